Source: an optimization exercise on an open RTL-to-GDS flow (aim: small area and a short achievable clock period). Production flows keep margins and buffers that such runs may drop.
Only simulation tests tie the RTL to the original design; equivalence was not proved.
Order is by start time. A run may have started before the one above it ended, and the first run may already hold edits.
Some runs may be left out. An edit can pass the tests and still lose a function that they never use.
Power figures rest on the tool's default switching activity, not on a simulated workload.

`flow/config.mk`:
```
export PLATFORM = sky130hd
export DESIGN_NAME = osd_overlay_top
export DESIGN_NICKNAME = osd_overlay_top
export VERILOG_FILES = /design/flow/design.v
export SDC_FILE = /design/flow/constraint.sdc
export NUM_CORES = 4
export LEC_CHECK = 0
export CAP_MARGIN = 20
export CORE_MARGIN = 2
export CORE_UTILIZATION = 40
export SLEW_MARGIN = 20
```
`flow/constraint.sdc`:
```
create_clock -name core_clock -period 7.0 [get_ports {clk_video}]
set_input_delay 1.4000 -clock core_clock [delete_from_list [all_inputs] [get_ports {clk_video}]]
set_output_delay 1.4000 -clock core_clock [all_outputs]
set_load 0.01 [all_outputs]
```
`flow/design.v`:
```
package osd_pkg;
    localparam logic [7:0] cmd_osd_disable = 8'h40;
    localparam logic [7:0] cmd_osd_enable  = 8'h41;
    localparam logic [7:0] cmd_joystick_0  = 8'h02;
    localparam logic [7:0] cmd_joystick_1  = 8'h03;
    localparam logic [7:0] cmd_status      = 8'h1E;
    localparam logic [3:0] cmd_line_class  = 4'h2;
    localparam int osd_cols   = 32;
    localparam int osd_rows   = 16;
    localparam int glyph_size = 8;
    localparam logic [11:0] osd_width  = 12'(osd_cols * glyph_size);
    localparam logic [11:0] osd_height = 12'(osd_rows * glyph_size);
    localparam logic [11:0] osd_x_offset = 12'd384;
    localparam logic [11:0] osd_y_offset = 12'd320;
    localparam int buf_addr_width = 9;
    localparam int buf_depth      = osd_cols * osd_rows;
    localparam logic [23:0] osd_fg_color = 24'h00FFFF;
    typedef union packed {
        logic [7:0] opcode;
        struct packed {
            logic [3:0] line_class;
            logic [3:0] line_num;
        } line;
    } cmd_word_u;
    typedef struct packed {
        logic [23:0] rgb;
        logic        de;
        logic        hs;
        logic        vs;
    } video_bus_t;
    localparam video_bus_t video_reset = {24'd0, 1'b0, 1'b1, 1'b1};
    typedef struct packed {
        logic                      en;
        logic [buf_addr_width-1:0] addr;
        logic [7:0]                data;
    } buf_wr_t;
    typedef enum logic [3:0] {
        idle,
        line_data,
        joy0_lo,
        joy0_hi,
        joy1_lo,
        joy1_hi,
        status_0,
        status_1,
        status_2,
        status_3
    } decode_state_t;
endpackage
`timescale 1ns/1ps
module osd_cmd_decoder (
    input  logic          clk_video,
    input  logic          rst_n,
    input  logic          cmd_frame,
    input  logic          cmd_valid,
    input  osd_pkg::cmd_word_u     cmd_byte,
    output osd_pkg::buf_wr_t       buf_wr,
    output logic          osd_enable,
    output logic [31:0]   status,
    output logic [15:0]   joystick_0,
    output logic [15:0]   joystick_1
);
    logic take;
    osd_pkg::decode_state_t state;
    logic [3:0]    line_num;
    logic [4:0]    char_cnt;
    logic                      wr_en;
    logic [osd_pkg::buf_addr_width-1:0] wr_addr;
    logic [7:0]                wr_data;
    assign take = cmd_valid & cmd_frame;
    always_ff @(posedge clk_video or negedge rst_n) begin
        if (!rst_n) begin
            state      <= osd_pkg::idle;
            line_num   <= 4'd0;
            char_cnt   <= 5'd0;
            wr_en      <= 1'b0;
            osd_enable <= 1'b0;
            status     <= 32'd0;
            joystick_0 <= 16'd0;
            joystick_1 <= 16'd0;
        end else begin
            wr_en <= 1'b0;
            if (take) begin
                case (state)
                    osd_pkg::idle: begin
                        case (cmd_byte.opcode)
                            osd_pkg::cmd_osd_disable: osd_enable <= 1'b0;
                            osd_pkg::cmd_osd_enable:  osd_enable <= 1'b1;
                            osd_pkg::cmd_joystick_0:  state <= osd_pkg::joy0_lo;
                            osd_pkg::cmd_joystick_1:  state <= osd_pkg::joy1_lo;
                            osd_pkg::cmd_status:      state <= osd_pkg::status_0;
                            default: begin
                                if (cmd_byte.line.line_class == osd_pkg::cmd_line_class) begin
                                    line_num <= cmd_byte.line.line_num;
                                    char_cnt <= 5'd0;
                                    state    <= osd_pkg::line_data;
                                end
                            end
                        endcase
                    end
                    osd_pkg::line_data: begin
                        wr_en    <= 1'b1;
                        char_cnt <= char_cnt + 5'd1;
                        if (char_cnt == 5'd31) begin
                            state <= osd_pkg::idle;
                        end
                    end
                    osd_pkg::joy0_lo: begin
                        joystick_0[7:0] <= cmd_byte.opcode;
                        state           <= osd_pkg::joy0_hi;
                    end
                    osd_pkg::joy0_hi: begin
                        joystick_0[15:8] <= cmd_byte.opcode;
                        state            <= osd_pkg::idle;
                    end
                    osd_pkg::joy1_lo: begin
                        joystick_1[7:0] <= cmd_byte.opcode;
                        state           <= osd_pkg::joy1_hi;
                    end
                    osd_pkg::joy1_hi: begin
                        joystick_1[15:8] <= cmd_byte.opcode;
                        state            <= osd_pkg::idle;
                    end
                    osd_pkg::status_0: begin
                        status[7:0] <= cmd_byte.opcode;
                        state       <= osd_pkg::status_1;
                    end
                    osd_pkg::status_1: begin
                        status[15:8] <= cmd_byte.opcode;
                        state        <= osd_pkg::status_2;
                    end
                    osd_pkg::status_2: begin
                        status[23:16] <= cmd_byte.opcode;
                        state         <= osd_pkg::status_3;
                    end
                    osd_pkg::status_3: begin
                        status[31:24] <= cmd_byte.opcode;
                        state         <= osd_pkg::idle;
                    end
                    default: state <= osd_pkg::idle;
                endcase
            end
            if (!cmd_frame) begin
                state <= osd_pkg::idle;
            end
        end
    end
    always_ff @(posedge clk_video) begin
        if (take && state == osd_pkg::line_data) begin
            wr_addr <= {line_num, char_cnt};
            wr_data <= cmd_byte.opcode;
        end
    end
    assign buf_wr = {wr_en, wr_addr, wr_data};
endmodule
`timescale 1ns/1ps
module osd_char_buffer (
    input  logic                      clk_video,
    input  osd_pkg::buf_wr_t                   buf_wr,
    input  logic [osd_pkg::buf_addr_width-1:0] rd_addr,
    output logic [7:0]                rd_data
);
    logic [7:0] mem [osd_pkg::buf_depth];
    always_ff @(posedge clk_video) begin
        if (buf_wr.en) begin
            mem[buf_wr.addr] <= buf_wr.data;
        end
    end
    always_ff @(posedge clk_video) begin
        rd_data <= mem[rd_addr];
    end
endmodule
`timescale 1ns/1ps
module osd_glyph_renderer (
    input  logic                      clk_video,
    input  logic                      rst_n,
    input  logic                      osd_enable,
    input  logic [11:0]               pixel_x,
    input  logic [11:0]               pixel_y,
    input  logic [7:0]                rd_data,
    output logic [osd_pkg::buf_addr_width-1:0] rd_addr,
    output logic                      osd_visible,
    output logic                      osd_pixel
);
    logic [11:0] rel_x;
    logic [11:0] rel_y;
    logic        in_window;
    logic        s1_visible;
    logic [2:0]  s1_row;
    logic [2:0]  s1_col;
    logic        lit;
    assign rel_x = pixel_x - osd_pkg::osd_x_offset;
    assign rel_y = pixel_y - osd_pkg::osd_y_offset;
    assign in_window = osd_enable && (rel_x < osd_pkg::osd_width) && (rel_y < osd_pkg::osd_height);
    assign rd_addr = {rel_y[6:3], rel_x[7:3]};
    always_ff @(posedge clk_video or negedge rst_n) begin
        if (!rst_n) begin
            s1_visible <= 1'b0;
        end else begin
            s1_visible <= in_window;
        end
    end
    always_ff @(posedge clk_video) begin
        s1_row <= rel_y[2:0];
        s1_col <= rel_x[2:0];
    end
    assign lit = (s1_row != 3'd7) && rd_data[3'd7 - s1_col];
    always_ff @(posedge clk_video or negedge rst_n) begin
        if (!rst_n) begin
            osd_visible <= 1'b0;
            osd_pixel   <= 1'b0;
        end else begin
            osd_visible <= s1_visible;
            osd_pixel   <= s1_visible & lit;
        end
    end
endmodule
`timescale 1ns/1ps
module osd_video_mixer (
    input  logic       clk_video,
    input  logic       rst_n,
    input  osd_pkg::video_bus_t video_in,
    input  logic       osd_visible,
    input  logic       osd_pixel,
    output osd_pkg::video_bus_t video_out
);
    osd_pkg::video_bus_t video_d1;
    osd_pkg::video_bus_t video_d2;
    logic [23:0] dim_rgb;
    always_ff @(posedge clk_video or negedge rst_n) begin
        if (!rst_n) begin
            video_d1 <= osd_pkg::video_reset;
            video_d2 <= osd_pkg::video_reset;
        end else begin
            video_d1 <= video_in;
            video_d2 <= video_d1;
        end
    end
    assign dim_rgb = {1'b0, video_d2.rgb[23:17],
                      1'b0, video_d2.rgb[15:9],
                      1'b0, video_d2.rgb[7:1]};
    always_ff @(posedge clk_video or negedge rst_n) begin
        if (!rst_n) begin
            video_out <= osd_pkg::video_reset;
        end else begin
            video_out.de <= video_d2.de;
            video_out.hs <= video_d2.hs;
            video_out.vs <= video_d2.vs;
            if (osd_visible && osd_pixel) begin
                video_out.rgb <= osd_pkg::osd_fg_color;
            end else if (osd_visible) begin
                video_out.rgb <= dim_rgb;
            end else begin
                video_out.rgb <= video_d2.rgb;
            end
        end
    end
endmodule
`timescale 1ns/1ps
module osd_overlay_top (
    input  logic        clk_video,
    input  logic        rst_n,
    input  logic        cmd_frame,
    input  logic        cmd_valid,
    input  logic [7:0]  cmd_byte,
    input  logic [23:0] video_in,
    input  logic        de_in,
    input  logic        hs_in,
    input  logic        vs_in,
    input  logic [11:0] pixel_x,
    input  logic [11:0] pixel_y,
    output logic [23:0] video_out,
    output logic        de_out,
    output logic        hs_out,
    output logic        vs_out,
    output logic [31:0] status,
    output logic [15:0] joystick_0,
    output logic [15:0] joystick_1
);
    osd_pkg::cmd_word_u                 cmd_word;
    osd_pkg::buf_wr_t                   buf_wr;
    logic                      osd_enable;
    logic [osd_pkg::buf_addr_width-1:0] rd_addr;
    logic [7:0]                rd_data;
    logic                      osd_visible;
    logic                      osd_pixel;
    osd_pkg::video_bus_t                video_bus_in;
    osd_pkg::video_bus_t                video_bus_out;
    assign cmd_word     = cmd_byte;
    assign video_bus_in = {video_in, de_in, hs_in, vs_in};
    assign video_out = video_bus_out.rgb;
    assign de_out    = video_bus_out.de;
    assign hs_out    = video_bus_out.hs;
    assign vs_out    = video_bus_out.vs;
    osd_cmd_decoder osd_cmd_decoder_inst (
        .clk_video  (clk_video),
        .rst_n      (rst_n),
        .cmd_frame  (cmd_frame),
        .cmd_valid  (cmd_valid),
        .cmd_byte   (cmd_word),
        .buf_wr     (buf_wr),
        .osd_enable (osd_enable),
        .status     (status),
        .joystick_0 (joystick_0),
        .joystick_1 (joystick_1)
    );
    osd_char_buffer osd_char_buffer_inst (
        .clk_video (clk_video),
        .buf_wr    (buf_wr),
        .rd_addr   (rd_addr),
        .rd_data   (rd_data)
    );
    osd_glyph_renderer osd_glyph_renderer_inst (
        .clk_video   (clk_video),
        .rst_n       (rst_n),
        .osd_enable  (osd_enable),
        .pixel_x     (pixel_x),
        .pixel_y     (pixel_y),
        .rd_data     (rd_data),
        .rd_addr     (rd_addr),
        .osd_visible (osd_visible),
        .osd_pixel   (osd_pixel)
    );
    osd_video_mixer osd_video_mixer_inst (
        .clk_video   (clk_video),
        .rst_n       (rst_n),
        .video_in    (video_bus_in),
        .osd_visible (osd_visible),
        .osd_pixel   (osd_pixel),
        .video_out   (video_bus_out)
    );
endmodule
```
`flow/run.sh`:
```
#!/bin/bash
# synth_recipe.tcl (not shown) runs the flow's synth.tcl, then flattens the netlist and writes it again
# the make line also repeats each setting of config.mk as NAME=value (left out here)
make -C /OpenROAD-flow-scripts/flow DESIGN_CONFIG=/design/flow/config.mk WORK_HOME=/design/flow/orfs CLKGATE_MAP_FILE= SYNTH_SCRIPT=/design/flow/synth_recipe.tcl finish
```
==> reports/qor.yml, run 1 <==
detailed_routing:
  viasPerCell: 5.95
  routed_wl_um: 468000
  post-route-drc-count: 0
  dr.pass1.iters: 8
  routedWlPerCell_um: 32.0
  num_vias: 87010
  ant_nets: 0
  initialDrtViolationCount: 11268
power_and_ir_drop:
  power.density_nw_per_um2: 279
  p_leak_nw: 60.0
  finalPower_mw: 52.5
  vdd_ir_drop_max_uv: 208
timing:
  relSlewSlack_pct: 11.5
  tightest_slew_ns: 1.33
  setup_ws_ns: 2.33
  rsz0062_at_grt: "false"
  finClkSkew_ns: 0.0449
  timing.fmax_mhz: 214
  slew_violations: 0
  fin_crit_ns: 4.67
  finalSetupViolCount: 0
  hold_viol: 0
  fin_crit_sh_pct: 66.7
clock_tree:
  htree_levels: 5
  hold_buffers: 0
  cts_tree: "built"
  cts_buffers: 413
  cts.sinks: 4290
  cts_resized: 0
  cts_buffer_depth: 4
  cts.clk_slew.worst_paths_ns: 0.06
  cts_setup_buffers: 0
  root_buffer: "clkbuf_16"
  insertion_delay_ns: 0.97
cells_and_area:
  final_common_cell: "edfxtp_1"
  final_core_util_pct: 45.2
  nNetsFinal: 8842
  nFillCells: 34653
  area_growth_pct: 12.6
  register_area_um2: 128000
  multiInputGateArea_um2: 36200
  drive_above_1_share_pct: 17.9
  layout_common_cells: "4113 x edfxtp_1, 769 x mux2i_1, 635 x mux4_2, 597 x nor2_1, 418 x clkbuf_16"
synth:
  ys.flop_type: "edfxtp_1"
  synth-seq-cells: 4290
  async_flop_share_pct: 3.80
  post_synth_num_cell_types: 87
  synthCells: 8517
  ys_seq_area_share_pct: 76.4
  avgSynthCellArea_um2: 19.6
  synth_edf_count: 4113
  synthesis.nets: 8584
  ys.warnings.count: 4
  mappedNetlistArea_um2: 167000
run:
  drv_cap: 0
global_route:
  overflow: 0
  grt_pass1_vias: 86276
  grt_max_degree: 213
  grt.total_usage_pct: 21.5
  antenna_found_initial: 23
  grt_pass1_wl_um: 659000
critical_path:
  cp_max_fo: 20
  end_kind: "flip-flop"
  startpoint_type: "primary input"
  required_ns: 7.91
  path_class: "in -> reg"
  cp_data_arrival_time_ns: 5.58
outcome:
  status: "no timing/DRC/antenna violations"
placed_design:
  hpwl_um: 285000
  portBuffers: 153
  pre_cts_slack_ns: 1.37
  routabilityCongestion: 0.902
die:
  die_area_um2: 423000
  placementRows: 237
  die_y_um: 651
  coreArea_um2: 417000
  dieWidth_um: 651
  ios: 154
  start_util_pct: 40.2
min_path:
  min_path_type: "reg -> reg"
Yosys cell counts, types with 15 or more instances:
cell / count / share of area [%]
dfrtp_1: 157 / 2.3
buf_1: 43 / 0.096
a21oi_1: 194 / 0.58
o21ai_0: 103 / 0.31
nand3_1: 56 / 0.17
buf_6: 74 / 0.50
edfxtp_1: 4113 / 74
nand4_1: 35 / 0.13
mux4_2: 635 / 8.5
buf_12: 26 / 0.31
a22oi_1: 31 / 0.14
mux2_2: 113 / 0.76
o22ai_1: 212 / 0.79
clkbuf_1: 245 / 0.55
nor2_1: 600 / 1.3
a211oi_1: 29 / 0.13
buf_2: 70 / 0.21
and2_1: 21 / 0.079
nand2_1: 178 / 0.40
o22a_1: 15 / 0.079
inv_1: 17 / 0.038
mux2i_1: 770 / 4.6
a221oi_1: 18 / 0.094
mux4_1: 16 / 0.25
o221ai_1: 294 / 1.5
buf_4: 47 / 0.21
a31oi_1: 38 / 0.14
nor3_1: 109 / 0.33
buf_8: 23 / 0.21
metal layers:
metal,track usage (%),vias to the layer above,wire length (µm)
li1,-,35624,-
met1,29.5,46120,186000
met2,34.3,4396,220000
met3,4.34,854,42800
met4,7.62,16,18800
met5,0,-,96
stage by stage:
step | TNS (ns) | cells | hold WS, ns | cell area, µm²
after floorplan | -2429.53 | 8517 | 0.331 | 167000
after global placement | 0 | 13845 | 0.332 | 175000
after detailed placement | 0 | 13856 | 0.335 | 175000
after CTS | 0 | 14610 | 0.309 | 188000
after global routing | 0 | 14617 | 0.317 | 188000
final | 0 | 14621 | 0.308 | 188000
worst max-delay path, cell delays in order:
cell and delay [ns]:
clkdlybuf4s50_1 1.09, nor2_1 0.30, nand2_1 0.58, nor2_1 0.23, a31oi_1 0.81, nor2_1 0.13, nor3_1 0.67, and4_1 0.31
power by group:
group	internal [mW]	switching (mW)
Combinational	0.822	1.46
Clock	12.7	9.69
Sequential	27.8	0.0358
Total	41.3	11.2
layout make-up:
type | instances | area share, %
Timing Repair Buffer | 373 | 2.06
Clock buffer | 501 | 5.73
Inverter | 18 | 0.0438
Multi-Input combinational cell | 3679 | 19.2
Clock inverter | 253 | 1.40
Tap cell | 5497 | 3.65
Antenna cell | 10 | 0.0133
Sequential cell | 4290 | 67.9
cell families (layout without fill, tap and decap cells):
| family | Yosys count | count (layout) | share of synthesized area (%) |
|---|---|---|---|
| other | 0 | 10 | 0 |
| muxes | 1535 | 1535 | 14.2 |
| AOI/OAI and AO/OA | 1032 | 1032 | 4.32 |
| adders and majority gates | 4 | 4 | 0.0299 |
| xor gates and xnor gates | 6 | 6 | 0.0314 |
| buffers and inverters | 548 | 1145 | 2.13 |
| DFF | 4290 | 4290 | 76.4 |
| and+or+nand+nor | 1102 | 1102 | 2.89 |
path summary, 6_finish.rpt:
check                                                  from                                to  slack (ns)  depth (start not counted)
setup / recovery                                 pixel_y[3]   osd_char_buffer_inst.rd_data[3]        2.33                          8
hold / removal             osd_video_mixer_inst.video_d1[7]  osd_video_mixer_inst.video_d2[7]        0.31                          0
setup reg to reg            osd_cmd_decoder_inst.wr_addr[1]  osd_char_buffer_inst.mem[314][6]        3.36                          4
hold reg to reg            osd_video_mixer_inst.video_d1[7]  osd_video_mixer_inst.video_d2[7]        0.31                          0
max in group asynchronous                             rst_n   osd_cmd_decoder_inst.status[10]        5.10                          2
min in group asynchronous                             rst_n   osd_cmd_decoder_inst.status[21]        0.55                          1
state kept, by name (all words and copies together), names as in the netlist:
| signal | cells |
|---|---|
| osd_glyph_renderer_inst.s1_row | 3 |
| osd_glyph_renderer_inst.osd_pixel | 1 |
| osd_char_buffer_inst.rd_data | 8 |
| osd_cmd_decoder_inst.char_cnt | 5 |
| osd_glyph_renderer_inst.osd_visible | 1 |
| osd_glyph_renderer_inst.s1_col | 3 |
| osd_cmd_decoder_inst.state | 4 |
| osd_char_buffer_inst.mem | 4096 |
| osd_video_mixer_inst.video_d2 | 27 |
| osd_cmd_decoder_inst.wr_en | 1 |
| osd_cmd_decoder_inst.status | 32 |
| osd_video_mixer_inst.video_d1 | 27 |
| osd_cmd_decoder_inst.joystick_1 | 16 |
| osd_cmd_decoder_inst.wr_addr | 9 |
| osd_cmd_decoder_inst.joystick_0 | 16 |
| osd_cmd_decoder_inst.wr_data | 8 |
| osd_glyph_renderer_inst.s1_visible | 1 |
| osd_cmd_decoder_inst.line_num | 4 |
| osd_video_mixer_inst.video_out | 27 |
| osd_cmd_decoder_inst.osd_enable | 1 |
==> run 2: changes to the inputs <==
--- a/flow/design.v
+++ b/flow/design.v
@@ -156,43 +156,125 @@
 `timescale 1ns/1ps
 module osd_char_buffer (
     input  logic                      clk_video,
-    input  osd_pkg::buf_wr_t                   buf_wr,
-    input  logic [osd_pkg::buf_addr_width-1:0] rd_addr,
-    output logic [7:0]                rd_data
+    input  logic                      rst_n,
+    input  osd_pkg::buf_wr_t          buf_wr,
+    output logic [1:0]                phase,
+    input  logic [5:0]                sel_a,
+    output logic [63:0]               cand
 );
-    logic [7:0] mem [osd_pkg::buf_depth];
+    localparam int aw = osd_pkg::buf_addr_width;
+    logic [1:0] ph;
     always_ff @(posedge clk_video) begin
-        if (buf_wr.en) begin
-            mem[buf_wr.addr] <= buf_wr.data;
+        ph <= ph + 2'd1;
+    end
+    assign phase = ph;
+    logic [3:0]    t_en;
+    logic [aw-1:0] t_addr [4];
+    logic [7:0]    t_data [4];
+    assign t_en[0]   = buf_wr.en;
+    assign t_addr[0] = buf_wr.addr;
+    assign t_data[0] = buf_wr.data;
+    always_ff @(posedge clk_video or negedge rst_n) begin
+        if (!rst_n) begin
+            t_en[3:1] <= 3'b000;
+        end else begin
+            t_en[3:1] <= t_en[2:0];
         end
     end
     always_ff @(posedge clk_video) begin
-        rd_data <= mem[rd_addr];
+        for (int i = 1; i < 4; i++) begin
+            t_addr[i] <= t_addr[i-1];
+            t_data[i] <= t_data[i-1];
+        end
     end
+    logic [1:0] s_ins;
+    assign s_ins = ~ph;
+    logic [3:0] hit;
+    logic       use_b;
+    logic [3:0] hit_a;
+    always_comb begin
+        for (int i = 0; i < 4; i++) begin
+            hit[i] = t_en[i] && (t_addr[i][1:0] == s_ins);
+        end
+    end
+    assign use_b = hit[0] && (t_addr[0][4:0] == 5'd0);
+    assign hit_a = {hit[3:1], hit[0] & ~use_b};
+    logic          a_en;
+    logic [aw-1:0] a_addr;
+    logic [7:0]    a_data;
+    always_comb begin
+        a_en   = |hit_a;
+        a_addr = '0;
+        a_data = '0;
+        for (int i = 0; i < 4; i++) begin
+            a_addr = a_addr | ({aw{hit_a[i]}} & t_addr[i]);
+            a_data = a_data | ({8{hit_a[i]}} & t_data[i]);
+        end
+    end
+    logic [4095:0] st;
+    genvar r, j;
+    generate
+        for (r = 0; r < 16; r++) begin : g_row
+            for (j = 0; j < 8; j++) begin : g_grp
+                logic [31:0] lp;
+                logic        ld_a;
+                logic        ld_b;
+                assign ld_a = a_en && (a_addr[8:2] == 7'(r * 8 + j));
+                if (j == 0) begin : g_b
+                    assign ld_b = use_b && (t_addr[0][8:5] == 4'(r));
+                end else begin : g_nb
+                    assign ld_b = 1'b0;
+                end
+                always_ff @(posedge clk_video) begin
+                    lp[31:8] <= lp[23:0];
+                    if (ld_b)
+                        lp[7:0] <= t_data[0];
+                    else if (ld_a)
+                        lp[7:0] <= a_data;
+                    else
+                        lp[7:0] <= lp[31:24];
+                end
+                assign st[(r * 8 + j) * 32 +: 32] = lp;
+            end
+        end
+    endgenerate
+    genvar g;
+    generate
+        for (g = 0; g < 64; g++) begin : g_cand
+            logic [63:0] blk;
+            assign blk = st[g * 64 +: 64];
+            always_ff @(posedge clk_video) begin
+                cand[g] <= blk[sel_a];
+            end
+        end
+    endgenerate
 endmodule
 `timescale 1ns/1ps
 module osd_glyph_renderer (
-    input  logic                      clk_video,
-    input  logic                      rst_n,
-    input  logic                      osd_enable,
-    input  logic [11:0]               pixel_x,
-    input  logic [11:0]               pixel_y,
-    input  logic [7:0]                rd_data,
-    output logic [osd_pkg::buf_addr_width-1:0] rd_addr,
-    output logic                      osd_visible,
-    output logic                      osd_pixel
+    input  logic        clk_video,
+    input  logic        rst_n,
+    input  logic        osd_enable,
+    input  logic [11:0] pixel_x,
+    input  logic [11:0] pixel_y,
+    input  logic [1:0]  phase,
+    output logic [5:0]  sel_a,
+    input  logic [63:0] cand,
+    output logic        osd_visible,
+    output logic        osd_pixel
 );
-    logic [11:0] rel_x;
-    logic [11:0] rel_y;
-    logic        in_window;
-    logic        s1_visible;
-    logic [2:0]  s1_row;
-    logic [2:0]  s1_col;
-    logic        lit;
-    assign rel_x = pixel_x - osd_pkg::osd_x_offset;
-    assign rel_y = pixel_y - osd_pkg::osd_y_offset;
-    assign in_window = osd_enable && (rel_x < osd_pkg::osd_width) && (rel_y < osd_pkg::osd_height);
-    assign rd_addr = {rel_y[6:3], rel_x[7:3]};
+    logic       in_window;
+    logic [1:0] pos;
+    logic [1:0] ph_next;
+    assign in_window = osd_enable
+                     && (pixel_x[11:10] == 2'b00)
+                     && ((pixel_x[9:7] == 3'b011) || (pixel_x[9:7] == 3'b100))
+                     && (pixel_y[11:9] == 3'b000)
+                     && ((pixel_y[8:6] == 3'b101) || (pixel_y[8:6] == 3'b110));
+    assign ph_next = phase + 2'd1;
+    assign pos     = pixel_x[4:3] + ph_next;
+    logic       s1_visible;
+    logic       s1_row7;
+    logic [5:0] s1_sel_b;
     always_ff @(posedge clk_video or negedge rst_n) begin
         if (!rst_n) begin
             s1_visible <= 1'b0;
@@ -201,19 +283,26 @@
         end
     end
     always_ff @(posedge clk_video) begin
-        s1_row <= rel_y[2:0];
-        s1_col <= rel_x[2:0];
+        s1_row7  <= (pixel_y[2:0] == 3'd7);
+        s1_sel_b <= {~pixel_y[6], pixel_y[5:3], ~pixel_x[7], pixel_x[6]};
+        sel_a    <= {pixel_x[5], pos, ~pixel_x[2:0]};
     end
-    assign lit = (s1_row != 3'd7) && rd_data[3'd7 - s1_col];
+    logic       s2_visible;
+    logic       s2_row7;
+    logic [5:0] s2_sel_b;
     always_ff @(posedge clk_video or negedge rst_n) begin
         if (!rst_n) begin
-            osd_visible <= 1'b0;
-            osd_pixel   <= 1'b0;
+            s2_visible <= 1'b0;
         end else begin
-            osd_visible <= s1_visible;
-            osd_pixel   <= s1_visible & lit;
+            s2_visible <= s1_visible;
         end
     end
+    always_ff @(posedge clk_video) begin
+        s2_row7  <= s1_row7;
+        s2_sel_b <= s1_sel_b;
+    end
+    assign osd_visible = s2_visible;
+    assign osd_pixel   = !s2_row7 && cand[s2_sel_b];
 endmodule
 `timescale 1ns/1ps
 module osd_video_mixer (
@@ -280,8 +369,9 @@
     osd_pkg::cmd_word_u                 cmd_word;
     osd_pkg::buf_wr_t                   buf_wr;
     logic                      osd_enable;
-    logic [osd_pkg::buf_addr_width-1:0] rd_addr;
-    logic [7:0]                rd_data;
+    logic [1:0]                phase;
+    logic [5:0]                sel_a;
+    logic [63:0]               cand;
     logic                      osd_visible;
     logic                      osd_pixel;
     osd_pkg::video_bus_t                video_bus_in;
@@ -306,9 +396,11 @@
     );
     osd_char_buffer osd_char_buffer_inst (
         .clk_video (clk_video),
+        .rst_n     (rst_n),
         .buf_wr    (buf_wr),
-        .rd_addr   (rd_addr),
-        .rd_data   (rd_data)
+        .phase     (phase),
+        .sel_a     (sel_a),
+        .cand      (cand)
     );
     osd_glyph_renderer osd_glyph_renderer_inst (
         .clk_video   (clk_video),
@@ -316,8 +408,9 @@
         .osd_enable  (osd_enable),
         .pixel_x     (pixel_x),
         .pixel_y     (pixel_y),
-        .rd_data     (rd_data),
-        .rd_addr     (rd_addr),
+        .phase       (phase),
+        .sel_a       (sel_a),
+        .cand        (cand),
         .osd_visible (osd_visible),
         .osd_pixel   (osd_pixel)
     );
==> run 2 against run 1 <==
Still clean on timing, DRC and antenna. Synthesized cell count down 2.7%. Final cell count down 8.4%. Combinational power down 55%. Core utilization up 1.3 points. Largest cell class unchanged.
==> reports/qor.yml, run 2 <==
detailed_routing:
  routedWlPerCell_um: 24.8  # -22%
  dr.pass1.iters: 5  # -3
  dr_wl_met3_um: 15700  # -63%
  ant_nets: 0  # unchanged
  wl_met1_um: 150000  # -19%
  post-route-drc-count: 0  # unchanged
  dr_wl_met2_um: 158000  # -28%
  viasPerCell: 5.33  # -10%
  initialDrtViolationCount: 5218  # -54%
  highest_layer: "met5"
  routed_wl_um: 332000  # -29%
  num_vias: 71363  # -18%
outcome:
  status: "no timing/DRC/antenna violations"
timing:
  timing.fmax_mhz: 204  # -4.9%
  setup_ws_ns: 2.09  # -0.239 ns
  tightest_slew_ns: 1.29  # -0.0393 ns
  finalSetupViolCount: 0  # unchanged
  slew_violations: 0  # unchanged
  whs_ns: 0.320  # +0.0115 ns
  fin_tns_setup_ns: 0  # unchanged
  relSlewSlack_pct: 13.8  # +2.3 points
  finClkSkew_ns: 0.0514  # +0.00648 ns
  fin_crit_sh_pct: 70.1  # +3.4 points
  rsz0062_at_grt: "false"
  hold_viol: 0  # unchanged
  fin_crit_ns: 4.91  # +0.239 ns
power_and_ir_drop:
  internal_power_mw: 39.5  # -4.4%
  power.density_nw_per_um2: 313  # +12%
  p_comb_share_pct: 2.1  # -2.2 points
  p_sw_share_pct: 20.9  # -0.38 points
  vdd_ir_drop_max_uv: 239  # +15%
  p_clk_share_pct: 47.2  # +4.6 points
  p_leak_nw: 60.1  # +0.19%
  switching_power_mw: 10.5  # -6.5%
  pwr-share-seq_pct: 50.8  # -2.2 points
placed_design:
  portBuffers: 153  # unchanged
  dp.cells: 12593  # -9.1%
  pre_cts_slack_ns: 2.13  # +0.760 ns
  routabilityCongestion: 0.841  # -6.8%
  place_area_um2: 145000  # -17%
  hpwl_um: 206000  # -28%
global_route:
  grt_max_degree: 161  # -24%
  overflow: 0  # unchanged
  grt_pass1_vias: 76054  # -12%
  antenna_found_initial: 19  # -17%
  grt.total_usage_pct: 18.8  # -2.7 points
  grt_pass1_wl_um: 499000  # -24%
critical_path:
  reg2reg_slack_ns: 2.09  # -1.27 ns
  reg2reg_from: "osd_char_buffer_inst.ph[1]"
  required_ns: 7.82  # -0.09 ns
  rr_worst_depth: 7  # +3
  r2r_end: "osd_char_buffer_inst.g_row[13].g_grp[7].lp[3]"
  startpoint_type: "flip-flop"
  cp_data_arrival_time_ns: 5.73  # +0.15 ns
  cp_max_fo: 17  # -15%
  end_kind: "flip-flop"
  path_class: "reg -> reg"
min_path:
  hold_path_depth: 0  # unchanged
  whs_endpoint: "osd_char_buffer_inst.g_row[8].g_grp[1].lp[18]"
  min_path_type: "reg -> reg"
  hold_path.startpoint: "osd_char_buffer_inst.g_row[8].g_grp[1].lp[10]"
clock_tree:
  cts_buffer_depth: 4  # unchanged
  cts_setup_buffers: 0  # unchanged
  cts_resized: 0  # unchanged
  htree_levels: 5  # unchanged
  cts_tree: "built"
  root_buffer: "clkbuf_16"
  insertion_delay_ns: 0.95  # -0.02 ns
  cts.sinks: 4415  # +2.9%
  hold_buffers: 0  # unchanged
  cts.clk_slew.worst_paths_ns: 0.07  # about the same
  cts_buffers: 427  # +3.4%
die:
  die_y_um: 591  # -9.2%
  placementRows: 215  # -9.3%
  start_util_pct: 40.2  # +0.052 points
  dieWidth_um: 591  # -9.2%
  coreArea_um2: 343000  # -18%
  die_area_um2: 349000  # -17%
  ios: 154  # unchanged
synth:
  avgSynthCellArea_um2: 16.7  # -15%
  synthCells: 8283  # -2.7%
  yosys.area.top_type: "dfxtp_1"
  post_synth_num_cell_types: 78  # -10%
  ys.flop_type: "dfxtp_1"
  synth_common_cells: "4233 x dfxtp_1, 1361 x mux4_2, 730 x mux2_2"
  synth-seq-cells: 4415  # +2.9%
  mappedNetlistArea_um2: 138000  # -18%
  ys.warnings.count: 6  # +2
  synth_area_leaders: "dfxtp_1 61%, mux4_2 22%, mux2_2 6.0%"
  yosysMostFrequentCell: "dfxtp_1"
  async_flop_share_pct: 3.74  # -0.062 points
  ys_seq_area_share_pct: 64.8  # -12 points
  synth_edf_count: 17  # -99.6%
  netlist.area_leader.share_pct: 61.4  # -12 points
  synthesis.nets: 8349  # -2.7%
cells_and_area:
  top_regs: "osd_char_buffer_inst.g_row.g_grp.lp (4096), osd_char_buffer_inst.cand (64), osd_cmd_decoder_inst.status (32)"
  final_common_cell: "dfxtp_1"
  final_cells: 13391  # -8.4%
  largest_register_ffs: 4096  # unchanged
  nNetsFinal: 8531  # -3.5%
  stdcell_area_um2: 160000  # -15%
  drive_above_1_share_pct: 35.0  # +17 points
  layout_common_cells: "4225 x dfxtp_1, 1361 x mux4_2, 730 x mux2_2, 433 x clkbuf_16, 292 x o21ai_0"
  top_register: "osd_char_buffer_inst.g_row.g_grp.lp"
  area_growth_pct: 15.7
run:
  drv_cap: 0  # unchanged
## run 2: per-layer routing
layer	GRT usage, %	vias to the layer above
li1	-	31495
met1	26.1	37484
met5	0	-
met2	30.9	1833
met3	2.63	547
met4	5.39	4
## run 2: critical path, stage by stage, from the launching register on
cell and delay (ns):
dfxtp_1 0.54, xnor2_1 0.24, nor3b_4 0.95, a221oi_1 0.43, a211oi_4 1.04, nand2_2 0.63, nor2_2 0.53, mux2_2 0.38
## run 2: cells by family (layout without fill, tap and decap cells)
logic type / after synthesis / after routing / synth area share [%]
xor+xnor: 16 / 16 / 0.112
simple gates: 470 / 470 / 1.84
fa+ha+maj: 3 / 3 / 0.0272
other cells: 0 / 9 / 0
compound gates: 670 / 670 / 2.96
mux: 2159 / 2159 / 28.7
buf+inv: 550 / 1092 / 1.54
flops: 4415 / 4415 / 64.8
## run 2: worst max path at each step
| stage | startpoint | to | slack, ns | cells after the start |
|---|---|---|---|---|
| after global routing | osd_char_buffer_inst.ph[0] | osd_char_buffer_inst.g_row[2].g_grp[2].lp[3] | 1.88 | 7 |
| after CTS | osd_char_buffer_inst.ph[1] | osd_char_buffer_inst.g_row[2].g_grp[3].lp[5] | 2.13 | 7 |
| final | osd_char_buffer_inst.ph[1] | osd_char_buffer_inst.g_row[13].g_grp[7].lp[3] | 2.09 | 7 |
| after global placement | osd_char_buffer_inst.ph[0] | osd_char_buffer_inst.g_row[10].g_grp[3].lp[7] | 1.94 | 7 |
| after detailed placement | osd_char_buffer_inst.ph[0] | osd_char_buffer_inst.g_row[2].g_grp[3].lp[5] | 2.13 | 7 |
| after floorplan | cmd_frame | osd_cmd_decoder_inst.char_cnt[3] | 3.63 | 6 |
## run 2: through the flow
step | utilization, % | power [mW]
after floorplan | - | 26.6
after global placement | 42.2 | 27.0
after detailed placement | 42.2 | 27.0
after CTS | 46.5 | 50.4
after global routing | 46.5 | 51.5
final | 46.5 | 50.0
## run 2: power by group through the flow
| stage | Combinational, mW | Clock (mW) | Sequential, mW |
|---|---|---|---|
| after CTS | 1.05 | 24.0 | 25.4 |
| final | 1.03 | 23.6 | 25.4 |
| after global routing | 1.10 | 25.0 | 25.4 |
| after floorplan | 0.746 | 0 | 25.9 |
| after global placement | 1.04 | 0 | 25.9 |
| after detailed placement | 1.05 | 0 | 25.9 |
## run 2: cell type report
class | instances | area, µm²
Clock buffer | 596 | 12400
Antenna cell | 9 | 22.5
Fill cell | 28962 | 183000
Inverter | 26 | 97.6
Clock inverter | 193 | 2270
Tap cell | 4557 | 5700
Timing Repair Buffer | 277 | 2800
Multi-Input combinational cell | 3318 | 46800
Sequential cell | 4415 | 89400
==> run 3: changes to the inputs <==
--- a/flow/design.v
+++ b/flow/design.v
@@ -54,6 +54,7 @@
     input  logic          cmd_frame,
     input  logic          cmd_valid,
     input  osd_pkg::cmd_word_u     cmd_byte,
+    output osd_pkg::buf_wr_t       buf_in,
     output osd_pkg::buf_wr_t       buf_wr,
     output logic          osd_enable,
     output logic [31:0]   status,
@@ -152,64 +153,94 @@
         end
     end
     assign buf_wr = {wr_en, wr_addr, wr_data};
+    assign buf_in = {take && (state == osd_pkg::line_data), line_num, char_cnt, cmd_byte.opcode};
 endmodule
 `timescale 1ns/1ps
 module osd_char_buffer (
     input  logic                      clk_video,
     input  logic                      rst_n,
+    input  osd_pkg::buf_wr_t          buf_in,
     input  osd_pkg::buf_wr_t          buf_wr,
-    output logic [1:0]                phase,
-    input  logic [5:0]                sel_a,
+    output logic [2:0]                count,
+    input  logic [7:0]                oh_lp,
+    input  logic [7:0]                oh_bit,
     output logic [63:0]               cand
 );
     localparam int aw = osd_pkg::buf_addr_width;
-    logic [1:0] ph;
+    logic [2:0] cnt;
     always_ff @(posedge clk_video) begin
-        ph <= ph + 2'd1;
+        cnt <= cnt + 3'd1;
     end
-    assign phase = ph;
-    logic [3:0]    t_en;
-    logic [aw-1:0] t_addr [4];
-    logic [7:0]    t_data [4];
-    assign t_en[0]   = buf_wr.en;
-    assign t_addr[0] = buf_wr.addr;
-    assign t_data[0] = buf_wr.data;
+    assign count = cnt;
+    logic          t1_en;
+    logic          t2_en;
+    logic [aw-1:0] t1_addr;
+    logic [aw-1:0] t2_addr;
+    logic [7:0]    t1_data;
+    logic [7:0]    t2_data;
     always_ff @(posedge clk_video or negedge rst_n) begin
         if (!rst_n) begin
-            t_en[3:1] <= 3'b000;
+            t1_en <= 1'b0;
+            t2_en <= 1'b0;
         end else begin
-            t_en[3:1] <= t_en[2:0];
+            t1_en <= buf_wr.en;
+            t2_en <= t1_en;
         end
     end
     always_ff @(posedge clk_video) begin
-        for (int i = 1; i < 4; i++) begin
-            t_addr[i] <= t_addr[i-1];
-            t_data[i] <= t_data[i-1];
-        end
-    end
-    logic [1:0] s_ins;
-    assign s_ins = ~ph;
-    logic [3:0] hit;
-    logic       use_b;
-    logic [3:0] hit_a;
+        t1_addr <= buf_wr.addr;
+        t1_data <= buf_wr.data;
+        t2_addr <= t1_addr;
+        t2_data <= t1_data;
+    end
+    logic [2:0] cnt_next;
+    logic [1:0] s_due;
+    logic       inv_due;
+    assign cnt_next = cnt + 3'd1;
+    assign s_due    = ~cnt_next[1:0];
+    assign inv_due  = ~cnt_next[2] ^ (cnt_next[1:0] == 2'b11);
+    logic       hit_in;
+    logic       hit_0;
+    logic       hit_1;
+    logic       hit_2;
+    logic       to_b;
+    assign hit_in = buf_in.en && (buf_in.addr[1:0] == s_due);
+    assign hit_0  = buf_wr.en && (buf_wr.addr[1:0] == s_due);
+    assign hit_1  = t1_en && (t1_addr[1:0] == s_due);
+    assign hit_2  = t2_en && (t2_addr[1:0] == s_due);
+    assign to_b   = hit_in && (buf_in.addr[4:2] == 3'd0);
+    logic          nx_en;
+    logic [aw-1:0] nx_addr;
+    logic [7:0]    nx_data;
     always_comb begin
-        for (int i = 0; i < 4; i++) begin
-            hit[i] = t_en[i] && (t_addr[i][1:0] == s_ins);
+        nx_en   = (hit_in && !to_b) || hit_0 || hit_1 || hit_2;
+        nx_addr = ({aw{hit_in && !to_b}} & buf_in.addr)
+                | ({aw{hit_0}} & buf_wr.addr)
+                | ({aw{hit_1}} & t1_addr)
+                | ({aw{hit_2}} & t2_addr);
+        nx_data = ({8{hit_in && !to_b}} & buf_in.data)
+                | ({8{hit_0}} & buf_wr.data)
+                | ({8{hit_1}} & t1_data)
+                | ({8{hit_2}} & t2_data);
+    end
+    logic [15:0] a_row;
+    logic [7:0]  a_grp;
+    logic [7:0]  a_data;
+    logic [15:0] b_row;
+    logic [7:0]  b_data;
+    always_ff @(posedge clk_video or negedge rst_n) begin
+        if (!rst_n) begin
+            a_row <= 16'd0;
+            b_row <= 16'd0;
+        end else begin
+            a_row <= nx_en ? (16'd1 << nx_addr[8:5]) : 16'd0;
+            b_row <= to_b ? (16'd1 << buf_in.addr[8:5]) : 16'd0;
         end
     end
-    assign use_b = hit[0] && (t_addr[0][4:0] == 5'd0);
-    assign hit_a = {hit[3:1], hit[0] & ~use_b};
-    logic          a_en;
-    logic [aw-1:0] a_addr;
-    logic [7:0]    a_data;
-    always_comb begin
-        a_en   = |hit_a;
-        a_addr = '0;
-        a_data = '0;
-        for (int i = 0; i < 4; i++) begin
-            a_addr = a_addr | ({aw{hit_a[i]}} & t_addr[i]);
-            a_data = a_data | ({8{hit_a[i]}} & t_data[i]);
-        end
+    always_ff @(posedge clk_video) begin
+        a_grp  <= 8'd1 << nx_addr[4:2];
+        a_data <= nx_data ^ {8{inv_due}};
+        b_data <= buf_in.data ^ {8{inv_due}};
     end
     logic [4095:0] st;
     genvar r, j;
@@ -218,21 +249,25 @@
             for (j = 0; j < 8; j++) begin : g_grp
                 logic [31:0] lp;
                 logic        ld_a;
-                logic        ld_b;
-                assign ld_a = a_en && (a_addr[8:2] == 7'(r * 8 + j));
+                assign ld_a = a_row[r] & a_grp[j];
                 if (j == 0) begin : g_b
-                    assign ld_b = use_b && (t_addr[0][8:5] == 4'(r));
-                end else begin : g_nb
-                    assign ld_b = 1'b0;
-                end
-                always_ff @(posedge clk_video) begin
-                    lp[31:8] <= lp[23:0];
-                    if (ld_b)
-                        lp[7:0] <= t_data[0];
-                    else if (ld_a)
-                        lp[7:0] <= a_data;
-                    else
-                        lp[7:0] <= lp[31:24];
+                    always_ff @(posedge clk_video) begin
+                        lp[31:8] <= lp[23:0];
+                        if (b_row[r])
+                            lp[7:0] <= ~b_data;
+                        else if (ld_a)
+                            lp[7:0] <= ~a_data;
+                        else
+                            lp[7:0] <= ~lp[31:24];
+                    end
+                end else begin : g_a
+                    always_ff @(posedge clk_video) begin
+                        lp[31:8] <= lp[23:0];
+                        if (ld_a)
+                            lp[7:0] <= ~a_data;
+                        else
+                            lp[7:0] <= ~lp[31:24];
+                    end
                 end
                 assign st[(r * 8 + j) * 32 +: 32] = lp;
             end
@@ -241,10 +276,12 @@
     genvar g;
     generate
         for (g = 0; g < 64; g++) begin : g_cand
-            logic [63:0] blk;
-            assign blk = st[g * 64 +: 64];
+            logic [7:0] part;
+            for (genvar l = 0; l < 8; l++) begin : g_lp
+                assign part[l] = oh_lp[l] & |(oh_bit & st[g * 64 + l * 8 +: 8]);
+            end
             always_ff @(posedge clk_video) begin
-                cand[g] <= blk[sel_a];
+                cand[g] <= |part;
             end
         end
     endgenerate
@@ -256,24 +293,28 @@
     input  logic        osd_enable,
     input  logic [11:0] pixel_x,
     input  logic [11:0] pixel_y,
-    input  logic [1:0]  phase,
-    output logic [5:0]  sel_a,
+    input  logic [2:0]  count,
+    output logic [7:0]  oh_lp,
+    output logic [7:0]  oh_bit,
     input  logic [63:0] cand,
     output logic        osd_visible,
     output logic        osd_pixel
 );
     logic       in_window;
     logic [1:0] pos;
-    logic [1:0] ph_next;
+    logic [2:0] cnt_next;
+    logic [2:0] age;
     assign in_window = osd_enable
                      && (pixel_x[11:10] == 2'b00)
                      && ((pixel_x[9:7] == 3'b011) || (pixel_x[9:7] == 3'b100))
                      && (pixel_y[11:9] == 3'b000)
                      && ((pixel_y[8:6] == 3'b101) || (pixel_y[8:6] == 3'b110));
-    assign ph_next = phase + 2'd1;
-    assign pos     = pixel_x[4:3] + ph_next;
+    assign cnt_next = count + 3'd1;
+    assign pos      = pixel_x[4:3] + cnt_next[1:0];
+    assign age      = cnt_next - {1'b0, pos};
     logic       s1_visible;
     logic       s1_row7;
+    logic       s1_inv;
     logic [5:0] s1_sel_b;
     always_ff @(posedge clk_video or negedge rst_n) begin
         if (!rst_n) begin
@@ -284,11 +325,14 @@
     end
     always_ff @(posedge clk_video) begin
         s1_row7  <= (pixel_y[2:0] == 3'd7);
+        s1_inv   <= age[2];
         s1_sel_b <= {~pixel_y[6], pixel_y[5:3], ~pixel_x[7], pixel_x[6]};
-        sel_a    <= {pixel_x[5], pos, ~pixel_x[2:0]};
+        oh_lp    <= 8'd1 << {pixel_x[5], pos};
+        oh_bit   <= 8'd1 << ~pixel_x[2:0];
     end
     logic       s2_visible;
     logic       s2_row7;
+    logic       s2_inv;
     logic [5:0] s2_sel_b;
     always_ff @(posedge clk_video or negedge rst_n) begin
         if (!rst_n) begin
@@ -299,10 +343,11 @@
     end
     always_ff @(posedge clk_video) begin
         s2_row7  <= s1_row7;
+        s2_inv   <= s1_inv;
         s2_sel_b <= s1_sel_b;
     end
     assign osd_visible = s2_visible;
-    assign osd_pixel   = !s2_row7 && cand[s2_sel_b];
+    assign osd_pixel   = !s2_row7 && (cand[s2_sel_b] ^ s2_inv);
 endmodule
 `timescale 1ns/1ps
 module osd_video_mixer (
@@ -369,8 +414,10 @@
     osd_pkg::cmd_word_u                 cmd_word;
     osd_pkg::buf_wr_t                   buf_wr;
     logic                      osd_enable;
-    logic [1:0]                phase;
-    logic [5:0]                sel_a;
+    logic [2:0]                count;
+    osd_pkg::buf_wr_t                   buf_in;
+    logic [7:0]                oh_lp;
+    logic [7:0]                oh_bit;
     logic [63:0]               cand;
     logic                      osd_visible;
     logic                      osd_pixel;
@@ -388,6 +435,7 @@
         .cmd_frame  (cmd_frame),
         .cmd_valid  (cmd_valid),
         .cmd_byte   (cmd_word),
+        .buf_in     (buf_in),
         .buf_wr     (buf_wr),
         .osd_enable (osd_enable),
         .status     (status),
@@ -397,9 +445,11 @@
     osd_char_buffer osd_char_buffer_inst (
         .clk_video (clk_video),
         .rst_n     (rst_n),
+        .buf_in    (buf_in),
         .buf_wr    (buf_wr),
-        .phase     (phase),
-        .sel_a     (sel_a),
+        .count     (count),
+        .oh_lp     (oh_lp),
+        .oh_bit    (oh_bit),
         .cand      (cand)
     );
     osd_glyph_renderer osd_glyph_renderer_inst (
@@ -408,8 +458,9 @@
         .osd_enable  (osd_enable),
         .pixel_x     (pixel_x),
         .pixel_y     (pixel_y),
-        .phase       (phase),
-        .sel_a       (sel_a),
+        .count       (count),
+        .oh_lp       (oh_lp),
+        .oh_bit      (oh_bit),
         .cand        (cand),
         .osd_visible (osd_visible),
         .osd_pixel   (osd_pixel)
--- a/flow/config.mk
+++ b/flow/config.mk
@@ -7,5 +7,6 @@
 export LEC_CHECK = 0
 export CAP_MARGIN = 20
 export CORE_MARGIN = 2
-export CORE_UTILIZATION = 40
+export CORE_UTILIZATION = 55
+export SETUP_SLACK_MARGIN = 4.0
 export SLEW_MARGIN = 20
==> run 3 against run 2 <==
Still clean. Design area is 7.3% lower. Clock power hardly changed. Power is 0.79% higher. Worst hold slack better by 0.0040 ns. Register-to-register slack better by 2.0 ns. Final cell count is 1.1% higher. Count of clock-buffer cells in the layout is 21 higher. Sequential power hardly changed. Flip-flop and latch count is 51 higher. Critical endpoint is now hs_out. Highest routed layer unchanged.
==> reports/qor.yml, run 3 <==
global_route:
  grt_pass1_vias: 86069  # +13%
  overflow: 0  # unchanged
  grt_pass1_wl_um: 548000  # +9.9%
  grt_max_degree: 154  # -4.3%
  grt.total_usage_pct: 30.0  # +11 points
  antenna_found_initial: 17  # -2
critical_path:
  cp.depth: 1  # -6
  cp_top_family: "flip-flops"
  reg2reg_slack_ns: 4.07  # +1.98 ns
  rr_worst_depth: 6  # -1
  cp_data_arrival_time_ns: 1.57  # -4.16 ns
  reg2reg_from: "osd_glyph_renderer_inst.oh_bit[4]"
  setup.worst_path.end: "hs_out"
  startpoint_type: "flip-flop"
  required_ns: 5.60  # -2.22 ns
  worst-path-buf-inv: 1  # +1
  end_kind: "output pin"
  max_stage_delay_ns: 0.53  # -0.51 ns
  r2r_end: "osd_char_buffer_inst.cand[50]"
  cp_max_fo: 1  # -16
  path_class: "reg -> out"
  cp_slowest_cell: "dfstp_2"
  crit_chain: "buf_6"
  crit_start: "osd_video_mixer_inst.video_out[1]"
die:
  coreArea_um2: 235000  # -31%
  die_y_um: 490  # -17%
  die_area_um2: 240000  # -31%
  start_util_pct: 55.2  # +15 points
  placementRows: 178  # -17%
  dieWidth_um: 490  # -17%
  ios: 154  # unchanged
cells_and_area:
  top_register: "osd_char_buffer_inst.g_row.g_grp.lp"
  largest_register_ffs: 4096  # unchanged
  stdcell_area_um2: 148000  # -7.3%
  nFillCells: 18076  # -38%
  top_regs: "osd_char_buffer_inst.g_row.g_grp.lp (4096), osd_char_buffer_inst.cand (64), osd_cmd_decoder_inst.status (32)"
  final_core_util_pct: 62.9  # +16 points
  final_cells: 13535  # +1.1%
  layout_common_cells: "4220 x dfxtp_1, 2320 x a22oi_1, 950 x mux2i_1, 580 x nand4_1, 447 x clkbuf_16"
  area_growth_pct: 14.0
  final_common_cell: "dfxtp_1"
  nNetsFinal: 10107  # +18%
  drive_above_1_share_pct: 10.0  # -25 points
min_path:
  min_path_type: "reg -> reg"
power_and_ir_drop:
  p_leak_nw: 61.6  # +2.5%
  power.density_nw_per_um2: 341  # +8.7%
  vdd_ir_drop_max_uv: 247  # +3.4%
synth:
  netlist.area_leader.share_pct: 65.6  # +4.2 points
  ys.flop_type: "dfxtp_1"
  ys_seq_area_share_pct: 69.8  # +5.0 points
  post_synth_num_cell_types: 65  # -17%
  synthesis.nets: 10173  # +22%
  synthCells: 10103  # +22%
  synth_edf_count: 17  # unchanged
  mappedNetlistArea_um2: 130000  # -6.0%
  synth_common_cells: "4253 x dfxtp_1, 2320 x a22oi_1, 951 x mux2i_1"
  ys.warnings.count: 4  # -2
  synth_area_leaders: "dfxtp_1 66%, a22oi_1 13%, mux2i_1 7.3%"
  avgSynthCellArea_um2: 12.8  # -23%
  yosys.area.top_type: "dfxtp_1"
  yosysMostFrequentCell: "dfxtp_1"
  synth-seq-cells: 4466  # +1.2%
  async_flop_share_pct: 4.39  # +0.65 points
clock_tree:
  root_buffer: "clkbuf_16"
  cts.clk_slew.worst_paths_ns: 0.06  # about the same
  htree_levels: 5  # unchanged
  cts_buffer_depth: 4  # unchanged
  cts_tree: "built"
  hold_buffers: 0  # unchanged
  insertion_delay_ns: 0.97  # +0.02 ns
  cts.sinks: 4466  # +1.2%
  cts_buffers: 434  # +1.6%
timing:
  timing.fmax_mhz: 336  # +65%
  hold_viol: 0  # unchanged
  rsz0062_at_grt: "true"
  relSlewSlack_pct: 21.7  # +8.0 points
  fin_crit_sh_pct: 42.5  # -28 points
  finClkSkew_ns: 0.0297  # -0.0216 ns
  fin_crit_ns: 2.97  # -1.93 ns
  finalSetupViolCount: 0  # unchanged
  tightest_slew_ns: 1.17  # -0.115 ns
  setup_ws_ns: 4.03  # +1.93 ns
  slew_violations: 0  # unchanged
  fin_tns_setup_ns: 0  # unchanged
detailed_routing:
  viasPerCell: 6.25  # +17%
  dr.pass1.iters: 6  # +1
  post-route-drc-count: 0  # unchanged
  ant_nets: 0  # unchanged
  routed_wl_um: 370000  # +11%
  initialDrtViolationCount: 8376  # +61%
  num_vias: 84594  # +19%
  routedWlPerCell_um: 27.3  # +10%
placed_design:
  routabilityCongestion: 0.841  # about the same
  place_area_um2: 134000  # -7.7%
  pre_cts_slack_ns: 2.84  # +0.714 ns
  dp.cells: 12743  # +1.2%
  portBuffers: 153  # unchanged
  hpwl_um: 209000  # +1.6%
outcome:
  status: "no timing/DRC/antenna violations"
run:
  drv_cap: 0  # unchanged
## run 3: kinds of logic after synthesis
logic type               count (synthesis)  share of synthesized area, %
flip-flops                            4466                          69.8
AO/OA/AOI/OAI                         2628                          14.7
AND/OR/NAND/NOR                       1161                          4.89
multiplexers                          1024                          7.98
buffers and inverters                  785                          2.31
XOR/XNOR                                32                         0.216
adder cells (fa/ha/maj)                  7                        0.0675
## run 3: final cells by class
type	instances	area (µm²)	area share, %
Antenna cell	10	25.0	0.0169
Clock buffer	617	12700	8.60
Clock inverter	157	1850	1.25
Inverter	10	37.5	0.0254
Multi-Input combinational cell	4852	36200	24.5
Sequential cell	4466	90700	61.3
Tap cell	3150	3940	2.67
Timing Repair Buffer	273	2410	1.63
## run 3: worst min path at each step
stage / endpoint / cells after the start / start
4_1_cts: osd_video_mixer_inst.video_out[6] / 1 / rst_n
6_report: osd_char_buffer_inst.g_row[1].g_grp[3].lp[31] / 0 / osd_char_buffer_inst.g_row[1].g_grp[3].lp[23]
2_1_floorplan: osd_glyph_renderer_inst.s2_inv / 0 / osd_glyph_renderer_inst.s1_inv
5_1_grt: osd_video_mixer_inst.video_d1[11] / 1 / rst_n
3_5_place_dp: osd_glyph_renderer_inst.s2_sel_b[5] / 0 / osd_glyph_renderer_inst.s1_sel_b[5]
3_3_place_gp: osd_glyph_renderer_inst.s2_sel_b[0] / 0 / osd_glyph_renderer_inst.s1_sel_b[0]
## run 3: per-stage QoR
| step | total power [mW] | hold WS, ns |
|---|---|---|
| finish | 50.4 | 0.324 |
| global route | 51.8 | 0.328 |
| CTS | 50.6 | 0.303 |
| detailed placement | 27.3 | 0.316 |
| global placement | 27.3 | 0.314 |
| floorplan | 26.8 | 0.310 |
## run 3: where the power goes
part | switching, mW | internal (mW)
Combinational | 0.766 | 0.299
Clock | 9.55 | 14.1
Sequential | 0.169 | 25.6
Total | 10.5 | 39.9
## run 3: per-layer routing
layer | vias up | share of wire [%] | track usage (%)
met3 | 718 | 7.3 | 5.13
met1 | 42622 | 44 | 42.1
met2 | 3602 | 45 | 47.2
met4 | 8 | 3.2 | 10.0
met5 | - | 0.013 | 0
li1 | 37644 | - | -
## run 3: what timing repair did
item / CTS / global route
pin swaps: 0 / 1
setup endpoints to repair: 123 / 61
setup buffers: 7 / 1
resized for setup: 369 / 14
==> run 4: changes to the inputs <==
--- a/flow/config.mk
+++ b/flow/config.mk
@@ -8,5 +8,7 @@
 export CAP_MARGIN = 20
 export CORE_MARGIN = 2
 export CORE_UTILIZATION = 55
+export CTS_CLUSTER_DIAMETER = 80
+export CTS_CLUSTER_SIZE = 28
 export SETUP_SLACK_MARGIN = 4.0
 export SLEW_MARGIN = 20
==> run 4 against run 3 <==
Power down 22%. Setup slack better by 0.025 ns. Highest routed layer unchanged. Wire length down 1.7%. Synthesized cell count unchanged. Still clean. Combinational power about the same.
==> reports/qor.yml, run 4 <==
global_route:
  overflow: 0  # unchanged
  grt.total_usage_pct: 29.5  # -0.58 points
  grt_pass1_vias: 83016  # -3.5%
  antenna_found_initial: 16  # -1
  grt_max_degree: 154  # unchanged
  grt_pass1_wl_um: 535000  # -2.3%
power_and_ir_drop:
  vdd_ir_drop_max_uv: 253  # +2.5%
  power.density_nw_per_um2: 284  # -17%
  p_leak_nw: 56.9  # -7.6%
critical_path:
  cp_max_fo: 144  # +143
  startpoint_type: "flip-flop"
  cp_data_arrival_time_ns: 3.73  # +2.16 ns
  reg2reg_from: "osd_glyph_renderer_inst.oh_bit[1]"
  crit_chain: "buf_4, buf_16, a22oi_1, nand4_1, a22oi_1, nand4_1"
  cp.depth: 6  # +5
  cp_slowest_cell: "dfxtp_4"
  worst-path-buf-inv: 2  # +1
  required_ns: 7.78  # +2.18 ns
  end_kind: "flip-flop"
  max_stage_delay_ns: 0.79  # +0.26 ns
  path_class: "reg -> reg"
  crit_start: "osd_glyph_renderer_inst.oh_bit[1]"
  rr_worst_depth: 6  # unchanged
  cp_top_family: "buffers and inverters"
synth:
  synth-seq-cells: 4466  # unchanged
  yosys.area.top_type: "dfxtp_1"
  synthesis.nets: 10173  # unchanged
  netlist.area_leader.share_pct: 65.6  # unchanged
  ys_seq_area_share_pct: 69.8  # unchanged
  yosysMostFrequentCell: "dfxtp_1"
  avgSynthCellArea_um2: 12.8  # unchanged
  ys.flop_type: "dfxtp_1"
  synth_area_leaders: "dfxtp_1 66%, a22oi_1 13%, mux2i_1 7.3%"
  ys.warnings.count: 4  # unchanged
  synthCells: 10103  # unchanged
  async_flop_share_pct: 4.39  # unchanged
  mappedNetlistArea_um2: 130000  # unchanged
  post_synth_num_cell_types: 65  # unchanged
  synth_common_cells: "4253 x dfxtp_1, 2320 x a22oi_1, 951 x mux2i_1"
  synth_edf_count: 17  # unchanged
placed_design:
  dp.cells: 12743  # unchanged
  routabilityCongestion: 0.841  # unchanged
  portBuffers: 153  # unchanged
  hpwl_um: 209000  # unchanged
timing:
  fin_tns_setup_ns: 0  # unchanged
  relSlewSlack_pct: 17.7  # -4.0 points
  finalSetupViolCount: 0  # unchanged
  tightest_slew_ns: 1.23  # +0.0600 ns
  hold_viol: 0  # unchanged
  fin_crit_ns: 2.95  # -0.0251 ns
  finClkSkew_ns: 0.0254  # -0.00435 ns
  timing.fmax_mhz: 339  # +0.85%
  whs_ns: 0.335  # +0.0107 ns
  slew_violations: 0  # unchanged
  fin_crit_sh_pct: 42.1  # -0.36 points
  rsz0062_at_grt: "true"
clock_tree:
  cts.sinks: 4466  # unchanged
  root_buffer: "clkbuf_16"
  cts_tree: "built"
  cts_buffers: 180  # -59%
  htree_levels: 4  # -1
  insertion_delay_ns: 0.88  # -0.09 ns
  cts.clk_slew.worst_paths_ns: 0.11  # +0.05 ns
  cts_buffer_depth: 3  # -1
detailed_routing:
  num_vias: 82438  # -2.5%
  initialDrtViolationCount: 8607  # +2.8%
  ant_nets: 0  # unchanged
  post-route-drc-count: 0  # unchanged
  viasPerCell: 6.34  # +1.4%
  dr.pass1.iters: 6  # unchanged
  routed_wl_um: 363000  # -1.7%
  routedWlPerCell_um: 27.9  # +2.3%
cells_and_area:
  largest_register_ffs: 4096  # unchanged
  final_core_util_pct: 59.1  # -3.8 points
  final_common_cell: "dfxtp_1"
  register_area_um2: 90700  # unchanged
  nFillCells: 18919  # +4.7%
  area_growth_pct: 7.09
  top_register: "osd_char_buffer_inst.g_row.g_grp.lp"
  nNetsFinal: 9856  # -2.5%
  layout_common_cells: "4220 x dfxtp_1, 2320 x a22oi_1, 950 x mux2i_1, 580 x nand4_1, 290 x nand2_1"
  drive_above_1_share_pct: 5.06  # -5.0 points
  top_regs: "osd_char_buffer_inst.g_row.g_grp.lp (4096), osd_char_buffer_inst.cand (64), osd_cmd_decoder_inst.status (32)"
  final_cells: 13007  # -3.9%
  multiInputGateArea_um2: 36200  # unchanged
die:
  dieWidth_um: 490  # unchanged
  placementRows: 178  # unchanged
  coreArea_um2: 235000  # unchanged
  ios: 154  # unchanged
  die_y_um: 490  # unchanged
  start_util_pct: 55.2  # unchanged
  die_area_um2: 240000  # unchanged
min_path:
  min_path_type: "reg -> reg"
  hold_path.startpoint: "osd_char_buffer_inst.g_row[12].g_grp[2].lp[14]"
  hold_path_depth: 0  # unchanged
outcome:
  status: "no timing/DRC/antenna violations"
run:
  drv_cap: 0  # unchanged
run 4: worst register-to-register path, delay by kind of cell (launching register included):
family	cells	cell delay, ns
AND/OR/NAND/NOR	2	0.40
buffers and inverters	2	0.98
AO/OA/AOI/OAI	2	0.67
flip-flops	1	0.79
run 4: metrics by stage:
stage / setup WS, ns / instance area, µm² / total power [mW]
floorplan: 3.92 / 130000 / 26.8
global placement: 2.85 / 134000 / 27.3
detailed placement: 2.84 / 134000 / 27.3
CTS: 3.88 / 139000 / 39.7
global route: 3.95 / 139000 / 40.7
finish: 4.05 / 139000 / 39.5
run 4: worst paths after layout:
| path | endpoint | slack, ns |
|---|---|---|
| hold / removal | osd_char_buffer_inst.g_row[12].g_grp[2].lp[22] | 0.33 |
| setup / recovery | osd_char_buffer_inst.cand[51] | 4.05 |
| hold reg to reg | osd_char_buffer_inst.g_row[12].g_grp[2].lp[22] | 0.33 |
| max in group asynchronous | osd_cmd_decoder_inst.joystick_0[2] | 5.38 |
| setup reg to reg | osd_char_buffer_inst.cand[51] | 4.05 |
| min in group asynchronous | osd_video_mixer_inst.video_d1[11] | 0.42 |
run 4: repair_timing:
action,CTS,global route
resized for setup,202,17
setup buffers,8,3
setup endpoints to repair,129,66
pin swaps,0,1
hold buffers,0,0
run 4: logic make-up (layout without fill, tap and decap cells):
| logic type | Yosys count | after routing | share of synthesized area (%) |
|---|---|---|---|
| DFF | 4466 | 4466 | 69.8 |
| AOI/OAI and AO/OA | 2628 | 2628 | 14.7 |
| and+or+nand+nor | 1161 | 1161 | 4.89 |
| muxes | 1024 | 1024 | 7.98 |
| buffers and inverters | 785 | 522 | 2.31 |
| xor gates and xnor gates | 32 | 32 | 0.216 |
| adders and majority gates | 7 | 7 | 0.0675 |
| other | 0 | 17 | 0 |
run 4: final cells by class:
class                   instances  area share, %
well taps                    3150           2.84
repair buffers                276           2.06
flip-flops and latches       4466           65.3
multi-input cells            4852           26.1
clock buffers                 217           3.51
diodes                         17         0.0306
clock inverters                19          0.188
inverters                      10         0.0270
run 4: layer usage:
| layer | GRT usage, % | vias up | wire (µm) |
|---|---|---|---|
| met4 | 8.83 | 8 | 10900 |
| met2 | 46.5 | 3247 | 164000 |
| met3 | 4.63 | 575 | 25300 |
| met5 | 0 | - | 49 |
| li1 | - | 36823 | - |
| met1 | 41.8 | 41785 | 163000 |
run 4: where the power goes:
group | switching, mW | internal, mW
clock network | 7.55 | 5.16
registers | 0.167 | 25.5
logic | 0.771 | 0.306
total | 8.49 | 31.0
==> run 5: changes to the inputs <==
--- a/flow/design.v
+++ b/flow/design.v
@@ -228,16 +228,9 @@
     logic [7:0]  a_data;
     logic [15:0] b_row;
     logic [7:0]  b_data;
-    always_ff @(posedge clk_video or negedge rst_n) begin
-        if (!rst_n) begin
-            a_row <= 16'd0;
-            b_row <= 16'd0;
-        end else begin
-            a_row <= nx_en ? (16'd1 << nx_addr[8:5]) : 16'd0;
-            b_row <= to_b ? (16'd1 << buf_in.addr[8:5]) : 16'd0;
-        end
-    end
     always_ff @(posedge clk_video) begin
+        a_row  <= nx_en ? (16'd1 << nx_addr[8:5]) : 16'd0;
+        b_row  <= to_b ? (16'd1 << buf_in.addr[8:5]) : 16'd0;
         a_grp  <= 8'd1 << nx_addr[4:2];
         a_data <= nx_data ^ {8{inv_due}};
         b_data <= buf_in.data ^ {8{inv_due}};
@@ -316,12 +309,8 @@
     logic       s1_row7;
     logic       s1_inv;
     logic [5:0] s1_sel_b;
-    always_ff @(posedge clk_video or negedge rst_n) begin
-        if (!rst_n) begin
-            s1_visible <= 1'b0;
-        end else begin
-            s1_visible <= in_window;
-        end
+    always_ff @(posedge clk_video) begin
+        s1_visible <= in_window;
     end
     always_ff @(posedge clk_video) begin
         s1_row7  <= (pixel_y[2:0] == 3'd7);
@@ -334,12 +323,8 @@
     logic       s2_row7;
     logic       s2_inv;
     logic [5:0] s2_sel_b;
-    always_ff @(posedge clk_video or negedge rst_n) begin
-        if (!rst_n) begin
-            s2_visible <= 1'b0;
-        end else begin
-            s2_visible <= s1_visible;
-        end
+    always_ff @(posedge clk_video) begin
+        s2_visible <= s1_visible;
     end
     always_ff @(posedge clk_video) begin
         s2_row7  <= s1_row7;
@@ -361,21 +346,26 @@
     osd_pkg::video_bus_t video_d1;
     osd_pkg::video_bus_t video_d2;
     logic [23:0] dim_rgb;
+    logic [1:0] warm;
     always_ff @(posedge clk_video or negedge rst_n) begin
         if (!rst_n) begin
-            video_d1 <= osd_pkg::video_reset;
-            video_d2 <= osd_pkg::video_reset;
+            warm <= 2'b00;
         end else begin
-            video_d1 <= video_in;
-            video_d2 <= video_d1;
+            warm <= {warm[0], 1'b1};
         end
     end
+    always_ff @(posedge clk_video) begin
+        video_d1 <= video_in;
+        video_d2 <= video_d1;
+    end
     assign dim_rgb = {1'b0, video_d2.rgb[23:17],
                       1'b0, video_d2.rgb[15:9],
                       1'b0, video_d2.rgb[7:1]};
     always_ff @(posedge clk_video or negedge rst_n) begin
         if (!rst_n) begin
             video_out <= osd_pkg::video_reset;
+        end else if (!warm[1]) begin
+            video_out <= osd_pkg::video_reset;
         end else begin
             video_out.de <= video_d2.de;
             video_out.hs <= video_d2.hs;
==> run 5 against run 4 <==
Power barely moved. Largest cell class unchanged. Synthesized area fell by 0.32%. Clock skew up 0.0041 ns. Global-route usage grew 0.15 points.
==> reports/qor.yml, run 5 <==
synth:
  avgSynthCellArea_um2: 12.8  # -0.66%
  synth_edf_count: 17  # unchanged
  netlist.area_leader.share_pct: 67.2  # +1.6 points
  synth-seq-cells: 4468  # +0.045%
  mappedNetlistArea_um2: 129000  # -0.32%
  synth_area_leaders: "dfxtp_1 67%, a22oi_1 13%, mux2i_1 7.1%"
  synthCells: 10138  # +0.35%
  ys.warnings.count: 4  # unchanged
  yosysMostFrequentCell: "dfxtp_1"
  synthesis.nets: 10208  # +0.34%
  yosys.area.top_type: "dfxtp_1"
  post_synth_num_cell_types: 64  # -1.5%
  ys_seq_area_share_pct: 69.7  # -0.085 points
  ys.flop_type: "dfxtp_1"
  async_flop_share_pct: 2.46  # -1.9 points
  synth_common_cells: "4341 x dfxtp_1, 2311 x a22oi_1, 915 x mux2i_1"
die:
  placementRows: 177  # -0.56%
  start_util_pct: 55.4  # +0.24 points
  dieWidth_um: 489  # -0.16%
  die_y_um: 489  # -0.16%
  coreArea_um2: 233000  # -0.75%
  ios: 154  # unchanged
  die_area_um2: 239000  # -0.31%
detailed_routing:
  post-route-drc-count: 0  # unchanged
  dr_wl_met2_um: 167000  # +1.5%
  wl_met1_um: 166000  # +1.5%
  num_vias: 82256  # -0.22%
  highest_layer: "met5"
  viasPerCell: 6.32  # -0.30%
  dr_wl_met3_um: 22700  # -10%
  ant_nets: 0  # unchanged
  routed_wl_um: 365000  # +0.41%
  dr.pass1.iters: 6  # unchanged
  initialDrtViolationCount: 8387  # -2.6%
  routedWlPerCell_um: 28.0  # +0.34%
cells_and_area:
  top_regs: "osd_char_buffer_inst.g_row.g_grp.lp (4096), osd_char_buffer_inst.cand (64), osd_cmd_decoder_inst.status (32)"
  area_growth_pct: 7.15  # about the same
  final_cells: 13017  # +0.077%
  nFillCells: 18705  # -1.1%
  final_common_cell: "dfxtp_1"
  top_register: "osd_char_buffer_inst.g_row.g_grp.lp"
  layout_common_cells: "4304 x dfxtp_1, 2311 x a22oi_1, 914 x mux2i_1, 582 x nand4_1, 305 x nand2_1"
  drive_above_1_share_pct: 4.99  # -0.071 points
  nNetsFinal: 9904  # +0.49%
  largest_register_ffs: 4096  # unchanged
timing:
  finClkSkew_ns: 0.0295  # +0.00413 ns
  fin_crit_sh_pct: 42.4  # +0.22 points
  finalSetupViolCount: 0  # unchanged
  slew_violations: 0  # unchanged
  fin_tns_setup_ns: 0  # unchanged
  relSlewSlack_pct: 24.0  # +6.2 points
  tightest_slew_ns: 1.14  # -0.0932 ns
  timing.fmax_mhz: 337  # -0.52%
  fin_crit_ns: 2.96  # +0.0153 ns
  hold_viol: 0  # unchanged
  rsz0062_at_grt: "true"
clock_tree:
  cts.clk_slew.worst_paths_ns: 0.10  # about the same
  cts_tree: "built"
  htree_levels: 4  # unchanged
  cts_buffer_depth: 3  # unchanged
  cts_buffers: 182  # +1.1%
  root_buffer: "clkbuf_16"
  cts.sinks: 4468  # +0.045%
  insertion_delay_ns: 0.89  # about the same
critical_path:
  cp_slowest_cell: "dfxtp_4"
  required_ns: 7.78  # about the same
  end_kind: "flip-flop"
  cp_top_family: "buffers and inverters"
  cp_data_arrival_time_ns: 3.75  # +0.02 ns
  startpoint_type: "flip-flop"
  max_stage_delay_ns: 0.78  # about the same
  rr_worst_depth: 6  # unchanged
  cp.depth: 6  # unchanged
  crit_chain: "buf_4, buf_16, a22oi_1, nand4_1, a22oi_1, nand4_1"
  worst-path-buf-inv: 2  # unchanged
  path_class: "reg -> reg"
  cp_max_fo: 127  # -12%
placed_design:
  dp.cells: 12768  # +0.20%
  routabilityCongestion: 0.846  # +0.58%
  portBuffers: 153  # unchanged
  hpwl_um: 209000  # -0.15%
power_and_ir_drop:
  vdd_ir_drop_max_uv: 217  # -14%
  power.density_nw_per_um2: 285  # +0.27%
  p_leak_nw: 56.8  # -0.18%
global_route:
  antenna_found_initial: 14  # -2
  grt_max_degree: 157  # +1.9%
  grt.total_usage_pct: 29.6  # +0.15 points
  overflow: 0  # unchanged
  grt_pass1_wl_um: 537000  # +0.38%
  grt_pass1_vias: 82972  # -0.053%
min_path:
  hold_path_depth: 0  # unchanged
  min_path_type: "reg -> reg"
outcome:
  status: "no timing/DRC/antenna violations"
run:
  drv_cap: 0  # unchanged
[run 5: cell types whose count changed after synthesis, moves of 15 or more]
cell | previous run | this run
nand2_1 | 290 | 305
mux2i_1 | 951 | 915
dfxtp_1 | 4253 | 4341
o21ai_0 | 6 | 32
dfrtp_1 | 190 | 108
inv_1 | 9 | 25
[run 5: cells by family after synthesis]
| group | Yosys count | synth area share (%) |
|---|---|---|
| flops | 4468 | 69.7 |
| other cells | 1 | 0.00290 |
| xor+xnor | 35 | 0.237 |
| simple gates | 1172 | 4.88 |
| mux | 991 | 7.81 |
| buf+inv | 800 | 2.35 |
| compound gates | 2664 | 14.9 |
| fa+ha+maj | 7 | 0.0677 |
[run 5: per-layer routing]
layer,GRT usage [%],up-vias
li1,-,36891
met1,42.3,41748
met2,47.4,3114
met3,3.78,497
met4,8.03,6
met5,0,-
[run 5: timing repair]
action	in CTS	in global routing
gates resized for setup	198	14
endpoints found under the setup margin	140	52
pin swaps	3	5
setup buffers	6	7
hold buffers	0	0
[run 5: final timing paths]
path,endpoint,from,slack [ns]
min in group asynchronous,osd_video_mixer_inst.video_out[8],rst_n,0.49
worst max register to register,osd_char_buffer_inst.cand[59],osd_glyph_renderer_inst.oh_bit[7],4.04
worst min-delay path,osd_char_buffer_inst.g_row[2].g_grp[5].lp[8],osd_char_buffer_inst.g_row[2].g_grp[5].lp[0],0.33
worst max-delay path,osd_char_buffer_inst.cand[59],osd_glyph_renderer_inst.oh_bit[7],4.04
max in group asynchronous,osd_cmd_decoder_inst.joystick_1[6],rst_n,5.45
worst min register to register,osd_char_buffer_inst.g_row[2].g_grp[5].lp[8],osd_char_buffer_inst.g_row[2].g_grp[5].lp[0],0.33
[run 5: cell type report]
cell class | count | area (µm²) | area share, %
sequential | 4468 | 90300 | 65.2
multi-input combinational | 4870 | 36100 | 26.1
clock buffer | 211 | 4930 | 3.56
tap | 3132 | 3920 | 2.83
timing repair buffer | 287 | 2920 | 2.11
clock inverter | 19 | 228 | 0.164
inverter | 25 | 93.8 | 0.0677
antenna | 5 | 12.5 | 0.00903
[run 5: through the flow]
step	instance area, µm²	power, mW	hold WS (ns)	util (%)	setup WS [ns]
after global placement	133000	27.3	0.310	57.1	2.72
after global routing	139000	40.7	0.340	59.4	4.00
final	139000	39.5	0.334	59.4	4.04
after detailed placement	133000	27.3	0.312	57.1	2.69
after CTS	138000	39.7	0.336	59.3	3.98
after floorplan	129000	26.8	0.310	-	4.02
[run 5: report_power, final]
part / switching [mW] / internal, mW / total (mW) / leakage [nW]
Clock: 7.59 / 5.14 / 12.7 / 2.53
Sequential: 0.175 / 25.6 / 25.7 / 37.9
Combinational: 0.758 / 0.292 / 1.05 / 16.4
==> run 6: changes to the inputs <==
--- a/flow/config.mk
+++ b/flow/config.mk
@@ -10,5 +10,5 @@
 export CORE_UTILIZATION = 55
 export CTS_CLUSTER_DIAMETER = 80
 export CTS_CLUSTER_SIZE = 28
-export SETUP_SLACK_MARGIN = 4.0
+export SETUP_SLACK_MARGIN = 4.4
 export SLEW_MARGIN = 20
==> run 6 against run 5 <==
Design area rose by 0.71%. Sequential power about the same. Final cell count up 0.45%.
==> reports/qor.yml, run 6 <==
cells_and_area:
  final_common_cell: "dfxtp_1"
  top_register: "osd_char_buffer_inst.g_row.g_grp.lp"
  nNetsFinal: 9950  # +0.46%
  drive_above_1_share_pct: 6.76  # +1.8 points
  nFillCells: 18506  # -1.1%
  area_growth_pct: 7.91
  largest_register_ffs: 4096  # unchanged
  top_regs: "osd_char_buffer_inst.g_row.g_grp.lp (4096), osd_char_buffer_inst.cand (64), osd_cmd_decoder_inst.status (32)"
  layout_common_cells: "4300 x dfxtp_1, 2310 x a22oi_1, 914 x mux2i_1, 582 x nand4_1, 305 x nand2_1"
power_and_ir_drop:
  p_comb_share_pct: 2.9  # +0.2 points
  p_clk_share_pct: 32.3  # about the same
  finalPower_mw: 39.7  # +0.54%
  pwr-share-seq_pct: 64.7  # -0.4 points
  p_leak_nw: 57.3  # +0.92%
  power.density_nw_per_um2: 285  # -0.17%
  switching_power_mw: 8.61  # +1.1%
  internal_power_mw: 31.1  # +0.39%
  vdd_ir_drop_max_uv: 234  # +7.8%
  p_sw_share_pct: 21.7  # +0.12 points
clock_tree:
  hold_buffers: 0  # unchanged
  htree_levels: 4  # unchanged
  insertion_delay_ns: 0.86  # -0.03 ns
  root_buffer: "clkbuf_16"
  cts_tree: "built"
  cts.clk_slew.worst_paths_ns: 0.10  # about the same
  cts_buffers: 182  # unchanged
  cts.sinks: 4468  # unchanged
  cts_buffer_depth: 3  # unchanged
critical_path:
  crit_chain: "buf_6"
  end_kind: "output pin"
  r2r_end: "osd_video_mixer_inst.video_out[12]"
  worst-path-buf-inv: 1  # -1
  rr_worst_depth: 8  # +2
  cp_slowest_cell: "dfstp_2"
  reg2reg_slack_ns: 4.13  # +0.09 ns
  max_stage_delay_ns: 0.54  # -0.24 ns
  cp_data_arrival_time_ns: 1.49  # -2.26 ns
  startpoint_type: "flip-flop"
  cp.depth: 1  # -5
  cp_max_fo: 1  # -99%
  reg2reg_from: "osd_glyph_renderer_inst.s2_sel_b[2]"
  required_ns: 5.60  # -2.18 ns
  cp_top_family: "flip-flops"
  path_class: "reg -> out"
run:
  drv_cap: 0  # unchanged
synth:
  synth-seq-cells: 4468  # unchanged
  yosys.area.top_type: "dfxtp_1"
  async_flop_share_pct: 2.46  # unchanged
  mappedNetlistArea_um2: 129000  # unchanged
  netlist.area_leader.share_pct: 67.2  # unchanged
  avgSynthCellArea_um2: 12.8  # unchanged
  yosysMostFrequentCell: "dfxtp_1"
  post_synth_num_cell_types: 64  # unchanged
  synthesis.nets: 10208  # unchanged
  synthCells: 10138  # unchanged
  synth_common_cells: "4341 x dfxtp_1, 2311 x a22oi_1, 915 x mux2i_1"
  synth_edf_count: 17  # unchanged
  ys.warnings.count: 4  # unchanged
  synth_area_leaders: "dfxtp_1 67%, a22oi_1 13%, mux2i_1 7.1%"
  ys_seq_area_share_pct: 69.7  # unchanged
  ys.flop_type: "dfxtp_1"
timing:
  finClkSkew_ns: 0.0327  # +0.00319 ns
  fin_crit_ns: 2.89  # -0.0746 ns
  hold_viol: 0  # unchanged
  fin_crit_sh_pct: 41.3  # -1.1 points
  finalSetupViolCount: 0  # unchanged
  fin_tns_setup_ns: 0  # unchanged
  timing.fmax_mhz: 346  # +2.6%
  tightest_slew_ns: 1.16  # +0.0240 ns
  rsz0062_at_grt: "true"
  slew_violations: 0  # unchanged
  whs_ns: 0.331  # -0.00336 ns
  relSlewSlack_pct: 22.4  # -1.6 points
min_path:
  whs_endpoint: "osd_glyph_renderer_inst.s2_sel_b[4]"
  min_path_type: "reg -> reg"
  hold_path.startpoint: "osd_glyph_renderer_inst.s1_sel_b[4]"
  hold_path_depth: 0  # unchanged
detailed_routing:
  dr_wl_met3_um: 24500  # +8.2%
  routed_wl_um: 374000  # +2.6%
  post-route-drc-count: 0  # unchanged
  num_vias: 83144  # +1.1%
  wl_met1_um: 167000  # +0.98%
  dr_wl_met2_um: 172000  # +3.1%
  highest_layer: "met5"
  ant_nets: 0  # unchanged
  viasPerCell: 6.36  # +0.63%
  initialDrtViolationCount: 8683  # +3.5%
  dr.pass1.iters: 6  # unchanged
  routedWlPerCell_um: 28.6  # +2.1%
die:
  ios: 154  # unchanged
  placementRows: 177  # unchanged
  die_area_um2: 239000  # unchanged
  die_y_um: 489  # unchanged
  dieWidth_um: 489  # unchanged
  start_util_pct: 55.4  # unchanged
  coreArea_um2: 233000  # unchanged
placed_design:
  portBuffers: 153  # unchanged
  routabilityCongestion: 0.846  # about the same
  hpwl_um: 208000  # -0.53%
global_route:
  antenna_found_initial: 22  # +8
  grt_max_degree: 156  # -0.64%
  grt.total_usage_pct: 30.2  # +0.56 points
  grt_pass1_wl_um: 546000  # +1.6%
  grt_pass1_vias: 83435  # +0.56%
  overflow: 0  # unchanged
outcome:
  status: "no timing/DRC/antenna violations"
## run 6: worst max-delay path by stage
stage / to / from / slack (ns)
detailed placement: osd_char_buffer_inst.a_row[3] / cmd_frame / 2.70
global placement: osd_char_buffer_inst.a_row[6] / cmd_frame / 2.75
floorplan: osd_char_buffer_inst.a_row[2] / cmd_valid / 4.09
finish: vs_out / osd_video_mixer_inst.video_out[0] / 4.11
global route: vs_out / osd_video_mixer_inst.video_out[0] / 4.04
CTS: vs_out / osd_video_mixer_inst.video_out[0] / 4.04
## run 6: cells by family after synthesis
logic type	share of synthesized area, %
flops	69.7
compound gates	14.9
simple gates	4.88
mux	7.81
buf+inv	2.35
xor+xnor	0.237
fa+ha+maj	0.0677
other cells	0.00290
## run 6: what timing repair did
item / CTS / global route
resized for setup: 461 / 59
pin swaps: 13 / 32
setup buffers: 37 / 22
gates cloned: 5 / 7
setup endpoints to repair: 320 / 163
## run 6: layout make-up
class / count / area [µm²] / area share [%]
Antenna cell: 9 / 22.5 / 0.0161
Inverter: 25 / 93.8 / 0.0673
Clock inverter: 27 / 353 / 0.253
Clock buffer: 211 / 4850 / 3.48
Sequential cell: 4468 / 90300 / 64.7
Multi-Input combinational cell: 4871 / 36400 / 26.1
Tap cell: 3132 / 3920 / 2.81
Timing Repair Buffer: 332 / 3560 / 2.55
## run 6: through the flow
step | instance area, µm² | setup slack, ns | utilization [%] | cells
finish | 140000 | 4.11 | 59.8 | 13075
global route | 140000 | 4.04 | 59.8 | 13068
CTS | 139000 | 4.04 | 59.6 | 13037
detailed placement | 133000 | 2.70 | 57.1 | 12757
global placement | 133000 | 2.75 | 57.1 | 12757
floorplan | 129000 | 4.09 | - | 10138
## run 6: metal layers
layer / vias up / GRT usage (%)
met5: - / 0
met4: 18 / 8.36
met3: 535 / 4.34
met2: 3206 / 48.5
met1: 42368 / 42.6
li1: 37017 / -
## run 6: power by group through the flow
stage	clock network [mW]	registers (mW)	logic, mW
after global routing	13.9	25.7	1.22
after CTS	13.0	25.7	1.11
after floorplan	0	26.2	0.619
after detailed placement	0	26.3	1.03
after global placement	0	26.3	1.03
final	12.8	25.7	1.17
==> run 7: changes to the inputs <==
--- a/flow/design.v
+++ b/flow/design.v
@@ -291,7 +291,9 @@
     output logic [7:0]  oh_bit,
     input  logic [63:0] cand,
     output logic        osd_visible,
-    output logic        osd_pixel
+    output logic        osd_dark,
+    output logic        osd_inv,
+    output logic        osd_bit
 );
     logic       in_window;
     logic [1:0] pos;
@@ -332,7 +334,9 @@
         s2_sel_b <= s1_sel_b;
     end
     assign osd_visible = s2_visible;
-    assign osd_pixel   = !s2_row7 && (cand[s2_sel_b] ^ s2_inv);
+    assign osd_dark    = s2_row7;
+    assign osd_inv     = s2_inv;
+    assign osd_bit     = cand[s2_sel_b];
 endmodule
 `timescale 1ns/1ps
 module osd_video_mixer (
@@ -340,12 +344,16 @@
     input  logic       rst_n,
     input  osd_pkg::video_bus_t video_in,
     input  logic       osd_visible,
-    input  logic       osd_pixel,
+    input  logic       osd_dark,
+    input  logic       osd_inv,
+    input  logic       osd_bit,
     output osd_pkg::video_bus_t video_out
 );
     osd_pkg::video_bus_t video_d1;
     osd_pkg::video_bus_t video_d2;
     logic [23:0] dim_rgb;
+    logic [23:0] rgb_bit1;
+    logic [23:0] rgb_bit0;
     logic [1:0] warm;
     always_ff @(posedge clk_video or negedge rst_n) begin
         if (!rst_n) begin
@@ -361,6 +369,21 @@
     assign dim_rgb = {1'b0, video_d2.rgb[23:17],
                       1'b0, video_d2.rgb[15:9],
                       1'b0, video_d2.rgb[7:1]};
+    always_comb begin
+        if (!osd_visible) begin
+            rgb_bit1 = video_d2.rgb;
+            rgb_bit0 = video_d2.rgb;
+        end else if (osd_dark) begin
+            rgb_bit1 = dim_rgb;
+            rgb_bit0 = dim_rgb;
+        end else if (osd_inv) begin
+            rgb_bit1 = dim_rgb;
+            rgb_bit0 = osd_pkg::osd_fg_color;
+        end else begin
+            rgb_bit1 = osd_pkg::osd_fg_color;
+            rgb_bit0 = dim_rgb;
+        end
+    end
     always_ff @(posedge clk_video or negedge rst_n) begin
         if (!rst_n) begin
             video_out <= osd_pkg::video_reset;
@@ -370,13 +393,7 @@
             video_out.de <= video_d2.de;
             video_out.hs <= video_d2.hs;
             video_out.vs <= video_d2.vs;
-            if (osd_visible && osd_pixel) begin
-                video_out.rgb <= osd_pkg::osd_fg_color;
-            end else if (osd_visible) begin
-                video_out.rgb <= dim_rgb;
-            end else begin
-                video_out.rgb <= video_d2.rgb;
-            end
+            video_out.rgb <= osd_bit ? rgb_bit1 : rgb_bit0;
         end
     end
 endmodule
@@ -410,7 +427,9 @@
     logic [7:0]                oh_bit;
     logic [63:0]               cand;
     logic                      osd_visible;
-    logic                      osd_pixel;
+    logic                      osd_dark;
+    logic                      osd_inv;
+    logic                      osd_bit;
     osd_pkg::video_bus_t                video_bus_in;
     osd_pkg::video_bus_t                video_bus_out;
     assign cmd_word     = cmd_byte;
@@ -453,14 +472,18 @@
         .oh_bit      (oh_bit),
         .cand        (cand),
         .osd_visible (osd_visible),
-        .osd_pixel   (osd_pixel)
+        .osd_dark    (osd_dark),
+        .osd_inv     (osd_inv),
+        .osd_bit     (osd_bit)
     );
     osd_video_mixer osd_video_mixer_inst (
         .clk_video   (clk_video),
         .rst_n       (rst_n),
         .video_in    (video_bus_in),
         .osd_visible (osd_visible),
-        .osd_pixel   (osd_pixel),
+        .osd_dark    (osd_dark),
+        .osd_inv     (osd_inv),
+        .osd_bit     (osd_bit),
         .video_out   (video_bus_out)
     );
 endmodule
--- a/flow/config.mk
+++ b/flow/config.mk
@@ -10,5 +10,5 @@
 export CORE_UTILIZATION = 55
 export CTS_CLUSTER_DIAMETER = 80
 export CTS_CLUSTER_SIZE = 28
-export SETUP_SLACK_MARGIN = 4.4
+export SETUP_SLACK_MARGIN = 4.5
 export SLEW_MARGIN = 20
==> run 7 against run 6 <==
Still clean. Critical path depth unchanged. Flip-flop and latch count unchanged. Synthesized area up 0.16%. Via count up 0.24%. Clock skew up 0.0070 ns. Highest routed layer unchanged. Combinational power about the same.
==> reports/qor.yml, run 7 <==
critical_path:
  cp_max_fo: 1  # unchanged
  path_class: "reg -> out"
  rr_worst_depth: 10  # +2
  crit_chain: "buf_6"
  required_ns: 5.60  # about the same
  cp_top_family: "flip-flops"
  max_stage_delay_ns: 0.55  # about the same
  cp_slowest_cell: "dfstp_2"
  end_kind: "output pin"
  startpoint_type: "flip-flop"
  crit_start: "osd_video_mixer_inst.video_out[1]"
  reg2reg_from: "osd_glyph_renderer_inst.s2_sel_b[1]"
  cp_data_arrival_time_ns: 1.52  # +0.03 ns
  worst-path-buf-inv: 1  # unchanged
  cp.depth: 1  # unchanged
synth:
  netlist.area_leader.share_pct: 67.1  # -0.11 points
  synth_edf_count: 17  # unchanged
  async_flop_share_pct: 2.46  # unchanged
  avgSynthCellArea_um2: 12.8  # about the same
  synthesis.nets: 10220  # +0.12%
  post_synth_num_cell_types: 68  # +6.3%
  ys.flop_type: "dfxtp_1"
  yosysMostFrequentCell: "dfxtp_1"
  synth_area_leaders: "dfxtp_1 67%, a22oi_1 13%, mux2i_1 7.1%"
  yosys.area.top_type: "dfxtp_1"
  mappedNetlistArea_um2: 129000  # +0.16%
  ys_seq_area_share_pct: 69.6  # -0.11 points
  synthCells: 10150  # +0.12%
  synth_common_cells: "4341 x dfxtp_1, 2309 x a22oi_1, 921 x mux2i_1"
  ys.warnings.count: 4  # unchanged
  synth-seq-cells: 4468  # unchanged
global_route:
  overflow: 0  # unchanged
  grt_pass1_vias: 84511  # +1.3%
  grt_pass1_wl_um: 552000  # +1.1%
  grt_max_degree: 161  # +3.2%
  antenna_found_initial: 17  # -23%
  grt.total_usage_pct: 30.5  # +0.31 points
cells_and_area:
  top_register: "osd_char_buffer_inst.g_row.g_grp.lp"
  final_core_util_pct: 59.5  # -0.32 points
  final_common_cell: "dfxtp_1"
  layout_common_cells: "4297 x dfxtp_1, 2306 x a22oi_1, 914 x mux2i_1, 579 x nand4_1, 300 x nand2_1"
  nNetsFinal: 9947  # -0.030%
  largest_register_ffs: 4096  # unchanged
  area_growth_pct: 7.88  # about the same
  nFillCells: 18935  # +2.3%
  top_regs: "osd_char_buffer_inst.g_row.g_grp.lp (4096), osd_char_buffer_inst.cand (64), osd_cmd_decoder_inst.status (32)"
  drive_above_1_share_pct: 6.86  # +0.095 points
timing:
  hold_viol: 0  # unchanged
  setup_ws_ns: 4.08  # -0.0334 ns
  timing.fmax_mhz: 342  # -1.1%
  whs_ns: 0.326  # -0.00543 ns
  tightest_slew_ns: 1.13  # -0.0320 ns
  fin_tns_setup_ns: 0  # unchanged
  relSlewSlack_pct: 24.5  # +2.1 points
  slew_violations: 0  # unchanged
  fin_crit_sh_pct: 41.8  # +0.48 points
  finClkSkew_ns: 0.0397  # +0.00696 ns
  rsz0062_at_grt: "true"
  fin_crit_ns: 2.92  # +0.0334 ns
  finalSetupViolCount: 0  # unchanged
detailed_routing:
  ant_nets: 0  # unchanged
  viasPerCell: 6.37  # +0.12%
  num_vias: 83343  # +0.24%
  dr.pass1.iters: 6  # unchanged
  routed_wl_um: 377000  # +0.76%
  initialDrtViolationCount: 8800  # +1.3%
  post-route-drc-count: 0  # unchanged
  routedWlPerCell_um: 28.8  # +0.64%
clock_tree:
  cts_buffers: 181  # -0.55%
  cts_buffer_depth: 3  # unchanged
  root_buffer: "clkbuf_16"
  insertion_delay_ns: 0.88  # +0.02 ns
  cts_tree: "built"
  hold_buffers: 0  # unchanged
  htree_levels: 4  # unchanged
  cts.sinks: 4468  # unchanged
  cts.clk_slew.worst_paths_ns: 0.11  # about the same
placed_design:
  hpwl_um: 207000  # -0.63%
  pre_cts_slack_ns: 2.99  # +0.287 ns
  routabilityCongestion: 0.858  # +1.4%
  portBuffers: 153  # unchanged
power_and_ir_drop:
  vdd_ir_drop_max_uv: 221  # -5.9%
  power.density_nw_per_um2: 284  # -0.36%
  p_leak_nw: 57.3  # about the same
outcome:
  status: "no timing/DRC/antenna violations"
min_path:
  min_path_type: "reg -> reg"
  hold_path_depth: 0  # unchanged
  hold_path.startpoint: "osd_video_mixer_inst.video_d1[21]"
die:
  placementRows: 178  # +0.56%
  dieWidth_um: 489  # about the same
  die_y_um: 489  # about the same
  ios: 154  # unchanged
  start_util_pct: 55.2  # -0.28 points
  coreArea_um2: 235000  # +0.66%
  die_area_um2: 239000  # +0.16%
run:
  drv_cap: 0  # unchanged
-- run 7: repair_timing --
action / in CTS / in global routing
resized for setup: 498 / 58
gates cloned: 11 / 4
setup endpoints to repair: 308 / 196
setup buffers: 35 / 16
pin swaps: 17 / 9
-- run 7: logic make-up (layout without fill, tap and decap cells) --
kind of cell               after synthesis  count (layout)  synth area share, %
other                                    1              14              0.00290
muxes                                  994             994                 7.79
and+or+nand+nor                       1182            1183                 4.95
adders and majority gates                7               7               0.0676
xor gates and xnor gates                32              32                0.216
buffers and inverters                  794             570                 2.35
AOI/OAI and AO/OA                     2672            2673                 15.0
DFF                                   4468            4468                 69.6
-- run 7: worst paths after layout --
kind | endpoint | slack, ns
min reg2reg | osd_video_mixer_inst.video_d2[21] | 0.33
max in group asynchronous | osd_cmd_decoder_inst.joystick_0[13] | 5.04
max | hs_out | 4.08
min | osd_video_mixer_inst.video_d2[21] | 0.33
max reg2reg | osd_video_mixer_inst.video_out[4] | 4.41
min in group asynchronous | osd_video_mixer_inst.video_out[5] | 0.50
-- run 7: area by class of cell --
| cell class | count | area, µm² | area share [%] |
|---|---|---|---|
| tap | 3150 | 3940 | 2.82 |
| inverter | 11 | 45.0 | 0.0322 |
| timing repair buffer | 325 | 3550 | 2.54 |
| clock inverter | 21 | 264 | 0.189 |
| clock buffer | 213 | 4870 | 3.49 |
| antenna | 13 | 32.5 | 0.0233 |
| sequential | 4468 | 90300 | 64.6 |
| multi-input combinational | 4890 | 36700 | 26.3 |
-- run 7: report_power, final --
part	switching [mW]	leakage (nW)	internal [mW]
combinational	0.813	16.9	0.348
sequential	0.163	37.9	25.5
clock	7.61	2.52	5.14
-- run 7: metrics by stage --
step	instances	cell area [µm²]	power, mW
after floorplan	10150	130000	26.8
after global placement	12777	133000	27.3
after detailed placement	12777	133000	27.3
after CTS	13057	139000	39.8
after global routing	13088	140000	40.8
final	13091	140000	39.6
-- run 7: layer usage --
layer	part of all wire, %	global-route usage (%)
met2	46	48.7
met5	0.0090	0
met3	6.6	4.10
met4	3.1	9.66
met1	45	43.0
==> run 8: changes to the inputs <==
--- a/flow/config.mk
+++ b/flow/config.mk
@@ -7,8 +7,8 @@
 export LEC_CHECK = 0
 export CAP_MARGIN = 20
 export CORE_MARGIN = 2
-export CORE_UTILIZATION = 55
-export CTS_CLUSTER_DIAMETER = 80
-export CTS_CLUSTER_SIZE = 28
+export CORE_UTILIZATION = 70
+export CTS_CLUSTER_DIAMETER = 70
+export CTS_CLUSTER_SIZE = 30
 export SETUP_SLACK_MARGIN = 4.5
 export SLEW_MARGIN = 20
==> run 8 against run 7 <==
Still clean. Non-clock buffer count fell by 20. Fmax grew 0.74%. Wire length fell by 5.0%. Count of clock-buffer cells in the layout shrank 9. Clock skew fell by 0.0069 ns. Via count rose by 2.3%. Die area down 21%. Critical path depth did not move. First-iteration DRC count is 22% higher. Critical path type unchanged. Critical endpoint unchanged. Highest routed layer unchanged.
==> reports/qor.yml, run 8 <==
synth:
  mappedNetlistArea_um2: 129000  # unchanged
  synth-seq-cells: 4468  # unchanged
  avgSynthCellArea_um2: 12.8  # unchanged
  async_flop_share_pct: 2.46  # unchanged
  synth_edf_count: 17  # unchanged
  synth_compound_area_share_pct: 15.0  # unchanged
  post_synth_num_cell_types: 68  # unchanged
  synth.area.mux_share_pct: 7.79  # unchanged
  synth_fa_ha_area_share_pct: 0.0676  # unchanged
  yosys.area.top_type: "dfxtp_1"
  synthCells: 10150  # unchanged
  netlist.area_leader.share_pct: 67.1  # unchanged
  synth_area_leaders: "dfxtp_1 67%, a22oi_1 13%, mux2i_1 7.1%"
  synth_xor_xnor_area_share_pct: 0.216  # unchanged
  ys_seq_area_share_pct: 69.6  # unchanged
  yosysMostFrequentCell: "dfxtp_1"
  synth_comb_area_leader: "compound AO/OA/AOI/OAI gates"
  ys.flop_type: "dfxtp_1"
  synthSimpleGateAreaFrac_pct: 4.95  # unchanged
  ys.warnings.count: 4  # unchanged
  synth_common_cells: "4341 x dfxtp_1, 2309 x a22oi_1, 921 x mux2i_1"
  synthesis.nets: 10220  # unchanged
global_route:
  antenna_found_initial: 15  # -2
  grt_pass1_vias: 84406  # -0.12%
  grt.total_usage_pct: 36.8  # +6.3 points
  grt_pass1_wl_um: 526000  # -4.7%
  overflow: 0  # unchanged
  grt_max_degree: 188  # +17%
timing:
  whs_ns: 0.336  # +0.0106 ns
  slew_violations: 0  # unchanged
  fin_crit_sh_pct: 41.5  # -0.31 points
  fin_tns_setup_ns: 0  # unchanged
  tightest_slew_ns: 1.17  # +0.0334 ns
  fin_crit_ns: 2.90  # -0.0214 ns
  rsz0062_at_grt: "true"
  finClkSkew_ns: 0.0327  # -0.00693 ns
  timing.fmax_mhz: 345  # +0.74%
  finalSetupViolCount: 0  # unchanged
  hold_viol: 0  # unchanged
  relSlewSlack_pct: 22.3  # -2.2 points
die:
  placementRows: 157  # -12%
  die_area_um2: 188000  # -21%
  start_util_pct: 70.6  # +15 points
  coreArea_um2: 183000  # -22%
  ios: 154  # unchanged
  die_y_um: 434  # -11%
  dieWidth_um: 434  # -11%
cells_and_area:
  largest_register_ffs: 4096  # unchanged
  drive_above_1_share_pct: 6.66  # -0.20 points
  top_register: "osd_char_buffer_inst.g_row.g_grp.lp"
  layout_common_cells: "4305 x dfxtp_1, 2309 x a22oi_1, 913 x mux2i_1, 579 x nand4_1, 300 x nand2_1"
  nNetsFinal: 9919  # -0.28%
  final_cells: 12389  # -5.4%
  final_common_cell: "dfxtp_1"
  final_core_util_pct: 75.5  # +16 points
  top_regs: "osd_char_buffer_inst.g_row.g_grp.lp (4096), osd_char_buffer_inst.cand (64), osd_cmd_decoder_inst.status (32)"
  area_growth_pct: 6.96
power_and_ir_drop:
  p_leak_nw: 57.1  # -0.34%
  p_comb_share_pct: 2.8  # about the same
  p_clk_share_pct: 31.8  # -0.4 points
  switching_power_mw: 8.46  # -1.4%
  vdd_ir_drop_max_uv: 263  # +19%
  pwr-share-seq_pct: 65.4  # +0.5 points
  p_sw_share_pct: 21.5  # -0.16 points
  power.density_nw_per_um2: 284  # +0.18%
  internal_power_mw: 30.9  # -0.47%
detailed_routing:
  routed_wl_um: 358000  # -5.0%
  ant_nets: 0  # unchanged
  num_vias: 85235  # +2.3%
  routedWlPerCell_um: 28.9  # +0.37%
  initialDrtViolationCount: 10750  # +22%
  viasPerCell: 6.88  # +8.1%
  dr.pass1.iters: 9  # +3
  post-route-drc-count: 0  # unchanged
placed_design:
  routabilityCongestion: 0.893  # +4.1%
  hpwl_um: 198000  # -4.3%
  portBuffers: 153  # unchanged
  dp.cells: 12084  # -5.4%
min_path:
  hold_path.startpoint: "osd_video_mixer_inst.video_d1[2]"
  hold_path_depth: 0  # unchanged
  min_path_type: "reg -> reg"
  whs_endpoint: "osd_video_mixer_inst.video_d2[2]"
critical_path:
  reg2reg_slack_ns: 4.34  # -0.07 ns
  cp_top_family: "flip-flops"
  crit_chain: "buf_6"
  end_kind: "output pin"
  max_stage_delay_ns: 0.55  # about the same
  cp_slowest_cell: "dfstp_2"
  startpoint_type: "flip-flop"
  rr_worst_depth: 3  # -7
  cp_data_arrival_time_ns: 1.50  # -0.02 ns
  cp_max_fo: 1  # unchanged
  path_class: "reg -> out"
  r2r_end: "osd_char_buffer_inst.cand[32]"
  required_ns: 5.60  # about the same
  worst-path-buf-inv: 1  # unchanged
  reg2reg_from: "osd_glyph_renderer_inst.oh_lp[3]"
clock_tree:
  hold_buffers: 0  # unchanged
  cts_tree: "built"
  htree_levels: 4  # unchanged
  insertion_delay_ns: 0.89  # about the same
  cts.clk_slew.worst_paths_ns: 0.11  # about the same
  cts.sinks: 4468  # unchanged
  cts_buffer_depth: 3  # unchanged
  cts_buffers: 173  # -4.4%
  root_buffer: "clkbuf_16"
run:
  drv_cap: 0  # unchanged
outcome:
  status: "no timing/DRC/antenna violations"
-- run 8: cell counts after synthesis --
Identical to the previous run, type by type.
-- run 8: how the worst max path moves through the flow --
stage | from | to | slack, ns | depth (start not counted)
after floorplan | cmd_frame | osd_char_buffer_inst.a_row[0] | 4.32 | 6
after global placement | cmd_frame | osd_char_buffer_inst.a_row[2] | 3.13 | 7
after detailed placement | cmd_frame | osd_char_buffer_inst.a_row[11] | 3.08 | 7
after CTS | osd_video_mixer_inst.video_out[1] | hs_out | 4.04 | 1
after global routing | osd_video_mixer_inst.video_out[1] | hs_out | 4.03 | 1
final | osd_video_mixer_inst.video_out[1] | hs_out | 4.10 | 1
-- run 8: area by class of cell --
| cell class | count | area, µm² |
|---|---|---|
| antenna | 11 | 27.5 |
| clock buffer | 204 | 4730 |
| inverter | 11 | 45.0 |
| multi-input combinational | 4889 | 36700 |
| timing repair buffer | 305 | 3260 |
| tap | 2464 | 3080 |
| clock inverter | 36 | 382 |
| timing repair inverter | 1 | 5.00 |
| sequential | 4468 | 90300 |
| fill | 12020 | 45000 |
-- run 8: stage by stage --
step	power (mW)	cell area, µm²	worst slack [ns]
floorplan	26.8	130000	4.32
detailed placement	27.3	132000	3.08
global route	40.4	138000	4.03
global placement	27.3	132000	3.13
CTS	39.3	138000	4.04
finish	39.4	139000	4.10
-- run 8: metal layers --
layer | vias to the layer above | GRT usage [%] | routed length, µm
met3 | 850 | 6.57 | 33100
met4 | 2 | 15.1 | 15800
met1 | 42745 | 50.9 | 148000
met5 | - | 0 | 13
li1 | 37032 | - | -
met2 | 4606 | 57.4 | 161000
-- run 8: kinds of logic (layout without fill, tap and decap cells) --
kind of cell             count (synthesis)  count (layout)
AO/OA/AOI/OAI                         2672            2673
XOR/XNOR                                32              32
adder cells (fa/ha/maj)                  7               7
buffers and inverters                  794             557
flip-flops                            4468            4468
multiplexers                           994             994
other                                    1              12
AND/OR/NAND/NOR                       1182            1182
-- run 8: repair_timing --
action,4_1_cts,5_1_grt
pin swaps,8,9
setup buffers,30,14
gates resized for setup,481,63
cloned,7,3
setup endpoints to repair,346,200
-- run 8: power by group through the flow --
stage               clock (mW)  combinational, mW  sequential (mW)
floorplan                    0              0.625             26.2
finish                    12.5               1.11             25.7
detailed placement           0              0.974             26.3
global placement             0              0.965             26.3
CTS                       12.6               1.04             25.7
global route              13.5               1.15             25.7
==> run 9: changes to the inputs <==
--- a/flow/design.v
+++ b/flow/design.v
@@ -226,15 +226,19 @@
     logic [15:0] a_row;
     logic [7:0]  a_grp;
     logic [7:0]  a_data;
+    logic        b_en;
+    logic        b_inv;
     logic [15:0] b_row;
     logic [7:0]  b_data;
     always_ff @(posedge clk_video) begin
         a_row  <= nx_en ? (16'd1 << nx_addr[8:5]) : 16'd0;
-        b_row  <= to_b ? (16'd1 << buf_in.addr[8:5]) : 16'd0;
+        b_en   <= to_b;
+        b_inv  <= inv_due;
         a_grp  <= 8'd1 << nx_addr[4:2];
         a_data <= nx_data ^ {8{inv_due}};
-        b_data <= buf_in.data ^ {8{inv_due}};
     end
+    assign b_row  = b_en ? (16'd1 << buf_wr.addr[8:5]) : 16'd0;
+    assign b_data = buf_wr.data ^ {8{b_inv}};
     logic [4095:0] st;
     genvar r, j;
     generate
@@ -384,18 +388,29 @@
             rgb_bit0 = dim_rgb;
         end
     end
+    logic [23:0] rgb_q;
+    logic        de_q;
+    logic        hs_n_q;
+    logic        vs_n_q;
     always_ff @(posedge clk_video or negedge rst_n) begin
         if (!rst_n) begin
-            video_out <= osd_pkg::video_reset;
+            rgb_q  <= 24'd0;
+            de_q   <= 1'b0;
+            hs_n_q <= 1'b0;
+            vs_n_q <= 1'b0;
         end else if (!warm[1]) begin
-            video_out <= osd_pkg::video_reset;
+            rgb_q  <= 24'd0;
+            de_q   <= 1'b0;
+            hs_n_q <= 1'b0;
+            vs_n_q <= 1'b0;
         end else begin
-            video_out.de <= video_d2.de;
-            video_out.hs <= video_d2.hs;
-            video_out.vs <= video_d2.vs;
-            video_out.rgb <= osd_bit ? rgb_bit1 : rgb_bit0;
+            de_q   <= video_d2.de;
+            hs_n_q <= ~video_d2.hs;
+            vs_n_q <= ~video_d2.vs;
+            rgb_q  <= osd_bit ? rgb_bit1 : rgb_bit0;
         end
     end
+    assign video_out = {rgb_q, de_q, ~hs_n_q, ~vs_n_q};
 endmodule
 `timescale 1ns/1ps
 module osd_overlay_top (
==> run 9 against run 8 <==
Still clean. Core utilization about the same. Sequential share of layout area down 0.096 points. Synthesized area is 0.63% lower. Die area down 0.62%. Combinational power shrank 8%. Sequential power barely moved. Highest routed layer unchanged.
==> reports/qor.yml, run 9 <==
clock_tree:
  cts_buffer_depth: 3  # unchanged
  root_buffer: "clkbuf_16"
  cts.clk_slew.worst_paths_ns: 0.11  # about the same
  insertion_delay_ns: 0.88  # about the same
  cts.sinks: 4446  # -0.49%
  cts_tree: "built"
  htree_levels: 4  # unchanged
  cts_buffers: 174  # +0.58%
cells_and_area:
  layout_common_cells: "4276 x dfxtp_1, 2308 x a22oi_1, 897 x mux2i_1, 577 x nand4_1, 300 x nand2_1"
  final_common_cell: "dfxtp_1"
  area_growth_pct: 7.28
  nNetsFinal: 9860  # -0.59%
  top_register: "osd_char_buffer_inst.g_row.g_grp.lp"
  top_regs: "osd_char_buffer_inst.g_row.g_grp.lp (4096), osd_char_buffer_inst.cand (64), osd_cmd_decoder_inst.status (32)"
  drive_above_1_share_pct: 6.94  # +0.28 points
  largest_register_ffs: 4096  # unchanged
power_and_ir_drop:
  power.density_nw_per_um2: 284  # about the same
  p_leak_nw: 57.1  # about the same
  vdd_ir_drop_max_uv: 305  # +16%
die:
  start_util_pct: 70.4  # -0.22 points
  die_y_um: 433  # -0.31%
  placementRows: 157  # unchanged
  ios: 154  # unchanged
  die_area_um2: 187000  # -0.62%
  coreArea_um2: 183000  # -0.32%
  dieWidth_um: 433  # -0.31%
global_route:
  overflow: 0  # unchanged
  grt_pass1_wl_um: 517000  # -1.8%
  grt_max_degree: 179  # -4.8%
  antenna_found_initial: 15  # unchanged
  grt_pass1_vias: 84715  # +0.37%
  grt.total_usage_pct: 36.1  # -0.63 points
synth:
  synth-seq-cells: 4446  # -0.49%
  synth_common_cells: "4319 x dfxtp_1, 2310 x a22oi_1, 903 x mux2i_1"
  post_synth_num_cell_types: 65  # -4.4%
  async_flop_share_pct: 2.47  # +0.012 points
  netlist.area_leader.share_pct: 67.2  # +0.081 points
  yosysMostFrequentCell: "dfxtp_1"
  mappedNetlistArea_um2: 129000  # -0.63%
  synthesis.nets: 10125  # -0.93%
  yosys.area.top_type: "dfxtp_1"
  avgSynthCellArea_um2: 12.8  # +0.31%
  ys.flop_type: "dfxtp_1"
  synth_edf_count: 17  # unchanged
  synthCells: 10055  # -0.94%
  ys_seq_area_share_pct: 69.7  # +0.095 points
  synth_area_leaders: "dfxtp_1 67%, a22oi_1 13%, mux2i_1 7.0%"
  ys.warnings.count: 4  # unchanged
min_path:
  min_path_type: "reg -> reg"
critical_path:
  worst-path-buf-inv: 1  # unchanged
  cp_data_arrival_time_ns: 1.43  # -0.07 ns
  max_stage_delay_ns: 0.42  # -0.13 ns
  startpoint_type: "flip-flop"
  cp_max_fo: 2  # +1
  path_class: "reg -> out"
  crit_chain: "buf_2"
  required_ns: 5.60  # about the same
  cp_slowest_cell: "dfrtp_1"
  end_kind: "output pin"
  cp_top_family: "flip-flops"
timing:
  tightest_slew_ns: 1.19  # +0.0206 ns
  fin_tns_setup_ns: 0  # unchanged
  relSlewSlack_pct: 20.9  # -1.4 points
  finClkSkew_ns: 0.0320  # -0.000772 ns
  rsz0062_at_grt: "true"
  hold_viol: 0  # unchanged
  fin_crit_sh_pct: 40.5  # -0.98 points
  finalSetupViolCount: 0  # unchanged
  timing.fmax_mhz: 353  # +2.4%
  slew_violations: 0  # unchanged
  whs_ns: 0.316  # -0.0198 ns
  fin_crit_ns: 2.83  # -0.0685 ns
outcome:
  status: "no timing/DRC/antenna violations"
placed_design:
  hpwl_um: 194000  # -2.0%
  routabilityCongestion: 0.882  # -1.2%
  portBuffers: 153  # unchanged
detailed_routing:
  viasPerCell: 6.83  # -0.66%
  routedWlPerCell_um: 28.4  # -2.0%
  num_vias: 84309  # -1.1%
  initialDrtViolationCount: 9890  # -8.0%
  post-route-drc-count: 0  # unchanged
  dr.pass1.iters: 6  # -3
  routed_wl_um: 350000  # -2.4%
  ant_nets: 0  # unchanged
run:
  drv_cap: 0  # unchanged
run 9: worst paths after layout:
kind                            slack, ns                                 from  cells past startpoint                             endpoint
min in group asynchronous            0.54                                rst_n                      1        osd_video_mixer_inst.rgb_q[9]
worst max-delay path                 4.17      osd_cmd_decoder_inst.status[20]                      1                           status[20]
worst min register to register       0.32  osd_glyph_renderer_inst.s1_sel_b[0]                      0  osd_glyph_renderer_inst.s2_sel_b[0]
max in group asynchronous            5.12                                rst_n                      2      osd_cmd_decoder_inst.status[17]
worst min-delay path                 0.32  osd_glyph_renderer_inst.s1_sel_b[0]                      0  osd_glyph_renderer_inst.s2_sel_b[0]
worst max register to register       4.24  osd_glyph_renderer_inst.s2_sel_b[1]                      9        osd_video_mixer_inst.rgb_q[0]
run 9: stage by stage:
| stage | instances | total power, mW | area, µm² | worst slack [ns] | utilization [%] |
|---|---|---|---|---|---|
| finish | 12336 | 39.2 | 138000 | 4.17 | 75.5 |
| global route | 12325 | 40.2 | 138000 | 4.12 | 75.5 |
| CTS | 12310 | 39.2 | 138000 | 4.11 | 75.2 |
| detailed placement | 12020 | 27.0 | 132000 | 2.86 | 72.0 |
| global placement | 12020 | 27.0 | 132000 | 2.92 | 72.0 |
| floorplan | 10055 | 26.6 | 129000 | 4.09 | - |
run 9: repair_timing:
action / 4_1_cts / 5_1_grt
hold buffers: 0 / 0
cloned: 5 / 2
setup buffers: 39 / 12
pin swaps: 20 / 22
endpoints found under the setup margin: 219 / 181
gates resized for setup: 500 / 59
run 9: logic make-up (layout without fill, tap and decap cells):
logic type | after synthesis | in the layout | share of synthesized area (%)
buffers and inverters | 774 | 579 | 2.29
XOR/XNOR | 33 | 33 | 0.225
AND/OR/NAND/NOR | 1201 | 1201 | 5.05
multiplexers | 987 | 987 | 7.87
adder cells (fa/ha/maj) | 7 | 7 | 0.0681
other | 1 | 13 | 0.00291
AO/OA/AOI/OAI | 2606 | 2606 | 14.8
flip-flops | 4446 | 4446 | 69.7
run 9: power by group:
group / internal [mW] / switching [mW]
combinational: 0.317 / 0.707
sequential: 25.4 / 0.144
clock: 5.15 / 7.52
total: 30.9 / 8.38
run 9: metal layers:
metal	part of all wire [%]	track usage, %	routed length [µm]
met5	0.021	0	73
met4	4.0	13.9	13800
met3	9.4	7.49	32900
met2	45	56.7	157000
met1	42	49.5	146000
run 9: layout make-up:
cell class	count	area [µm²]
diodes	12	30.0
clock buffers	203	4690
clock inverters	43	546
fillers	11858	44800
inverters	24	93.8
multi-input cells	4835	36600
flip-flops and latches	4446	89900
well taps	2464	3080
repair buffers	309	3170
==> run 10: changes to the inputs <==
--- a/flow/config.mk
+++ b/flow/config.mk
@@ -10,5 +10,5 @@
 export CORE_UTILIZATION = 70
 export CTS_CLUSTER_DIAMETER = 70
 export CTS_CLUSTER_SIZE = 30
-export SETUP_SLACK_MARGIN = 4.5
+export SETUP_SLACK_MARGIN = 4.8
 export SLEW_MARGIN = 20
==> run 10 against run 9 <==
Largest cell class unchanged. Wire length rose by 6.2%. Global-route usage grew 1.8 points. Non-clock buffer count rose by 65. Register-to-register slack improved by 0.06 ns. Largest power group unchanged. Via count is 2.2% higher. Fmax shrank 0.22%. Still clean. Critical path depth did not move.
==> reports/qor.yml, run 10 <==
synth:
  ys.warnings.count: 4  # unchanged
  synth-seq-cells: 4446  # unchanged
  netlist.area_leader.share_pct: 67.2  # unchanged
  yosysMostFrequentCell: "dfxtp_1"
  synth_edf_count: 17  # unchanged
  ys_seq_area_share_pct: 69.7  # unchanged
  ys.flop_type: "dfxtp_1"
  async_flop_share_pct: 2.47  # unchanged
  synthesis.nets: 10125  # unchanged
  yosys.area.top_type: "dfxtp_1"
  synthCells: 10055  # unchanged
  synth_area_leaders: "dfxtp_1 67%, a22oi_1 13%, mux2i_1 7.0%"
  synth_common_cells: "4319 x dfxtp_1, 2310 x a22oi_1, 903 x mux2i_1"
  avgSynthCellArea_um2: 12.8  # unchanged
  mappedNetlistArea_um2: 129000  # unchanged
  post_synth_num_cell_types: 65  # unchanged
timing:
  relSlewSlack_pct: 26.7  # +5.8 points
  setup_ws_ns: 4.16  # -0.00622 ns
  finalSetupViolCount: 0  # unchanged
  timing.fmax_mhz: 352  # -0.22%
  tightest_slew_ns: 1.10  # -0.0885 ns
  fin_tns_setup_ns: 0  # unchanged
  hold_viol: 0  # unchanged
  fin_crit_sh_pct: 40.6  # +0.089 points
  fin_crit_ns: 2.84  # +0.00622 ns
  slew_violations: 0  # unchanged
  finClkSkew_ns: 0.0331  # +0.00115 ns
  rsz0062_at_grt: "true"
cells_and_area:
  drive_above_1_share_pct: 7.73  # +0.80 points
  top_regs: "osd_char_buffer_inst.g_row.g_grp.lp (4096), osd_char_buffer_inst.cand (64), osd_cmd_decoder_inst.status (32)"
  layout_common_cells: "4281 x dfxtp_1, 2295 x a22oi_1, 903 x mux2i_1, 577 x nand4_1, 296 x nand2_1"
  area_growth_pct: 8.17
  largest_register_ffs: 4096  # unchanged
  final_common_cell: "dfxtp_1"
  top_register: "osd_char_buffer_inst.g_row.g_grp.lp"
  nFillCells: 11772  # -0.73%
  nNetsFinal: 9925  # +0.66%
die:
  dieWidth_um: 433  # unchanged
  die_y_um: 433  # unchanged
  placementRows: 157  # unchanged
  die_area_um2: 187000  # unchanged
  start_util_pct: 70.4  # unchanged
  ios: 154  # unchanged
  coreArea_um2: 183000  # unchanged
critical_path:
  r2r_end: "osd_video_mixer_inst.rgb_q[9]"
  cp_max_fo: 2  # unchanged
  required_ns: 5.60  # about the same
  cp_top_family: "flip-flops"
  end_kind: "output pin"
  worst-path-buf-inv: 1  # unchanged
  reg2reg_from: "osd_glyph_renderer_inst.s2_sel_b[0]"
  startpoint_type: "flip-flop"
  cp_data_arrival_time_ns: 1.44  # about the same
  path_class: "reg -> out"
  crit_chain: "buf_2"
  reg2reg_slack_ns: 4.30  # +0.06 ns
  max_stage_delay_ns: 0.42  # about the same
  cp_slowest_cell: "dfrtp_1"
  rr_worst_depth: 9  # unchanged
clock_tree:
  cts_buffers: 173  # -0.57%
  cts_tree: "built"
  cts.sinks: 4446  # unchanged
  htree_levels: 4  # unchanged
  root_buffer: "clkbuf_16"
  cts.clk_slew.worst_paths_ns: 0.11  # about the same
  cts_buffer_depth: 3  # unchanged
  insertion_delay_ns: 0.89  # about the same
detailed_routing:
  dr.pass1.iters: 6  # unchanged
  routedWlPerCell_um: 30.0  # +5.7%
  initialDrtViolationCount: 11489  # +16%
  num_vias: 86151  # +2.2%
  post-route-drc-count: 0  # unchanged
  viasPerCell: 6.96  # +1.8%
  ant_nets: 0  # unchanged
  routed_wl_um: 371000  # +6.2%
placed_design:
  pre_cts_slack_ns: 2.72  # -0.141 ns
  routabilityCongestion: 0.866  # -1.8%
  portBuffers: 153  # unchanged
  hpwl_um: 194000  # +0.21%
power_and_ir_drop:
  finalPower_mw: 39.2  # -0.17%
  power.density_nw_per_um2: 281  # -0.99%
  p_leak_nw: 57.7  # +1.1%
  vdd_ir_drop_max_uv: 270  # -12%
global_route:
  grt_max_degree: 180  # +0.56%
  grt_pass1_vias: 84409  # -0.36%
  grt.total_usage_pct: 38.0  # +1.8 points
  antenna_found_initial: 17  # +2
  overflow: 0  # unchanged
  grt_pass1_wl_um: 536000  # +3.8%
run:
  drv_cap: 0  # unchanged
min_path:
  hold_path.startpoint: "osd_video_mixer_inst.video_d1[13]"
  hold_path_depth: 0  # unchanged
  min_path_type: "reg -> reg"
  whs_endpoint: "osd_video_mixer_inst.video_d2[13]"
outcome:
  status: "no timing/DRC/antenna violations"
## run 10: through the flow
stage,cell area (µm²),utilization [%],instances,hold WS [ns]
2_1_floorplan,129000,-,10055,0.310
3_5_place_dp,132000,72.1,12022,0.312
4_1_cts,138000,75.6,12337,0.327
5_1_grt,139000,76.1,12381,0.340
6_report,139000,76.1,12386,0.327
3_3_place_gp,132000,72.1,12022,0.309
## run 10: final cells by class
type	count	area, µm²	share of cell area, %
multi-input combinational	4835	36800	26.4
clock buffer	207	4630	3.33
clock inverter	30	402	0.289
antenna	5	12.5	0.00899
tap	2464	3080	2.21
sequential	4446	89800	64.6
inverter	24	96.3	0.0692
timing repair buffer	374	4320	3.10
timing repair inverter	1	5.00	0.00360
## run 10: what timing repair did
action,4_1_cts,5_1_grt
pin swaps,9,43
setup endpoints to repair,554,240
hold buffers,0,0
gates cloned,12,4
resized for setup,550,96
setup buffers,66,40
## run 10: where the power goes
part           internal (mW)  leakage, nW  switching [mW]
clock                   4.98         2.46            7.53
sequential              25.4         37.7           0.125
combinational          0.350         17.5           0.787
total                   30.7         57.7            8.44
## run 10: routing by layer
metal  up-vias  share of wire, %  GRT usage (%)
li1      36908                 -              -
met1     43198                41           52.7
met2      5074                44           58.2
met3       953                10           7.79
met4        18               4.6           15.6
met5         -             0.036              0
## run 10: logic make-up (layout without fill, tap and decap cells)
group,Yosys count,count (layout),synth area share (%)
AO/OA/AOI/OAI,2606,2606,14.8
XOR/XNOR,33,33,0.225
adder cells (fa/ha/maj),7,7,0.0681
buffers and inverters,774,636,2.29
flip-flops,4446,4446,69.7
multiplexers,987,987,7.87
other,1,6,0.00291
AND/OR/NAND/NOR,1201,1201,5.05
## run 10: worst max path at each step
| stage | from | end | slack, ns | cells past startpoint |
|---|---|---|---|---|
| 2_1_floorplan | cmd_valid | osd_char_buffer_inst.a_row[2] | 4.09 | 7 |
| 3_3_place_gp | cmd_frame | osd_char_buffer_inst.a_row[6] | 2.80 | 7 |
| 3_5_place_dp | cmd_frame | osd_char_buffer_inst.a_row[7] | 2.72 | 7 |
| 4_1_cts | osd_cmd_decoder_inst.status[0] | status[0] | 4.11 | 1 |
| 5_1_grt | osd_video_mixer_inst.hs_n_q | hs_out | 4.10 | 2 |
| 6_report | osd_cmd_decoder_inst.status[0] | status[0] | 4.16 | 1 |
==> run 11: changes to the inputs <==
--- a/flow/design.v
+++ b/flow/design.v
@@ -224,46 +224,53 @@
                 | ({8{hit_2}} & t2_data);
     end
     logic [15:0] a_row;
+    logic [15:0] a_row_n;
     logic [7:0]  a_grp;
+    logic [7:0]  a_grp_n;
     logic [7:0]  a_data;
     logic        b_en;
     logic        b_inv;
     logic [15:0] b_row;
     logic [7:0]  b_data;
     always_ff @(posedge clk_video) begin
-        a_row  <= nx_en ? (16'd1 << nx_addr[8:5]) : 16'd0;
-        b_en   <= to_b;
-        b_inv  <= inv_due;
-        a_grp  <= 8'd1 << nx_addr[4:2];
+        a_row   <= nx_en ? (16'd1 << nx_addr[8:5]) : 16'd0;
+        a_row_n <= nx_en ? ~(16'd1 << nx_addr[8:5]) : 16'hFFFF;
+        b_en    <= to_b;
+        b_inv   <= inv_due;
+        a_grp   <= 8'd1 << nx_addr[4:2];
+        a_grp_n <= ~(8'd1 << nx_addr[4:2]);
         a_data <= nx_data ^ {8{inv_due}};
     end
     assign b_row  = b_en ? (16'd1 << buf_wr.addr[8:5]) : 16'd0;
     assign b_data = buf_wr.data ^ {8{b_inv}};
+    logic [7:0] a_gdata [8];
+    always_comb begin
+        for (int jj = 0; jj < 8; jj++) begin
+            a_gdata[jj] = a_data & {8{a_grp[jj]}};
+        end
+    end
     logic [4095:0] st;
     genvar r, j;
     generate
         for (r = 0; r < 16; r++) begin : g_row
             for (j = 0; j < 8; j++) begin : g_grp
                 logic [31:0] lp;
-                logic        ld_a;
-                assign ld_a = a_row[r] & a_grp[j];
+                logic        keep;
+                assign keep = a_row_n[r] | a_grp_n[j];
                 if (j == 0) begin : g_b
+                    logic keep_b;
+                    assign keep_b = keep & ~b_row[r];
                     always_ff @(posedge clk_video) begin
                         lp[31:8] <= lp[23:0];
-                        if (b_row[r])
-                            lp[7:0] <= ~b_data;
-                        else if (ld_a)
-                            lp[7:0] <= ~a_data;
-                        else
-                            lp[7:0] <= ~lp[31:24];
+                        lp[7:0]  <= ~((lp[31:24] & {8{keep_b}})
+                                    | (a_gdata[j] & {8{a_row[r]}})
+                                    | (b_data & {8{b_row[r]}}));
                     end
                 end else begin : g_a
                     always_ff @(posedge clk_video) begin
                         lp[31:8] <= lp[23:0];
-                        if (ld_a)
-                            lp[7:0] <= ~a_data;
-                        else
-                            lp[7:0] <= ~lp[31:24];
+                        lp[7:0]  <= ~((lp[31:24] & {8{keep}})
+                                    | (a_gdata[j] & {8{a_row[r]}}));
                     end
                 end
                 assign st[(r * 8 + j) * 32 +: 32] = lp;
--- a/flow/config.mk
+++ b/flow/config.mk
@@ -10,5 +10,5 @@
 export CORE_UTILIZATION = 70
 export CTS_CLUSTER_DIAMETER = 70
 export CTS_CLUSTER_SIZE = 30
-export SETUP_SLACK_MARGIN = 4.8
+export SETUP_SLACK_MARGIN = 4.5
 export SLEW_MARGIN = 20
==> run 11 against run 10 <==
Sequential share of layout area is 1.3 points higher. Sequential power hardly changed. Final cell count is 2.0% lower. Highest routed layer unchanged.
==> reports/qor.yml, run 11 <==
outcome:
  status: "no timing/DRC/antenna violations"
synth:
  ys.flop_type: "dfxtp_1"
  synth_edf_count: 17  # unchanged
  synthCells: 10013  # -0.42%
  synth_area_leaders: "dfxtp_1 68%, a22oi_1 19%, nand4_1 2.9%"
  synth.area.mux_share_pct: 0.957  # -6.9 points
  post_synth_num_cell_types: 65  # unchanged
  synthSimpleGateAreaFrac_pct: 4.74  # -0.31 points
  synth_xor_xnor_area_share_pct: 0.227  # +0.0020 points
  async_flop_share_pct: 2.46  # -0.013 points
  ys.warnings.count: 5  # +1
  yosys.area.top_type: "dfxtp_1"
  synth_fa_ha_area_share_pct: 0.0687  # +0.00061 points
  synth_common_cells: "4343 x dfxtp_1, 3204 x a22oi_1, 892 x clkbuf_1"
  ys_seq_area_share_pct: 70.7  # +1.0 points
  netlist.area_leader.share_pct: 68.2  # +0.98 points
  avgSynthCellArea_um2: 12.7  # -0.47%
  synthesis.nets: 10083  # -0.41%
  yosysMostFrequentCell: "dfxtp_1"
  synth_comb_area_leader: "compound AO/OA/AOI/OAI gates"
  synth_compound_area_share_pct: 20.4  # +5.7 points
  synth-seq-cells: 4470  # +0.54%
  mappedNetlistArea_um2: 128000  # -0.88%
timing:
  hold_viol: 0  # unchanged
  fin_tns_setup_ns: 0  # unchanged
  fin_crit_ns: 2.86  # +0.0210 ns
  fin_crit_sh_pct: 40.9  # +0.30 points
  relSlewSlack_pct: 16.5  # -10 points
  finClkSkew_ns: 0.0320  # -0.00114 ns
  rsz0062_at_grt: "true"
  whs_ns: 0.332  # +0.00474 ns
  finalSetupViolCount: 0  # unchanged
  timing.fmax_mhz: 350  # -0.73%
  slew_violations: 0  # unchanged
  tightest_slew_ns: 1.25  # +0.153 ns
power_and_ir_drop:
  power.density_nw_per_um2: 287  # +2.1%
  switching_power_mw: 8.41  # -0.44%
  pwr-share-seq_pct: 65.2  # about the same
  p_clk_share_pct: 32.0  # about the same
  p_sw_share_pct: 21.3  # -0.22 points
  finalPower_mw: 39.4  # +0.57%
  p_leak_nw: 49.6  # -14%
  vdd_ir_drop_max_uv: 257  # -4.6%
  internal_power_mw: 31.0  # +0.85%
  p_comb_share_pct: 2.8  # about the same
cells_and_area:
  largest_register_ffs: 4096  # unchanged
  final_cells: 12140  # -2.0%
  layout_common_cells: "4302 x dfxtp_1, 3195 x a22oi_1, 586 x nand4_1, 183 x clkbuf_16, 179 x buf_4"
  nNetsFinal: 9737  # -1.9%
  nFillCells: 11814  # +0.36%
  top_regs: "osd_char_buffer_inst.g_row.g_grp.lp (4096), osd_char_buffer_inst.cand (64), osd_cmd_decoder_inst.status (32)"
  final_common_cell: "dfxtp_1"
  area_growth_pct: 7.45
  drive_above_1_share_pct: 9.56  # +1.8 points
  top_register: "osd_char_buffer_inst.g_row.g_grp.lp"
  final_core_util_pct: 75.7  # -0.37 points
critical_path:
  rr_worst_depth: 8  # -1
  cp_max_fo: 2  # unchanged
  path_class: "reg -> out"
  required_ns: 5.60  # about the same
  startpoint_type: "flip-flop"
  crit_chain: "buf_6"
  cp_top_family: "flip-flops"
  cp_data_arrival_time_ns: 1.46  # +0.02 ns
  worst-path-buf-inv: 1  # unchanged
  max_stage_delay_ns: 0.44  # +0.02 ns
  cp.depth: 1  # unchanged
  end_kind: "output pin"
  cp_slowest_cell: "dfrtp_1"
detailed_routing:
  post-route-drc-count: 0  # unchanged
  num_vias: 88790  # +3.1%
  highest_layer: "met5"
  ant_nets: 0  # unchanged
  routedWlPerCell_um: 31.6  # +5.3%
  dr.pass1.iters: 15  # +9
  initialDrtViolationCount: 13938  # +21%
  viasPerCell: 7.31  # +5.2%
  wl_met1_um: 151000  # -1.1%
  dr_wl_met2_um: 166000  # +1.3%
  dr_wl_met3_um: 47100  # +25%
  routed_wl_um: 383000  # +3.2%
min_path:
  min_path_type: "reg -> reg"
  hold_path_depth: 0  # unchanged
die:
  die_y_um: 431  # -0.44%
  ios: 154  # unchanged
  coreArea_um2: 181000  # -1.1%
  die_area_um2: 186000  # -0.88%
  dieWidth_um: 431  # -0.44%
  placementRows: 156  # -0.64%
  start_util_pct: 70.5  # +0.13 points
placed_design:
  routabilityCongestion: 0.941  # +8.6%
  dp.cells: 11774  # -2.1%
  hpwl_um: 217000  # +12%
  portBuffers: 153  # unchanged
clock_tree:
  hold_buffers: 0  # unchanged
  cts.sinks: 4470  # +0.54%
  cts_buffer_depth: 3  # unchanged
  insertion_delay_ns: 0.88  # about the same
  htree_levels: 4  # unchanged
  cts.clk_slew.worst_paths_ns: 0.11  # about the same
  cts_buffers: 172  # -0.58%
  root_buffer: "clkbuf_16"
  cts_tree: "built"
global_route:
  grt.total_usage_pct: 39.6  # +1.7 points
  antenna_found_initial: 32  # +15
  grt_pass1_wl_um: 553000  # +3.0%
  grt_max_degree: 174  # -3.3%
  overflow: 0  # unchanged
  grt_pass1_vias: 86038  # +1.9%
run:
  drv_cap: 0  # unchanged
-- run 11: cell count changes after synthesis, sizes merged, moves of 128 or more --
| cell | before | now |
|---|---|---|
| mux2i | 904 | 11 |
| a21oi | 171 | 23 |
| clkbuf | 724 | 892 |
| nand2 | 301 | 63 |
| a222oi | 9 | 137 |
| a22oi | 2310 | 3204 |
| nand3 | 184 | 14 |
-- run 11: kinds of logic after synthesis --
logic type,after synthesis
fa+ha+maj,7
compound gates,3431
xor+xnor,33
mux,96
simple gates,1015
buf+inv,960
flops,4470
other cells,1
-- run 11: layer usage --
metal  vias up  global-route usage, %
met4        16                   19.4
met3      1132                   9.93
met5         -                      0
met2      6221                   58.4
li1      37351                      -
met1     44070                   54.7
-- run 11: area by class of cell --
| class | count | area [µm²] | area share, % |
|---|---|---|---|
| diodes | 42 | 105 | 0.0767 |
| multi-input cells | 4584 | 34400 | 25.1 |
| clock buffers | 201 | 4730 | 3.45 |
| clock inverters | 34 | 415 | 0.303 |
| repair buffers | 404 | 4030 | 2.94 |
| inverters | 35 | 139 | 0.101 |
| flip-flops and latches | 4470 | 90300 | 65.9 |
| well taps | 2370 | 2970 | 2.16 |
-- run 11: final timing paths --
path                                                     startpoint  slack (ns)                             endpoint
min in group asynchronous                                     rst_n        0.48          osd_video_mixer_inst.hs_n_q
worst max-delay path             osd_cmd_decoder_inst.joystick_0[7]        4.14                        joystick_0[7]
worst min-delay path            osd_glyph_renderer_inst.s1_sel_b[4]        0.33  osd_glyph_renderer_inst.s2_sel_b[4]
worst min register to register  osd_glyph_renderer_inst.s1_sel_b[4]        0.33  osd_glyph_renderer_inst.s2_sel_b[4]
worst max register to register  osd_glyph_renderer_inst.s2_sel_b[0]        4.21       osd_video_mixer_inst.rgb_q[11]
max in group asynchronous                                     rst_n        5.17        osd_cmd_decoder_inst.state[0]
-- run 11: per-stage QoR --
stage,area [µm²],worst slack (ns)
3_5_place_dp,130000,2.59
4_1_cts,136000,4.10
3_3_place_gp,130000,2.66
2_1_floorplan,128000,3.88
5_1_grt,137000,4.11
6_report,137000,4.14
-- run 11: power by group through the flow --
| stage | clock (mW) | combinational [mW] | sequential (mW) |
|---|---|---|---|
| 2_1_floorplan | 0 | 0.579 | 26.2 |
| 3_3_place_gp | 0 | 0.917 | 26.3 |
| 3_5_place_dp | 0 | 0.926 | 26.3 |
| 4_1_cts | 12.6 | 0.997 | 25.7 |
| 5_1_grt | 13.5 | 1.12 | 25.7 |
| 6_report | 12.6 | 1.08 | 25.7 |
-- run 11: repair_timing --
| item | 4_1_cts | 5_1_grt |
|---|---|---|
| resized for setup | 560 | 70 |
| gates cloned | 6 | 1 |
| pin swaps | 25 | 22 |
| setup buffers | 42 | 40 |
| setup endpoints to repair | 291 | 234 |
| endpoints found under the hold margin | 0 | 0 |
==> run 12: changes to the inputs <==
--- a/flow/config.mk
+++ b/flow/config.mk
@@ -7,8 +7,8 @@
 export LEC_CHECK = 0
 export CAP_MARGIN = 20
 export CORE_MARGIN = 2
-export CORE_UTILIZATION = 70
+export CORE_UTILIZATION = 75
 export CTS_CLUSTER_DIAMETER = 70
-export CTS_CLUSTER_SIZE = 30
-export SETUP_SLACK_MARGIN = 4.5
+export CTS_CLUSTER_SIZE = 32
+export SETUP_SLACK_MARGIN = 4.4
 export SLEW_MARGIN = 20
==> run 12 against run 11 <==
Core utilization is 5.0 points higher. Non-clock buffer count is 22 lower. Count of clock-buffer cells in the layout shrank 5. Setup slack better by 0.026 ns. Highest routed layer unchanged.
==> reports/qor.yml, run 12 <==
timing:
  setup_ws_ns: 4.16  # +0.0257 ns
  fin_crit_sh_pct: 40.5  # -0.37 points
  finClkSkew_ns: 0.0401  # +0.00809 ns
  timing.fmax_mhz: 353  # +0.91%
  fin_tns_setup_ns: 0  # unchanged
  relSlewSlack_pct: 8.87  # -7.6 points
  tightest_slew_ns: 1.37  # +0.114 ns
  slew_violations: 0  # unchanged
  whs_ns: 0.326  # -0.00561 ns
  fin_crit_ns: 2.84  # -0.0257 ns
  rsz0062_at_grt: "true"
  hold_viol: 0  # unchanged
  finalSetupViolCount: 0  # unchanged
critical_path:
  rr_worst_depth: 5  # -3
  required_ns: 5.60  # about the same
  startpoint_type: "flip-flop"
  reg2reg_slack_ns: 4.22  # about the same
  r2r_end: "osd_char_buffer_inst.cand[21]"
  crit_chain: "buf_2"
  cp.depth: 1  # unchanged
  path_class: "reg -> out"
  crit_start: "osd_cmd_decoder_inst.joystick_0[4]"
  end_kind: "output pin"
  reg2reg_from: "osd_glyph_renderer_inst.oh_bit[7]"
  cp_max_fo: 2  # unchanged
  max_stage_delay_ns: 0.43  # about the same
  cp_slowest_cell: "dfrtp_1"
  worst-path-buf-inv: 1  # unchanged
  cp_top_family: "flip-flops"
  cp_data_arrival_time_ns: 1.44  # -0.02 ns
detailed_routing:
  initialDrtViolationCount: 15253  # +9.4%
  dr.pass1.iters: 14  # -1
  ant_nets: 0  # unchanged
  routed_wl_um: 388000  # +1.2%
  viasPerCell: 7.53  # +3.0%
  post-route-drc-count: 0  # unchanged
  routedWlPerCell_um: 32.5  # +2.8%
  num_vias: 90047  # +1.4%
die:
  start_util_pct: 75.4  # +4.9 points
  die_area_um2: 173000  # -6.6%
  ios: 154  # unchanged
  placementRows: 151  # -3.2%
  coreArea_um2: 169000  # -6.5%
  die_y_um: 416  # -3.4%
  dieWidth_um: 416  # -3.4%
synth:
  synth_area_leaders: "dfxtp_1 68%, a22oi_1 19%, nand4_1 2.9%"
  synthCells: 10013  # unchanged
  ys.flop_type: "dfxtp_1"
  synth_common_cells: "4343 x dfxtp_1, 3204 x a22oi_1, 892 x clkbuf_1"
  async_flop_share_pct: 2.46  # unchanged
  yosysMostFrequentCell: "dfxtp_1"
  synth_edf_count: 17  # unchanged
  yosys.area.top_type: "dfxtp_1"
  mappedNetlistArea_um2: 128000  # unchanged
  ys_seq_area_share_pct: 70.7  # unchanged
  post_synth_num_cell_types: 65  # unchanged
  netlist.area_leader.share_pct: 68.2  # unchanged
  synth-seq-cells: 4470  # unchanged
  ys.warnings.count: 5  # unchanged
  synthesis.nets: 10083  # unchanged
  avgSynthCellArea_um2: 12.7  # unchanged
min_path:
  whs_endpoint: "osd_char_buffer_inst.g_row[6].g_grp[1].lp[25]"
  min_path_type: "reg -> reg"
  hold_path_depth: 0  # unchanged
  hold_path.startpoint: "osd_char_buffer_inst.g_row[6].g_grp[1].lp[17]"
power_and_ir_drop:
  power.density_nw_per_um2: 287  # about the same
  vdd_ir_drop_max_uv: 280  # +8.7%
  p_leak_nw: 49.4  # -0.38%
  p_sw_share_pct: 21.4  # +0.11 points
  internal_power_mw: 30.8  # -0.61%
  p_clk_share_pct: 31.6  # -0.4 points
  p_comb_share_pct: 2.8  # about the same
  pwr-share-seq_pct: 65.5  # +0.3 points
  finalPower_mw: 39.2  # -0.47%
  switching_power_mw: 8.41  # about the same
clock_tree:
  cts.sinks: 4470  # unchanged
  cts_tree: "built"
  cts_buffers: 164  # -4.7%
  root_buffer: "clkbuf_16"
  htree_levels: 4  # unchanged
  insertion_delay_ns: 0.88  # about the same
  hold_buffers: 0  # unchanged
  cts_buffer_depth: 3  # unchanged
  cts.clk_slew.worst_paths_ns: 0.11  # about the same
cells_and_area:
  top_register: "osd_char_buffer_inst.g_row.g_grp.lp"
  nNetsFinal: 9707  # -0.31%
  drive_above_1_share_pct: 9.14  # -0.42 points
  area_growth_pct: 7.04
  top_regs: "osd_char_buffer_inst.g_row.g_grp.lp (4096), osd_char_buffer_inst.cand (64), osd_cmd_decoder_inst.status (32)"
  final_common_cell: "dfxtp_1"
  nFillCells: 9900  # -16%
  largest_register_ffs: 4096  # unchanged
  layout_common_cells: "4301 x dfxtp_1, 3190 x a22oi_1, 586 x nand4_1, 179 x clkbuf_16, 152 x buf_4"
global_route:
  use_met3_pct: 12.5  # +2.6 points
  use_met1_pct: 57.0  # +2.3 points
  grt_use_met2_pct: 63.0  # +4.6 points
  grt_pass1_wl_um: 556000  # +0.69%
  antenna_found_initial: 34  # +6.3%
  grt_pass1_vias: 86916  # +1.0%
  busiest_layer: "met2"
  grt_max_degree: 170  # -2.3%
  grt.total_usage_pct: 42.9  # +3.3 points
  overflow: 0  # unchanged
placed_design:
  routabilityCongestion: 0.932  # -0.94%
  pre_cts_slack_ns: 2.60  # +0.0164 ns
  hpwl_um: 220000  # +1.0%
  portBuffers: 153  # unchanged
outcome:
  status: "no timing/DRC/antenna violations"
run:
  drv_cap: 0  # unchanged
[run 12: cell counts after synthesis]
No cell type changed its count.
[run 12: routing by layer]
| layer | share of wire, % | up-vias |
|---|---|---|
| li1 | - | 37304 |
| met1 | 37 | 44190 |
| met2 | 43 | 7024 |
| met3 | 14 | 1491 |
| met4 | 6.3 | 38 |
| met5 | 0.064 | - |
[run 12: power groups by stage]
stage | clock [mW] | combinational [mW] | sequential [mW]
3_3_place_gp | 0 | 0.930 | 26.3
5_1_grt | 13.2 | 1.14 | 25.7
2_1_floorplan | 0 | 0.578 | 26.2
6_report | 12.4 | 1.11 | 25.7
4_1_cts | 12.3 | 1.03 | 25.7
3_5_place_dp | 0 | 0.945 | 26.3
[run 12: final cells by class]
type                    count  area, µm²  area share (%)
flip-flops and latches   4470      90300            66.2
multi-input cells        4584      34300            25.1
clock buffers             196       4550            3.33
repair buffers            382       3980            2.92
well taps                2218       2780            2.03
clock inverters            33        412           0.302
inverters                  35        131          0.0962
diodes                     33       82.6          0.0605
[run 12: logic make-up after synthesis]
kind of cell / share of synthesized area [%]
compound gates: 20.4
xor+xnor: 0.227
fa+ha+maj: 0.0687
buf+inv: 2.84
flops: 70.7
mux: 0.957
other cells: 0.00294
simple gates: 4.74
[run 12: worst max path at each step]
| stage | endpoint |
|---|---|
| floorplan | osd_char_buffer_inst.a_row[0] |
| global placement | osd_char_buffer_inst.a_row_n[0] |
| detailed placement | osd_char_buffer_inst.a_row_n[0] |
| CTS | status[1] |
| global route | joystick_0[4] |
| finish | joystick_0[4] |
[run 12: through the flow]
step           cells  utilization [%]  instance area (µm²)
2_1_floorplan  10013                -               128000
3_3_place_gp   11610             76.9               130000
3_5_place_dp   11610             76.9               130000
4_1_cts        11882             80.3               136000
5_1_grt        11920             80.7               136000
6_report       11951             80.7               137000
[run 12: timing repair]
action | in CTS | in global routing
gates resized for setup | 524 | 80
setup buffers | 36 | 32
endpoints found under the setup margin | 267 | 188
cloned | 7 | 3
pin swaps | 9 | 25
==> run 13: changes to the inputs <==
--- a/flow/config.mk
+++ b/flow/config.mk
@@ -7,8 +7,9 @@
 export LEC_CHECK = 0
 export CAP_MARGIN = 20
 export CORE_MARGIN = 2
-export CORE_UTILIZATION = 75
+export CORE_UTILIZATION = 62
 export CTS_CLUSTER_DIAMETER = 70
-export CTS_CLUSTER_SIZE = 32
-export SETUP_SLACK_MARGIN = 4.4
+export CTS_CLUSTER_SIZE = 30
+export SETUP_SLACK_MARGIN = 4.5
 export SLEW_MARGIN = 20
+export TNS_END_PERCENT = 50
==> run 13 against run 12 <==
Fmax down 0.16%. Global-route usage is 7.1 points lower. Die area up 21%. Flip-flop and latch count stayed put. First-iteration DRC count fell by 9.0%. Clock power grew 7%. Via count down 2.3%. Design area increased by 1.1%. Worst hold slack is essentially flat. Largest power group unchanged. Setup slack worse by 0.0045 ns. Largest cell class unchanged.
==> reports/qor.yml, run 13 <==
placed_design:
  hpwl_um: 226000  # +2.9%
  routabilityCongestion: 0.888  # -4.7%
  dp.cells: 12077  # +4.0%
  pre_cts_slack_ns: 2.62  # +0.0186 ns
  portBuffers: 153  # unchanged
  place_area_um2: 131000  # +0.43%
outcome:
  status: "no timing/DRC/antenna violations"
synth:
  async_flop_share_pct: 2.46  # unchanged
  yosys.area.top_type: "dfxtp_1"
  mappedNetlistArea_um2: 128000  # unchanged
  netlist.area_leader.share_pct: 68.2  # unchanged
  yosysMostFrequentCell: "dfxtp_1"
  synth_edf_count: 17  # unchanged
  synth-seq-cells: 4470  # unchanged
  synthCells: 10013  # unchanged
  synth_area_leaders: "dfxtp_1 68%, a22oi_1 19%, nand4_1 2.9%"
  ys_seq_area_share_pct: 70.7  # unchanged
  ys.warnings.count: 5  # unchanged
  synthesis.nets: 10083  # unchanged
  ys.flop_type: "dfxtp_1"
  post_synth_num_cell_types: 65  # unchanged
  synth_common_cells: "4343 x dfxtp_1, 3204 x a22oi_1, 892 x clkbuf_1"
  avgSynthCellArea_um2: 12.7  # unchanged
critical_path:
  end_kind: "output pin"
  r2r_end: "osd_char_buffer_inst.cand[57]"
  setup.worst_path.end: "joystick_1[8]"
  reg2reg_from: "osd_glyph_renderer_inst.oh_bit[6]"
  required_ns: 5.60  # about the same
  max_stage_delay_ns: 0.43  # about the same
  cp_data_arrival_time_ns: 1.44  # about the same
  cp_top_family: "flip-flops"
  cp_slowest_cell: "dfrtp_1"
  startpoint_type: "flip-flop"
  rr_worst_depth: 6  # +1
  crit_start: "osd_cmd_decoder_inst.joystick_1[8]"
  crit_chain: "buf_6"
  reg2reg_slack_ns: 4.34  # +0.12 ns
  cp_max_fo: 2  # unchanged
  path_class: "reg -> out"
  worst-path-buf-inv: 1  # unchanged
  cp.depth: 1  # unchanged
timing:
  timing.fmax_mhz: 352  # -0.16%
  finClkSkew_ns: 0.0426  # +0.00252 ns
  relSlewSlack_pct: 15.1  # +6.2 points
  fin_crit_ns: 2.84  # +0.00453 ns
  rsz0062_at_grt: "true"
  whs_ns: 0.326  # -0.000308 ns
  slew_violations: 0  # unchanged
  fin_tns_setup_ns: 0  # unchanged
  tightest_slew_ns: 1.27  # -0.0915 ns
  hold_viol: 0  # unchanged
  finalSetupViolCount: 0  # unchanged
  setup_ws_ns: 4.16  # -0.00453 ns
  fin_crit_sh_pct: 40.6  # +0.065 points
cells_and_area:
  top_regs: "osd_char_buffer_inst.g_row.g_grp.lp (4096), osd_char_buffer_inst.cand (64), osd_cmd_decoder_inst.status (32)"
  nNetsFinal: 9725  # +0.19%
  layout_common_cells: "4294 x dfxtp_1, 3178 x a22oi_1, 586 x nand4_1, 210 x clkbuf_16, 138 x buf_4"
  nFillCells: 14929  # +51%
  drive_above_1_share_pct: 9.55  # +0.41 points
  final_common_cell: "dfxtp_1"
  top_register: "osd_char_buffer_inst.g_row.g_grp.lp"
  final_core_util_pct: 67.4  # -13 points
  final_cells: 12474  # +4.4%
  area_growth_pct: 8.17
  largest_register_ffs: 4096  # unchanged
  stdcell_area_um2: 138000  # +1.1%
power_and_ir_drop:
  p_leak_nw: 49.8  # +0.79%
  power.density_nw_per_um2: 291  # +1.2%
  finalPower_mw: 40.1  # +2.2%
  vdd_ir_drop_max_uv: 329  # +18%
die:
  die_area_um2: 209000  # +21%
  ios: 154  # unchanged
  placementRows: 166  # +9.9%
  coreArea_um2: 205000  # +21%
  dieWidth_um: 458  # +9.9%
  start_util_pct: 62.3  # -13 points
  die_y_um: 458  # +9.9%
global_route:
  overflow: 0  # unchanged
  use_met3_pct: 7.16  # -5.4 points
  grt_use_met2_pct: 53.8  # -9.2 points
  grt_pass1_vias: 84347  # -3.0%
  busiest_layer: "met2"
  grt_max_degree: 157  # -7.6%
  grt.total_usage_pct: 35.8  # -7.1 points
  use_met1_pct: 50.6  # -6.5 points
  antenna_found_initial: 38  # +12%
  grt_pass1_wl_um: 561000  # +0.84%
clock_tree:
  cts.sinks: 4470  # unchanged
  cts_buffers: 181  # +10%
  cts.clk_slew.worst_paths_ns: 0.11  # about the same
  root_buffer: "clkbuf_16"
  insertion_delay_ns: 0.89  # about the same
  cts_buffer_depth: 3  # unchanged
  htree_levels: 4  # unchanged
  cts_tree: "built"
detailed_routing:
  routedWlPerCell_um: 32.2  # -0.77%
  dr.pass1.iters: 11  # -3
  num_vias: 87932  # -2.3%
  post-route-drc-count: 0  # unchanged
  viasPerCell: 7.05  # -6.4%
  routed_wl_um: 402000  # +3.6%
  initialDrtViolationCount: 13877  # -9.0%
  ant_nets: 0  # unchanged
run:
  drv_cap: 0  # unchanged
min_path:
  min_path_type: "reg -> reg"
[run 13: cell count changes in the layout (fill, tap and decap cells not counted), moves of 6 or more]
cell       previous run  this run
dfxtp_1            4301      4294
buf_2                47        55
a22oi_2              14        26
nor3_2                8         2
dfxtp_2              21        28
clkinv_4              4        10
clkbuf_16           179       210
a22oi_1            3190      3178
inv_6                 5        24
buf_4               152       138
[run 13: what timing repair did]
item / 4_1_cts / 5_1_grt
resized for setup: 504 / 114
hold endpoints to repair: 0 / 0
hold buffers: 0 / 0
gates cloned: 1 / 21
setup endpoints to repair: 309 / 264
setup buffers: 33 / 28
pin swaps: 17 / 17
[run 13: worst min path at each step]
stage | cells past startpoint | startpoint | endpoint
2_1_floorplan | 0 | osd_glyph_renderer_inst.s1_inv | osd_glyph_renderer_inst.s2_inv
5_1_grt | 0 | osd_glyph_renderer_inst.s1_sel_b[3] | osd_glyph_renderer_inst.s2_sel_b[3]
3_3_place_gp | 0 | osd_video_mixer_inst.video_d1[4] | osd_video_mixer_inst.video_d2[4]
4_1_cts | 0 | osd_video_mixer_inst.video_d1[7] | osd_video_mixer_inst.video_d2[7]
6_report | 0 | osd_video_mixer_inst.video_d1[7] | osd_video_mixer_inst.video_d2[7]
3_5_place_dp | 0 | osd_video_mixer_inst.video_d1[10] | osd_video_mixer_inst.video_d2[10]
[run 13: power breakdown]
group | internal [mW] | switching (mW) | total (mW) | leakage [nW]
registers | 25.6 | 0.122 | 25.7 | 37.9
logic | 0.341 | 0.818 | 1.16 | 9.14
clock network | 5.42 | 7.84 | 13.3 | 2.78
[run 13: logic make-up after synthesis]
group,synth area share [%]
buffers and inverters,2.84
adder cells (fa/ha/maj),0.0687
AO/OA/AOI/OAI,20.4
AND/OR/NAND/NOR,4.74
multiplexers,0.957
flip-flops,70.7
XOR/XNOR,0.227
other,0.00294
[run 13: routing by layer]
layer	part of all wire (%)	wire length, µm	vias to the layer above
met4	5.0	19900	18
met3	11	43400	1001
li1	-	-	37402
met1	41	164000	43697
met2	43	174000	5814
met5	0.034	138	-
[run 13: layout make-up]
type / count / area (µm²) / area share (%)
clock inverters: 67 / 756 / 0.548
well taps: 2688 / 3360 / 2.44
multi-input cells: 4584 / 34200 / 24.8
diodes: 37 / 92.6 / 0.0671
inverters: 35 / 131 / 0.0952
clock buffers: 210 / 4900 / 3.55
repair buffers: 383 / 4210 / 3.05
flip-flops and latches: 4470 / 90300 / 65.5
==> run 14: changes to the inputs <==
--- a/flow/config.mk
+++ b/flow/config.mk
@@ -7,9 +7,9 @@
 export LEC_CHECK = 0
 export CAP_MARGIN = 20
 export CORE_MARGIN = 2
-export CORE_UTILIZATION = 62
+export CORE_UTILIZATION = 72
 export CTS_CLUSTER_DIAMETER = 70
-export CTS_CLUSTER_SIZE = 30
-export SETUP_SLACK_MARGIN = 4.5
+export CTS_CLUSTER_SIZE = 32
+export SETUP_SLACK_MARGIN = 4.4
 export SLEW_MARGIN = 20
 export TNS_END_PERCENT = 50
==> run 14 against run 13 <==
Core utilization increased by 9.7 points. Non-clock buffer count decreased by 52. Synthesized cell count unchanged. Power decreased by 2.6%. Combinational power decreased by 12%. Design area decreased by 1.5%. Fmax increased by 0.39%. Sequential share of layout area increased by 1.0 points. Critical path type unchanged. Largest cell class unchanged. Largest power group unchanged. Highest routed layer unchanged.
==> reports/qor.yml, run 14 <==
cells_and_area:
  final_cells: 12034  # -3.5%
  largest_register_ffs: 4096  # unchanged
  drive_above_1_share_pct: 8.34  # -1.2 points
  layout_common_cells: "4301 x dfxtp_1, 3203 x a22oi_1, 586 x nand4_1, 177 x clkbuf_16, 137 x a222oi_1"
  nFillCells: 11196  # -25%
  final_common_cell: "dfxtp_1"
  area_growth_pct: 6.53
  multiInputGateArea_um2: 34100  # -0.15%
  nNetsFinal: 9656  # -0.71%
  register_area_um2: 90300  # about the same
  top_regs: "osd_char_buffer_inst.g_row.g_grp.lp (4096), osd_char_buffer_inst.cand (64), osd_cmd_decoder_inst.status (32)"
  top_register: "osd_char_buffer_inst.g_row.g_grp.lp"
die:
  coreArea_um2: 176000  # -14%
  die_area_um2: 181000  # -14%
  placementRows: 154  # -7.2%
  ios: 154  # unchanged
  die_y_um: 425  # -7.1%
  start_util_pct: 72.4  # +10 points
  dieWidth_um: 425  # -7.1%
global_route:
  overflow: 0  # unchanged
  grt_pass1_vias: 85752  # +1.7%
  antenna_found_initial: 30  # -21%
  grt_max_degree: 176  # +12%
  grt.total_usage_pct: 40.1  # +4.3 points
  grt_pass1_wl_um: 545000  # -2.9%
synth:
  synth_area_leaders: "dfxtp_1 68%, a22oi_1 19%, nand4_1 2.9%"
  ys_seq_area_share_pct: 70.7  # unchanged
  yosysMostFrequentCell: "dfxtp_1"
  mappedNetlistArea_um2: 128000  # unchanged
  synth_edf_count: 17  # unchanged
  ys.flop_type: "dfxtp_1"
  async_flop_share_pct: 2.46  # unchanged
  synthesis.nets: 10083  # unchanged
  netlist.area_leader.share_pct: 68.2  # unchanged
  avgSynthCellArea_um2: 12.7  # unchanged
  post_synth_num_cell_types: 65  # unchanged
  yosys.area.top_type: "dfxtp_1"
  synth-seq-cells: 4470  # unchanged
  synth_common_cells: "4343 x dfxtp_1, 3204 x a22oi_1, 892 x clkbuf_1"
  synthCells: 10013  # unchanged
  ys.warnings.count: 5  # unchanged
placed_design:
  hpwl_um: 212000  # -5.9%
  portBuffers: 153  # unchanged
  routabilityCongestion: 0.902  # +1.6%
  dp.cells: 11721  # -2.9%
critical_path:
  end_kind: "output pin"
  cp_max_fo: 2  # unchanged
  path_class: "reg -> out"
  cp_data_arrival_time_ns: 1.43  # about the same
  cp_slowest_cell: "dfrtp_1"
  crit_chain: "buf_6"
  cp_top_family: "flip-flops"
  worst-path-buf-inv: 1  # unchanged
  startpoint_type: "flip-flop"
  reg2reg_slack_ns: 4.25  # -0.09 ns
  required_ns: 5.60  # about the same
  max_stage_delay_ns: 0.43  # about the same
detailed_routing:
  viasPerCell: 7.37  # +4.5%
  routed_wl_um: 381000  # -5.2%
  dr.pass1.iters: 15  # +4
  initialDrtViolationCount: 14316  # +3.2%
  routedWlPerCell_um: 31.7  # -1.7%
  ant_nets: 0  # unchanged
  post-route-drc-count: 0  # unchanged
  num_vias: 88659  # +0.83%
power_and_ir_drop:
  finalPower_mw: 39.1  # -2.6%
  p_leak_nw: 49.0  # -1.6%
  power.density_nw_per_um2: 288  # -1.1%
  vdd_ir_drop_max_uv: 293  # -11%
timing:
  fin_tns_setup_ns: 0  # unchanged
  finalSetupViolCount: 0  # unchanged
  hold_viol: 0  # unchanged
  fin_crit_ns: 2.83  # -0.0110 ns
  finClkSkew_ns: 0.0345  # -0.00812 ns
  fin_crit_sh_pct: 40.4  # -0.16 points
  tightest_slew_ns: 1.24  # -0.0369 ns
  relSlewSlack_pct: 17.4  # +2.3 points
  slew_violations: 0  # unchanged
  rsz0062_at_grt: "true"
  timing.fmax_mhz: 354  # +0.39%
clock_tree:
  root_buffer: "clkbuf_16"
  hold_buffers: 0  # unchanged
  insertion_delay_ns: 0.87  # -0.02 ns
  cts_buffer_depth: 3  # unchanged
  cts.sinks: 4470  # unchanged
  cts.clk_slew.worst_paths_ns: 0.11  # about the same
  cts_tree: "built"
  cts_buffers: 164  # -9.4%
  htree_levels: 4  # unchanged
outcome:
  status: "no timing/DRC/antenna violations"
run:
  drv_cap: 0  # unchanged
min_path:
  min_path_type: "reg -> reg"
## run 14: changes by cell type in the layout (fill, tap and decap cells not counted), moves of 8 or more
| cell | before | now |
|---|---|---|
| buf_4 | 138 | 125 |
| buf_2 | 55 | 44 |
| a22oi_1 | 3178 | 3203 |
| clkinv_4 | 10 | 2 |
| clkbuf_16 | 210 | 177 |
| inv_6 | 24 | 10 |
| buf_16 | 17 | 8 |
| buf_8 | 9 | 1 |
| a22oi_2 | 26 | 1 |
## run 14: layer usage
layer | wire length [µm] | global-route usage [%] | vias to the layer above
met4 | 20800 | 20.8 | 12
met2 | 165000 | 59.2 | 6410
met3 | 47100 | 9.36 | 1170
met1 | 148000 | 55.4 | 43871
met5 | 96 | 0 | -
li1 | - | - | 37196
## run 14: cells by family (layout without fill, tap and decap cells)
family,after synthesis,count (layout),synth area share [%]
adder cells (fa/ha/maj),7,7,0.0687
multiplexers,96,97,0.957
AO/OA/AOI/OAI,3431,3431,20.4
AND/OR/NAND/NOR,1015,1015,4.74
flip-flops,4470,4470,70.7
buffers and inverters,960,600,2.84
XOR/XNOR,33,33,0.227
other,1,41,0.00294
## run 14: worst paths after layout
| check | start | end | depth (start not counted) |
|---|---|---|---|
| min in group asynchronous | rst_n | osd_video_mixer_inst.de_q | 1 |
| worst max-delay path | osd_cmd_decoder_inst.status[12] | status[12] | 1 |
| worst min register to register | osd_char_buffer_inst.g_row[15].g_grp[5].lp[21] | osd_char_buffer_inst.g_row[15].g_grp[5].lp[29] | 0 |
| worst min-delay path | osd_char_buffer_inst.g_row[15].g_grp[5].lp[21] | osd_char_buffer_inst.g_row[15].g_grp[5].lp[29] | 0 |
| max in group asynchronous | rst_n | osd_cmd_decoder_inst.joystick_1[3] | 2 |
| worst max register to register | osd_glyph_renderer_inst.oh_bit[0] | osd_char_buffer_inst.cand[55] | 5 |
## run 14: area by class of cell
cell class	instances	area share, %
inverter	35	0.0967
multi-input combinational	4584	25.1
clock inverter	34	0.307
clock buffer	200	3.32
antenna	40	0.0737
timing repair buffer	331	2.46
sequential	4470	66.5
tap	2340	2.15
## run 14: timing repair
item                       4_1_cts  5_1_grt
pin swaps                       21        1
setup buffers                   23       10
cloned                           1        5
gates resized for setup        493       48
setup endpoints to repair      247      225
## run 14: metrics by stage
step	utilization (%)	hold slack [ns]	setup slack, ns	cell area (µm²)
after detailed placement	73.9	0.312	2.54	130000
after global placement	73.9	0.310	2.68	130000
after global routing	77.1	0.335	4.13	136000
final	77.1	0.336	4.17	136000
after floorplan	-	0.310	3.88	128000
after CTS	76.8	0.333	4.13	135000
## run 14: report_power, final
part           internal, mW  switching (mW)  leakage, nW  total [mW]
Sequential             25.6           0.149         37.9        25.7
Clock                  4.87            7.47         2.40        12.3
Combinational         0.302           0.716         8.72        1.02
Total                  30.7            8.33         49.0        39.1

==> separate check: timing with driven ports <==
The flow's constraints put no driver on any port. The routed layouts listed below were extracted and timed again, unchanged, in two steps. Step 1 sets driving cells, clkbuf_16 on the clock port and buf_2 on the other inputs (assumed; they add their load-dependent delay and slew). Step 2 also shifts input and output timing later by t, the mid clock arrival at the registers, as if the neighbouring blocks saw the same clock. Slacks: ideal ports / drivers / drivers and shift; pairs: ideal ports / drivers.
run | t, ns | slack for setup (ns) | hold WS [ns] | latest minus earliest clock arrival (ns) | pins driven straight from the clock port
run 1 | 1.062 | 2.331 / 2.315 / 1.254 | 0.308 / 0.308 / 0.308 | 0.063 / 0.063 | 1
run 2 | 1.024 | 2.092 / 2.092 / 2.092 | 0.320 / 0.320 / 0.320 | 0.052 / 0.052 | 1
run 3 | 1.050 | 4.025 / 3.932 / 3.131 | 0.324 / 0.301 / 0.324 | 0.036 / 0.037 | 1
run 4 | 0.957 | 4.050 / 3.974 / 3.166 | 0.335 / 0.335 / 0.335 | 0.034 / 0.034 | 1
run 5 | 0.958 | 4.035 / 3.981 / 3.261 | 0.334 / 0.334 / 0.334 | 0.034 / 0.034 | 1
run 6 | 0.940 | 4.110 / 4.018 / 3.621 | 0.331 / 0.331 / 0.331 | 0.034 / 0.034 | 1
run 7 | 0.950 | 4.076 / 3.984 / 3.691 | 0.326 / 0.326 / 0.326 | 0.049 / 0.050 | 1
run 8 | 0.957 | 4.098 / 4.004 / 3.729 | 0.336 / 0.336 / 0.336 | 0.043 / 0.044 | 1
run 9 | 0.964 | 4.166 / 4.068 / 3.665 | 0.316 / 0.316 / 0.316 | 0.042 / 0.043 | 1
run 10 | 0.974 | 4.160 / 4.057 / 3.815 | 0.327 / 0.327 / 0.327 | 0.041 / 0.041 | 1
run 11 | 0.968 | 4.139 / 4.039 / 3.716 | 0.332 / 0.332 / 0.332 | 0.034 / 0.034 | 1
run 12 | 0.962 | 4.165 / 4.063 / 3.580 | 0.326 / 0.326 / 0.326 | 0.040 / 0.040 | 1
run 13 | 0.964 | 4.160 / 4.064 / 3.505 | 0.326 / 0.326 / 0.326 | 0.046 / 0.047 | 1
run 14 | 0.955 | 4.171 / 4.072 / 3.450 | 0.336 / 0.336 / 0.336 | 0.039 / 0.039 | 1
After both steps every run listed still meets setup and hold. For run 1, which loses most, drivers alone change the setup slack by -0.016 ns; drivers and shift together by -1.077 ns.
